This is an optimization exercise on Yosys and OpenROAD, whose aim is small area, a short achievable clock period and few clock cycles per item, not a production implementation.
Where RTL was checked, it was by simulation tests only, not by an equivalence proof against the original.
The runs stand in the order in which they began. Some may have run side by side, so a run need not build on the results above it, and the first need not be the original design.
Some runs may be left out. An edit can pass the tests and still lose a function that they never use.
Function not checked in runs 2, 3, 7 and 9: the RTL went through the layout flow alone.
Power figures rest on the tool's default switching activity, not on a simulated workload.

$ cat constraint.sdc
create_clock -name core_clock -period 6.0 [get_ports {clk_i}]
set_input_delay 1.2000 -clock core_clock [delete_from_list [all_inputs] [get_ports {clk_i}]]
set_output_delay 1.2000 -clock core_clock [all_outputs]
set_load 0.01 [all_outputs]
$ cat config.mk
export PLATFORM = sky130hd
export DESIGN_NAME = permutation_order_crossover_unit
export DESIGN_NICKNAME = permutation_order_crossover_unit
export VERILOG_FILES = /design/flow/design.v
export SDC_FILE = /design/flow/constraint.sdc
export NUM_CORES = 4
export LEC_CHECK = 0
export CAP_MARGIN = 20
export CORE_MARGIN = 2
export CORE_UTILIZATION = 40
export SLEW_MARGIN = 20
$ cat design.v
package poc_pkg;
  localparam int unsigned TaskW       = 4;
  localparam int unsigned TaskNum     = 1 << TaskW;
  localparam int unsigned FieldSlots  = 10;
  localparam int unsigned FieldW      = TaskW * FieldSlots;
  localparam int unsigned MaskW       = FieldSlots;
  localparam int unsigned MaxSlots    = 16;
  localparam int unsigned SlotsDefault = 10;
  function automatic logic [TaskW-1:0] field_nibble(logic [FieldW-1:0] v, int unsigned k);
    logic [FieldW-1:0] sh;
    sh  = v >> (TaskW * k);
    field_nibble = '0;
    if (k < FieldSlots) begin
      field_nibble = sh[TaskW-1:0];
    end
  endfunction
  function automatic logic mask_bit(logic [MaskW-1:0] m, int unsigned k);
    logic [MaskW-1:0] sh;
    sh  = m >> k;
    mask_bit = 1'b0;
    if (k < MaskW) begin
      mask_bit = sh[0];
    end
  endfunction
  function automatic int unsigned pack_slots(int unsigned n);
    pack_slots = (n < FieldSlots) ? n : FieldSlots;
  endfunction
endpackage
module poc_decode #(
  parameter int unsigned SLOTS = poc_pkg::SlotsDefault
) (
  input  logic                          clk_i,
  input  logic                          rst_ni,
  input  logic                          valid_i,
  output logic                          stall_o,
  input  logic [poc_pkg::FieldW-1:0]    donor_perm_i,
  input  logic [poc_pkg::FieldW-1:0]    receiver_perm_i,
  input  logic [poc_pkg::MaskW-1:0]     take_mask_i,
  output logic                          valid_o,
  input  logic                          stall_i,
  output logic [SLOTS-1:0][poc_pkg::TaskW-1:0]     child_o,
  output logic [SLOTS-1:0][poc_pkg::TaskW-1:0]     recv_o,
  output logic [poc_pkg::TaskNum-1:0]   present_o
);
  logic                        valid_q;
  logic                        advance;
  logic [SLOTS-1:0][poc_pkg::TaskW-1:0]   child_d;
  logic [SLOTS-1:0][poc_pkg::TaskW-1:0]   child_q;
  logic [SLOTS-1:0][poc_pkg::TaskW-1:0]   recv_d;
  logic [SLOTS-1:0][poc_pkg::TaskW-1:0]   recv_q;
  logic [poc_pkg::TaskNum-1:0] present_d;
  logic [poc_pkg::TaskNum-1:0] present_q;
  assign advance = !valid_q || !stall_i;
  assign stall_o = !advance;
  always_comb begin
    present_d = '0;
    for (int unsigned k = 0; k < SLOTS; k++) begin
      child_d[k] = poc_pkg::mask_bit(take_mask_i, k) ?
                   poc_pkg::field_nibble(donor_perm_i, k) : '0;
      recv_d[k]  = poc_pkg::field_nibble(receiver_perm_i, k);
      present_d[child_d[k]] = 1'b1;
    end
  end
  always_ff @(posedge clk_i or negedge rst_ni) begin
    if (!rst_ni) begin
      valid_q <= 1'b0;
    end else if (advance) begin
      valid_q <= valid_i;
    end
  end
  always_ff @(posedge clk_i) begin
    if (advance) begin
      child_q   <= child_d;
      recv_q    <= recv_d;
      present_q <= present_d;
    end
  end
  assign valid_o   = valid_q;
  assign child_o   = child_q;
  assign recv_o    = recv_q;
  assign present_o = present_q;
endmodule
module poc_rank #(
  parameter int unsigned SLOTS = poc_pkg::SlotsDefault,
  parameter int unsigned RankW = $clog2(SLOTS)
) (
  input  logic                          clk_i,
  input  logic                          rst_ni,
  input  logic                          valid_i,
  output logic                          stall_o,
  input  logic [SLOTS-1:0][poc_pkg::TaskW-1:0]     child_i,
  input  logic [SLOTS-1:0][poc_pkg::TaskW-1:0]     recv_i,
  input  logic [poc_pkg::TaskNum-1:0]   present_i,
  output logic                          valid_o,
  input  logic                          stall_i,
  output logic [SLOTS-1:0][poc_pkg::TaskW-1:0]     child_o,
  output logic [SLOTS-1:0][poc_pkg::TaskW-1:0]     recv_o,
  output logic [SLOTS-1:0]              cand_o,
  output logic [SLOTS-1:0]              empty_o,
  output logic [SLOTS-1:0][RankW-1:0]              crank_o,
  output logic [SLOTS-1:0][RankW-1:0]              erank_o
);
  logic                      valid_q;
  logic                      advance;
  logic [SLOTS-1:0]          dup;
  logic [SLOTS-1:0]          cand_d;
  logic [SLOTS-1:0]          cand_q;
  logic [SLOTS-1:0]          empty_d;
  logic [SLOTS-1:0]          empty_q;
  logic [SLOTS-1:0]          below;
  logic [SLOTS-1:0][RankW-1:0]          crank_d;
  logic [SLOTS-1:0][RankW-1:0]          crank_q;
  logic [SLOTS-1:0][RankW-1:0]          erank_d;
  logic [SLOTS-1:0][RankW-1:0]          erank_q;
  logic [SLOTS-1:0][poc_pkg::TaskW-1:0] child_q;
  logic [SLOTS-1:0][poc_pkg::TaskW-1:0] recv_q;
  assign advance = !valid_q || !stall_i;
  assign stall_o = !advance;
  always_comb begin
    for (int unsigned i = 0; i < SLOTS; i++) begin
      dup[i] = 1'b0;
      for (int unsigned j = 0; j < SLOTS; j++) begin
        if (j < i && recv_i[j] == recv_i[i]) begin
          dup[i] = 1'b1;
        end
      end
      cand_d[i]  = (recv_i[i] != '0) && !present_i[recv_i[i]] && !dup[i];
      empty_d[i] = (child_i[i] == '0);
    end
  end
  always_comb begin
    below = '0;
    for (int unsigned i = 0; i < SLOTS; i++) begin
      for (int unsigned j = 0; j < SLOTS; j++) begin
        below[j] = (j < i);
      end
      crank_d[i] = RankW'($countones(cand_d & below));
      erank_d[i] = RankW'($countones(empty_d & below));
    end
  end
  always_ff @(posedge clk_i or negedge rst_ni) begin
    if (!rst_ni) begin
      valid_q <= 1'b0;
    end else if (advance) begin
      valid_q <= valid_i;
    end
  end
  always_ff @(posedge clk_i) begin
    if (advance) begin
      child_q <= child_i;
      recv_q  <= recv_i;
      cand_q  <= cand_d;
      empty_q <= empty_d;
      crank_q <= crank_d;
      erank_q <= erank_d;
    end
  end
  assign valid_o = valid_q;
  assign child_o = child_q;
  assign recv_o  = recv_q;
  assign cand_o  = cand_q;
  assign empty_o = empty_q;
  assign crank_o = crank_q;
  assign erank_o = erank_q;
endmodule
module poc_place #(
  parameter int unsigned SLOTS = poc_pkg::SlotsDefault,
  parameter int unsigned RankW = $clog2(SLOTS)
) (
  input  logic                          clk_i,
  input  logic                          rst_ni,
  input  logic                          valid_i,
  output logic                          stall_o,
  input  logic [SLOTS-1:0][poc_pkg::TaskW-1:0]     child_i,
  input  logic [SLOTS-1:0][poc_pkg::TaskW-1:0]     recv_i,
  input  logic [SLOTS-1:0]              cand_i,
  input  logic [SLOTS-1:0]              empty_i,
  input  logic [SLOTS-1:0][RankW-1:0]              crank_i,
  input  logic [SLOTS-1:0][RankW-1:0]              erank_i,
  output logic                          valid_o,
  input  logic                          stall_i,
  output logic [poc_pkg::FieldW-1:0]    child_perm_o,
  output logic                          fill_error_o
);
  localparam int unsigned PackSlots = poc_pkg::pack_slots(SLOTS);
  logic                       valid_q;
  logic                       advance;
  logic [SLOTS-1:0][poc_pkg::TaskW-1:0]  fill;
  logic [poc_pkg::FieldW-1:0] child_perm_d;
  logic [poc_pkg::FieldW-1:0] child_perm_q;
  logic                       fill_error_d;
  logic                       fill_error_q;
  assign advance = !valid_q || !stall_i;
  assign stall_o = !advance;
  always_comb begin
    fill_error_d = 1'b0;
    for (int unsigned k = 0; k < SLOTS; k++) begin
      fill[k] = child_i[k];
      if (empty_i[k]) begin
        fill[k] = '0;
        for (int unsigned i = 0; i < SLOTS; i++) begin
          if (cand_i[i] && crank_i[i] == erank_i[k]) begin
            fill[k] = fill[k] | recv_i[i];
          end
        end
      end
      if (fill[k] == '0) begin
        fill_error_d = 1'b1;
      end
    end
  end
  always_comb begin
    child_perm_d = '0;
    for (int unsigned k = 0; k < PackSlots; k++) begin
      child_perm_d[poc_pkg::TaskW*k +: poc_pkg::TaskW] = fill[k];
    end
  end
  always_ff @(posedge clk_i or negedge rst_ni) begin
    if (!rst_ni) begin
      valid_q <= 1'b0;
    end else if (advance) begin
      valid_q <= valid_i;
    end
  end
  always_ff @(posedge clk_i) begin
    if (advance) begin
      child_perm_q <= child_perm_d;
      fill_error_q <= fill_error_d;
    end
  end
  assign valid_o      = valid_q;
  assign child_perm_o = child_perm_q;
  assign fill_error_o = fill_error_q;
endmodule
module permutation_order_crossover_unit #(
  parameter int unsigned SLOTS = poc_pkg::SlotsDefault
) (
  input  logic                        clk_i,
  input  logic                        rst_ni,
  input  logic                        in_valid_i,
  output logic                        in_stall_o,
  input  logic [poc_pkg::FieldW-1:0]  donor_perm_i,
  input  logic [poc_pkg::FieldW-1:0]  receiver_perm_i,
  input  logic [poc_pkg::MaskW-1:0]   take_mask_i,
  output logic                        out_valid_o,
  input  logic                        out_stall_i,
  output logic [poc_pkg::FieldW-1:0]  child_perm_o,
  output logic                        fill_error_o
);
  localparam int unsigned RankW     = $clog2(SLOTS);
  localparam int unsigned PackSlots = poc_pkg::pack_slots(SLOTS);
  logic                        dec_valid;
  logic                        dec_stall;
  logic [SLOTS-1:0][poc_pkg::TaskW-1:0]   dec_child;
  logic [SLOTS-1:0][poc_pkg::TaskW-1:0]   dec_recv;
  logic [poc_pkg::TaskNum-1:0] dec_present;
  logic                        rnk_valid;
  logic                        rnk_stall;
  logic [SLOTS-1:0][poc_pkg::TaskW-1:0]   rnk_child;
  logic [SLOTS-1:0][poc_pkg::TaskW-1:0]   rnk_recv;
  logic [SLOTS-1:0]            rnk_cand;
  logic [SLOTS-1:0]            rnk_empty;
  logic [SLOTS-1:0][RankW-1:0]            rnk_crank;
  logic [SLOTS-1:0][RankW-1:0]            rnk_erank;
  logic                        out_hole;
  poc_decode #(
    .SLOTS (SLOTS)
  ) u_decode (
    .clk_i           (clk_i),
    .rst_ni          (rst_ni),
    .valid_i         (in_valid_i),
    .stall_o         (in_stall_o),
    .donor_perm_i    (donor_perm_i),
    .receiver_perm_i (receiver_perm_i),
    .take_mask_i     (take_mask_i),
    .valid_o         (dec_valid),
    .stall_i         (dec_stall),
    .child_o         (dec_child),
    .recv_o          (dec_recv),
    .present_o       (dec_present)
  );
  poc_rank #(
    .SLOTS (SLOTS),
    .RankW (RankW)
  ) u_rank (
    .clk_i     (clk_i),
    .rst_ni    (rst_ni),
    .valid_i   (dec_valid),
    .stall_o   (dec_stall),
    .child_i   (dec_child),
    .recv_i    (dec_recv),
    .present_i (dec_present),
    .valid_o   (rnk_valid),
    .stall_i   (rnk_stall),
    .child_o   (rnk_child),
    .recv_o    (rnk_recv),
    .cand_o    (rnk_cand),
    .empty_o   (rnk_empty),
    .crank_o   (rnk_crank),
    .erank_o   (rnk_erank)
  );
  poc_place #(
    .SLOTS (SLOTS),
    .RankW (RankW)
  ) u_place (
    .clk_i        (clk_i),
    .rst_ni       (rst_ni),
    .valid_i      (rnk_valid),
    .stall_o      (rnk_stall),
    .child_i      (rnk_child),
    .recv_i       (rnk_recv),
    .cand_i       (rnk_cand),
    .empty_i      (rnk_empty),
    .crank_i      (rnk_crank),
    .erank_i      (rnk_erank),
    .valid_o      (out_valid_o),
    .stall_i      (out_stall_i),
    .child_perm_o (child_perm_o),
    .fill_error_o (fill_error_o)
  );
  always_comb begin
    out_hole = 1'b0;
    for (int unsigned k = 0; k < PackSlots; k++) begin
      if (child_perm_o[poc_pkg::TaskW*k +: poc_pkg::TaskW] == '0) begin
        out_hole = 1'b1;
      end
    end
  end
endmodule
$ cat run.sh
#!/bin/bash
# synth_recipe.tcl (not shown) runs the flow's synth.tcl, then flattens the netlist and writes it again
# the make line also repeats each setting of config.mk as NAME=value (left out here)
make -C /OpenROAD-flow-scripts/flow DESIGN_CONFIG=/design/flow/config.mk WORK_HOME=/design/flow/orfs CLKGATE_MAP_FILE= SYNTH_SCRIPT=/design/flow/synth_recipe.tcl finish
==> flow_summary_export.csv, run 1 <==
group,metric,value,unit
yosys,yosysMostFrequentCell,"edfxtp_1",
drt,firstDrtPassIters,7,
die,floorplan.die.width,235,um
drt,vias,18300,
outcome,status,"finished clean",
yosys,syn_inst,2013,
global_route,grt_max_degree,98,
sta,whs,0.441,ns
hold_path,min_path_cells,0,
cells_and_area,antennaDiodeCount,0,
cells_and_area,fin_area,24400,um^2
sta,fmax,198,MHz
critical_path,rr_worst_depth,13,
yosys,yosys_warnings,4,
drt,met1_length,36200,um
yosys,ys_ff_latch,289,
drt,drtIter0Drc,2543,
clock_network,cts_tree,"done",
sta,finalCritPeriodShare,0.841,
power_and_ir_drop,intPower,6.06,mW
yosys,seq_area_frac_synth,0.405,
clock_network,cts_resized,0,
clock_network,clk_latency,0.57,ns
sta,finalClockSkew,0.0305,ns
critical_path,r2r_slack,0.95,ns
yosys,async_flop_share,0.0104,
placed_design,gp_congestion,1.08,
die,die_h,235,um
die,core_area,52800,um^2
power_and_ir_drop,leakage,8.77,nW
clock_network,cts_buffers,34,
global_route,grt_pass1_vias,17800,
power_and_ir_drop,power_frac_clock,0.188,
hold_path,min_path_type,"reg -> reg",
placed_design,place_area,23300,um^2
clock_network,cts_buffer_depth,3,
clock_network,cts-root-buf,"clkbuf_16",
global_route,grt_pass1_wl,130000,um
drt,antenna_left,0,
global_route,antenna_found_initial,3,
drt,top_layer_used,"met5",
global_route,gr-total-overflow,0,
sta,drv_slew,0,
yosys,synth.distinct_cells,77,
drt,wl_met3,9330,um
yosys,synth_flop_cell,"edfxtp_1",
cells_and_area,syn_to_final_growth,13.8,%
critical_path,required,6.45,ns
sta,finalSetupViolCount,0,
drt,routed_wl,91500,um
sta,rsz0062_at_grt,"false",
critical_path,cp_max_fo,7,
power_and_ir_drop,power_frac_comb,0.426,
drt,wl_per_cell,32.7,um
critical_path,cp.arrival,5.49,ns
critical_path,cp-start-kind,"register",
die,pin_count,137,
power_and_ir_drop,power_frac_seq,0.385,
yosys,synth_area,21400,um^2
cells_and_area,finalNetCount,2270,
yosys,synth_top_area_frac,0.401,
drt,vias_per_cell,6.57,
cells_and_area,drive_above_1_share,0.0708,
cells_and_area,multi_input_area,11700,um^2
power_and_ir_drop,swShare,0.447,
critical_path,worst_setup_path_end_kind,"register",
sta,setup_tns,0,ns
clock_network,cts_setup_buffers,0,
hold_path,worstHoldEndpoint,"u_rank.child_q[11]",
global_route,grt_usage,0.323,
yosys,syn_avg_cell_area,10.6,um^2
clock_network,clock-sinks,289,
die,num_rows,84,
yosys,synth_edf_count,286,
yosys,yosys-top-cells-area,"edfxtp_1 (40%), xnor2_1 (9.3%), xor2_1 (6.5%)",
sta,tightest_slew,1.12,ns
cells_and_area,seq_area,8660,um^2
placed_design,dp_cells,2734,
yosys,synthTopCellsByCount,"edfxtp_1 (286), xnor2_1 (228), xor2_1 (158)",
yosys,synth_top_area_cell,"edfxtp_1",
drt,drc_errors,0,
clock_network,clk_pin_slew,0.06,ns
drt,wl_met2,40400,um
cells_and_area,n_fill_cell,4930,
critical_path,r2r_start,"u_decode.recv_q[20]",
hold_path,hold_path.startpoint,"u_decode.child_q[11]",
sta,fin_crit,5.05,ns
power_and_ir_drop,p_per_area,450,nW/um^2
yosys,syn-num-nets,2201,
critical_path,path_class,"reg -> reg",
clock_network,cts_hold_buf,0,
cells_and_area,utilization,0.462,
cells_and_area,fin_cells,2794,
critical_path,worstReg2RegEnd,"u_rank.crank_q[37]",
flow_run,cap_violations,0,
placed_design,port_buffers,136,
power_and_ir_drop,power.switching,4.90,mW
sta,slew_headroom,0.249,
clock_network,htree_num_levels,2,
sta,final-hold-violation-count,0,
die,dieArea,55400,um^2
die,start_util,0.406,
placed_design,dp_hpwl,66900,um
power_and_ir_drop,peakVddDrop,221,uV
==> flip-flops by register name (all words and copies together), names as in the netlist <==
name and count:
u_rank.cand_q 10, u_decode.valid_q 1, u_rank.valid_q 1, u_place.fill_error_q 1, u_rank.crank_q 24, u_place.child_perm_q 40
u_decode.child_q 40, u_rank.erank_q 25, u_decode.present_q 16, u_rank.empty_q 10, u_place.valid_q 1, u_decode.recv_q 40
u_rank.child_q 40, u_rank.recv_q 40
==> cells in the final DEF (no fill, tap or decap), types with 14 or more instances in the layout <==
master           netlist  final
buf_4                 14     34
edfxtp_1             286    286
a21oi_1               39     39
nand2_1              141    140
nor3b_1               14     14
a32oi_1               14     14
ha_1                  58     58
nor4_1                44     43
o22ai_1               48     48
a31oi_1               20     20
nand4_1               94     94
nor2_1                85     85
nand3_1               89     88
mux4_2                44     44
a221oi_1              17     17
xnor2_1              228    228
a222oi_1              23     23
or4_1                 20     20
inv_1                105    105
xor2_1               158    158
clkbuf_16              0     34
o21ai_0               40     40
nor3_1                27     27
clkdlybuf4s50_1        0    136
o31ai_1               17     17
a22oi_1               35     35
fa_1                  36     36
==> cell families after synthesis <==
| logic type | count (synthesis) | share of synthesized area |
|---|---|---|
| AND/OR/NAND/NOR | 595 | 0.148 |
| XOR/XNOR | 389 | 0.160 |
| AO/OA/AOI/OAI | 348 | 0.119 |
| flip-flops | 289 | 0.405 |
| buffers and inverters | 248 | 0.0512 |
| adder cells (fa/ha/maj) | 94 | 0.0676 |
| multiplexers | 50 | 0.0492 |
==> critical path, cell delays in order, from the launching register on <==
cell and delay, ns:
edfxtp_1 0.54, mux4_2 0.56, mux4_2 0.50, or4_1 0.70, inv_2 0.14, fa_1 0.41, inv_1 0.09, fa_1 0.43
fa_1 0.55, inv_1 0.05, fa_1 0.43, inv_1 0.08, fa_1 0.40, inv_1 0.06
==> worst max-delay path by stage <==
stage,start,to,slack (ns),depth (start not counted)
global route,u_decode.recv_q[20],u_rank.crank_q[34],0.77,13
global placement,u_decode.recv_q[20],u_rank.crank_q[37],1.01,13
detailed placement,u_decode.recv_q[20],u_rank.crank_q[34],0.95,13
floorplan,out_stall_i,in_stall_o,0.15,2
CTS,u_decode.recv_q[20],u_rank.crank_q[37],0.93,13
finish,u_decode.recv_q[20],u_rank.crank_q[37],0.95,13
==> per-layer routing <==
layer  vias up  track usage
met5         -      0.00346
met4         4        0.155
met3       329       0.0818
met2      1217        0.503
met1      9055        0.421
li1       7738            -
==> metrics by stage <==
step	power [mW]	worst slack (ns)
finish	11.0	0.952
global route	11.5	0.768
CTS	10.8	0.933
detailed placement	8.72	0.946
global placement	8.68	1.01
floorplan	6.86	0.154
==> final cells by class <==
type	instances	share of cell area
clock buffers	42	0.0362
multi-input cells	1476	0.479
clock inverters	18	0.00889
well taps	688	0.0353
repair buffers	172	0.0680
inverters	109	0.0168
flip-flops and latches	289	0.356
==> power groups by stage <==
stage	sequential, mW	combinational, mW	clock [mW]
after floorplan	3.12	3.74	0
after global placement	4.18	4.51	0
after detailed placement	4.18	4.54	0
after CTS	4.15	4.58	2.10
after global routing	4.21	5.08	2.18
final	4.22	4.67	2.06
Testbench counts, summed over its fixed seeds: cycles 4,012, items 4,000.
==> run 2, diff against run 1 <==
==> design.v (replaced) <==
package poc_pkg;
  localparam int unsigned TaskW       = 4;
  localparam int unsigned TaskNum     = 1 << TaskW;
  localparam int unsigned FieldSlots  = 10;
  localparam int unsigned FieldW      = TaskW * FieldSlots;
  localparam int unsigned MaskW       = FieldSlots;
  localparam int unsigned MaxSlots    = 16;
  localparam int unsigned SlotsDefault = 10;
  function automatic logic [TaskW-1:0] field_nibble(logic [FieldW-1:0] v, int unsigned k);
    logic [FieldW-1:0] sh;
    sh  = v >> (TaskW * k);
    field_nibble = '0;
    if (k < FieldSlots) begin
      field_nibble = sh[TaskW-1:0];
    end
  endfunction
  function automatic logic mask_bit(logic [MaskW-1:0] m, int unsigned k);
    logic [MaskW-1:0] sh;
    sh  = m >> k;
    mask_bit = 1'b0;
    if (k < MaskW) begin
      mask_bit = sh[0];
    end
  endfunction
  function automatic int unsigned pack_slots(int unsigned n);
    pack_slots = (n < FieldSlots) ? n : FieldSlots;
  endfunction
endpackage
module poc_rank (
  input  logic [9:0]        x_i,
  output logic [10:0][10:0] cnt_o
);
  localparam int unsigned N = 10;
  function automatic logic [N:0] conv(logic [N:0] a, logic [N:0] b);
    conv = '0;
    for (int s = 0; s <= N; s++) begin
      for (int x = 0; x <= s; x++) begin
        conv[s] = conv[s] | (a[x] & b[s-x]);
      end
    end
  endfunction
  function automatic logic [N:0] oh1(logic x);
    oh1 = '0;
    oh1[0] = !x;
    oh1[1] = x;
  endfunction
  logic [N:0] p01, p23, p45, p67, p89, q0, q1, q45_6;
  always_comb begin
    p01   = conv(oh1(x_i[0]), oh1(x_i[1]));
    p23   = conv(oh1(x_i[2]), oh1(x_i[3]));
    p45   = conv(oh1(x_i[4]), oh1(x_i[5]));
    p67   = conv(oh1(x_i[6]), oh1(x_i[7]));
    p89   = conv(oh1(x_i[8]), oh1(x_i[9]));
    q0    = conv(p01, p23);
    q1    = conv(p45, p67);
    q45_6 = conv(p45, oh1(x_i[6]));
    cnt_o[0]  = oh1(1'b0);
    cnt_o[1]  = oh1(x_i[0]);
    cnt_o[2]  = p01;
    cnt_o[3]  = conv(p01, oh1(x_i[2]));
    cnt_o[4]  = q0;
    cnt_o[5]  = conv(q0, oh1(x_i[4]));
    cnt_o[6]  = conv(q0, p45);
    cnt_o[7]  = conv(q0, q45_6);
    cnt_o[8]  = conv(q0, q1);
    cnt_o[9]  = conv(cnt_o[8], oh1(x_i[8]));
    cnt_o[10] = conv(cnt_o[8], p89);
  end
endmodule
module permutation_order_crossover_unit #(
  parameter int unsigned SLOTS = poc_pkg::SlotsDefault
) (
  input  logic                        clk_i,
  input  logic                        rst_ni,
  input  logic                        in_valid_i,
  output logic                        in_stall_o,
  input  logic [poc_pkg::FieldW-1:0]  donor_perm_i,
  input  logic [poc_pkg::FieldW-1:0]  receiver_perm_i,
  input  logic [poc_pkg::MaskW-1:0]   take_mask_i,
  output logic                        out_valid_o,
  input  logic                        out_stall_i,
  output logic [poc_pkg::FieldW-1:0]  child_perm_o,
  output logic                        fill_error_o
);
  localparam int unsigned N  = 10;
  localparam int unsigned TW = poc_pkg::TaskW;
  logic [N-1:0][TW-1:0] c_d;      
  logic [N-1:0][TW-1:0] r;        
  logic [15:0]          present;  
  logic [N-1:0]         dup;
  logic [N-1:0]         cand;
  logic [N-1:0][TW-1:0] rm_d;     
  always_comb begin
    present = '0;
    for (int k = 0; k < N; k++) begin
      c_d[k] = take_mask_i[k] ? donor_perm_i[TW*k +: TW] : '0;
      r[k]   = receiver_perm_i[TW*k +: TW];
      present[c_d[k]] = 1'b1;
    end
    for (int i = 0; i < N; i++) begin
      dup[i] = 1'b0;
      for (int j = 0; j < i; j++) begin
        if (r[j] == r[i]) dup[i] = 1'b1;
      end
      cand[i] = (r[i] != '0) && !present[r[i]] && !dup[i];
      rm_d[i] = cand[i] ? r[i] : '0;
    end
  end
  logic                 valid_q;
  logic                 advance;
  logic [N-1:0][TW-1:0] c_q;
  logic [N-1:0][TW-1:0] rm_q;
  assign advance     = !valid_q || !out_stall_i;
  assign in_stall_o  = !advance;
  assign out_valid_o = valid_q;
  always_ff @(posedge clk_i or negedge rst_ni) begin
    if (!rst_ni) begin
      valid_q <= 1'b0;
    end else if (advance) begin
      valid_q <= in_valid_i;
    end
  end
  always_ff @(posedge clk_i) begin
    if (advance) begin
      c_q  <= c_d;
      rm_q <= rm_d;
    end
  end
  logic [N-1:0]         empty;
  logic [N-1:0]         is_cand;
  logic [N:0][N:0]      crank;    
  logic [N:0][N:0]      erank;    
  logic [N-1:0][TW-1:0] lst;      
  logic [N-1:0][TW-1:0] fill;
  poc_rank u_crank (.x_i(is_cand), .cnt_o(crank));
  poc_rank u_erank (.x_i(empty),   .cnt_o(erank));
  always_comb begin
    for (int k = 0; k < N; k++) begin
      empty[k]   = (c_q[k] == '0);
      is_cand[k] = (rm_q[k] != '0);
    end
    for (int e = 0; e < N; e++) begin
      lst[e] = '0;
      for (int i = e; i < N; i++) begin
        lst[e] = lst[e] | (crank[i][e] ? rm_q[i] : '0);
      end
    end
    fill_error_o = 1'b0;
    for (int k = 0; k < N; k++) begin
      fill[k] = c_q[k];
      for (int e = 0; e <= k; e++) begin
        fill[k] = fill[k] | ((empty[k] && erank[k][e]) ? lst[e] : '0);
      end
      child_perm_o[TW*k +: TW] = fill[k];
    end
    for (int e = 0; e < N; e++) begin
      if (lst[e] == '0 && (erank[N] >> (e+1)) != '0) fill_error_o = 1'b1;
    end
  end
endmodule
--- a/config.mk
+++ b/config.mk
@@ -9,3 +9,4 @@
 export CORE_MARGIN = 2
 export CORE_UTILIZATION = 40
+export SETUP_SLACK_MARGIN = 1.5
 export SLEW_MARGIN = 20
==> run 2 against run 1 <==
Compared with the run above: still clean; via count is 14% higher; clock skew down 0.023 ns; count of clock-buffer cells in the layout decreased by 32; critical endpoint is now child_perm_o[37]; largest power group unchanged; highest routed layer unchanged.
==> flow_summary_export.csv, run 2 <==
group,metric,value,unit
critical_path,path_class,"reg -> out",
sta,fin_crit,5.32,ns
yosys,synth_area,16200,um^2
sta,final-hold-violation-count,0,
global_route,grt_pass1_wl,122000,um
hold_path,worstHoldEndpoint,"valid_q",
die,dieArea,42100,um^2
power_and_ir_drop,intPower,2.44,mW
sta,slew_headroom,0.206,
drt,vias_per_cell,7.00,
clock_network,cts-root-buf,"clkbuf_16",
power_and_ir_drop,leakage,8.32,nW
drt,antenna_left,0,
hold_path,min_path_type,"reg -> reg",
die,floorplan.die.width,205,um
clock_network,cts_tree,"done",
die,num_rows,73,
drt,wl_per_cell,28.3,um
die,start_util,0.407,
global_route,grt_pass1_vias,19000,
critical_path,cp_max_fo,7,
sta,rsz0062_at_grt,"true",
power_and_ir_drop,power_frac_seq,0.167,
sta,finalCritPeriodShare,0.887,
critical_path,cp-start-kind,"register",
drt,routed_wl,84400,um
yosys,yosys-top-cells-area,"edfxtp_1 (15%), xnor2_1 (6.5%), nand2_1 (5.1%)",
sta,fmax,188,MHz
yosys,synth.distinct_cells,105,
drt,vias,20900,
hold_path,min_path_cells,2,
yosys,synth_xor_area_frac,0.0951,
power_and_ir_drop,swShare,0.481,
yosys,synth_flop_cell,"edfxtp_1",
critical_path,r2r_slack,4.30,ns
yosys,synth_comb_area_leader,"compound AO/OA/AOI/OAI gates",
sta,setup_tns,0,ns
drt,drc_errors,0,
global_route,grt_max_degree,74,
critical_path,cp.arrival,4.12,ns
hold_path,hold_path.startpoint,"valid_q",
yosys,synth_compound_area_frac,0.320,
critical_path,worst_setup_path_end_kind,"primary output",
cells_and_area,finalNetCount,2608,
placed_design,gp_congestion,1.05,
critical_path,required,4.80,ns
yosys,syn_avg_cell_area,7.33,um^2
power_and_ir_drop,power_frac_clock,0.105,
critical_path,rr_worst_depth,2,
yosys,synth_edf_count,80,
drt,drtIter0Drc,3197,
placed_design,dp_hpwl,62200,um
sta,whs,0.638,ns
clock_network,clk_latency,0.33,ns
yosys,syn_inst,2212,
critical_path,worstReg2RegEnd,"rm_q[5]",
clock_network,clock-sinks,81,
yosys,yosys_warnings,2,
cells_and_area,final_common_cell,"buf_4",
die,pin_count,137,
power_and_ir_drop,peakVddDrop,116,uV
die,die_h,205,um
sta,finalClockSkew,0.00769,ns
yosys,synthAdderAreaFrac,0.0456,
yosys,yosysMostFrequentCell,"nand2_1",
yosys,synth.mux.area_fraction,0.0210,
clock_network,cts_buffer_depth,2,
die,core_area,39800,um^2
critical_path,worstPathCellList,"or4_4, ha_4, a22o_4, buf_4, nand2_1, o21ai_1, a32o_2, buf_4, a221o_1, a221oi_2, o221ai_1, or3_4, buf_6",
critical_path,crit_top_cell,"buf_4",
global_route,antenna_found_initial,2,
yosys,synthTopCellsByCount,"nand2_1 (220), nor2_1 (144), clkbuf_1 (139)",
yosys,syn-num-nets,2365,
yosys,async_flop_share,0.0123,
yosys,seq_area_frac_synth,0.150,
outcome,status,"finished clean",
yosys,ys_ff_latch,81,
yosys,synthSimpleGateAreaFrac,0.292,
cells_and_area,syn_to_final_growth,33.5,%
cells_and_area,mostFrequentLayoutCells,"buf_4 (250), nand2_1 (191), nor2_1 (135), xnor2_1 (121), nand3_1 (101)",
power_and_ir_drop,power.switching,2.27,mW
clock_network,htree_num_levels,3,
flow_run,cap_violations,0,
yosys,synth_top_area_cell,"edfxtp_1",
critical_path,r2r_start,"valid_q",
sta,drv_slew,0,
global_route,grt_usage,0.382,
power_and_ir_drop,p_per_area,218,nW/um^2
clock_network,cts_buffers,9,
cells_and_area,drive_above_1_share,0.267,
placed_design,port_buffers,136,
power_and_ir_drop,total_power,4.71,mW
global_route,gr-total-overflow,0,
power_and_ir_drop,power_frac_comb,0.728,
sta,finalSetupViolCount,0,
critical_path,slowest_delay,0.61,ns
critical_path,slowest_stage,"or4_4",
drt,firstDrtPassIters,8,
yosys,synth_top_area_frac,0.148,
clock_network,clk_pin_slew,0.06,ns
cells_and_area,largestRegisters,"c_q x40, rm_q x40, valid_q x1",
sta,tightest_slew,1.19,ns
run 2: cell count changes after synthesis, sizes merged, moves of 34 or more:
cell    previous run  this run
fa                36         0
a221o              4        40
xnor2            231       121
a21oi             39        89
mux4              44         3
nand2            141       220
o21ai             43        84
clkbuf            48       140
and2              10        58
nor2              85       144
o211ai             8        42
xor2             158        55
edfxtp           286        80
run 2: logic make-up after synthesis:
group,Yosys count
simple gates,884
buf+inv,305
compound gates,678
fa+ha+maj,59
xor+xnor,176
flops,81
mux,29
run 2: routing by layer:
metal,part of all wire,track usage,vias up
li1,-,-,9051
met1,0.41,0.525,10000
met2,0.43,0.594,1509
met3,0.11,0.0596,304
met4,0.055,0.159,2
met5,0.00015,0,-
run 2: timing repair:
action / 4_1_cts / 5_1_grt
pin swaps: 116 / 108
hold endpoints to repair: 0 / 0
resized for setup: 402 / 146
gates cloned: 2 / 1
hold buffers: 0 / 0
setup endpoints to repair: 81 / 76
setup buffers: 113 / 65
run 2: critical path, delay by kind of cell (launching register included):
| family | cells | cell delay [ns] |
|---|---|---|
| simple gates | 3 | 1.01 |
| buf+inv | 3 | 0.44 |
| compound gates | 6 | 1.62 |
| fa+ha+maj | 1 | 0.31 |
| flops | 1 | 0.39 |
run 2: per-stage QoR:
| stage | instance area, um^2 | utilization | instances | setup slack, ns |
|---|---|---|---|---|
| 2_1_floorplan | 16400 | - | 2212 | 1.23 |
| 3_3_place_gp | 18500 | 0.464 | 2788 | 0.212 |
| 3_5_place_dp | 18500 | 0.464 | 2788 | 0.221 |
| 4_1_cts | 20500 | 0.515 | 2919 | 0.779 |
| 5_1_grt | 21600 | 0.543 | 2985 | 0.615 |
| 6_report | 21600 | 0.543 | 2988 | 0.678 |
run 2: layout make-up:
cell class                      count  area (um^2)
Antenna cell                        3         7.51
Clock buffer                       10          229
Clock inverter                      6         42.5
Fill cell                        3837        18200
Inverter                          101          394
Multi-Input combinational cell   1828        14200
Sequential cell                    81         2430
Tap cell                          525          657
Timing Repair Buffer              434         3710
run 2: worst max-delay path by stage:
stage,startpoint,endpoint,depth (start not counted)
after floorplan,rm_q[16],child_perm_o[37],12
after global placement,rm_q[8],child_perm_o[28],12
after detailed placement,rm_q[8],child_perm_o[39],11
after CTS,rm_q[5],child_perm_o[37],14
after global routing,rm_q[0],child_perm_o[30],11
final,rm_q[0],child_perm_o[37],13
run 2: power by group through the flow:
stage	sequential, mW	combinational (mW)	clock (mW)
after detailed placement	0.791	2.50	0
after floorplan	0.745	1.53	0
final	0.788	3.43	0.493
after global placement	0.787	2.49	0
after CTS	0.781	3.05	0.507
after global routing	0.793	3.55	0.526
==> run 3, diff against run 2 <==
--- a/design.v
+++ b/design.v
@@ -85,76 +85,110 @@
   localparam int unsigned N  = 10;
   localparam int unsigned TW = poc_pkg::TaskW;
-  logic [N-1:0][TW-1:0] c_d;      
-  logic [N-1:0][TW-1:0] r;        
-  logic [15:0]          present;  
-  logic [N-1:0]         dup;
-  logic [N-1:0]         cand;
-  logic [N-1:0][TW-1:0] rm_d;     
+  logic       advance;
+  logic [2:0] valid_q;
+  assign advance     = !(valid_q[2] && out_stall_i);
+  assign in_stall_o  = !advance;
+  assign out_valid_o = valid_q[2];
+  always_ff @(posedge clk_i or negedge rst_ni) begin
+    if (!rst_ni) begin
+      valid_q <= '0;
+    end else if (advance) begin
+      valid_q <= {valid_q[1:0], in_valid_i};
+    end
+  end
+  logic [N-1:0][TW-1:0] c_d, r_d;
+  logic [15:0]          pres_d;   
+  logic [N-1:0]         dup_d;    
+  logic [N-1:0][TW-1:0] c1_q, r1_q;
+  logic [15:0]          pres1_q;
+  logic [N-1:0]         dup1_q;
   always_comb begin
-    present = '0;
+    pres_d = '0;
     for (int k = 0; k < N; k++) begin
       c_d[k] = take_mask_i[k] ? donor_perm_i[TW*k +: TW] : '0;
-      r[k]   = receiver_perm_i[TW*k +: TW];
-      present[c_d[k]] = 1'b1;
+      r_d[k] = receiver_perm_i[TW*k +: TW];
+      pres_d[c_d[k]] = 1'b1;
     end
     for (int i = 0; i < N; i++) begin
-      dup[i] = 1'b0;
+      dup_d[i] = 1'b0;
       for (int j = 0; j < i; j++) begin
-        if (r[j] == r[i]) dup[i] = 1'b1;
+        if (r_d[j] == r_d[i]) dup_d[i] = 1'b1;
       end
-      cand[i] = (r[i] != '0) && !present[r[i]] && !dup[i];
-      rm_d[i] = cand[i] ? r[i] : '0;
-    end
-  end
-  logic                 valid_q;
-  logic                 advance;
-  logic [N-1:0][TW-1:0] c_q;
-  logic [N-1:0][TW-1:0] rm_q;
-  assign advance     = !valid_q || !out_stall_i;
-  assign in_stall_o  = !advance;
-  assign out_valid_o = valid_q;
-  always_ff @(posedge clk_i or negedge rst_ni) begin
-    if (!rst_ni) begin
-      valid_q <= 1'b0;
-    end else if (advance) begin
-      valid_q <= in_valid_i;
     end
   end
   always_ff @(posedge clk_i) begin
     if (advance) begin
-      c_q  <= c_d;
-      rm_q <= rm_d;
+      c1_q    <= c_d;
+      r1_q    <= r_d;
+      pres1_q <= pres_d;
+      dup1_q  <= dup_d;
     end
   end
+  logic [N-1:0]         cand;
   logic [N-1:0]         empty;
-  logic [N-1:0]         is_cand;
+  logic [N-1:0][TW-1:0] rm;       
   logic [N:0][N:0]      crank;    
   logic [N:0][N:0]      erank;    
-  logic [N-1:0][TW-1:0] lst;      
+  logic [N-1:0][TW-1:0] lst_d;    
+  logic [N-1:0][3:0]    eidx_d;   
+  logic                 err_d;
+  logic [N-1:0][TW-1:0] c2_q, lst2_q;
+  logic [N-1:0][3:0]    eidx2_q;
+  logic                 err2_q;
+  always_comb begin
+    for (int i = 0; i < N; i++) begin
+      cand[i]  = (r1_q[i] != '0) && !pres1_q[r1_q[i]] && !dup1_q[i];
+      rm[i]    = cand[i] ? r1_q[i] : '0;
+      empty[i] = (c1_q[i] == '0);
+    end
+  end
+  poc_rank u_crank (.x_i(cand),  .cnt_o(crank));
+  poc_rank u_erank (.x_i(empty), .cnt_o(erank));
+  always_comb begin
+    for (int e = 0; e < N; e++) begin
+      lst_d[e] = '0;
+      for (int i = e; i < N; i++) begin
+        lst_d[e] = lst_d[e] | (crank[i][e] ? rm[i] : '0);
+      end
+    end
+    for (int k = 0; k < N; k++) begin
+      eidx_d[k] = '0;
+      for (int e = 0; e <= k; e++) begin
+        if (erank[k][e]) eidx_d[k] = eidx_d[k] | 4'(e);
+      end
+    end
+    err_d = 1'b0;
+    for (int n = 0; n < N; n++) begin
+      if (crank[N][n] && (erank[N] >> (n+1)) != '0) err_d = 1'b1;
+    end
+  end
+  always_ff @(posedge clk_i) begin
+    if (advance) begin
+      c2_q    <= c1_q;
+      lst2_q  <= lst_d;
+      eidx2_q <= eidx_d;
+      err2_q  <= err_d;
+    end
+  end
   logic [N-1:0][TW-1:0] fill;
-  poc_rank u_crank (.x_i(is_cand), .cnt_o(crank));
-  poc_rank u_erank (.x_i(empty),   .cnt_o(erank));
+  logic [poc_pkg::FieldW-1:0] child_q;
+  logic                 err3_q;
   always_comb begin
     for (int k = 0; k < N; k++) begin
-      empty[k]   = (c_q[k] == '0);
-      is_cand[k] = (rm_q[k] != '0);
-    end
-    for (int e = 0; e < N; e++) begin
-      lst[e] = '0;
-      for (int i = e; i < N; i++) begin
-        lst[e] = lst[e] | (crank[i][e] ? rm_q[i] : '0);
+      fill[k] = c2_q[k];
+      if (c2_q[k] == '0) begin
+        for (int e = 0; e <= k; e++) begin
+          if (eidx2_q[k] == 4'(e)) fill[k] = lst2_q[e];
+        end
       end
     end
-    fill_error_o = 1'b0;
-    for (int k = 0; k < N; k++) begin
-      fill[k] = c_q[k];
-      for (int e = 0; e <= k; e++) begin
-        fill[k] = fill[k] | ((empty[k] && erank[k][e]) ? lst[e] : '0);
-      end
-      child_perm_o[TW*k +: TW] = fill[k];
-    end
-    for (int e = 0; e < N; e++) begin
-      if (lst[e] == '0 && (erank[N] >> (e+1)) != '0) fill_error_o = 1'b1;
+  end
+  always_ff @(posedge clk_i) begin
+    if (advance) begin
+      child_q <= fill;
+      err3_q  <= err2_q;
     end
   end
+  assign child_perm_o = child_q;
+  assign fill_error_o = err3_q;
 endmodule
--- a/config.mk
+++ b/config.mk
@@ -9,4 +9,3 @@
 export CORE_MARGIN = 2
 export CORE_UTILIZATION = 40
-export SETUP_SLACK_MARGIN = 1.5
 export SLEW_MARGIN = 20
==> run 3 against run 2 <==
Compared with the run above: worst setup slack better by 0.49 ns; sequential cell count up 173; synthesized cell count decreased by 8.8%; critical path type is now reg -> reg; sequential share of layout area grew 23 points; still clean; clock power grew to 3.9 times the previous value; maximum frequency increased by 10%.
==> flow_summary_export.csv, run 3 <==
group,metric,value,unit
drt,drc_errors,0,
cells_and_area,n_fill_cell,4559,
yosys,yosys-top-cells-area,"edfxtp_1 (39%), mux4_2 (5.2%), xor2_1 (4.5%)",
cells_and_area,finalNetCount,2206,
sta,finalSetupViolCount,0,
clock_network,cts_resized,0,
die,core_area,48500,um^2
critical_path,cp-start-kind,"register",
drt,antenna_left,0,
power_and_ir_drop,swShare,0.423,
sta,setup_tns,0,ns
power_and_ir_drop,peakVddDrop,231,uV
global_route,grt_pass1_wl,104000,um
cells_and_area,seq_area,7610,um^2
cells_and_area,multi_input_area,11000,um^2
power_and_ir_drop,intPower,5.40,mW
yosys,synthTopCellsByCount,"edfxtp_1 (251), nand2_1 (175), nor2_1 (142)",
sta,slew_headroom,0.311,
global_route,grt_pass1_vias,16500,
placed_design,gp_congestion,0.976,
clock_network,clk_pin_slew,0.06,ns
critical_path,slowest_delay,0.71,ns
yosys,ys_ff_latch,254,
die,die_h,225,um
die,start_util,0.403,
global_route,grt_max_degree,182,
yosys,seq_area_frac_synth,0.390,
global_route,antenna_found_initial,0,
yosys,syn_avg_cell_area,9.69,um^2
global_route,grt_usage,0.271,
sta,drv_slew,0,
yosys,synth.distinct_cells,77,
clock_network,cts-root-buf,"clkbuf_16",
sta,fmax,207,MHz
yosys,synth_flop_cell,"edfxtp_1",
outcome,status,"finished clean",
power_and_ir_drop,power_frac_comb,0.419,
clock_network,cts_tree,"done",
yosys,synth_top_area_cell,"edfxtp_1",
power_and_ir_drop,p_per_area,419,nW/um^2
sta,fin_crit,4.83,ns
clock_network,cts_setup_buffers,0,
yosys,yosys_warnings,2,
sta,final-hold-violation-count,0,
drt,vias,17600,
yosys,syn_inst,2017,
critical_path,rr_worst_depth,13,
critical_path,required,6.34,ns
hold_path,worstHoldEndpoint,"c2_q[22]",
global_route,gr-total-overflow,0,
yosys,async_flop_share,0.0118,
critical_path,worst_setup_path_end_kind,"register",
critical_path,slowest_stage,"or4_1",
hold_path,min_path_cells,0,
critical_path,worstReg2RegEnd,"err2_q",
clock_network,cts_buffers,29,
power_and_ir_drop,power.switching,3.96,mW
critical_path,worstPathCellList,"mux2i_1, a221o_1, a32oi_1, inv_1, ha_1, a222oi_1, buf_4, nor2_1, or4_1, o21ai_1, o2111ai_1, o211ai_1, or4b_1",
drt,firstDrtPassIters,7,
clock_network,clk_latency,0.60,ns
critical_path,cp.arrival,5.17,ns
cells_and_area,antennaDiodeCount,0,
power_and_ir_drop,power_frac_clock,0.206,
clock_network,cts_buffer_depth,3,
drt,vias_per_cell,6.50,
clock_network,clock-sinks,254,
die,pin_count,137,
hold_path,hold_path.startpoint,"c1_q[22]",
drt,drtIter0Drc,2199,
critical_path,path_class,"reg -> reg",
drt,routed_wl,70000,um
power_and_ir_drop,leakage,8.21,nW
sta,tightest_slew,1.02,ns
cells_and_area,final_common_cell,"edfxtp_1",
yosys,synth_top_area_frac,0.386,
sta,rsz0062_at_grt,"false",
yosys,synth_area,19500,um^2
yosys,synth_edf_count,251,
cells_and_area,mostFrequentLayoutCells,"edfxtp_1 (251), nand2_1 (174), nor2_1 (142), clkdlybuf4s50_1 (136), o21ai_0 (122)",
cells_and_area,syn_to_final_growth,14.1,%
sta,finalCritPeriodShare,0.806,
drt,wl_per_cell,25.9,um
power_and_ir_drop,power_frac_seq,0.375,
die,dieArea,50600,um^2
cells_and_area,utilization,0.459,
placed_design,port_buffers,136,
clock_network,htree_num_levels,1,
cells_and_area,drive_above_1_share,0.0692,
hold_path,min_path_type,"reg -> reg",
sta,finalClockSkew,0.0226,ns
yosys,syn-num-nets,2166,
yosys,yosysMostFrequentCell,"edfxtp_1",
die,floorplan.die.width,225,um
critical_path,r2r_slack,1.17,ns
flow_run,cap_violations,0,
placed_design,dp_hpwl,51400,um
critical_path,cp_max_fo,12,
clock_network,cts_hold_buf,0,
critical_path,r2r_start,"pres1_q[5]",
die,num_rows,81,
[run 3: kinds of logic after synthesis]
family / after synthesis / synth area share
adders and majority gates: 55 / 0.0352
and+or+nand+nor: 618 / 0.155
xor gates and xnor gates: 192 / 0.0860
DFF: 254 / 0.390
AOI/OAI and AO/OA: 549 / 0.202
buffers and inverters: 239 / 0.0467
muxes: 110 / 0.0858
[run 3: worst max-delay path: cells and delay by family (launching register included)]
kind / cells / cell delay (ns)
DFF: 1 / 0.63
buffers and inverters: 2 / 0.33
and+or+nand+nor: 3 / 1.19
AOI/OAI and AO/OA: 6 / 1.78
muxes: 1 / 0.14
adders and majority gates: 1 / 0.49
[run 3: final cells by class]
type	count	share of cell area
clock buffer	31	0.0329
clock inverter	23	0.0133
inverter	97	0.0163
multi-input combinational	1524	0.495
sequential	254	0.341
tap	622	0.0349
timing repair buffer	151	0.0666
[run 3: worst max-delay path by stage]
stage | from | endpoint | slack [ns] | cells after the start
CTS | pres1_q[1] | err2_q | 1.26 | 13
floorplan | out_stall_i | in_stall_o | 0.18 | 2
global route | pres1_q[5] | err2_q | 0.88 | 13
detailed placement | pres1_q[1] | err2_q | 1.27 | 13
finish | pres1_q[5] | err2_q | 1.17 | 13
global placement | pres1_q[1] | err2_q | 1.34 | 13
[run 3: layer usage]
layer | part of all wire | vias to the layer above | track usage
met4 | 0.038 | 0 | 0.0974
met1 | 0.43 | 8631 | 0.387
met5 | 0 | - | 0
met3 | 0.076 | 162 | 0.0304
li1 | - | 7843 | -
met2 | 0.45 | 924 | 0.424
[run 3: per-stage QoR]
step                worst slack, ns  cells  hold slack [ns]  power (mW)  instance area, um^2
global route                  0.882   2702            0.450        9.81                22300
floorplan                     0.179   2017            0.400        5.81                19500
global placement               1.34   2648            0.424        7.31                21300
CTS                            1.26   2702            0.446        9.30                22300
detailed placement             1.27   2648            0.435        7.34                21300
finish                         1.17   2702            0.441        9.36                22300
[run 3: power by group through the flow]
stage                     logic [mW]  clock network [mW]  registers [mW]
final                           3.92                1.93            3.51
after global routing            4.23                2.03            3.55
after CTS                       3.84                1.97            3.49
after detailed placement        3.82                   0            3.52
after global placement          3.81                   0            3.50
after floorplan                 2.87                   0            2.95
==> run 4, diff against run 3 <==
--- a/design.v
+++ b/design.v
@@ -86,58 +86,58 @@
   localparam int unsigned TW = poc_pkg::TaskW;
   logic       advance;
-  logic [2:0] valid_q;
-  assign advance     = !(valid_q[2] && out_stall_i);
+  logic [1:0] valid_q;
+  assign advance     = !(valid_q[1] && out_stall_i);
   assign in_stall_o  = !advance;
-  assign out_valid_o = valid_q[2];
+  assign out_valid_o = valid_q[1];
   always_ff @(posedge clk_i or negedge rst_ni) begin
     if (!rst_ni) begin
       valid_q <= '0;
     end else if (advance) begin
-      valid_q <= {valid_q[1:0], in_valid_i};
+      valid_q <= {valid_q[0], in_valid_i};
     end
   end
-  logic [N-1:0][TW-1:0] c_d, r_d;
-  logic [15:0]          pres_d;   
-  logic [N-1:0]         dup_d;    
-  logic [N-1:0][TW-1:0] c1_q, r1_q;
-  logic [15:0]          pres1_q;
-  logic [N-1:0]         dup1_q;
+  logic [N-1:0][TW-1:0] c_d;      
+  logic [N-1:0][TW-1:0] r;        
+  logic [N-1:0][15:1]   rh;       
+  logic [15:1]          present;  
+  logic [N-1:0][15:1]   seen;     
+  logic [N-1:0][TW-1:0] rm_d;     
+  logic [N-1:0][TW-1:0] c1_q, rm1_q;
   always_comb begin
-    pres_d = '0;
+    present = '0;
     for (int k = 0; k < N; k++) begin
       c_d[k] = take_mask_i[k] ? donor_perm_i[TW*k +: TW] : '0;
-      r_d[k] = receiver_perm_i[TW*k +: TW];
-      pres_d[c_d[k]] = 1'b1;
+      r[k]   = receiver_perm_i[TW*k +: TW];
+      for (int v = 1; v < 16; v++) begin
+        rh[k][v] = (r[k] == 4'(v));
+        present[v] = present[v] | (c_d[k] == 4'(v));
+      end
     end
     for (int i = 0; i < N; i++) begin
-      dup_d[i] = 1'b0;
-      for (int j = 0; j < i; j++) begin
-        if (r_d[j] == r_d[i]) dup_d[i] = 1'b1;
-      end
+      seen[i] = present;
+      for (int j = 0; j < i; j++) seen[i] = seen[i] | rh[j];
+      rm_d[i] = |(rh[i] & ~seen[i]) ? r[i] : '0;
     end
   end
   always_ff @(posedge clk_i) begin
     if (advance) begin
-      c1_q    <= c_d;
-      r1_q    <= r_d;
-      pres1_q <= pres_d;
-      dup1_q  <= dup_d;
+      c1_q  <= c_d;
+      rm1_q <= rm_d;
     end
   end
   logic [N-1:0]         cand;
   logic [N-1:0]         empty;
-  logic [N-1:0][TW-1:0] rm;       
   logic [N:0][N:0]      crank;    
   logic [N:0][N:0]      erank;    
+  logic [N-1:0]         placed;   
   logic [N-1:0][TW-1:0] lst_d;    
-  logic [N-1:0][3:0]    eidx_d;   
+  logic [N-1:0][3:0]    up_d;     
   logic                 err_d;
   logic [N-1:0][TW-1:0] c2_q, lst2_q;
-  logic [N-1:0][3:0]    eidx2_q;
+  logic [N-1:0][3:0]    up2_q;
   logic                 err2_q;
   always_comb begin
     for (int i = 0; i < N; i++) begin
-      cand[i]  = (r1_q[i] != '0) && !pres1_q[r1_q[i]] && !dup1_q[i];
-      rm[i]    = cand[i] ? r1_q[i] : '0;
+      cand[i]  = (rm1_q[i] != '0);
       empty[i] = (c1_q[i] == '0);
     end
@@ -147,48 +147,44 @@
   always_comb begin
     for (int e = 0; e < N; e++) begin
-      lst_d[e] = '0;
+      placed[e] = (erank[N] >> (e+1)) != '0;
+      lst_d[e]  = '0;
       for (int i = e; i < N; i++) begin
-        lst_d[e] = lst_d[e] | (crank[i][e] ? rm[i] : '0);
+        lst_d[e] = lst_d[e] | ((placed[e] && crank[i][e]) ? rm1_q[i] : '0);
       end
-    end
-    for (int k = 0; k < N; k++) begin
-      eidx_d[k] = '0;
-      for (int e = 0; e <= k; e++) begin
-        if (erank[k][e]) eidx_d[k] = eidx_d[k] | 4'(e);
+      up_d[e] = '0;
+      for (int k = e; k < N; k++) begin
+        if (empty[k] && erank[k][e]) up_d[e] = up_d[e] | 4'(k-e);
       end
     end
     err_d = 1'b0;
     for (int n = 0; n < N; n++) begin
-      if (crank[N][n] && (erank[N] >> (n+1)) != '0) err_d = 1'b1;
+      if (crank[N][n] && placed[n]) err_d = 1'b1;
     end
   end
   always_ff @(posedge clk_i) begin
     if (advance) begin
-      c2_q    <= c1_q;
-      lst2_q  <= lst_d;
-      eidx2_q <= eidx_d;
-      err2_q  <= err_d;
+      c2_q   <= c1_q;
+      lst2_q <= lst_d;
+      up2_q  <= up_d;
+      err2_q <= err_d;
     end
   end
-  logic [N-1:0][TW-1:0] fill;
-  logic [poc_pkg::FieldW-1:0] child_q;
-  logic                 err3_q;
+  logic [4:0][N-1:0][TW-1:0] x;
+  logic [4:0][N-1:0][3:0]    u;
   always_comb begin
-    for (int k = 0; k < N; k++) begin
-      fill[k] = c2_q[k];
-      if (c2_q[k] == '0) begin
-        for (int e = 0; e <= k; e++) begin
-          if (eidx2_q[k] == 4'(e)) fill[k] = lst2_q[e];
+    x[4] = lst2_q;
+    u[4] = up2_q;
+    for (int s = 3; s >= 0; s--) begin
+      for (int p = 0; p < N; p++) begin
+        x[s][p] = u[s+1][p][s] ? '0 : x[s+1][p];
+        u[s][p] = u[s+1][p][s] ? '0 : u[s+1][p];
+        if (p >= (1 << s) && u[s+1][p-(1<<s)][s]) begin
+          x[s][p] = x[s][p] | x[s+1][p-(1<<s)];
+          u[s][p] = u[s][p] | u[s+1][p-(1<<s)];
         end
       end
     end
   end
-  always_ff @(posedge clk_i) begin
-    if (advance) begin
-      child_q <= fill;
-      err3_q  <= err2_q;
-    end
-  end
-  assign child_perm_o = child_q;
-  assign fill_error_o = err3_q;
+  assign child_perm_o = c2_q | x[0];
+  assign fill_error_o = err2_q;
 endmodule
--- a/config.mk
+++ b/config.mk
@@ -9,3 +9,4 @@
 export CORE_MARGIN = 2
 export CORE_UTILIZATION = 40
+export SETUP_SLACK_MARGIN = 1.5
 export SLEW_MARGIN = 20
==> run 4 against run 3 <==
Compared with the run above: non-clock buffer count fell by 5; sequential cell count fell by 66; register-to-register slack improved by 0.44 ns; still clean on timing, DRC and antenna; clock power decreased by 42%; sequential power down 44%; die area decreased by 19%; critical endpoint is now lst2_q[0]; routed wire length decreased by 8.9%; worst setup slack improved by 0.44 ns; cell count is 7.9% lower.
==> flow_summary_export.csv, run 4 <==
group,metric,value,unit
cells_and_area,drive_above_1_share,0.0381,
yosys,synth_top_area_cell,"edfxtp_1",
yosys,syn_inst,1894,
drt,vias_per_cell,6.75,
drt,firstDrtPassIters,11,
yosys,yosys-top-cells-area,"edfxtp_1 (35%), nand2_1 (4.9%), nor2_1 (4.1%)",
global_route,antenna_found_initial,0,
sta,drv_slew,0,
critical_path,cp-start-kind,"register",
clock_network,cts_tree,"done",
clock_network,clk_latency,0.44,ns
cells_and_area,syn_to_final_growth,14.6,%
critical_path,slowest_delay,0.79,ns
yosys,synth.distinct_cells,87,
drt,met1_length,25500,um
sta,rsz0062_at_grt,"true",
sta,finalClockSkew,0.0150,ns
yosys,synth_flop_cell,"edfxtp_1",
drt,antenna_left,0,
placed_design,place_area,17400,um^2
global_route,grt_pass1_wl,95000,um
yosys,async_flop_share,0.0106,
yosys,synth_top_area_frac,0.355,
die,die_h,202,um
flow_run,cap_violations,0,
die,start_util,0.406,
critical_path,worst_setup_path_end_kind,"register",
cells_and_area,antennaDiodeCount,0,
critical_path,crit_buf_inv,0,
placed_design,port_buffers,136,
cells_and_area,fin_area,18000,um^2
hold_path,min_path_type,"reg -> reg",
yosys,seq_area_frac_synth,0.358,
clock_network,cts_buffer_depth,2,
global_route,grt_usage,0.302,
yosys,yosys_warnings,2,
sta,setup_tns,0,ns
sta,final-hold-violation-count,0,
die,pin_count,137,
drt,wl_met3,5620,um
drt,vias,16800,
sta,finalCritPeriodShare,0.731,
clock_network,cts-root-buf,"clkbuf_16",
yosys,synth_area,15700,um^2
critical_path,cp.arrival,4.57,ns
cells_and_area,utilization,0.466,
drt,wl_met2,29100,um
power_and_ir_drop,peakVddDrop,157,uV
die,core_area,38700,um^2
global_route,gr-total-overflow,0,
yosys,yosysMostFrequentCell,"nand2_1",
global_route,grt_max_degree,115,
critical_path,worstPathCellList,"or4_1, ha_1, a22o_1, a222oi_1, o221ai_2, a211o_1, a211oi_4, and3_1, and2_4, nor2_1",
cells_and_area,mostFrequentLayoutCells,"nand2_1 (203), edfxtp_1 (186), nor2_1 (171), clkdlybuf4s50_1 (136), a21oi_1 (100)",
cells_and_area,finalNetCount,2072,
drt,routed_wl,63800,um
die,dieArea,41000,um^2
critical_path,cp_max_fo,9,
sta,fin_crit,4.39,ns
drt,wl_per_cell,25.6,um
yosys,synth_edf_count,186,
die,floorplan.die.width,202,um
outcome,status,"finished clean",
yosys,syn_avg_cell_area,8.31,um^2
critical_path,required,6.18,ns
clock_network,cts_hold_buf,0,
sta,slew_headroom,0.274,
sta,fmax,228,MHz
sta,whs,0.440,ns
drt,drtIter0Drc,2836,
yosys,ys_ff_latch,188,
placed_design,gp_congestion,1.10,
drt,drc_errors,0,
placed_design,dp_hpwl,49800,um
power_and_ir_drop,leakage,6.33,nW
die,num_rows,72,
yosys,synthTopCellsByCount,"nand2_1 (204), edfxtp_1 (186), nor2_1 (171)",
clock_network,htree_num_levels,4,
sta,finalSetupViolCount,0,
critical_path,path_class,"reg -> reg",
clock_network,cts_buffers,17,
cells_and_area,final_common_cell,"nand2_1",
critical_path,slowest_stage,"or4_1",
drt,top_layer_used,"met4",
critical_path,cp_top_family,"compound AO/OA/AOI/OAI gates",
sta,tightest_slew,1.09,ns
clock_network,clock-sinks,188,
yosys,syn-num-nets,2009,
clock_network,clk_pin_slew,0.06,ns
power_and_ir_drop,p_per_area,277,nW/um^2
global_route,grt_pass1_vias,15600,
[run 4: final cells by class]
| type | count | area [um^2] |
|---|---|---|
| clock buffers | 20 | 437 |
| clock inverters | 12 | 146 |
| fillers | 3749 | 20700 |
| inverters | 56 | 210 |
| multi-input cells | 1548 | 9530 |
| flip-flops and latches | 188 | 5640 |
| well taps | 518 | 648 |
| repair buffers | 146 | 1440 |
[run 4: through the flow]
stage	total power, mW	setup slack, ns	cells
6_report	5.01	1.61	2488
5_1_grt	5.22	1.49	2488
4_1_cts	4.96	1.58	2486
3_5_place_dp	3.83	1.23	2454
3_3_place_gp	3.82	1.20	2454
2_1_floorplan	3.05	2.08	1894
[run 4: cells by family (layout without fill, tap and decap cells)]
logic type,Yosys count,count (layout),synth area share
flops,188,188,0.358
simple gates,954,954,0.323
mux,4,4,0.00278
fa+ha+maj,21,21,0.0167
compound gates,569,569,0.260
buf+inv,158,234,0.0398
[run 4: routing by layer]
layer | track usage | up-vias
met5 | 0 | -
met4 | 0.154 | 0
met3 | 0.0437 | 236
met2 | 0.488 | 1123
met1 | 0.395 | 7889
li1 | - | 7558
[run 4: worst paths after layout]
path | start | end | slack [ns] | depth (start not counted)
worst max register to register | c1_q[24] | lst2_q[0] | 1.61 | 10
worst min register to register | c1_q[38] | c2_q[38] | 0.44 | 0
worst max-delay path | c1_q[24] | lst2_q[0] | 1.61 | 10
worst min-delay path | c1_q[38] | c2_q[38] | 0.44 | 0
max in group asynchronous | rst_ni | valid_q[0] | 4.96 | 1
min in group asynchronous | rst_ni | valid_q[1] | 0.92 | 1
[run 4: what timing repair did]
action	CTS	global route
pin swaps	0	1
resized for setup	1	4
endpoints found under the setup margin	5	8
setup buffers	0	2
[run 4: where the power goes]
group	internal (mW)	total, mW	switching (mW)
Clock	0.652	1.12	0.472
Sequential	1.69	1.95	0.268
Combinational	0.722	1.93	1.21
Total	3.06	5.01	1.95
Testbench counts for the RTL of run 4, summed over its fixed seeds: cycles 4,008, items 4,000.
==> run 5, diff against run 4 <==
--- a/design.v
+++ b/design.v
@@ -86,13 +86,13 @@
   localparam int unsigned TW = poc_pkg::TaskW;
   logic       advance;
-  logic [1:0] valid_q;
-  assign advance     = !(valid_q[1] && out_stall_i);
+  logic [2:0] valid_q;
+  assign advance     = !(valid_q[2] && out_stall_i);
   assign in_stall_o  = !advance;
-  assign out_valid_o = valid_q[1];
+  assign out_valid_o = valid_q[2];
   always_ff @(posedge clk_i or negedge rst_ni) begin
     if (!rst_ni) begin
       valid_q <= '0;
     end else if (advance) begin
-      valid_q <= {valid_q[0], in_valid_i};
+      valid_q <= {valid_q[1:0], in_valid_i};
     end
   end
@@ -172,4 +172,6 @@
   logic [4:0][N-1:0][TW-1:0] x;
   logic [4:0][N-1:0][3:0]    u;
+  logic [poc_pkg::FieldW-1:0] child_q;
+  logic                 err3_q;
   always_comb begin
     x[4] = lst2_q;
@@ -186,5 +188,11 @@
     end
   end
-  assign child_perm_o = c2_q | x[0];
-  assign fill_error_o = err2_q;
+  always_ff @(posedge clk_i) begin
+    if (advance) begin
+      child_q <= c2_q | x[0];
+      err3_q  <= err2_q;
+    end
+  end
+  assign child_perm_o = child_q;
+  assign fill_error_o = err3_q;
 endmodule
==> run 5 against run 4 <==
Compared with the run above: still clean; clock power increased by 24%; routed wire length increased by 3.8%; global-route usage shrank 0.76 points; synthesized cell count is 0.58% higher; critical endpoint is now err2_q.
==> flow_summary_export.csv, run 5 <==
group,metric,value,unit
outcome,status,"finished clean",
yosys,syn_inst,1905,
global_route,grt_max_degree,85,
power_and_ir_drop,power_frac_comb,0.390,
hold_path,min_path_cells,0,
global_route,grt_pass1_wl,99200,um
cells_and_area,mostFrequentLayoutCells,"nand2_1 (237), edfxtp_1 (227), clkdlybuf4s50_1 (136), nor2_1 (134), a21oi_1 (110)",
critical_path,worst_setup_path_end_kind,"register",
sta,whs,0.440,ns
drt,vias_per_cell,6.72,
yosys,synthTopCellsByCount,"nand2_1 (238), edfxtp_1 (227), nor2_1 (134)",
clock_network,clk_latency,0.55,ns
global_route,grt_usage,0.295,
critical_path,cp_max_fo,10,
clock_network,cts-root-buf,"clkbuf_16",
placed_design,gp_congestion,1.07,
sta,tightest_slew,0.966,ns
hold_path,min_path_type,"reg -> reg",
power_and_ir_drop,leakage,6.84,nW
die,die_h,209,um
critical_path,cp.arrival,4.72,ns
cells_and_area,antennaDiodeCount,0,
drt,vias,17100,
die,core_area,41800,um^2
die,dieArea,43700,um^2
yosys,syn_avg_cell_area,8.82,um^2
drt,routed_wl,66200,um
global_route,grt_pass1_vias,16000,
clock_network,cts_tree,"done",
critical_path,cp-start-kind,"register",
cells_and_area,fin_area,19400,um^2
yosys,yosys_warnings,2,
yosys,seq_area_frac_synth,0.410,
placed_design,port_buffers,136,
die,start_util,0.403,
drt,drtIter0Drc,2914,
die,pin_count,137,
yosys,syn-num-nets,2020,
sta,fin_crit,4.44,ns
power_and_ir_drop,power.switching,2.83,mW
sta,setup_tns,0,ns
hold_path,worstHoldEndpoint,"c2_q[21]",
power_and_ir_drop,swShare,0.409,
clock_network,cts_buffer_depth,3,
yosys,ys_ff_latch,230,
critical_path,r2r_start,"c1_q[13]",
power_and_ir_drop,intPower,4.09,mW
sta,finalCritPeriodShare,0.741,
power_and_ir_drop,power_frac_clock,0.201,
drt,wl_per_cell,26.1,um
sta,drv_slew,0,
yosys,synth_top_area_cell,"edfxtp_1",
yosys,synth_top_area_frac,0.406,
yosys,async_flop_share,0.0130,
critical_path,required,6.27,ns
die,floorplan.die.width,209,um
critical_path,rr_worst_depth,11,
cells_and_area,drive_above_1_share,0.0499,
die,num_rows,75,
yosys,synth_edf_count,227,
yosys,synth_area,16800,um^2
yosys,synth.distinct_cells,77,
flow_run,cap_violations,0,
sta,rsz0062_at_grt,"true",
sta,finalSetupViolCount,0,
cells_and_area,final_common_cell,"nand2_1",
sta,final-hold-violation-count,0,
sta,slew_headroom,0.347,
placed_design,dp_hpwl,51700,um
clock_network,clk_pin_slew,0.06,ns
power_and_ir_drop,p_per_area,356,nW/um^2
yosys,yosysMostFrequentCell,"nand2_1",
drt,firstDrtPassIters,8,
global_route,antenna_found_initial,0,
placed_design,place_area,18600,um^2
drt,antenna_left,0,
critical_path,worstReg2RegEnd,"err2_q",
clock_network,clock-sinks,230,
sta,fmax,225,MHz
clock_network,cts_buffers,23,
critical_path,r2r_slack,1.56,ns
drt,drc_errors,0,
sta,finalClockSkew,0.0191,ns
global_route,gr-total-overflow,0,
yosys,yosys-top-cells-area,"edfxtp_1 (41%), nand2_1 (5.3%), o22ai_1 (3.5%)",
power_and_ir_drop,power_frac_seq,0.409,
cells_and_area,finalNetCount,2101,
hold_path,hold_path.startpoint,"c1_q[21]",
cells_and_area,syn_to_final_growth,15.5,%
yosys,synth_flop_cell,"edfxtp_1",
clock_network,htree_num_levels,1,
critical_path,path_class,"reg -> reg",
power_and_ir_drop,peakVddDrop,192,uV
## run 5: cell count changes after synthesis, moves of 11 or more
cell | before | now
and3_1 | 8 | 19
nand2b_1 | 65 | 50
nand2_1 | 204 | 238
edfxtp_1 | 186 | 227
nor2_1 | 171 | 134
nor3_1 | 86 | 46
nor4_1 | 46 | 29
nor2b_1 | 43 | 54
o22ai_1 | 69 | 95
clkbuf_1 | 82 | 98
## run 5: power groups by stage
stage                     logic [mW]  registers (mW)  clock network, mW
after CTS                       2.62            2.81               1.41
final                           2.70            2.83               1.39
after global routing            2.90            2.85               1.47
after detailed placement        2.60            2.84                  0
after global placement          2.59            2.83                  0
after floorplan                 1.65            2.58                  0
## run 5: cell type report
type | instances | area (um^2)
timing repair buffer | 159 | 1530
clock buffer | 25 | 583
tap | 539 | 674
multi-input combinational | 1524 | 9410
fill | 4010 | 22300
clock inverter | 17 | 145
sequential | 230 | 6890
inverter | 48 | 180
## run 5: logic make-up (layout without fill, tap and decap cells)
group / Yosys count / after routing / synth area share
compound gates: 599 / 599 / 0.252
fa+ha+maj: 21 / 21 / 0.0156
buf+inv: 151 / 249 / 0.0339
flops: 230 / 230 / 0.410
mux: 5 / 5 / 0.00327
simple gates: 899 / 899 / 0.285
## run 5: through the flow
stage	setup slack [ns]	std cells	power, mW	utilization
final	1.56	2542	6.92	0.465
after global routing	1.41	2542	7.21	0.465
after CTS	1.54	2540	6.83	0.464
after detailed placement	1.12	2498	5.44	0.446
after global placement	1.16	2498	5.43	0.446
after floorplan	1.65	1905	4.24	-
## run 5: routing by layer
layer  global-route usage  share of wire
met4                0.104          0.036
met1                0.406           0.41
met5                    0              0
met3               0.0356          0.086
met2                0.480           0.46
## run 5: critical path, stage by stage (launching register included)
cell      delay (ns)
edfxtp_1        0.38
or4_1           0.69
ha_1            0.43
a222oi_1        0.28
buf_4           0.24
nor2_1          0.06
or4_4           0.55
a221o_1         0.40
or2_1           0.34
a221o_1         0.35
a221oi_1        0.29
o311ai_1        0.14
## run 5: worst max-delay path by stage
| stage | depth (start not counted) | end | start | slack, ns |
|---|---|---|---|---|
| finish | 11 | err2_q | c1_q[13] | 1.56 |
| global route | 11 | err2_q | c1_q[9] | 1.41 |
| CTS | 11 | err2_q | c1_q[17] | 1.54 |
| floorplan | 13 | err2_q | c1_q[25] | 1.65 |
| global placement | 10 | rm1_q[29] | donor_perm_i[35] | 1.16 |
| detailed placement | 10 | rm1_q[30] | donor_perm_i[35] | 1.12 |
## run 5: what timing repair did
action                                  CTS  global route
pin swaps                                 0             2
gates resized for setup                   5             3
setup buffers                             0             2
endpoints found under the setup margin    9            17
hold buffers                              0             0
Testbench counts for the RTL of run 5, summed over its fixed seeds: cycles 4,012, items 4,000.
==> run 6, diff against run 5 <==
--- a/design.v
+++ b/design.v
@@ -86,13 +86,13 @@
   localparam int unsigned TW = poc_pkg::TaskW;
   logic       advance;
-  logic [2:0] valid_q;
-  assign advance     = !(valid_q[2] && out_stall_i);
+  logic [1:0] valid_q;
+  assign advance     = !(valid_q[1] && out_stall_i);
   assign in_stall_o  = !advance;
-  assign out_valid_o = valid_q[2];
+  assign out_valid_o = valid_q[1];
   always_ff @(posedge clk_i or negedge rst_ni) begin
     if (!rst_ni) begin
       valid_q <= '0;
     end else if (advance) begin
-      valid_q <= {valid_q[1:0], in_valid_i};
+      valid_q <= {valid_q[0], in_valid_i};
     end
   end
@@ -172,6 +172,4 @@
   logic [4:0][N-1:0][TW-1:0] x;
   logic [4:0][N-1:0][3:0]    u;
-  logic [poc_pkg::FieldW-1:0] child_q;
-  logic                 err3_q;
   always_comb begin
     x[4] = lst2_q;
@@ -188,11 +186,5 @@
     end
   end
-  always_ff @(posedge clk_i) begin
-    if (advance) begin
-      child_q <= c2_q | x[0];
-      err3_q  <= err2_q;
-    end
-  end
-  assign child_perm_o = child_q;
-  assign fill_error_o = err3_q;
+  assign child_perm_o = c2_q | x[0];
+  assign fill_error_o = err2_q;
 endmodule
--- a/config.mk
+++ b/config.mk
@@ -9,4 +9,4 @@
 export CORE_MARGIN = 2
 export CORE_UTILIZATION = 40
-export SETUP_SLACK_MARGIN = 1.5
+export SETUP_SLACK_MARGIN = 2.5
 export SLEW_MARGIN = 20
==> run 6 against run 5 <==
Compared with the run above: still clean; core utilization up 7.0 points; count of clock-buffer cells in the layout is 8 lower; hold slack better by 0.016 ns; via count increased by 3.4%; non-clock buffer count is 127 higher; sequential power fell by 31%; clock power shrank 22%; critical path depth shrank 1; sequential cell count decreased by 42; register-to-register slack better by 0.86 ns; critical path type unchanged.
==> flow_summary_export.csv, run 6 <==
group,metric,value,unit
clock_network,clk_latency,0.44,ns
drt,drtIter0Drc,2502,
drt,wl_per_cell,26.1,um
yosys,synth_edf_count,186,
cells_and_area,drive_above_1_share,0.261,
die,pin_count,137,
yosys,seq_area_frac_synth,0.358,
die,num_rows,72,
die,start_util,0.406,
critical_path,crit_top_cell,"a222oi_1",
clock_network,cts_hold_buf,0,
power_and_ir_drop,power_frac_clock,0.199,
yosys,synthTopCellsByCount,"nand2_1 (204), edfxtp_1 (186), nor2_1 (171)",
clock_network,cts_buffer_depth,2,
yosys,syn_inst,1894,
clock_network,clock-sinks,188,
cells_and_area,mostFrequentLayoutCells,"nand2_1 (191), edfxtp_1 (186), nor2_1 (162), buf_4 (140), nand3_1 (84)",
power_and_ir_drop,p_per_area,265,nW/um^2
critical_path,rr_worst_depth,10,
power_and_ir_drop,power.switching,2.24,mW
outcome,status,"finished clean",
yosys,yosys-top-cells-area,"edfxtp_1 (35%), nand2_1 (4.9%), nor2_1 (4.1%)",
global_route,antenna_found_initial,0,
power_and_ir_drop,peakVddDrop,224,uV
yosys,ys_ff_latch,188,
cells_and_area,syn_to_final_growth,31.7,%
yosys,async_flop_share,0.0106,
critical_path,path_class,"reg -> reg",
clock_network,cts_buffers,17,
yosys,syn_avg_cell_area,8.31,um^2
sta,finalClockSkew,0.0180,ns
yosys,synth_flop_cell,"edfxtp_1",
sta,rsz0062_at_grt,"true",
global_route,grt_pass1_wl,100000,um
die,die_h,202,um
hold_path,min_path_type,"reg -> reg",
cells_and_area,n_fill_cell,3654,
drt,antenna_left,0,
drt,drc_errors,0,
die,dieArea,41000,um^2
critical_path,worst_setup_path_end_kind,"register",
clock_network,cts_tree,"done",
critical_path,slowest_delay,0.64,ns
critical_path,cp-start-kind,"register",
hold_path,min_path_cells,0,
placed_design,port_buffers,136,
global_route,gr-total-overflow,0,
clock_network,htree_num_levels,4,
die,floorplan.die.width,202,um
power_and_ir_drop,power_frac_seq,0.355,
clock_network,cts-root-buf,"clkbuf_16",
sta,drv_slew,0,
sta,slew_headroom,0.309,
cells_and_area,final_common_cell,"nand2_1",
placed_design,gp_congestion,1.02,
yosys,syn-num-nets,2009,
drt,routed_wl,68700,um
flow_run,cap_violations,0,
drt,vias_per_cell,6.71,
sta,finalCritPeriodShare,0.598,
power_and_ir_drop,leakage,7.68,nW
critical_path,cp_max_fo,9,
yosys,synth_top_area_cell,"edfxtp_1",
yosys,synth_top_area_frac,0.355,
yosys,synth.distinct_cells,87,
yosys,yosysMostFrequentCell,"nand2_1",
drt,firstDrtPassIters,11,
drt,vias,17700,
sta,finalSetupViolCount,0,
yosys,synth_area,15700,um^2
cells_and_area,utilization,0.535,
global_route,grt_pass1_vias,16500,
sta,fin_crit,3.59,ns
global_route,grt_usage,0.318,
sta,tightest_slew,1.04,ns
sta,setup_tns,0,ns
power_and_ir_drop,intPower,3.25,mW
critical_path,worstPathCellList,"or4_4, ha_4, a222oi_1, buf_4, o22a_1, o21ai_4, a222oi_1, nor2_1, a2111oi_2, nand4_1",
critical_path,cp.arrival,3.75,ns
sta,whs,0.456,ns
yosys,yosys_warnings,2,
sta,fmax,279,MHz
global_route,grt_max_degree,86,
power_and_ir_drop,swShare,0.408,
cells_and_area,antennaDiodeCount,0,
sta,final-hold-violation-count,0,
placed_design,dp_hpwl,50600,um
clock_network,clk_pin_slew,0.07,ns
cells_and_area,finalNetCount,2215,
critical_path,slowest_stage,"or4_4",
die,core_area,38700,um^2
power_and_ir_drop,power_frac_comb,0.446,
critical_path,r2r_slack,2.41,ns
critical_path,required,6.16,ns
==> run 6: cell count changes after synthesis, sizes merged, moves of 11 or more <==
cell | before | now
edfxtp | 227 | 186
buf | 5 | 20
nand2 | 238 | 204
nor4 | 29 | 48
nor2 | 134 | 171
nor2b | 54 | 43
o22ai | 95 | 69
nand2b | 50 | 65
clkbuf | 98 | 82
and3 | 19 | 8
nor3 | 46 | 86
==> run 6: metal layers <==
layer | global-route usage | vias up | routed length, um
met5 | 0 | - | 0
met4 | 0.149 | 0 | 3700
met3 | 0.0353 | 238 | 5410
met2 | 0.520 | 1095 | 32000
met1 | 0.423 | 8452 | 27600
li1 | - | 7872 | -
==> run 6: cell type report <==
type | instances | area, um^2 | share of cell area
Timing Repair Buffer | 286 | 2310 | 0.112
Clock buffer | 17 | 425 | 0.0205
Tap cell | 518 | 648 | 0.0313
Sequential cell | 188 | 5640 | 0.272
Inverter | 56 | 219 | 0.0106
Multi-Input combinational cell | 1551 | 11300 | 0.547
Clock inverter | 15 | 139 | 0.00670
==> run 6: worst paths after layout <==
path                       startpoint          to
setup / recovery            rm1_q[25]      err2_q
hold / removal               c1_q[25]    c2_q[25]
setup reg to reg            rm1_q[25]      err2_q
hold reg to reg              c1_q[25]    c2_q[25]
max in group asynchronous      rst_ni  valid_q[1]
min in group asynchronous      rst_ni  valid_q[1]
==> run 6: cells by family (layout without fill, tap and decap cells) <==
kind of cell	count (synthesis)	after routing	synth area share
AOI/OAI and AO/OA	569	569	0.260
adders and majority gates	21	21	0.0167
buffers and inverters	158	374	0.0398
DFF	188	188	0.358
muxes	4	4	0.00278
and+or+nand+nor	954	957	0.323
==> run 6: power groups by stage <==
stage | Combinational (mW) | Clock, mW | Sequential [mW]
floorplan | 1.28 | 0 | 1.80
global placement | 1.90 | 0 | 1.98
detailed placement | 1.90 | 0 | 1.97
CTS | 2.14 | 1.10 | 1.95
global route | 2.59 | 1.16 | 1.96
finish | 2.45 | 1.09 | 1.95
==> run 6: critical path, delay by kind of cell, from the launching register on <==
family	cells	cell delay, ns
buf+inv	1	0.21
fa+ha+maj	1	0.30
flops	1	0.55
simple gates	3	0.89
compound gates	5	1.35
==> run 6: metrics by stage <==
stage	total power [mW]	instance area (um^2)	setup slack, ns	instances
2_1_floorplan	3.08	15900	2.47	1894
3_3_place_gp	3.88	17500	1.24	2452
5_1_grt	5.71	20700	2.32	2631
4_1_cts	5.19	19600	2.31	2556
6_report	5.49	20700	2.41	2631
3_5_place_dp	3.87	17500	1.32	2452
==> run 6: what timing repair did <==
action	4_1_cts	5_1_grt
gates cloned	2	2
pin swaps	46	66
endpoints found under the setup margin	124	115
setup buffers	70	73
hold endpoints to repair	0	0
gates resized for setup	406	263
Testbench counts for the RTL of run 6, summed over its fixed seeds: cycles 4,008, items 4,000.
==> run 7, diff against run 6 <==
--- a/design.v
+++ b/design.v
@@ -134,7 +134,4 @@
   logic [N-1:0][3:0]    up_d;     
   logic                 err_d;
-  logic [N-1:0][TW-1:0] c2_q, lst2_q;
-  logic [N-1:0][3:0]    up2_q;
-  logic                 err2_q;
   always_comb begin
     for (int i = 0; i < N; i++) begin
@@ -162,17 +159,11 @@
     end
   end
-  always_ff @(posedge clk_i) begin
-    if (advance) begin
-      c2_q   <= c1_q;
-      lst2_q <= lst_d;
-      up2_q  <= up_d;
-      err2_q <= err_d;
-    end
-  end
   logic [4:0][N-1:0][TW-1:0] x;
   logic [4:0][N-1:0][3:0]    u;
+  logic [poc_pkg::FieldW-1:0] child_q;
+  logic                 err2_q;
   always_comb begin
-    x[4] = lst2_q;
-    u[4] = up2_q;
+    x[4] = lst_d;
+    u[4] = up_d;
     for (int s = 3; s >= 0; s--) begin
       for (int p = 0; p < N; p++) begin
@@ -186,5 +177,11 @@
     end
   end
-  assign child_perm_o = c2_q | x[0];
+  always_ff @(posedge clk_i) begin
+    if (advance) begin
+      child_q <= c1_q | x[0];
+      err2_q  <= err_d;
+    end
+  end
+  assign child_perm_o = child_q;
   assign fill_error_o = err2_q;
 endmodule
==> flow/run.sh (new file) <==
#!/bin/bash
# The standard layout, with the port buffers made from buf_2 cells instead
# of the delay-buffer cells the flow picks by default. Every port still gets
# its own buffer; everything else is standard.sh unchanged.
set -euo pipefail
export BUFFER_PORTS_ARGS="-buffer_cell sky130_fd_sc_hd__buf_2"
bash standard.sh finish > standard_make.log 2>&1
==> standard.sh (new file) <==
#!/bin/bash
# synth_recipe.tcl (not shown) runs the flow's synth.tcl, then flattens the netlist and writes it again
# the make line also repeats each setting of config.mk as NAME=value (left out here)
make -C /OpenROAD-flow-scripts/flow DESIGN_CONFIG=/design/flow/config.mk WORK_HOME=/design/flow/orfs CLKGATE_MAP_FILE= SYNTH_SCRIPT=/design/flow/synth_recipe.tcl "${@:-finish}"
removed: run.sh
==> run 7 against run 6 <==
Compared with the run above: cell count decreased by 4.3%; clock power down 4%; global-route usage grew 4.0 points; routed wire length down 0.46%; via count is 1.7% higher; sequential share of layout area down 7.6 points; largest cell class unchanged; maximum frequency fell by 17%; register-to-register slack got worse by 0.75 ns; sequential power shrank 35%; die area down 10%; critical endpoint is now child_q[26]; final area is 9.2% lower; hold slack better by 0.015 ns.
==> flow_summary_export.csv, run 7 <==
group,metric,value,unit
power_and_ir_drop,peakVddDrop,225,uV
outcome,status,"finished clean",
sta,slew_headroom,0.201,
yosys,async_flop_share,0.0163,
yosys,syn-num-nets,1928,
yosys,synth_top_area_cell,"edfxtp_1",
die,dieArea,36700,um^2
critical_path,cp.arrival,4.50,ns
sta,tightest_slew,1.20,ns
critical_path,cp-start-kind,"register",
die,pin_count,137,
sta,rsz0062_at_grt,"true",
clock_network,cts_tree,"done",
die,start_util,0.406,
yosys,yosys_warnings,2,
sta,final-hold-violation-count,0,
sta,finalCritPeriodShare,0.723,
power_and_ir_drop,power_frac_clock,0.201,
clock_network,clk_latency,0.43,ns
drt,antenna_left,0,
clock_network,cts_buffers,17,
cells_and_area,antennaDiodeCount,0,
yosys,synthTopCellsByCount,"nor2_1 (161), nand2_1 (159), edfxtp_1 (121)",
yosys,synth.distinct_cells,99,
sta,fin_crit,4.34,ns
cells_and_area,finalNetCount,2163,
die,num_rows,68,
clock_network,htree_num_levels,4,
clock_network,clk_pin_slew,0.06,ns
drt,wl_met2,29700,um
sta,finalSetupViolCount,0,
drt,wl_met3,6420,um
yosys,synth_top_area_frac,0.258,
drt,routed_wl,68400,um
critical_path,r2r_slack,1.66,ns
clock_network,cts_buffer_depth,2,
yosys,yosysMostFrequentCell,"nor2_1",
drt,top_layer_used,"met4",
global_route,gr-total-overflow,0,
yosys,syn_inst,1814,
cells_and_area,final_common_cell,"buf_4",
power_and_ir_drop,swShare,0.447,
critical_path,setup.worst_path.start,"rm1_q[12]",
critical_path,r2r_start,"rm1_q[12]",
critical_path,worst_setup_path_end_kind,"register",
hold_path,hold_path.startpoint,"valid_q[0]",
sta,drv_slew,0,
clock_network,clock-sinks,123,
drt,drc_errors,0,
placed_design,port_buffers,136,
cells_and_area,syn_to_final_growth,33.9,%
critical_path,path_class,"reg -> reg",
yosys,syn_avg_cell_area,7.75,um^2
yosys,ys_ff_latch,123,
placed_design,dp_cells,2332,
drt,wl_per_cell,27.2,um
sta,finalClockSkew,0.0185,ns
power_and_ir_drop,p_per_area,277,nW/um^2
power_and_ir_drop,power_frac_comb,0.558,
power_and_ir_drop,power.switching,2.34,mW
yosys,synth_edf_count,121,
power_and_ir_drop,intPower,2.89,mW
global_route,antenna_found_initial,0,
drt,met1_length,28200,um
die,core_area,34600,um^2
cells_and_area,largestRegisters,"c1_q x40, child_q x40, rm1_q x40",
die,floorplan.die.width,192,um
hold_path,min_path_type,"reg -> reg",
sta,fmax,231,MHz
drt,firstDrtPassIters,8,
drt,drtIter0Drc,3038,
yosys,synth_area,14100,um^2
clock_network,cts-root-buf,"clkbuf_16",
power_and_ir_drop,leakage,6.83,nW
power_and_ir_drop,power_frac_seq,0.241,
die,die_h,192,um
critical_path,required,6.17,ns
yosys,seq_area_frac_synth,0.262,
global_route,grt_max_degree,64,
drt,vias_per_cell,7.13,
yosys,yosys-top-cells-area,"edfxtp_1 (26%), nor2_1 (4.3%), o22ai_1 (4.3%)",
global_route,grt_pass1_vias,16600,
cells_and_area,mostFrequentLayoutCells,"buf_4 (155), nor2_1 (147), nand2_1 (143), buf_2 (127), edfxtp_1 (121)",
global_route,grt_usage,0.358,
drt,vias,18000,
flow_run,cap_violations,0,
critical_path,cp_max_fo,5,
cells_and_area,drive_above_1_share,0.319,
global_route,grt_pass1_wl,101000,um
cells_and_area,fin_cells,2517,
yosys,synth_flop_cell,"edfxtp_1",
placed_design,gp_congestion,1.02,
placed_design,dp_hpwl,50700,um
sta,setup_tns,0,ns
clock_network,cts_hold_buf,0,
[run 7: worst paths after layout]
check | end | cells past startpoint
setup / recovery | child_q[26] | 13
hold / removal | valid_q[1] | 1
setup reg to reg | child_q[26] | 13
hold reg to reg | valid_q[1] | 1
max in group asynchronous | valid_q[1] | 1
min in group asynchronous | valid_q[0] | 1
[run 7: cell families (layout without fill, tap and decap cells)]
group	Yosys count	after routing	synth area share
AND/OR/NAND/NOR	881	882	0.336
flip-flops	123	123	0.262
buffers and inverters	162	409	0.0473
AO/OA/AOI/OAI	606	606	0.321
adder cells (fa/ha/maj)	20	20	0.0178
multiplexers	22	22	0.0165
[run 7: per-stage QoR]
| step | worst slack, ns | cell area (um^2) | util | power [mW] | hold slack, ns |
|---|---|---|---|---|---|
| CTS | 1.88 | 17900 | 0.516 | 4.85 | 0.472 |
| global placement | 0.816 | 15200 | 0.440 | 3.30 | 0.442 |
| detailed placement | 0.762 | 15200 | 0.440 | 3.28 | 0.457 |
| global route | 1.57 | 18800 | 0.544 | 5.39 | 0.507 |
| floorplan | 1.79 | 14300 | - | 2.58 | 0.430 |
| finish | 1.66 | 18800 | 0.544 | 5.22 | 0.470 |
[run 7: what timing repair did]
item | 4_1_cts | 5_1_grt
endpoints found under the setup margin | 72 | 72
cloned | 2 | 2
gates resized for setup | 242 | 120
setup buffers | 103 | 46
pin swaps | 117 | 74
[run 7: power by group through the flow]
stage	clock network [mW]	logic (mW)	registers, mW
after global placement	0	2.02	1.27
after floorplan	0	1.36	1.22
after detailed placement	0	2.01	1.27
final	1.05	2.92	1.26
after global routing	1.10	3.03	1.26
after CTS	1.07	2.54	1.25
[run 7: worst max-delay path, stage by stage, from the launching register on]
cell	delay (ns)
edfxtp_1	0.50
or4_4	0.61
ha_4	0.28
a222oi_1	0.28
buf_4	0.19
buf_6	0.12
o221ai_1	0.24
a222oi_1	0.38
o21ai_0	0.22
a221oi_2	0.37
nor4_4	0.08
o21ai_1	0.39
a21oi_2	0.10
or3_1	0.32
[run 7: cell type report]
class | count | area [um^2]
multi-input cells | 1530 | 11500
inverters | 67 | 267
well taps | 455 | 569
clock buffers | 18 | 429
clock inverters | 14 | 169
flip-flops and latches | 123 | 3680
fillers | 3187 | 15800
repair buffers | 310 | 2170
[run 7: metal layers]
layer | vias to the layer above | global-route usage
li1 | 7735 | -
met1 | 8524 | 0.491
met2 | 1374 | 0.557
met3 | 318 | 0.0466
met4 | 0 | 0.167
met5 | - | 0
==> run 8, diff against run 7 <==
--- a/design.v
+++ b/design.v
@@ -134,4 +134,7 @@
   logic [N-1:0][3:0]    up_d;     
   logic                 err_d;
+  logic [N-1:0][TW-1:0] c2_q, lst2_q;
+  logic [N-1:0][3:0]    up2_q;
+  logic                 err2_q;
   always_comb begin
     for (int i = 0; i < N; i++) begin
@@ -159,11 +162,17 @@
     end
   end
+  always_ff @(posedge clk_i) begin
+    if (advance) begin
+      c2_q   <= c1_q;
+      lst2_q <= lst_d;
+      up2_q  <= up_d;
+      err2_q <= err_d;
+    end
+  end
   logic [4:0][N-1:0][TW-1:0] x;
   logic [4:0][N-1:0][3:0]    u;
-  logic [poc_pkg::FieldW-1:0] child_q;
-  logic                 err2_q;
   always_comb begin
-    x[4] = lst_d;
-    u[4] = up_d;
+    x[4] = lst2_q;
+    u[4] = up2_q;
     for (int s = 3; s >= 0; s--) begin
       for (int p = 0; p < N; p++) begin
@@ -177,11 +186,5 @@
     end
   end
-  always_ff @(posedge clk_i) begin
-    if (advance) begin
-      child_q <= c1_q | x[0];
-      err2_q  <= err_d;
-    end
-  end
-  assign child_perm_o = child_q;
+  assign child_perm_o = c2_q | x[0];
   assign fill_error_o = err2_q;
 endmodule
==> run 8 against run 7 <==
Compared with the run above: still clean; clock skew is 0.0063 ns lower; register-to-register slack better by 0.78 ns; highest routed layer unchanged; worst setup slack better by 0.78 ns; maximum frequency is 22% higher; largest cell class unchanged; non-clock buffer count is 74 lower; core utilization is 5.7 points lower; sequential cell count is 65 higher; total power is 1.3% higher; critical path depth is 2 lower; sequential power is 57% higher; area after synthesis is 12% higher.
==> flow_summary_export.csv, run 8 <==
group,metric,value,unit
yosys,async_flop_share,0.0106,
critical_path,cp-start-kind,"register",
drt,firstDrtPassIters,9,
sta,setup_tns,0,ns
cells_and_area,fin_area,18900,um^2
sta,final-hold-violation-count,0,
global_route,gr-total-overflow,0,
die,die_h,202,um
yosys,synth_top_area_frac,0.355,
sta,fmax,281,MHz
sta,finalSetupViolCount,0,
yosys,synth.distinct_cells,87,
yosys,yosys-top-cells-area,"edfxtp_1 (35%), nand2_1 (4.9%), nor2_1 (4.1%)",
sta,finalClockSkew,0.0122,ns
die,core_area,38700,um^2
die,start_util,0.406,
sta,finalCritPeriodShare,0.594,
drt,drc_errors,0,
power_and_ir_drop,peakVddDrop,165,uV
cells_and_area,antennaDiodeCount,0,
flow_run,cap_violations,0,
sta,fin_crit,3.56,ns
drt,vias,17300,
critical_path,worstPathCellList,"or4_4, ha_4, buf_4, a22oi_2, buf_4, o221a_2, nand2_2, o22ai_4, nor2_2, a22oi_2, o21ai_0",
critical_path,path_class,"reg -> reg",
sta,slew_headroom,0.318,
die,dieArea,41000,um^2
cells_and_area,final_common_cell,"nand2_1",
sta,drv_slew,0,
outcome,status,"finished clean",
yosys,yosys_warnings,2,
critical_path,required,6.16,ns
cells_and_area,mostFrequentLayoutCells,"nand2_1 (196), edfxtp_1 (186), nor2_1 (166), buf_2 (135), buf_4 (96)",
global_route,grt_max_degree,112,
sta,rsz0062_at_grt,"true",
critical_path,slowest_delay,0.61,ns
placed_design,gp_congestion,0.996,
critical_path,r2r_slack,2.44,ns
yosys,syn_inst,1894,
yosys,synth_top_area_cell,"edfxtp_1",
yosys,yosysMostFrequentCell,"nand2_1",
drt,antenna_left,0,
power_and_ir_drop,p_per_area,280,nW/um^2
drt,drtIter0Drc,2463,
yosys,seq_area_frac_synth,0.358,
global_route,grt_pass1_wl,94600,um
yosys,synth_area,15700,um^2
global_route,antenna_found_initial,0,
clock_network,cts_buffer_depth,2,
power_and_ir_drop,leakage,6.91,nW
clock_network,cts-root-buf,"clkbuf_16",
yosys,ys_ff_latch,188,
placed_design,place_area,16900,um^2
placed_design,dp_hpwl,49400,um
critical_path,cp.arrival,3.73,ns
yosys,synthTopCellsByCount,"nand2_1 (204), edfxtp_1 (186), nor2_1 (171)",
clock_network,cts_buffers,17,
hold_path,min_path_type,"reg -> reg",
clock_network,clk_latency,0.45,ns
critical_path,slowest_stage,"or4_4",
clock_network,cts_hold_buf,0,
die,floorplan.die.width,202,um
sta,whs,0.451,ns
die,num_rows,72,
critical_path,cp_max_fo,7,
cells_and_area,finalNetCount,2162,
critical_path,worst_setup_path_end_kind,"register",
drt,routed_wl,64900,um
die,pin_count,137,
cells_and_area,drive_above_1_share,0.211,
global_route,grt_pass1_vias,15600,
clock_network,cts_tree,"done",
drt,wl_per_cell,25.2,um
clock_network,clock-sinks,188,
sta,tightest_slew,1.02,ns
placed_design,port_buffers,136,
clock_network,htree_num_levels,4,
cells_and_area,syn_to_final_growth,19.7,%
drt,vias_per_cell,6.72,
global_route,grt_usage,0.301,
yosys,synth_flop_cell,"edfxtp_1",
yosys,syn-num-nets,2009,
clock_network,clk_pin_slew,0.07,ns
yosys,syn_avg_cell_area,8.31,um^2
yosys,synth_edf_count,186,
-- run 8: cells by family (layout without fill, tap and decap cells) --
logic type	count (synthesis)	in the layout	synth area share
adders and majority gates	21	21	0.0167
muxes	4	4	0.00278
DFF	188	188	0.358
AOI/OAI and AO/OA	569	569	0.260
buffers and inverters	158	324	0.0398
and+or+nand+nor	954	954	0.323
-- run 8: final cells by class --
| type | count | area (um^2) |
|---|---|---|
| well taps | 518 | 648 |
| flip-flops and latches | 188 | 5640 |
| fillers | 3772 | 19900 |
| inverters | 56 | 215 |
| repair buffers | 236 | 1450 |
| multi-input cells | 1548 | 10300 |
| clock inverters | 15 | 156 |
| clock buffers | 17 | 425 |
-- run 8: worst paths after layout --
path	cells after the start	start	endpoint
setup / recovery	11	c1_q[18]	lst2_q[23]
hold / removal	0	c1_q[25]	c2_q[25]
setup reg to reg	11	c1_q[18]	lst2_q[23]
hold reg to reg	0	c1_q[25]	c2_q[25]
max in group asynchronous	1	rst_ni	valid_q[0]
min in group asynchronous	1	rst_ni	valid_q[1]
-- run 8: what timing repair did --
item / in CTS / in global routing
gates cloned: 0 / 1
setup endpoints to repair: 80 / 102
pin swaps: 10 / 26
gates resized for setup: 62 / 105
endpoints found under the hold margin: 0 / 0
setup buffers: 20 / 71
-- run 8: layer usage --
| metal | global-route usage | up-vias | wire length, um |
|---|---|---|---|
| li1 | - | 7748 | - |
| met1 | 0.410 | 8251 | 26400 |
| met2 | 0.476 | 1135 | 29700 |
| met3 | 0.0458 | 193 | 6210 |
| met4 | 0.128 | 0 | 2690 |
| met5 | 0 | - | 0 |
-- run 8: stage by stage --
| stage | total power, mW | setup slack (ns) | util | instances |
|---|---|---|---|---|
| 2_1_floorplan | 3.08 | 2.47 | - | 1894 |
| 3_3_place_gp | 3.79 | 1.83 | 0.435 | 2454 |
| 3_5_place_dp | 3.78 | 1.85 | 0.435 | 2454 |
| 4_1_cts | 5.00 | 2.45 | 0.460 | 2506 |
| 5_1_grt | 5.49 | 2.32 | 0.487 | 2578 |
| 6_report | 5.29 | 2.44 | 0.487 | 2578 |
-- run 8: critical path: cells and delay by family, from the launching register on --
| family | cells | cell delay (ns) |
|---|---|---|
| simple gates | 3 | 0.86 |
| buf+inv | 2 | 0.36 |
| compound gates | 5 | 1.34 |
| fa+ha+maj | 1 | 0.30 |
| flops | 1 | 0.41 |
-- run 8: power by group --
group | total [mW] | internal [mW] | switching (mW) | leakage (nW)
combinational | 2.18 | 0.830 | 1.35 | 4.63
clock | 1.12 | 0.587 | 0.536 | 0.274
sequential | 1.98 | 1.68 | 0.298 | 2.00
total | 5.29 | 3.10 | 2.19 | 6.91
Testbench counts for the RTL of run 8, summed over its fixed seeds: cycles 4,008, items 4,000.
==> run 9, diff against run 8 <==
--- a/design.v
+++ b/design.v
@@ -102,11 +102,15 @@
   logic [15:1]          present;  
   logic [N-1:0][15:1]   seen;     
+  logic [N-1:0]         cand_d;   
   logic [N-1:0][TW-1:0] rm_d;     
+  logic [N-1:0]         empty_d;  
   logic [N-1:0][TW-1:0] c1_q, rm1_q;
+  logic [N-1:0]         cand1_q, empty1_q;
   always_comb begin
     present = '0;
     for (int k = 0; k < N; k++) begin
-      c_d[k] = take_mask_i[k] ? donor_perm_i[TW*k +: TW] : '0;
-      r[k]   = receiver_perm_i[TW*k +: TW];
+      c_d[k]     = take_mask_i[k] ? donor_perm_i[TW*k +: TW] : '0;
+      r[k]       = receiver_perm_i[TW*k +: TW];
+      empty_d[k] = (c_d[k] == '0);
       for (int v = 1; v < 16; v++) begin
         rh[k][v] = (r[k] == 4'(v));
@@ -117,15 +121,16 @@
       seen[i] = present;
       for (int j = 0; j < i; j++) seen[i] = seen[i] | rh[j];
-      rm_d[i] = |(rh[i] & ~seen[i]) ? r[i] : '0;
+      cand_d[i] = |(rh[i] & ~seen[i]);
+      rm_d[i]   = cand_d[i] ? r[i] : '0;
     end
   end
   always_ff @(posedge clk_i) begin
     if (advance) begin
-      c1_q  <= c_d;
-      rm1_q <= rm_d;
+      c1_q     <= c_d;
+      rm1_q    <= rm_d;
+      cand1_q  <= cand_d;
+      empty1_q <= empty_d;
     end
   end
-  logic [N-1:0]         cand;
-  logic [N-1:0]         empty;
   logic [N:0][N:0]      crank;    
   logic [N:0][N:0]      erank;    
@@ -137,12 +142,6 @@
   logic [N-1:0][3:0]    up2_q;
   logic                 err2_q;
-  always_comb begin
-    for (int i = 0; i < N; i++) begin
-      cand[i]  = (rm1_q[i] != '0);
-      empty[i] = (c1_q[i] == '0);
-    end
-  end
-  poc_rank u_crank (.x_i(cand),  .cnt_o(crank));
-  poc_rank u_erank (.x_i(empty), .cnt_o(erank));
+  poc_rank u_crank (.x_i(cand1_q),  .cnt_o(crank));
+  poc_rank u_erank (.x_i(empty1_q), .cnt_o(erank));
   always_comb begin
     for (int e = 0; e < N; e++) begin
@@ -154,5 +153,5 @@
       up_d[e] = '0;
       for (int k = e; k < N; k++) begin
-        if (empty[k] && erank[k][e]) up_d[e] = up_d[e] | 4'(k-e);
+        if (empty1_q[k] && erank[k][e]) up_d[e] = up_d[e] | 4'(k-e);
       end
     end
--- a/config.mk
+++ b/config.mk
@@ -9,4 +9,4 @@
 export CORE_MARGIN = 2
 export CORE_UTILIZATION = 40
-export SETUP_SLACK_MARGIN = 2.5
+export SETUP_SLACK_MARGIN = 3.0
 export SLEW_MARGIN = 20
==> run 9 against run 8 <==
Compared with the run above: cell count increased by 2.1%; core utilization increased by 6.9 points; register-to-register slack improved by 0.06 ns; area after synthesis about the same; clock skew increased by 0.013 ns; critical path type unchanged; largest power group unchanged; highest routed layer unchanged.
==> flow_summary_export.csv, run 9 <==
group,metric,value,unit
die,pin_count,137,
yosys,yosys_warnings,2,
drt,vias,17600,
die,floorplan.die.width,202,um
critical_path,cp-start-kind,"register",
drt,wl_per_cell,25.2,um
clock_network,cts_tree,"done",
drt,firstDrtPassIters,9,
clock_network,cts_buffers,22,
yosys,synth_compound_area_frac,0.261,
drt,drtIter0Drc,2465,
drt,antenna_left,0,
yosys,synth_flop_cell,"edfxtp_1",
cells_and_area,fin_area,21500,um^2
sta,slew_headroom,0.344,
yosys,synth_edf_count,206,
clock_network,htree_num_levels,1,
global_route,antenna_found_initial,1,
global_route,grt_usage,0.304,
clock_network,cts_buffer_depth,3,
cells_and_area,n_fill_cell,3426,
critical_path,worstReg2RegEnd,"err2_q",
hold_path,min_path_type,"reg -> reg",
hold_path,min_path_cells,0,
power_and_ir_drop,power_frac_clock,0.218,
yosys,synth_top_area_cell,"edfxtp_1",
placed_design,place_area,17100,um^2
die,die_h,202,um
sta,finalClockSkew,0.0248,ns
yosys,synth.mux.area_fraction,0.00398,
hold_path,worstHoldEndpoint,"c2_q[24]",
clock_network,clk_latency,0.53,ns
yosys,syn-num-nets,1956,
placed_design,port_buffers,136,
yosys,seq_area_frac_synth,0.396,
sta,setup_tns,0,ns
yosys,synth_area,15700,um^2
placed_design,dp_hpwl,46800,um
yosys,synth.distinct_cells,70,
yosys,yosysMostFrequentCell,"edfxtp_1",
placed_design,dp_cells,2409,
yosys,ys_ff_latch,208,
power_and_ir_drop,power.switching,2.83,mW
clock_network,clock-sinks,208,
cells_and_area,fin_cells,2631,
critical_path,r2r_start,"empty1_q[5]",
power_and_ir_drop,p_per_area,326,nW/um^2
power_and_ir_drop,intPower,4.19,mW
yosys,synth_comb_area_leader,"simple AND/OR/NAND/NOR gates",
drt,drc_errors,0,
power_and_ir_drop,leakage,8.01,nW
yosys,synth_top_area_frac,0.393,
global_route,grt_max_degree,82,
clock_network,clk_pin_slew,0.07,ns
flow_run,cap_violations,0,
placed_design,gp_congestion,1.03,
die,num_rows,72,
power_and_ir_drop,power_frac_comb,0.447,
critical_path,path_class,"reg -> reg",
outcome,status,"finished clean",
drt,vias_per_cell,6.69,
global_route,grt_pass1_wl,96900,um
yosys,yosys-top-cells-area,"edfxtp_1 (39%), nand2_1 (4.8%), nor2_1 (4.0%)",
cells_and_area,syn_to_final_growth,36.7,%
critical_path,required,6.26,ns
critical_path,rr_worst_depth,14,
sta,final-hold-violation-count,0,
die,start_util,0.406,
power_and_ir_drop,power_frac_seq,0.335,
critical_path,cp_max_fo,14,
critical_path,cp.arrival,3.76,ns
cells_and_area,final_common_cell,"edfxtp_1",
yosys,async_flop_share,0.00962,
clock_network,cts-root-buf,"clkbuf_16",
sta,rsz0062_at_grt,"true",
yosys,synthAdderAreaFrac,0.0175,
yosys,synthSimpleGateAreaFrac,0.285,
sta,drv_slew,0,
yosys,syn_inst,1840,
sta,finalCritPeriodShare,0.583,
drt,routed_wl,66300,um
sta,finalSetupViolCount,0,
cells_and_area,drive_above_1_share,0.329,
cells_and_area,finalNetCount,2212,
critical_path,r2r_slack,2.50,ns
global_route,grt_pass1_vias,16100,
critical_path,worst_setup_path_end_kind,"register",
yosys,synth_xor_area_frac,0,
die,dieArea,40900,um^2
yosys,syn_avg_cell_area,8.55,um^2
sta,fmax,286,MHz
die,core_area,38700,um^2
global_route,gr-total-overflow,0,
hold_path,hold_path.startpoint,"c1_q[24]",
power_and_ir_drop,swShare,0.403,
cells_and_area,mostFrequentLayoutCells,"edfxtp_1 (206), nand2_1 (190), nor2_1 (147), buf_4 (133), buf_2 (100)",
yosys,synthTopCellsByCount,"edfxtp_1 (206), nand2_1 (202), nor2_1 (168)",
sta,tightest_slew,0.984,ns
power_and_ir_drop,peakVddDrop,227,uV
sta,fin_crit,3.50,ns
run 9: metal layers:
layer  vias to the layer above  share of wire  GRT usage
met1                      8323           0.40      0.423
met3                       272           0.11     0.0527
li1                       7720              -          -
met4                         0          0.054      0.126
met5                         -              0          0
met2                      1275           0.44      0.466
run 9: worst max path at each step:
stage               slack [ns]               end         from  depth (start not counted)
finish                    2.50            err2_q  empty1_q[5]                         14
floorplan                 2.34            err2_q  empty1_q[6]                         14
global route              2.40            err2_q  empty1_q[5]                         14
detailed placement        1.53            err2_q  empty1_q[6]                         10
CTS                       2.55  child_perm_o[33]       u[166]                          7
global placement          1.64            err2_q  empty1_q[6]                         10
run 9: stage by stage:
step                       util  setup slack (ns)  hold slack (ns)  power [mW]
after floorplan               -              2.34            0.400        3.65
after global placement    0.441              1.64            0.403        4.51
after detailed placement  0.441              1.53            0.405        4.53
after CTS                 0.519              2.55            0.417        6.52
after global routing      0.555              2.40            0.426        7.28
final                     0.555              2.50            0.418        7.02
run 9: kinds of logic (layout without fill, tap and decap cells):
kind of cell,Yosys count,after routing
AOI/OAI and AO/OA,586,586
and+or+nand+nor,869,872
buffers and inverters,149,418
adders and majority gates,22,22
muxes,6,6
other,0,1
DFF,208,208
run 9: what timing repair did:
action | in CTS | in global routing
resized for setup | 310 | 215
hold buffers | 0 | 0
gates cloned | 3 | 0
setup endpoints to repair | 134 | 119
setup buffers | 118 | 60
pin swaps | 148 | 130
run 9: power groups by stage:
stage          clock [mW]  sequential [mW]  combinational, mW
5_1_grt              1.60             2.35               3.33
6_report             1.53             2.35               3.14
3_3_place_gp            0             2.37               2.14
4_1_cts              1.54             2.32               2.67
3_5_place_dp            0             2.37               2.15
2_1_floorplan           0             2.08               1.57
run 9: layout make-up:
| type | instances | area (um^2) | area share |
|---|---|---|---|
| multi-input combinational | 1486 | 11100 | 0.515 |
| inverter | 60 | 245 | 0.0114 |
| tap | 518 | 648 | 0.0301 |
| antenna | 1 | 2.50 | 0.000116 |
| clock inverter | 17 | 262 | 0.0122 |
| sequential | 208 | 6240 | 0.290 |
| clock buffer | 23 | 554 | 0.0258 |
| timing repair buffer | 318 | 2480 | 0.115 |
run 9: critical path, stage by stage, from the launching register on:
cell      delay (ns)
edfxtp_1        0.47
inv_2           0.13
ha_4            0.26
a222oi_1        0.28
buf_4           0.20
nor2_4          0.04
or4_4           0.52
buf_4           0.17
o21ai_0         0.19
nand4_1         0.15
buf_4           0.19
nor2_4          0.15
o32ai_1         0.12
a311oi_1        0.26
nand3_1         0.11
==> run 10, diff against run 9 <==
--- a/design.v
+++ b/design.v
@@ -103,7 +103,6 @@
   logic [N-1:0][15:1]   seen;     
   logic [N-1:0]         cand_d;   
-  logic [N-1:0][TW-1:0] rm_d;     
   logic [N-1:0]         empty_d;  
-  logic [N-1:0][TW-1:0] c1_q, rm1_q;
+  logic [N-1:0][TW-1:0] c1_q, r1_q;
   logic [N-1:0]         cand1_q, empty1_q;
   always_comb begin
@@ -122,5 +121,4 @@
       for (int j = 0; j < i; j++) seen[i] = seen[i] | rh[j];
       cand_d[i] = |(rh[i] & ~seen[i]);
-      rm_d[i]   = cand_d[i] ? r[i] : '0;
     end
   end
@@ -128,5 +126,5 @@
     if (advance) begin
       c1_q     <= c_d;
-      rm1_q    <= rm_d;
+      r1_q     <= r;
       cand1_q  <= cand_d;
       empty1_q <= empty_d;
@@ -149,5 +147,5 @@
       lst_d[e]  = '0;
       for (int i = e; i < N; i++) begin
-        lst_d[e] = lst_d[e] | ((placed[e] && crank[i][e]) ? rm1_q[i] : '0);
+        lst_d[e] = lst_d[e] | ((placed[e] && crank[i][e] && cand1_q[i]) ? r1_q[i] : '0);
       end
       up_d[e] = '0;
--- a/config.mk
+++ b/config.mk
@@ -9,4 +9,4 @@
 export CORE_MARGIN = 2
 export CORE_UTILIZATION = 40
-export SETUP_SLACK_MARGIN = 3.0
+export SETUP_SLACK_MARGIN = 2.0
 export SLEW_MARGIN = 20
==> run 10 against run 9 <==
Compared with the run above: still clean on timing, DRC and antenna; die area decreased by 0.24%; sequential cell count unchanged; clock skew decreased by 0.017 ns; sequential power decreased by 8%; clock power decreased by 14%; global-route usage decreased by 0.48 points; count of clock-buffer cells in the layout increased by 5; cell count decreased by 6.5%; critical path type is now reg -> out; largest power group is now registers.
==> flow_summary_export.csv, run 10 <==
group,metric,value,unit
cells_and_area,final_common_cell,"edfxtp_1",
placed_design,gp_congestion,1.03,
cells_and_area,syn_to_final_growth,12.2,%
critical_path,path_class,"reg -> out",
yosys,syn_inst,1828,
global_route,grt_max_degree,76,
cells_and_area,drive_above_1_share,0.121,
die,num_rows,72,
yosys,synth_compound_area_frac,0.254,
drt,antenna_left,0,
placed_design,place_area,16800,um^2
sta,whs,0.419,ns
clock_network,htree_num_levels,1,
critical_path,slowest_stage,"nor4b_1",
placed_design,port_buffers,136,
sta,fin_crit,3.88,ns
power_and_ir_drop,intPower,3.31,mW
hold_path,min_path_cells,0,
drt,firstDrtPassIters,7,
hold_path,hold_path.startpoint,"c1_q[7]",
sta,drv_slew,0,
yosys,syn_avg_cell_area,8.59,um^2
yosys,synthAdderAreaFrac,0.0175,
power_and_ir_drop,swShare,0.405,
sta,final-hold-violation-count,0,
die,pin_count,137,
critical_path,r2r_start,"empty1_q[7]",
yosys,synthTopCellsByCount,"edfxtp_1 (206), nand2_1 (197), nor2_1 (177)",
global_route,grt_usage,0.299,
power_and_ir_drop,p_per_area,316,nW/um^2
hold_path,min_path_type,"reg -> reg",
yosys,synth_top_area_frac,0.394,
yosys,syn-num-nets,1944,
yosys,seq_area_frac_synth,0.397,
drt,routed_wl,62700,um
sta,finalClockSkew,0.00813,ns
die,core_area,38600,um^2
critical_path,worstPathCellList,"nor4b_1, a21oi_1, o21ai_0, buf_2",
power_and_ir_drop,power_frac_comb,0.373,
cells_and_area,fin_area,17600,um^2
yosys,yosysMostFrequentCell,"edfxtp_1",
yosys,synth_flop_cell,"edfxtp_1",
yosys,ys_ff_latch,208,
clock_network,cts_tree,"done",
critical_path,cp.arrival,2.68,ns
yosys,synth_edf_count,206,
global_route,grt_pass1_wl,93800,um
clock_network,clk_pin_slew,0.06,ns
drt,wl_per_cell,25.5,um
sta,setup_tns,0,ns
power_and_ir_drop,power_frac_seq,0.390,
global_route,antenna_found_initial,1,
global_route,grt_pass1_vias,15000,
global_route,gr-total-overflow,0,
clock_network,cts_hold_buf,0,
power_and_ir_drop,leakage,6.31,nW
yosys,synthSimpleGateAreaFrac,0.291,
power_and_ir_drop,power_frac_clock,0.237,
sta,finalCritPeriodShare,0.646,
sta,finalSetupViolCount,0,
power_and_ir_drop,power.switching,2.25,mW
critical_path,worst_setup_path_end_kind,"primary output",
critical_path,cp-start-kind,"register",
cells_and_area,finalNetCount,2043,
drt,drc_errors,0,
critical_path,required,4.80,ns
drt,drtIter0Drc,2103,
critical_path,cp_max_fo,10,
clock_network,clk_latency,0.55,ns
drt,vias_per_cell,6.63,
sta,tightest_slew,1.20,ns
drt,vias,16300,
yosys,synth_top_area_cell,"edfxtp_1",
critical_path,r2r_slack,2.14,ns
sta,slew_headroom,0.187,
power_and_ir_drop,peakVddDrop,197,uV
yosys,yosys_warnings,2,
clock_network,clock-sinks,208,
outcome,status,"finished clean",
clock_network,cts_buffer_depth,3,
die,start_util,0.406,
die,die_h,202,um
critical_path,rr_worst_depth,12,
yosys,synth.distinct_cells,76,
yosys,synth_xor_area_frac,0.000558,
die,floorplan.die.width,202,um
sta,fmax,258,MHz
flow_run,cap_violations,0,
critical_path,setup.worst_path.start,"u[167]",
yosys,synth_comb_area_leader,"simple AND/OR/NAND/NOR gates",
cells_and_area,antennaDiodeCount,0,
yosys,synth.mux.area_fraction,0.00391,
clock_network,cts_buffers,23,
yosys,synth_area,15700,um^2
critical_path,slowest_delay,0.94,ns
yosys,yosys-top-cells-area,"edfxtp_1 (39%), nand2_1 (4.7%), nor2_1 (4.2%)",
cells_and_area,mostFrequentLayoutCells,"edfxtp_1 (206), nand2_1 (196), nor2_1 (176), buf_2 (136), nor3_1 (91)",
placed_design,dp_hpwl,48900,um
sta,rsz0062_at_grt,"true",
yosys,async_flop_share,0.00962,
die,dieArea,40800,um^2
clock_network,cts-root-buf,"clkbuf_16",
[run 10: changes by cell type in the layout (fill, tap and decap cells not counted), sizes merged, moves of 9 or more]
| cell | before | now |
|---|---|---|
| a32oi | 6 | 21 |
| a31oi | 7 | 24 |
| or4 | 3 | 14 |
| nor3 | 65 | 93 |
| nor2 | 169 | 178 |
| o22ai | 95 | 68 |
| a222oi | 32 | 17 |
| a21oi | 96 | 77 |
| a221oi | 24 | 15 |
| nand4 | 41 | 31 |
| nor2b | 58 | 39 |
| a22oi | 41 | 62 |
| buf | 313 | 161 |
[run 10: cell type report]
cell class,count,area (um^2)
Clock inverter,12,87.6
Multi-Input combinational cell,1475,8960
Clock buffer,28,594
Timing Repair Buffer,161,868
Fill cell,3823,21000
Sequential cell,208,6240
Tap cell,518,648
Inverter,58,218
[run 10: cells by family (layout without fill, tap and decap cells)]
kind of cell             count (synthesis)  count (layout)
multiplexers                             6               6
AND/OR/NAND/NOR                        887             887
buffers and inverters                  145             259
flip-flops                             208             208
XOR/XNOR                                 1               1
AO/OA/AOI/OAI                          559             559
adder cells (fa/ha/maj)                 22              22
[run 10: power groups by stage]
| stage | logic, mW | clock network [mW] | registers [mW] |
|---|---|---|---|
| finish | 2.08 | 1.32 | 2.17 |
| global route | 2.24 | 1.40 | 2.19 |
| CTS | 1.98 | 1.34 | 2.17 |
| detailed placement | 1.97 | 0 | 2.20 |
| global placement | 1.97 | 0 | 2.20 |
| floorplan | 1.35 | 0 | 2.02 |
[run 10: routing by layer]
metal / wire, um / vias to the layer above / track usage / share of wire
met5: 0 / - / 0 / 0
met4: 3400 / 0 / 0.147 / 0.054
met3: 5390 / 211 / 0.0474 / 0.086
met2: 28000 / 970 / 0.467 / 0.45
met1: 25800 / 7754 / 0.404 / 0.41
li1: - / 7375 / - / -
[run 10: worst paths after layout]
check,to
min in group asynchronous,valid_q[0]
min,c2_q[7]
max,child_perm_o[10]
max in group asynchronous,valid_q[1]
max reg2reg,err2_q
min reg2reg,c2_q[7]
[run 10: critical path, delay by kind of cell, from the launching register on]
kind	cells	cell delay, ns
simple gates	1	0.94
compound gates	2	0.38
flops	1	0.60
buf+inv	1	0.20
[run 10: stage by stage]
stage / cells / power [mW] / setup WS [ns] / utilization
finish: 2460 / 5.57 / 2.12 / 0.456
global route: 2460 / 5.83 / 1.93 / 0.456
CTS: 2447 / 5.50 / 1.90 / 0.452
detailed placement: 2405 / 4.16 / 1.64 / 0.434
global placement: 2405 / 4.17 / 1.69 / 0.434
floorplan: 1828 / 3.37 / 2.20 / -
[run 10: repair_timing]
item                                    4_1_cts  5_1_grt
setup buffers                                 2       13
resized for setup                             1       10
pin swaps                                     1        1
endpoints found under the setup margin       19       35
Testbench counts for the RTL of run 10, summed over its fixed seeds: cycles 4,008, items 4,000.
==> run 11, diff against run 10 <==
--- a/config.mk
+++ b/config.mk
@@ -9,4 +9,4 @@
 export CORE_MARGIN = 2
 export CORE_UTILIZATION = 40
-export SETUP_SLACK_MARGIN = 2.0
+export SETUP_SLACK_MARGIN = 2.5
 export SLEW_MARGIN = 20
==> run 11 against run 10 <==
Compared with the run above: still clean on timing, DRC and antenna; sequential power barely moved; area after synthesis did not move; register-to-register slack improved by 0.27 ns; via count increased by 1.5%; maximum frequency increased by 8.0%; core utilization rose by 1.9 points; clock power about the same; hold slack got worse by 0.0020 ns; critical path depth grew 8; worst setup slack better by 0.29 ns; routed wire length rose by 2.3%; count of clock-buffer cells in the layout up 1; largest power group is now combinational logic.
==> flow_summary_export.csv, run 11 <==
group,metric,value,unit
drt,drc_errors,0,
cells_and_area,syn_to_final_growth,17.0,%
cells_and_area,utilization,0.475,
sta,tightest_slew,0.979,ns
critical_path,cp.arrival,3.85,ns
critical_path,rr_worst_depth,12,
yosys,synth_top_area_cell,"edfxtp_1",
cells_and_area,mostFrequentLayoutCells,"edfxtp_1 (206), nand2_1 (195), nor2_1 (171), buf_2 (136), nor3_1 (91)",
clock_network,clk_latency,0.53,ns
clock_network,clk_pin_slew,0.06,ns
global_route,grt_pass1_wl,94600,um
global_route,grt_max_degree,78,
global_route,grt_usage,0.300,
yosys,synth_edf_count,206,
sta,finalCritPeriodShare,0.598,
sta,final-hold-violation-count,0,
cells_and_area,drive_above_1_share,0.173,
clock_network,cts_hold_buf,0,
global_route,gr-total-overflow,0,
critical_path,required,6.27,ns
power_and_ir_drop,p_per_area,317,nW/um^2
sta,slew_headroom,0.348,
die,floorplan.die.width,202,um
yosys,synth_top_area_frac,0.394,
power_and_ir_drop,intPower,3.52,mW
drt,routed_wl,64100,um
critical_path,r2r_start,"empty1_q[0]",
cells_and_area,antennaDiodeCount,0,
clock_network,clock-sinks,208,
sta,finalSetupViolCount,0,
power_and_ir_drop,peakVddDrop,182,uV
cells_and_area,multi_input_area,9310,um^2
cells_and_area,final_common_cell,"edfxtp_1",
die,pin_count,137,
drt,firstDrtPassIters,9,
cells_and_area,seq_area,6240,um^2
critical_path,path_class,"reg -> reg",
global_route,grt_pass1_vias,15200,
yosys,synthTopCellsByCount,"edfxtp_1 (206), nand2_1 (197), nor2_1 (177)",
sta,fin_crit,3.59,ns
yosys,async_flop_share,0.00962,
power_and_ir_drop,swShare,0.397,
cells_and_area,n_fill_cell,3702,
placed_design,dp_hpwl,48900,um
power_and_ir_drop,power_frac_clock,0.230,
outcome,status,"finished clean",
critical_path,worstReg2RegEnd,"err2_q",
power_and_ir_drop,power.switching,2.31,mW
die,dieArea,40800,um^2
sta,drv_slew,0,
power_and_ir_drop,power_frac_comb,0.396,
yosys,ys_ff_latch,208,
clock_network,cts_buffer_depth,3,
yosys,synth_flop_cell,"edfxtp_1",
critical_path,cp-endpoint,"err2_q",
clock_network,htree_num_levels,1,
yosys,yosys-top-cells-area,"edfxtp_1 (39%), nand2_1 (4.7%), nor2_1 (4.2%)",
die,start_util,0.406,
drt,vias,16500,
critical_path,worst_setup_path_end_kind,"register",
drt,vias_per_cell,6.60,
cells_and_area,finalNetCount,2089,
hold_path,min_path_type,"reg -> reg",
power_and_ir_drop,power_frac_seq,0.374,
clock_network,cts-root-buf,"clkbuf_16",
yosys,syn-num-nets,1944,
clock_network,cts_tree,"done",
clock_network,cts_buffers,22,
critical_path,cp_max_fo,7,
die,core_area,38600,um^2
die,die_h,202,um
power_and_ir_drop,total_power,5.83,mW
placed_design,port_buffers,136,
yosys,yosys_warnings,2,
yosys,syn_avg_cell_area,8.59,um^2
placed_design,gp_congestion,1.01,
yosys,seq_area_frac_synth,0.397,
drt,wl_per_cell,25.6,um
power_and_ir_drop,leakage,6.60,nW
hold_path,hold_path.startpoint,"c1_q[15]",
sta,setup_tns,0,ns
drt,antenna_left,0,
yosys,yosysMostFrequentCell,"edfxtp_1",
sta,fmax,279,MHz
yosys,synth.distinct_cells,76,
yosys,syn_inst,1828,
flow_run,cap_violations,0,
critical_path,setup.worst_path.start,"empty1_q[0]",
critical_path,r2r_slack,2.41,ns
die,num_rows,72,
yosys,synth_area,15700,um^2
drt,drtIter0Drc,2337,
sta,rsz0062_at_grt,"true",
sta,finalClockSkew,0.0205,ns
critical_path,cp-start-kind,"register",
global_route,antenna_found_initial,3,
[run 11: layout make-up]
cell class / count / area share
clock inverters: 10 / 0.00674
flip-flops and latches: 208 / 0.340
well taps: 518 / 0.0353
inverters: 58 / 0.0124
repair buffers: 208 / 0.0676
multi-input cells: 1475 / 0.507
clock buffers: 29 / 0.0314
[run 11: metrics by stage]
step | worst slack (ns) | cells | hold WS, ns | instance area [um^2]
2_1_floorplan | 2.44 | 1828 | 0.400 | 15800
3_3_place_gp | 1.69 | 2403 | 0.401 | 16800
3_5_place_dp | 1.63 | 2403 | 0.405 | 16800
4_1_cts | 2.43 | 2479 | 0.418 | 18000
5_1_grt | 2.32 | 2506 | 0.422 | 18400
6_report | 2.41 | 2506 | 0.417 | 18400
[run 11: worst max-delay path, cell delays in order, from the launching register on]
cell	delay (ns)
edfxtp_1	0.51
inv_2	0.13
ha_4	0.23
a222oi_1	0.32
buf_4	0.22
nor2_2	0.05
or4_4	0.57
a22oi_2	0.21
nand3_2	0.16
nor3_4	0.21
and4b_4	0.28
o22ai_2	0.07
or4_1	0.40
[run 11: logic make-up (layout without fill, tap and decap cells)]
| logic type | after synthesis | count (layout) | share of synthesized area |
|---|---|---|---|
| buffers and inverters | 145 | 305 | 0.0358 |
| XOR/XNOR | 1 | 1 | 0.000558 |
| flip-flops | 208 | 208 | 0.397 |
| AND/OR/NAND/NOR | 887 | 887 | 0.291 |
| AO/OA/AOI/OAI | 559 | 559 | 0.254 |
| multiplexers | 6 | 6 | 0.00391 |
| adder cells (fa/ha/maj) | 22 | 22 | 0.0175 |
[run 11: how the worst min path moves through the flow]
stage / end / slack, ns / cells after the start
floorplan: c2_q[0] / 0.40 / 0
detailed placement: c2_q[15] / 0.40 / 0
finish: c2_q[15] / 0.42 / 0
global route: c2_q[18] / 0.42 / 0
CTS: c2_q[15] / 0.42 / 0
global placement: c2_q[20] / 0.40 / 0
[run 11: routing by layer]
layer  vias up  track usage  wire [um]
met5         -            0         29
met4         4        0.131       3280
met3       215       0.0377       5180
met2       944        0.485      29400
met1      7911        0.405      26200
li1       7474            -          -
[run 11: what timing repair did]
| item | CTS | global route |
|---|---|---|
| endpoints found under the setup margin | 74 | 49 |
| resized for setup | 35 | 61 |
| setup buffers | 37 | 27 |
| pin swaps | 11 | 20 |
[run 11: power groups by stage]
stage / sequential [mW] / clock [mW] / combinational (mW)
floorplan: 2.02 / 0 / 1.37
global placement: 2.21 / 0 / 1.96
detailed placement: 2.21 / 0 / 1.96
CTS: 2.16 / 1.36 / 2.12
global route: 2.19 / 1.42 / 2.46
finish: 2.18 / 1.34 / 2.31
==> run 12, diff against run 11 <==
--- a/config.mk
+++ b/config.mk
@@ -6,7 +6,7 @@
 export NUM_CORES = 4
 export LEC_CHECK = 0
-export CAP_MARGIN = 20
+export CAP_MARGIN = 5
 export CORE_MARGIN = 2
 export CORE_UTILIZATION = 40
 export SETUP_SLACK_MARGIN = 2.5
-export SLEW_MARGIN = 20
+export SLEW_MARGIN = 5
==> run 12 against run 11 <==
Compared with the run above: still clean; sequential share of layout area shrank 0.36 points; worst setup slack gained 0.016 ns; first-iteration DRC count shrank 2.1%; routed wire length shrank 0.52%; synthesized cell count is the same; total power grew 2.2%; count of clock-buffer cells in the layout shrank 1; maximum frequency grew 0.44%; clock skew shrank 0.0035 ns; largest power group unchanged; highest routed layer is now met4.
==> flow_summary_export.csv, run 12 <==
group,metric,value,unit
global_route,gr-total-overflow,0,
die,dieArea,40800,um^2
power_and_ir_drop,leakage,6.65,nW
yosys,synth_edf_count,206,
drt,drtIter0Drc,2287,
clock_network,clk_latency,0.53,ns
die,num_rows,72,
cells_and_area,drive_above_1_share,0.185,
yosys,yosys_warnings,2,
global_route,grt_pass1_wl,93200,um
cells_and_area,syn_to_final_growth,18.3,%
critical_path,cp.arrival,3.85,ns
cells_and_area,fin_cells,2510,
die,pin_count,137,
yosys,seq_area_frac_synth,0.397,
cells_and_area,mostFrequentLayoutCells,"edfxtp_1 (206), nand2_1 (195), nor2_1 (171), buf_2 (137), nor3_1 (91)",
placed_design,port_buffers,136,
clock_network,cts_buffers,23,
hold_path,min_path_type,"reg -> reg",
die,floorplan.die.width,202,um
cells_and_area,final_common_cell,"edfxtp_1",
drt,vias_per_cell,6.60,
drt,wl_per_cell,25.4,um
sta,slew_headroom,0.328,
sta,fmax,280,MHz
critical_path,cp-start-kind,"register",
clock_network,htree_num_levels,1,
power_and_ir_drop,p_per_area,321,nW/um^2
die,die_h,202,um
sta,fin_crit,3.57,ns
power_and_ir_drop,peakVddDrop,179,uV
placed_design,dp_hpwl,48600,um
sta,setup_tns,0,ns
yosys,synth_top_area_frac,0.394,
clock_network,clock-sinks,208,
clock_network,cts_tree,"done",
critical_path,slowest_delay,0.57,ns
yosys,synth_area,15700,um^2
placed_design,gp_congestion,1.01,
yosys,synth_flop_cell,"edfxtp_1",
cells_and_area,utilization,0.480,
sta,fin_ws,2.43,ns
global_route,antenna_found_initial,2,
critical_path,cp_max_fo,7,
critical_path,crit_top_cell,"buf_4",
power_and_ir_drop,total_power,5.95,mW
cells_and_area,antennaDiodeCount,0,
sta,drv_slew,0,
hold_path,min_path_cells,0,
yosys,syn_avg_cell_area,8.59,um^2
drt,drc_errors,0,
critical_path,worst_setup_path_end_kind,"register",
clock_network,cts_buffer_depth,3,
yosys,yosysMostFrequentCell,"edfxtp_1",
sta,finalClockSkew,0.0170,ns
sta,rsz0062_at_grt,"true",
global_route,grt_usage,0.296,
yosys,synthTopCellsByCount,"edfxtp_1 (206), nand2_1 (197), nor2_1 (177)",
critical_path,path_class,"reg -> reg",
die,core_area,38600,um^2
global_route,grt_max_degree,78,
die,start_util,0.406,
clock_network,cts_hold_buf,0,
placed_design,dp_slack,1.65,ns
cells_and_area,finalNetCount,2093,
placed_design,dp_cells,2403,
drt,routed_wl,63700,um
drt,vias,16600,
yosys,syn-num-nets,1944,
outcome,status,"finished clean",
sta,finalCritPeriodShare,0.596,
drt,antenna_left,0,
yosys,synth.distinct_cells,76,
flow_run,cap_violations,0,
clock_network,clk_pin_slew,0.07,ns
yosys,ys_ff_latch,208,
drt,firstDrtPassIters,8,
sta,final-hold-violation-count,0,
global_route,grt_pass1_vias,15200,
clock_network,cts-root-buf,"clkbuf_16",
yosys,synth_top_area_cell,"edfxtp_1",
critical_path,slowest_stage,"or4_4",
critical_path,worstPathCellList,"buf_4, ha_2, a222oi_1, buf_4, nor2_2, or4_4, a22oi_2, nand3_2, nor3_4, and4b_4, o22ai_1, or4_1",
critical_path,required,6.27,ns
yosys,syn_inst,1828,
critical_path,rr_worst_depth,12,
sta,finalSetupViolCount,0,
yosys,async_flop_share,0.00962,
sta,tightest_slew,0.996,ns
yosys,yosys-top-cells-area,"edfxtp_1 (39%), nand2_1 (4.7%), nor2_1 (4.2%)",
[run 12: cell counts after synthesis]
Identical to the previous run, type by type.
[run 12: metal layers]
| metal | vias to the layer above | routed length [um] | GRT usage |
|---|---|---|---|
| li1 | 7494 | - | - |
| met1 | 7841 | 25700 | 0.396 |
| met2 | 1016 | 29300 | 0.479 |
| met3 | 210 | 5260 | 0.0351 |
| met4 | 0 | 3470 | 0.138 |
| met5 | - | 0 | 0 |
[run 12: cell type report]
class / count / area (um^2)
multi-input combinational: 1475 / 9420
fill: 3688 / 20100
sequential: 208 / 6240
clock buffer: 28 / 594
clock inverter: 12 / 163
timing repair buffer: 211 / 1270
inverter: 58 / 230
tap: 518 / 648
[run 12: worst max-delay path: cells and delay by family, from the launching register on]
kind,cells,cell delay [ns]
adders and majority gates,1,0.22
AOI/OAI and AO/OA,3,0.55
and+or+nand+nor,6,1.63
DFF,1,0.50
buffers and inverters,2,0.41
[run 12: timing repair]
item	in CTS	in global routing
setup buffers	29	37
pin swaps	11	24
cloned	1	0
gates resized for setup	42	95
endpoints found under the setup margin	71	53
[run 12: path summary, 6_finish.rpt]
check	start	slack, ns	end
setup reg to reg	empty1_q[0]	2.43	err2_q
max in group asynchronous	rst_ni	5.46	valid_q[1]
hold / removal	c1_q[15]	0.42	c2_q[15]
min in group asynchronous	rst_ni	0.44	valid_q[0]
hold reg to reg	c1_q[15]	0.42	c2_q[15]
setup / recovery	empty1_q[0]	2.43	err2_q
[run 12: metrics by stage]
stage,instance area [um^2],hold slack [ns]
final,18600,0.418
after global routing,18600,0.425
after CTS,18000,0.418
after detailed placement,16800,0.405
after global placement,16800,0.401
after floorplan,15800,0.400
[run 12: kinds of logic (layout without fill, tap and decap cells)]
family / Yosys count / count (layout) / synth area share
buffers and inverters: 145 / 309 / 0.0358
multiplexers: 6 / 6 / 0.00391
AND/OR/NAND/NOR: 887 / 887 / 0.291
AO/OA/AOI/OAI: 559 / 559 / 0.254
XOR/XNOR: 1 / 1 / 0.000558
flip-flops: 208 / 208 / 0.397
adder cells (fa/ha/maj): 22 / 22 / 0.0175
[run 12: power breakdown]
group | switching (mW) | internal (mW) | leakage, nW
Sequential | 0.281 | 1.89 | 2.18
Combinational | 1.48 | 0.871 | 4.11
Clock | 0.581 | 0.842 | 0.361
==> run 13, diff against run 12 <==
--- a/config.mk
+++ b/config.mk
@@ -6,7 +6,7 @@
 export NUM_CORES = 4
 export LEC_CHECK = 0
-export CAP_MARGIN = 5
+export CAP_MARGIN = 20
 export CORE_MARGIN = 2
 export CORE_UTILIZATION = 40
-export SETUP_SLACK_MARGIN = 2.5
-export SLEW_MARGIN = 5
+export SETUP_SLACK_MARGIN = 2.3
+export SLEW_MARGIN = 20
==> run 13 against run 12 <==
Compared with the run above: clock skew decreased by 0.0031 ns; sequential cell count unchanged; combinational power decreased by 6%; hold slack hardly changed; sequential power about the same; core utilization fell by 0.80 points; global-route usage increased by 0.13 points; still clean; register-to-register slack lost 0.15 ns; non-clock buffer count fell by 13; total power fell by 0.14%.
==> flow_summary_export.csv, run 13 <==
group,metric,value,unit
yosys,synth_flop_cell,"edfxtp_1",
yosys,synth_edf_count,206,
yosys,yosys-top-cells-area,"edfxtp_1 (39%), nand2_1 (4.7%), nor2_1 (4.2%)",
sta,setup_tns,0,ns
critical_path,cp-start-kind,"register",
placed_design,port_buffers,136,
cells_and_area,seq_area,6240,um^2
yosys,synth_xor_area_frac,0.000558,
global_route,gr-total-overflow,0,
critical_path,cp_top_family,"simple AND/OR/NAND/NOR gates",
sta,fmax,269,MHz
drt,routed_wl,63300,um
cells_and_area,utilization,0.472,
power_and_ir_drop,intPower,3.64,mW
sta,tightest_slew,1.05,ns
yosys,synth_compound_area_frac,0.254,
cells_and_area,fin_area,18300,um^2
die,core_area,38600,um^2
clock_network,clk_latency,0.54,ns
yosys,synthAdderAreaFrac,0.0175,
sta,finalCritPeriodShare,0.620,
critical_path,cp.arrival,3.99,ns
power_and_ir_drop,power_frac_seq,0.369,
clock_network,cts-root-buf,"clkbuf_16",
yosys,syn_inst,1828,
yosys,synth_comb_area_leader,"simple AND/OR/NAND/NOR gates",
power_and_ir_drop,power_frac_clock,0.258,
sta,fin_crit,3.72,ns
critical_path,crit_buf_inv,2,
power_and_ir_drop,swShare,0.388,
die,dieArea,40800,um^2
placed_design,gp_congestion,1.02,
sta,slew_headroom,0.301,
hold_path,min_path_type,"reg -> reg",
yosys,yosysMostFrequentCell,"edfxtp_1",
drt,vias,16500,
critical_path,r2r_start,"empty1_q[1]",
hold_path,min_path_cells,0,
critical_path,path_depth,12,
clock_network,cts_tree,"done",
placed_design,dp_hpwl,48600,um
critical_path,worst_setup_path_end_kind,"register",
sta,finalClockSkew,0.0139,ns
power_and_ir_drop,p_per_area,326,nW/um^2
yosys,synth_area,15700,um^2
die,num_rows,72,
yosys,synth.distinct_cells,76,
placed_design,place_area,16800,um^2
critical_path,r2r_slack,2.28,ns
flow_run,cap_violations,0,
global_route,grt_pass1_vias,14900,
power_and_ir_drop,peakVddDrop,176,uV
cells_and_area,syn_to_final_growth,16.3,%
placed_design,dp_slack,1.57,ns
yosys,synthTopCellsByCount,"edfxtp_1 (206), nand2_1 (197), nor2_1 (177)",
yosys,synthSimpleGateAreaFrac,0.291,
cells_and_area,finalNetCount,2080,
cells_and_area,multi_input_area,9170,um^2
critical_path,slowest_delay,0.55,ns
cells_and_area,antennaDiodeCount,0,
die,floorplan.die.width,202,um
yosys,async_flop_share,0.00962,
yosys,synth.mux.area_fraction,0.00391,
critical_path,worstPathCellList,"inv_1, ha_2, a222oi_1, buf_4, nor2_2, or4_4, a22oi_2, nand3_2, nor3_4, and4b_4, o22ai_1, or4_1",
drt,antenna_left,0,
yosys,seq_area_frac_synth,0.397,
sta,finalSetupViolCount,0,
yosys,ys_ff_latch,208,
yosys,yosys_warnings,2,
sta,drv_slew,0,
outcome,status,"finished clean",
die,pin_count,137,
die,die_h,202,um
critical_path,worstReg2RegEnd,"err2_q",
global_route,grt_pass1_wl,93300,um
power_and_ir_drop,leakage,6.59,nW
cells_and_area,mostFrequentLayoutCells,"edfxtp_1 (206), nand2_1 (196), nor2_1 (175), buf_2 (136), nor3_1 (91)",
clock_network,cts_buffers,23,
global_route,grt_usage,0.297,
clock_network,cts_buffer_depth,3,
critical_path,setup.worst_path.start,"empty1_q[1]",
drt,firstDrtPassIters,9,
yosys,synth_top_area_cell,"edfxtp_1",
sta,whs,0.418,ns
critical_path,slowest_stage,"or4_4",
global_route,antenna_found_initial,1,
die,start_util,0.406,
drt,drtIter0Drc,2057,
sta,final-hold-violation-count,0,
yosys,syn-num-nets,1944,
yosys,synth_top_area_frac,0.394,
critical_path,rr_worst_depth,12,
critical_path,cp-endpoint,"err2_q",
critical_path,cp_max_fo,8,
clock_network,clock-sinks,208,
sta,fin_ws,2.28,ns
critical_path,required,6.27,ns
yosys,syn_avg_cell_area,8.59,um^2
power_and_ir_drop,power.switching,2.31,mW
critical_path,path_class,"reg -> reg",
sta,rsz0062_at_grt,"true",
global_route,grt_max_degree,122,
power_and_ir_drop,power_frac_comb,0.374,
drt,drc_errors,0,
drt,vias_per_cell,6.61,
cells_and_area,n_fill_cell,3747,
clock_network,clk_pin_slew,0.06,ns
cells_and_area,final_common_cell,"edfxtp_1",
clock_network,cts_hold_buf,0,
cells_and_area,drive_above_1_share,0.156,
drt,wl_per_cell,25.3,um
clock_network,htree_num_levels,1,
[run 13: layout make-up]
type                    count  share of cell area
multi-input cells        1475               0.502
flip-flops and latches    208               0.342
repair buffers            198              0.0632
well taps                 518              0.0355
clock buffers              24              0.0317
clock inverters            18              0.0138
inverters                  58              0.0119
[run 13: per-stage QoR]
stage	total power, mW	std cells
finish	5.95	2499
global route	6.21	2499
CTS	5.76	2466
detailed placement	4.16	2403
global placement	4.16	2403
floorplan	3.37	1828
[run 13: worst min path at each step]
stage                  start          to
floorplan            c1_q[0]     c2_q[0]
CTS                 c1_q[16]    c2_q[16]
global placement    c1_q[28]    c2_q[28]
global route          rst_ni  valid_q[0]
detailed placement  c1_q[32]    c2_q[32]
finish              c1_q[16]    c2_q[16]
[run 13: logic make-up after synthesis]
| group | count (synthesis) |
|---|---|
| mux | 6 |
| buf+inv | 145 |
| flops | 208 |
| compound gates | 559 |
| xor+xnor | 1 |
| simple gates | 887 |
| fa+ha+maj | 22 |
[run 13: routing by layer]
metal  share of wire  up-vias  track usage
met3           0.080      180       0.0313
met2            0.45      959        0.471
met5         0.00024        -            0
met4           0.050        2        0.126
met1            0.42     7915        0.414
li1                -     7451            -
[run 13: power groups by stage]
stage | combinational (mW) | sequential, mW | clock (mW)
floorplan | 1.35 | 2.02 | 0
global placement | 1.95 | 2.21 | 0
detailed placement | 1.94 | 2.21 | 0
CTS | 2.02 | 2.18 | 1.56
global route | 2.39 | 2.21 | 1.62
finish | 2.22 | 2.19 | 1.53
[run 13: repair_timing]
action	CTS	global route
gates cloned	0	1
pin swaps	6	10
gates resized for setup	14	42
setup buffers	21	32
setup endpoints to repair	59	53
==> run 14, diff against run 13 <==
--- a/config.mk
+++ b/config.mk
@@ -6,7 +6,8 @@
 export NUM_CORES = 4
 export LEC_CHECK = 0
+export ABC_AREA = 1
 export CAP_MARGIN = 20
 export CORE_MARGIN = 2
 export CORE_UTILIZATION = 40
-export SETUP_SLACK_MARGIN = 2.3
+export SETUP_SLACK_MARGIN = 2.5
 export SLEW_MARGIN = 20
==> run 14 against run 13 <==
Compared with the run above: routed wire length up 8.5%; still clean; synthesized cell count up 35%; sequential power barely moved; core utilization increased by 0.47 points; critical path depth fell by 4; first-iteration DRC count is 12% higher; largest cell class unchanged; cell count rose by 29%; register-to-register slack gained 0.35 ns; maximum frequency up 1.5%.
==> flow_summary_export.csv, run 14 <==
group,metric,value,unit
sta,finalCritPeriodShare,0.611,
power_and_ir_drop,power.switching,2.75,mW
placed_design,dp_cells,3116,
yosys,synthTopCellsByCount,"nand2_1 (660), nor2_1 (431), inv_1 (420)",
power_and_ir_drop,total_power,6.34,mW
die,dieArea,43100,um^2
cells_and_area,syn_to_final_growth,17.7,%
yosys,yosys-top-cells-area,"edfxtp_1 (37%), nand2_1 (15%), nor2_1 (9.8%)",
sta,whs,0.413,ns
critical_path,worstReg2RegEnd,"lst2_q[15]",
cells_and_area,n_fill_cell,4230,
yosys,seq_area_frac_synth,0.376,
sta,fin_crit,3.66,ns
placed_design,place_area,17800,um^2
yosys,yosys_warnings,2,
cells_and_area,fin_area,19500,um^2
global_route,grt_max_degree,95,
sta,fmax,273,MHz
sta,setup_tns,0,ns
die,die_h,208,um
critical_path,cp-start-kind,"register",
cells_and_area,drive_above_1_share,0.126,
critical_path,r2r_slack,2.63,ns
sta,slew_headroom,0.445,
yosys,syn_avg_cell_area,6.71,um^2
flow_run,cap_violations,0,
yosys,ys_ff_latch,208,
placed_design,port_buffers,136,
clock_network,htree_num_levels,1,
cells_and_area,final_common_cell,"nand2_1",
cells_and_area,utilization,0.477,
power_and_ir_drop,power_frac_comb,0.432,
drt,drc_errors,0,
placed_design,dp_slack,2.14,ns
clock_network,clk_latency,0.55,ns
cells_and_area,finalNetCount,2782,
outcome,status,"finished clean",
critical_path,cp.arrival,2.46,ns
power_and_ir_drop,power_frac_seq,0.347,
yosys,synth_flop_cell,"edfxtp_1",
sta,final-hold-violation-count,0,
sta,fin_ws,2.34,ns
power_and_ir_drop,intPower,3.59,mW
drt,vias,18500,
yosys,synth.distinct_cells,53,
global_route,antenna_found_initial,1,
global_route,grt_pass1_vias,16900,
drt,antenna_left,0,
yosys,synth_edf_count,206,
yosys,synth_area,16600,um^2
critical_path,path_class,"reg -> out",
critical_path,worst_setup_path_end_kind,"primary output",
sta,tightest_slew,0.829,ns
clock_network,clk_pin_slew,0.06,ns
cells_and_area,mostFrequentLayoutCells,"nand2_1 (652), nor2_1 (425), inv_1 (398), edfxtp_1 (206), nand3_1 (159)",
hold_path,hold_path.startpoint,"c1_q[39]",
critical_path,rr_worst_depth,19,
power_and_ir_drop,power_frac_clock,0.221,
yosys,synth_top_area_frac,0.373,
critical_path,required,4.80,ns
power_and_ir_drop,p_per_area,325,nW/um^2
hold_path,min_path_type,"reg -> reg",
clock_network,cts_hold_buf,0,
hold_path,min_path_cells,0,
drt,vias_per_cell,5.75,
clock_network,cts_buffer_depth,3,
cells_and_area,fin_cells,3215,
sta,finalClockSkew,0.0240,ns
drt,wl_per_cell,21.4,um
yosys,synth_top_area_cell,"edfxtp_1",
hold_path,worstHoldEndpoint,"c2_q[39]",
power_and_ir_drop,leakage,9.10,nW
yosys,syn-num-nets,2588,
sta,drv_slew,0,
sta,finalSetupViolCount,0,
power_and_ir_drop,peakVddDrop,196,uV
drt,firstDrtPassIters,6,
global_route,grt_usage,0.306,
drt,routed_wl,68700,um
yosys,yosysMostFrequentCell,"nand2_1",
critical_path,cp_max_fo,4,
die,num_rows,74,
die,floorplan.die.width,208,um
placed_design,gp_congestion,1.02,
global_route,grt_pass1_wl,102000,um
global_route,gr-total-overflow,0,
placed_design,dp_hpwl,55900,um
yosys,syn_inst,2472,
die,core_area,40900,um^2
drt,drtIter0Drc,2306,
critical_path,r2r_start,"empty1_q[4]",
clock_network,cts-root-buf,"clkbuf_16",
power_and_ir_drop,swShare,0.434,
die,pin_count,137,
yosys,async_flop_share,0.00962,
clock_network,cts_tree,"done",
clock_network,clock-sinks,208,
sta,rsz0062_at_grt,"true",
die,start_util,0.405,
clock_network,cts_buffers,23,
## run 14: cells by family after synthesis
family / after synthesis / share of synthesized area
simple gates: 1456 / 0.373
buf+inv: 453 / 0.105
compound gates: 333 / 0.130
flops: 208 / 0.376
fa+ha+maj: 22 / 0.0166
## run 14: area by class of cell
cell class,count,area [um^2],area share
diodes,1,2.50,0.000128
clock buffers,26,587,0.0301
clock inverters,15,158,0.00808
inverters,427,1620,0.0828
multi-input cells,1813,9100,0.466
flip-flops and latches,208,6240,0.319
well taps,532,666,0.0341
repair buffers,193,1150,0.0590
## run 14: power groups by stage
stage,logic (mW),registers [mW],clock network (mW)
after global placement,2.23,2.24,0
after floorplan,1.52,2.04,0
after CTS,2.42,2.20,1.42
final,2.74,2.20,1.40
after detailed placement,2.23,2.24,0
after global routing,2.94,2.21,1.48
## run 14: how the worst max path moves through the flow
| stage | cells past startpoint | from | slack [ns] | to |
|---|---|---|---|---|
| 2_1_floorplan | 2 | out_stall_i | 2.59 | in_stall_o |
| 3_3_place_gp | 8 | u[167] | 2.23 | child_perm_o[30] |
| 3_5_place_dp | 8 | u[163] | 2.14 | child_perm_o[26] |
| 4_1_cts | 9 | u[167] | 2.41 | child_perm_o[20] |
| 5_1_grt | 8 | u[167] | 2.33 | child_perm_o[22] |
| 6_report | 8 | u[167] | 2.34 | child_perm_o[22] |
## run 14: worst max-delay path: stages, from the launching register on
cell	delay, ns
edfxtp_1	0.47
buf_4	0.20
nor2_4	0.17
inv_1	0.16
o22ai_1	0.20
inv_1	0.13
o32ai_4	0.21
a221o_1	0.26
buf_2	0.14
## run 14: repair_timing
action | 4_1_cts | 5_1_grt
setup endpoints to repair | 33 | 54
setup buffers | 20 | 35
gates cloned | 0 | 2
gates resized for setup | 65 | 77
pin swaps | 16 | 28
## run 14: layer usage
metal	global-route usage	vias up	routed length [um]
met2	0.467	913	29800
li1	-	8717	-
met4	0.118	0	2990
met3	0.0431	163	5570
met1	0.439	8680	30300
met5	0	-	0
==> run 15, diff against run 14 <==
--- a/config.mk
+++ b/config.mk
@@ -6,8 +6,7 @@
 export NUM_CORES = 4
 export LEC_CHECK = 0
-export ABC_AREA = 1
 export CAP_MARGIN = 20
 export CORE_MARGIN = 2
 export CORE_UTILIZATION = 40
-export SETUP_SLACK_MARGIN = 2.5
+export SETUP_SLACK_MARGIN = 2.6
 export SLEW_MARGIN = 20
==> run 15 against run 14 <==
Compared with the run above: clock skew is 0.010 ns lower; sequential power hardly changed; clock power hardly changed; combinational power is 7% lower; total power is 3.4% lower.
==> flow_summary_export.csv, run 15 <==
group,metric,value,unit
outcome,status,"finished clean",
power_and_ir_drop,power_frac_comb,0.415,
yosys,syn-num-nets,1944,
clock_network,cts-root-buf,"clkbuf_16",
global_route,grt_util_met2,0.496,
critical_path,slowest_delay,0.45,ns
clock_network,clk_pin_slew,0.07,ns
clock_network,cts_buffer_depth,3,
yosys,synth_top_area_cell,"edfxtp_1",
yosys,synth_top_area_frac,0.394,
yosys,seq_area_frac_synth,0.397,
sta,fin_ws,2.40,ns
die,dieArea,40800,um^2
die,die_h,202,um
hold_path,min_path_type,"reg -> reg",
drt,vias,16700,
yosys,syn_avg_cell_area,8.59,um^2
die,num_rows,72,
global_route,grt_max_degree,80,
cells_and_area,drive_above_1_share,0.220,
placed_design,dp_hpwl,50400,um
critical_path,crit_buf_inv,4,
critical_path,cp_max_fo,6,
global_route,grt_pass1_wl,98400,um
power_and_ir_drop,power_frac_clock,0.227,
global_route,met3_usage,0.0343,
flow_run,cap_violations,0,
die,floorplan.die.width,202,um
power_and_ir_drop,power_frac_seq,0.358,
global_route,grt_busiest_layer,"met2",
critical_path,worst_setup_path_end_kind,"primary output",
sta,fmax,278,MHz
drt,wl_per_cell,26.4,um
cells_and_area,syn_to_final_growth,22.1,%
clock_network,cts_tree,"done",
yosys,syn_inst,1828,
placed_design,dp_slack,1.72,ns
critical_path,cp_top_family,"compound AO/OA/AOI/OAI gates",
drt,vias_per_cell,6.62,
power_and_ir_drop,leakage,6.87,nW
yosys,synthTopCellsByCount,"edfxtp_1 (206), nand2_1 (197), nor2_1 (177)",
sta,setup_tns,0,ns
sta,finalSetupViolCount,0,
cells_and_area,final_common_cell,"edfxtp_1",
power_and_ir_drop,p_per_area,319,nW/um^2
yosys,async_flop_share,0.00962,
power_and_ir_drop,swShare,0.402,
placed_design,port_buffers,136,
critical_path,r2r_slack,2.49,ns
yosys,synth_flop_cell,"edfxtp_1",
drt,firstDrtPassIters,6,
sta,rsz0062_at_grt,"true",
critical_path,cp-endpoint,"child_perm_o[30]",
die,pin_count,137,
cells_and_area,mostFrequentLayoutCells,"edfxtp_1 (206), nand2_1 (191), nor2_1 (168), buf_2 (137), nor3_1 (86)",
global_route,grt_usage,0.314,
placed_design,gp_congestion,0.979,
critical_path,cp-start-kind,"register",
global_route,gr-total-overflow,0,
sta,slew_headroom,0.337,
critical_path,required,4.80,ns
yosys,synth_edf_count,206,
global_route,antenna_found_initial,0,
yosys,ys_ff_latch,208,
clock_network,clk_latency,0.54,ns
sta,tightest_slew,0.985,ns
critical_path,cp.arrival,2.40,ns
yosys,synth.distinct_cells,76,
clock_network,htree_num_levels,1,
sta,final-hold-violation-count,0,
critical_path,path_class,"reg -> out",
yosys,yosysMostFrequentCell,"edfxtp_1",
critical_path,crit_top_cell,"clkinv_4",
yosys,yosys-top-cells-area,"edfxtp_1 (39%), nand2_1 (4.7%), nor2_1 (4.2%)",
global_route,use_met1,0.440,
critical_path,rr_worst_depth,12,
drt,antenna_left,0,
critical_path,slowest_stage,"edfxtp_1",
sta,finalCritPeriodShare,0.600,
clock_network,cts_buffers,22,
cells_and_area,antennaDiodeCount,0,
yosys,yosys_warnings,2,
global_route,grt_pass1_vias,15400,
critical_path,setup.worst_path.start,"u[162]",
yosys,synth_area,15700,um^2
power_and_ir_drop,peakVddDrop,200,uV
cells_and_area,finalNetCount,2107,
drt,drc_errors,0,
critical_path,r2r_start,"empty1_q[4]",
critical_path,worstReg2RegEnd,"err2_q",
power_and_ir_drop,power.switching,2.46,mW
sta,fin_crit,3.60,ns
drt,drtIter0Drc,2052,
sta,drv_slew,0,
die,core_area,38600,um^2
die,start_util,0.406,
clock_network,clock-sinks,208,
sta,finalClockSkew,0.0138,ns
critical_path,path_depth,8,
power_and_ir_drop,intPower,3.66,mW
critical_path,worstPathCellList,"buf_6, clkinv_4, nor2_4, a21oi_4, clkinv_4, a21o_4, a221o_1, buf_2",
drt,routed_wl,66700,um
-- run 15: changes by cell type after synthesis, moves of 39 or more --
cell	previous run	this run
nand3_1	159	79
nand2b_1	0	66
nand2_1	660	197
clkbuf_1	15	71
a22oi_1	8	59
inv_1	420	55
nand4_1	105	31
nor2_1	431	177
nor2b_1	0	39
and2_1	3	58
-- run 15: routing by layer --
metal,vias to the layer above,routed length (um)
li1,7524,-
met1,8067,28000
met2,934,30200
met3,189,5190
met4,0,3290
met5,-,0
-- run 15: layout make-up --
class	count	area, um^2
fillers	3675	19500
inverters	58	253
multi-input cells	1475	9910
repair buffers	226	1410
flip-flops and latches	208	6240
clock inverters	13	151
well taps	518	648
clock buffers	26	566
-- run 15: how the worst min path moves through the flow --
| stage | depth (start not counted) | to | startpoint | slack [ns] |
|---|---|---|---|---|
| final | 0 | c2_q[16] | c1_q[16] | 0.41 |
| after CTS | 1 | valid_q[1] | rst_ni | 0.41 |
| after global routing | 1 | valid_q[0] | rst_ni | 0.42 |
| after floorplan | 0 | c2_q[0] | c1_q[0] | 0.40 |
| after detailed placement | 0 | c2_q[27] | c1_q[27] | 0.40 |
| after global placement | 0 | c2_q[39] | c1_q[39] | 0.40 |
-- run 15: cell families (layout without fill, tap and decap cells) --
family                     Yosys count  count (layout)  share of synthesized area
buffers and inverters              145             323                     0.0358
and+or+nand+nor                    887             887                      0.291
DFF                                208             208                      0.397
AOI/OAI and AO/OA                  559             559                      0.254
muxes                                6               6                    0.00391
adders and majority gates           22              22                     0.0175
xor gates and xnor gates             1               1                   0.000558
-- run 15: power by group through the flow --
| stage | clock network, mW | registers [mW] | logic (mW) |
|---|---|---|---|
| after CTS | 1.41 | 2.17 | 2.21 |
| after global placement | 0 | 2.21 | 1.99 |
| after detailed placement | 0 | 2.21 | 1.99 |
| after global routing | 1.47 | 2.21 | 2.70 |
| final | 1.39 | 2.19 | 2.54 |
| after floorplan | 0 | 2.02 | 1.37 |
-- run 15: metrics by stage --
stage	util	hold slack [ns]	instance area [um^2]	instances	total power, mW
finish	0.496	0.411	19200	2524	6.12
global placement	0.436	0.402	16800	2403	4.20
global route	0.496	0.418	19200	2524	6.38
floorplan	-	0.400	15800	1828	3.39
detailed placement	0.436	0.405	16800	2403	4.20
CTS	0.472	0.412	18200	2481	5.79
-- run 15: timing repair --
item,CTS,global route
endpoints found under the setup margin,78,59
hold buffers,0,0
gates cloned,0,1
setup buffers,39,42
pin swaps,29,70
gates resized for setup,91,152
endpoints found under the hold margin,0,0

static timing again, ports no longer ideal:
The flow's constraints put no driver on any port. The routed layouts listed below were extracted and timed again, unchanged, in two steps. Step 1 sets driving cells, clkbuf_16 on the clock port and buf_2 on the other inputs (assumed; they add their load-dependent delay and slew). Step 2 also shifts input and output timing later by t, the mid clock arrival at the registers, as if the neighbouring blocks saw the same clock. a / b / c = ideal ports / drivers / drivers and shift; a / b = the first two.
run	shift t [ns]	setup slack, ns	worst setup path after step 2	pins driven straight from the clock port
run 1	0.619	0.952 / 0.952 / 0.952	register to register	1
run 2	0.375	0.678 / 0.635 / 1.010	register to output	1
run 3	0.639	1.167 / 1.167 / 1.167	register to register	1
run 4	0.485	1.611 / 1.611 / 1.166	input to register	1
run 5	0.589	1.556 / 1.556 / 1.218	input to register	1
run 6	0.481	2.413 / 2.413 / 2.026	input to register	1
run 7	0.469	1.662 / 1.662 / 1.662	register to register	1
run 8	0.491	2.438 / 2.438 / 2.048	input to register	1
run 9	0.561	2.499 / 2.463 / 2.233	input to register	1
run 10	0.595	2.123 / 2.071 / 1.576	input to register	1
run 11	0.573	2.411 / 2.411 / 1.994	input to register	1
run 12	0.575	2.427 / 2.400 / 1.936	input to register	1
run 13	0.583	2.282 / 2.282 / 1.896	input to register	1
run 14	0.581	2.336 / 2.289 / 2.200	input to register	1
run 15	0.583	2.399 / 2.351 / 2.066	input to register	1
After both steps setup and hold are still met in every run listed. For run 10, which loses most, drivers alone change the setup slack by -0.052 ns; drivers and shift together by -0.547 ns.
